This is an optimization exercise on Yosys and OpenROAD, whose aim is small area, a short achievable clock period and few clock cycles per item, not a production implementation.
Where RTL was checked, it was by simulation tests only, not by an equivalence proof against the original.
Runs are listed by start time; runs that overlapped did not see each other's results, and the first one shown may already differ from the original design.
Not every run is shown, and edits may drop behaviour that the tests do not exercise.
The RTL of runs 3, 4, 6 to 9, 11, 14, 15 and 17 was laid out without a check of its function.

**flow/design.v**
```verilog
package sdft_pkg;
  typedef enum logic [1:0] {
    IDLE = 2'd0,
    LOAD = 2'd1,
    DIV  = 2'd2,
    DONE = 2'd3
  } state_t;
  function automatic int prod_w(input int in_w);
    prod_w = 2 * in_w + 1;
  endfunction
  function automatic int iter_n(input int in_w, input int fr_w);
    iter_n = prod_w(in_w) + fr_w;
  endfunction
  function automatic int cnt_w(input int n);
    cnt_w = $clog2(n + 1);
  endfunction
endpackage
module serial_udiv #(
  parameter int n_w = 25,
  parameter int d_w = 17
) (
  input  logic           clk,
  input  logic           reset_n,
  input  logic           start,
  input  logic           last,
  input  logic [n_w-1:0] dividend,
  input  logic [d_w-1:0] divisor,
  output logic           busy,
  output logic           done,
  output logic [n_w-1:0] quotient
);
  logic [d_w:0]   rem;
  logic [d_w:0]   rem_src;
  logic [d_w:0]   shifted;
  logic [d_w:0]   diff;
  logic [n_w-1:0] q_src;
  logic           take;
  always_comb begin
    rem_src = start ? '0 : rem;
    q_src   = start ? dividend : quotient;
    shifted = {rem_src[d_w-1:0], q_src[n_w-1]};
    take    = (shifted >= {1'b0, divisor});
    diff    = shifted - {1'b0, divisor};
  end
  always_ff @(posedge clk or negedge reset_n) begin
    if (!reset_n) begin
      rem      <= '0;
      quotient <= '0;
      busy     <= 1'b0;
      done     <= 1'b0;
    end else begin
      done <= 1'b0;
      if (start || busy) begin
        rem      <= take ? diff : shifted;
        quotient <= {q_src[n_w-2:0], take};
      end
      if (start) begin
        busy <= 1'b1;
      end else if (busy && last) begin
        busy <= 1'b0;
        done <= 1'b1;
      end
    end
  end
endmodule
module complex_div #(
  parameter int data_in_w  = 8,
  parameter int data_out_w = 16,
  parameter int frac_w     = 8
) (
  input  logic                         clk,
  input  logic                         reset_n,
  input  logic signed [data_in_w-1:0]  a_real,
  input  logic signed [data_in_w-1:0]  a_imag,
  input  logic signed [data_in_w-1:0]  b_real,
  input  logic signed [data_in_w-1:0]  b_imag,
  input  logic                         in_valid,
  output logic                         in_ready,
  output logic signed [data_out_w-1:0] out_real,
  output logic signed [data_out_w-1:0] out_imag,
  output logic                         out_valid,
  input  logic                         out_ready,
  output logic                         div_zero,
  output logic                         sat
);
  localparam int pw  = sdft_pkg::prod_w(data_in_w);
  localparam int nit = sdft_pkg::iter_n(data_in_w, frac_w);
  localparam int cw  = sdft_pkg::cnt_w(nit);
  localparam logic signed [data_out_w-1:0] omax = {1'b0, {(data_out_w-1){1'b1}}};
  localparam logic signed [data_out_w-1:0] omin = {1'b1, {(data_out_w-1){1'b0}}};
  sdft_pkg::state_t                       state;
  logic                         ld_ph;
  logic signed [data_in_w-1:0]  ar, ai, br, bi;
  logic signed [pw-1:0]         nr_c, ni_c;
  logic [pw-1:0]                d_c;
  logic                         nr_neg, ni_neg;
  logic [pw-1:0]                nr_mag, ni_mag, den;
  logic [cw-1:0]                cnt;
  logic                         start, last;
  logic                         busy_r, busy_i, done_r, done_i;
  logic [nit-1:0]               q_r, q_i;
  logic signed [data_out_w-1:0] res_r, res_i;
  logic                         sat_r, sat_i;
  assign nr_c = pw'(ar) * pw'(br) + pw'(ai) * pw'(bi);
  assign ni_c = pw'(ai) * pw'(br) - pw'(ar) * pw'(bi);
  assign d_c  = $unsigned(pw'(br) * pw'(br) + pw'(bi) * pw'(bi));
  assign start = (state == sdft_pkg::LOAD) && ld_ph && (den != '0);
  assign last  = (cnt == cw'(nit - 1));
  function automatic logic [data_out_w:0] clamp(input logic neg, input logic [nit-1:0] mag);
    logic [nit-1:0]        lim;
    logic [data_out_w-1:0] m;
    lim = neg ? nit'({1'b1, {(data_out_w-1){1'b0}}}) : nit'({1'b0, {(data_out_w-1){1'b1}}});
    m   = mag[data_out_w-1:0];
    if (mag > lim) clamp = {1'b1, neg ? omin : omax};
    else           clamp = {1'b0, neg ? -m : m};
  endfunction
  assign {sat_r, res_r} = clamp(nr_neg, q_r);
  assign {sat_i, res_i} = clamp(ni_neg, q_i);
  serial_udiv #(.n_w(nit), .d_w(pw)) u_div_real (
    .clk      (clk),
    .reset_n  (reset_n),
    .start    (start),
    .last     (last),
    .dividend ({nr_mag, {frac_w{1'b0}}}),
    .divisor  (den),
    .busy     (busy_r),
    .done     (done_r),
    .quotient (q_r)
  );
  serial_udiv #(.n_w(nit), .d_w(pw)) u_div_imag (
    .clk      (clk),
    .reset_n  (reset_n),
    .start    (start),
    .last     (last),
    .dividend ({ni_mag, {frac_w{1'b0}}}),
    .divisor  (den),
    .busy     (busy_i),
    .done     (done_i),
    .quotient (q_i)
  );
  always_ff @(posedge clk or negedge reset_n) begin
    if (!reset_n) begin
      state     <= sdft_pkg::IDLE;
      ld_ph     <= 1'b0;
      in_ready  <= 1'b0;
      out_valid <= 1'b0;
      out_real  <= '0;
      out_imag  <= '0;
      div_zero  <= 1'b0;
      sat       <= 1'b0;
      cnt       <= '0;
      ar        <= '0;
      ai        <= '0;
      br        <= '0;
      bi        <= '0;
      nr_neg    <= 1'b0;
      ni_neg    <= 1'b0;
      nr_mag    <= '0;
      ni_mag    <= '0;
      den       <= '0;
    end else begin
      case (state)
        sdft_pkg::IDLE: begin
          in_ready <= 1'b1;
          if (in_valid && in_ready) begin
            ar       <= a_real;
            ai       <= a_imag;
            br       <= b_real;
            bi       <= b_imag;
            in_ready <= 1'b0;
            ld_ph    <= 1'b0;
            state    <= sdft_pkg::LOAD;
          end
        end
        sdft_pkg::LOAD: begin
          ld_ph <= 1'b1;
          if (!ld_ph) begin
            nr_neg <= nr_c[pw-1];
            ni_neg <= ni_c[pw-1];
            nr_mag <= nr_c[pw-1] ? $unsigned(-nr_c) : $unsigned(nr_c);
            ni_mag <= ni_c[pw-1] ? $unsigned(-ni_c) : $unsigned(ni_c);
            den    <= d_c;
          end else if (den == '0) begin
            out_real  <= '0;
            out_imag  <= '0;
            div_zero  <= 1'b1;
            sat       <= 1'b0;
            out_valid <= 1'b1;
            state     <= sdft_pkg::DONE;
          end else begin
            cnt   <= cw'(1);
            state <= sdft_pkg::DIV;
          end
        end
        sdft_pkg::DIV: begin
          if (busy_r || busy_i) cnt <= cnt + cw'(1);
          if (done_r && done_i) begin
            out_real  <= res_r;
            out_imag  <= res_i;
            sat       <= sat_r || sat_i;
            div_zero  <= 1'b0;
            out_valid <= 1'b1;
            state     <= sdft_pkg::DONE;
          end
        end
        sdft_pkg::DONE: begin
          if (out_ready) begin
            out_valid <= 1'b0;
            in_ready  <= 1'b1;
            state     <= sdft_pkg::IDLE;
          end
        end
        default: state <= sdft_pkg::IDLE;
      endcase
    end
  end
endmodule
```
**flow/run.sh**
```bash
#!/bin/bash
# synth_recipe.tcl (not shown) runs the flow's synth.tcl, then flattens the netlist and writes it again
# the make line also repeats each setting of config.mk as NAME=value (left out here)
make -C /OpenROAD-flow-scripts/flow DESIGN_CONFIG=/design/flow/config.mk WORK_HOME=/design/flow/orfs CLKGATE_MAP_FILE= SYNTH_SCRIPT=/design/flow/synth_recipe.tcl finish
```
**flow/config.mk**
```make
export PLATFORM = sky130hd
export DESIGN_NAME = complex_div
export DESIGN_NICKNAME = complex_div
export VERILOG_FILES = /design/flow/design.v
export SDC_FILE = /design/flow/constraint.sdc
export NUM_CORES = 4
export LEC_CHECK = 0
export CAP_MARGIN = 20
export CORE_MARGIN = 2
export CORE_UTILIZATION = 40
export SLEW_MARGIN = 20
```
**flow/constraint.sdc**
```tcl
create_clock -name core_clock -period 7.0 [get_ports {clk}]
set_input_delay 1.4000 -clock core_clock [delete_from_list [all_inputs] [get_ports {clk}]]
set_output_delay 1.4000 -clock core_clock [all_outputs]
set_load 0.01 [all_outputs]
```
==> out/qor.yml, run 1 <==
status:
  status: "timing/DRC/antenna clean"
cts:
  clock-sinks: 217
  hold_buffers: 0
  root_buffer: "clkbuf_16"
  htree_levels: 1
  clk_path_buf_depth: 3
  numCtsBuffers: 26
  clkLatencyLatePin_ns: 0.59
  cts_tree: "done"
  clkTransAtPathRegs_ns: 0.07
synthesis:
  async_flop_share_pct: 100.0
  ys_seq_area_share_pct: 19.04
  mappedNetlistNets: 3746
  synth_adder_area_share_pct: 39.03
  synthMuxAreaShare_pct: 3.993
  yosys.area_share.simple_pct: 14.44
  yosysTopAreaCell: "fa_1"
  synth_comb_area_leader: "adder cells"
  yosysTopAreaCellShare_pct: 28.36
  yosys-top-cells-area: "fa_1 28%, dfrtp_1 19%, ha_1 11%, inv_1 7.2%, and2_1 4.7%"
  synthesis.area_sq_um: 28510
  yosysWarnings: 2
  synth_xor_area_share_pct: 4.081
  synth_edf_count: 0
  synthTopCellsByCount: "547 x inv_1, 404 x fa_1, 244 x nand2_1, 243 x ha_1, 217 x dfrtp_1"
  synth_compound_area_share_pct: 10.57
  synth-seq-cells: 217
  syn_avg_cell_area_sq_um: 9.309
  synth-main-ff-cell: "dfrtp_1"
  synthDistinctLibCells: 83
  syn_inst: 3063
  synth.most_common_cell: "inv_1"
placed_design:
  dp_hpwl_um: 54410
  io_buffer_count: 71
  gp_congestion: 0.8552
sta:
  period_minus_slack_ns: 6.587
  tightest_slew_ns: 1.067
  period_share_pct: 94.09
  finalHoldViolCount: 0
  fmax_ghz: 0.1518
  setup-violations-final: 0
  fin_skew_ns: 0.02685
  rsz0062_at_grt: "no"
  fin_tns_setup_ns: 0
  drv_slew: 0
  slew_headroom_pct: 28.88
floorplanning:
  ioPinCount: 72
  fp.dieArea_sq_um: 73440
  die_w_um: 271.0
  placementRows: 97
  start_util_pct: 40.58
  coreArea_sq_um: 70270
  die_h_um: 271.0
critical_path:
  crit_path_end_kind: "flip-flop"
  critPathMaxStageDelay_ns: 0.64
  path_max_fanout: 9
  path_common_cell: "inv_1"
  critPathArrivalTime_ns: 7.11
  cp.required_ns: 7.52
  critPathSlowestCell: "fa_1"
  startpoint_type: "flip-flop"
  critPathKind: "reg -> reg"
global_routing:
  grt_pass1_vias: 21050
  grt_usage_pct: 19.47
  grt_pass1_wl_um: 114700
  overflow: 0
  antenna_found_initial: 0
  grt_max_degree: 125
detailed_routing:
  finalWirelength_um: 68870
  drcViolationCount: 0
  ant_nets: 0
  drt_iter0_drc: 1243
  drt-pass1-iter-count: 5
  avgRoutedWirePerCell_um: 16.98
  detail_route.vias_per_cell: 5.022
  vias: 20360
run:
  max_cap_violations: 0
layout:
  nets: 3780
  n_fill_cell: 6847
  area_delta_synth_final_pct: 9.952
  drive_gt1_share_pct: 6.035
  diodes: 0
hold_path:
  hold_class: "reg -> reg"
## sequential cells by signal, indices dropped and copies added (netlist names), 2 cells and up
signal,cells
nr_mag,17
u_div_imag.rem,17
out_real,16
u_div_imag.quotient,25
ai,8
out_imag,16
u_div_real.rem,17
cnt,5
ar,8
bi,8
ni_mag,17
br,8
state,2
den,17
u_div_real.quotient,25
## per-stage QoR
stage          setup WS (ns)  hold WS [ns]  area [sq um]  utilization, %  instances
2_1_floorplan         0.8325        0.4418         28510               -       3063
3_3_place_gp          0.4254        0.4536         30380           43.23       4008
3_5_place_dp          0.3251        0.4606         30380           43.23       4008
4_1_cts               0.3117        0.4747         31320           44.56       4054
5_1_grt              0.02990        0.4999         31350           44.62       4055
6_report              0.4135        0.4718         31350           44.62       4055
## what timing repair did
item                       in CTS  in global routing
setup buffers                   0                  0
setup endpoints to repair       0                  5
resized for setup               0                  4
## path summary, 6_finish.rpt
path | start | endpoint | slack [ns] | cells after the start
max | br[2] | ni_mag[16] | 0.41 | 25
min | sat | sat | 0.47 | 2
max reg2reg | br[2] | ni_mag[16] | 0.41 | 25
min reg2reg | sat | sat | 0.47 | 2
max in group asynchronous | reset_n | bi[1] | 4.97 | 2
min in group asynchronous | reset_n | out_real[9] | 0.84 | 1
## metal layers
metal,routed length (um),share of wire (%),vias to the layer above,track usage [%]
met5,0,0,-,0
met4,1679,2.4,0,4.449
met3,2717,3.9,71,2.192
met2,32220,47,383,31.91
met1,32260,47,10050,27.62
li1,-,-,9862,-
## area by class of cell
cell class,count,area [sq um],share of cell area [%]
multi-input cells,2180,20590,65.68
flip-flops and latches,217,5434,17.33
inverters,547,2053,6.549
well taps,940,1176,3.751
repair buffers,125,1157,3.691
clock buffers,35,764.5,2.438
clock inverters,11,175.2,0.5587
## cell families (layout without fill, tap and decap cells)
kind of cell / count (synthesis) / in the layout
flip-flops: 217 / 217
buffers and inverters: 666 / 718
multiplexers: 108 / 108
AO/OA/AOI/OAI: 457 / 457
adder cells (fa/ha/maj): 647 / 647
XOR/XNOR: 132 / 132
AND/OR/NAND/NOR: 836 / 836
## worst max-delay path, delay by kind of cell (launching register included)
family,cells,cell delay [ns]
adder cells (fa/ha/maj),7,3.50
AO/OA/AOI/OAI,5,0.82
AND/OR/NAND/NOR,4,0.78
buffers and inverters,8,0.76
flip-flops,1,0.47
XOR/XNOR,1,0.17
## cell usage in the layout, fill, tap and decap left out, types with 8 or more instances in the layout
master,instances
nand3_1,33
inv_1,547
clkbuf_8,8
a32oi_1,22
buf_4,50
clkbuf_16,26
nor2_1,188
nand2b_1,22
o211ai_1,19
nor3_1,37
xor2_1,37
a31oi_1,11
a22o_1,8
o31ai_1,8
nor2b_1,24
o21ai_0,102
a221o_1,8
o21ai_1,17
ha_1,243
o21a_1,21
nor4_1,12
a21o_1,31
or3_1,17
and2_1,212
a21oi_1,121
mux2i_1,62
o21bai_1,8
fa_1,404
nand2_1,243
a211oi_1,8
xnor2_1,94
mux2_2,46
nand4_1,11
clkdlybuf4s50_1,70
dfrtp_1,214
Testbench counts, summed over its fixed seeds: cycles 92,808, items 3,200.
Power of run 1 is not shown: the default activity estimate is doubtful for this run.
==> run 2, diff against run 1 <==
==> flow/design.v (replaced) <==
package sdft_pkg;
  function automatic int prod_w(input int in_w);
    prod_w = 2 * in_w + 1;
  endfunction
  function automatic int iter_n(input int in_w, input int fr_w);
    iter_n = in_w + fr_w;
  endfunction
endpackage
module serial_udiv #(
  parameter int rem_w = 8,
  parameter int out_w = 9,
  parameter int d_w   = 16
) (
  input  logic [rem_w-1:0] rem,
  input  logic             xbit,
  input  logic [d_w-1:0]   divisor,
  output logic [out_w-1:0] rem_o,
  output logic             take
);
  localparam int sw = (rem_w + 1 > d_w) ? rem_w + 1 : d_w;
  logic [sw-1:0] sh, dv, diff;
  always_comb begin
    sh    = sw'({rem, xbit});
    dv    = sw'(divisor);
    take  = (sh >= dv);
    diff  = sh - dv;
    rem_o = take ? diff[out_w-1:0] : sh[out_w-1:0];
  end
endmodule
module complex_div #(
  parameter int data_in_w  = 8,
  parameter int data_out_w = 16,
  parameter int frac_w     = 8
) (
  input  logic                         clk,
  input  logic                         reset_n,
  input  logic signed [data_in_w-1:0]  a_real,
  input  logic signed [data_in_w-1:0]  a_imag,
  input  logic signed [data_in_w-1:0]  b_real,
  input  logic signed [data_in_w-1:0]  b_imag,
  input  logic                         in_valid,
  output logic                         in_ready,
  output logic signed [data_out_w-1:0] out_real,
  output logic signed [data_out_w-1:0] out_imag,
  output logic                         out_valid,
  input  logic                         out_ready,
  output logic                         div_zero,
  output logic                         sat
);
  localparam int NS = 16;    
  localparam int DW = 16;    
  logic          adv;                
  logic [NS+3:0] vld;                
  logic          kv;                 
  logic          push, pop, o_free;
  assign in_ready = adv;
  logic signed [7:0] ar0, ai0, br0, bi0;
  logic signed [15:0] p_rr, p_ii, p_ir, p_ri;
  logic        [14:0] s_rr, s_ii;
  logic               dz1;
  logic [NS:0][14:0] rem_r, rem_i;    
  logic [NS:0][15:0] dq_r, dq_i;      
  logic [NS:0][15:0] den;
  logic [NS:0]       ng_r, ng_i, dz;
  logic signed [16:0] nr_c, ni_c;
  logic        [15:0] d_c, nm_r_c, nm_i_c;
  assign nr_c   = 17'(p_rr) + 17'(p_ii);
  assign ni_c   = 17'(p_ir) - 17'(p_ri);
  assign d_c    = 16'(s_rr) + 16'(s_ii);
  assign nm_r_c = nr_c[16] ? 16'(-nr_c) : nr_c[15:0];
  assign nm_i_c = ni_c[16] ? 16'(-ni_c) : ni_c[15:0];
  always_ff @(posedge clk) begin
    if (adv) begin
      ar0  <= a_real;
      ai0  <= a_imag;
      br0  <= b_real;
      bi0  <= b_imag;
      p_rr <= ar0 * br0;
      p_ii <= ai0 * bi0;
      p_ir <= ai0 * br0;
      p_ri <= ar0 * bi0;
      s_rr <= 15'(br0 * br0);
      s_ii <= 15'(bi0 * bi0);
      dz1  <= (br0 == 8'sd0) && (bi0 == 8'sd0);
    end
  end
  logic [15:0] nm_r2, nm_i2, d2;
  logic        ng_r2, ng_i2, dz2;
  always_ff @(posedge clk) begin
    if (adv) begin
      nm_r2 <= nm_r_c;
      nm_i2 <= nm_i_c;
      d2    <= d_c;
      ng_r2 <= nr_c[16];
      ng_i2 <= ni_c[16];
      dz2   <= dz1;
    end
  end
  assign rem_r[0] = 15'(nm_r2[15:8]);
  assign rem_i[0] = 15'(nm_i2[15:8]);
  assign dq_r[0]  = {nm_r2[7:0], 8'b0};
  assign dq_i[0]  = {nm_i2[7:0], 8'b0};
  assign den[0]   = d2;
  assign ng_r[0]  = ng_r2;
  assign ng_i[0]  = ng_i2;
  assign dz[0]    = dz2;
  for (genvar j = 1; j <= NS; j++) begin : g_step
    localparam int WI = (8 + j - 1 < 15) ? 8 + j - 1 : 15;    
    localparam int WO = (8 + j < 15) ? 8 + j : 15;            
    localparam int XQ = (j < 8) ? 8 : j;                       
    logic [WO-1:0] nrem_r, nrem_i;
    logic          tk_r, tk_i;
    logic [15:0]   ndq_r, ndq_i;
    serial_udiv #(.rem_w(WI), .out_w(WO), .d_w(DW)) u_r (
      .rem(rem_r[j-1][WI-1:0]), .xbit(dq_r[j-1][15]), .divisor(den[j-1]),
      .rem_o(nrem_r), .take(tk_r));
    serial_udiv #(.rem_w(WI), .out_w(WO), .d_w(DW)) u_i (
      .rem(rem_i[j-1][WI-1:0]), .xbit(dq_i[j-1][15]), .divisor(den[j-1]),
      .rem_o(nrem_i), .take(tk_i));
    assign ndq_r = {dq_r[j-1][14:0], tk_r};
    assign ndq_i = {dq_i[j-1][14:0], tk_i};
    logic [XQ-1:0] xq_r, xq_i;
    logic          g_r, g_i, z;
    always_ff @(posedge clk) begin
      if (adv) begin
        g_r <= ng_r[j-1];
        g_i <= ng_i[j-1];
        z   <= dz[j-1];
      end
    end
    if (j < 8) begin : g_x
      always_ff @(posedge clk) begin
        if (adv) begin
          xq_r <= {ndq_r[15:8+j], ndq_r[j-1:0]};
          xq_i <= {ndq_i[15:8+j], ndq_i[j-1:0]};
        end
      end
      assign dq_r[j] = {xq_r[7:j], 8'b0, xq_r[j-1:0]};
      assign dq_i[j] = {xq_i[7:j], 8'b0, xq_i[j-1:0]};
    end else begin : g_q
      always_ff @(posedge clk) begin
        if (adv) begin
          xq_r <= ndq_r[j-1:0];
          xq_i <= ndq_i[j-1:0];
        end
      end
      assign dq_r[j] = 16'(xq_r);
      assign dq_i[j] = 16'(xq_i);
    end
    if (j < NS) begin : g_rem
      logic [WO-1:0] rr, ri;
      logic [15:0]   dd;
      always_ff @(posedge clk) begin
        if (adv) begin
          rr <= nrem_r;
          ri <= nrem_i;
          dd <= den[j-1];
        end
      end
      assign rem_r[j] = 15'(rr);
      assign rem_i[j] = 15'(ri);
      assign den[j]   = dd;
    end else begin : g_last
      assign rem_r[j] = '0;
      assign rem_i[j] = '0;
      assign den[j]   = '0;
    end
    assign ng_r[j] = g_r;
    assign ng_i[j] = g_i;
    assign dz[j]   = z;
  end
  function automatic logic [16:0] clamp(input logic neg, input logic zero, input logic [15:0] q);
    logic [15:0] v;
    logic        s;
    if (zero) begin
      v = 16'd0;
      s = 1'b0;
    end else if (q[15]) begin
      v = neg ? 16'h8000 : 16'h7fff;
      s = !neg || (q[14:0] != 15'd0);
    end else begin
      v = neg ? -q : q;
      s = 1'b0;
    end
    clamp = {s, v};
  endfunction
  logic [15:0] res_r, res_i;
  logic        st_r, st_i;
  assign {st_r, res_r} = clamp(ng_r[NS], dz[NS], dq_r[NS]);
  assign {st_i, res_i} = clamp(ng_i[NS], dz[NS], dq_i[NS]);
  logic [15:0] k_real, k_imag;
  logic        k_dz, k_sat;
  assign push   = adv && vld[NS+2];
  assign pop    = out_valid && out_ready;
  assign o_free = !out_valid || out_ready;
  always_ff @(posedge clk) begin
    if (adv) begin
      k_real <= res_r;
      k_imag <= res_i;
      k_dz   <= dz[NS];
      k_sat  <= st_r || st_i;
    end
    if (o_free) begin
      out_real <= kv ? k_real : res_r;
      out_imag <= kv ? k_imag : res_i;
      div_zero <= kv ? k_dz   : dz[NS];
      sat      <= kv ? k_sat  : (st_r || st_i);
    end
  end
  logic kv_n;
  always_comb begin
    if (o_free) kv_n = kv && push;
    else        kv_n = kv || push;
  end
  always_ff @(posedge clk or negedge reset_n) begin
    if (!reset_n) begin
      adv       <= 1'b0;
      vld       <= '0;
      kv        <= 1'b0;
      out_valid <= 1'b0;
    end else begin
      if (adv) vld <= {vld[NS+2:0], in_valid};
      kv        <= kv_n;
      out_valid <= o_free ? (kv || push) : 1'b1;
      adv       <= !kv_n;
    end
  end
endmodule
==> out/qor.yml, run 2 <==
critical_path:
  crit_chain: "and2_1, fa_1, inv_1, fa_1, inv_1, fa_1, inv_1, fa_1, inv_1, ha_1, o21ai_0, a21boi_0, o21ai_0, a21boi_0, o21ai_0, a21boi_0, nor4_1, a311o_1"
  crit_path_end_kind: "flip-flop"
  critPathKind: "reg -> reg"
  startpoint: "br0[2]"
  critPathMaxStageDelay_ns: 0.71  # +0.07 ns
  critPathSlowestCell: "edfxtp_1"
  reg2reg_from: "br0[2]"
  critPathArrivalTime_ns: 6.07  # -1.04 ns
  startpoint_type: "flip-flop"
  cp.required_ns: 7.51  # about the same
  path_max_fanout: 15  # +6
sta:
  drv_slew: 0  # unchanged
  period_share_pct: 79.37  # -15 points
  tightest_slew_ns: 1.097  # +0.03034 ns
  slew_headroom_pct: 26.86  # -2.0 points
  setup-violations-final: 0  # unchanged
  hold_slack_ns: 0.3775  # -0.09436 ns
  fmax_ghz: 0.1800  # +19%
  rsz0062_at_grt: "no"
  finalHoldViolCount: 0  # unchanged
  fin_skew_ns: 0.05665  # +0.02980 ns
  period_minus_slack_ns: 5.556  # -1.030 ns
layout:
  mostFrequentLayoutCells: "1,268 x edfxtp_1, 952 x inv_1, 674 x ha_1"
  instances_no_fill: 9790  # +140%
  nets: 8063  # +110%
  drive_gt1_share_pct: 8.103  # +2.1 points
  largest_reg_flops: 240
  final_common_cell: "edfxtp_1"
  area_delta_synth_final_pct: 11.05
  final_cell_area_sq_um: 89530  # +190%
  largest_registers: "g_step.g_rem.dd (240), g_step.g_rem.ri (204), g_step.g_rem.rr (204)"
  regMostFlops: "g_step.g_rem.dd"
cts:
  cts_resized: 0  # unchanged
  cts_setup_buffers: 0  # unchanged
  cts_tree: "done"
  clkTransAtPathRegs_ns: 0.06  # about the same
  hold_buffers: 0  # unchanged
  root_buffer: "clkbuf_16"
  numCtsBuffers: 143  # +450%
  clkLatencyLatePin_ns: 0.81  # +0.22 ns
  htree_levels: 4  # +3
  clk_path_buf_depth: 3  # unchanged
  clock-sinks: 1290  # +490%
synthesis:
  synth_xor_area_share_pct: 4.617  # +0.54 points
  synth_edf_count: 1268  # +1,268
  yosys-top-cells-area: "edfxtp_1 47%, ha_1 10%, fa_1 8.3%, inv_1 4.4%, mux2_2 3.4%"
  synthMuxAreaShare_pct: 3.795  # -0.20 points
  synthesis.area_sq_um: 80620  # +180%
  mappedNetlistNets: 7941  # +110%
  yosysTopAreaCell: "edfxtp_1"
  async_flop_share_pct: 1.705  # -98 points
  yosysWarnings: 9  # +7
  synthDistinctLibCells: 93  # +12%
  ys_seq_area_share_pct: 47.91  # +29 points
  synth.most_common_cell: "edfxtp_1"
  synthTopCellsByCount: "1,268 x edfxtp_1, 952 x inv_1, 674 x ha_1, 436 x nor2_1, 356 x a21oi_1"
  synth_adder_area_share_pct: 18.80  # -20 points
  synth_compound_area_share_pct: 9.953  # -0.62 points
  syn_avg_cell_area_sq_um: 11.69  # +26%
  syn_inst: 6895  # +130%
  synth_comb_area_leader: "adder cells"
  synth-seq-cells: 1290  # +490%
  synth-main-ff-cell: "edfxtp_1"
  yosys.area_share.simple_pct: 9.771  # -4.7 points
  yosysTopAreaCellShare_pct: 47.23  # +19 points
floorplanning:
  placementRows: 164  # +69%
  coreArea_sq_um: 200100  # +180%
  ioPinCount: 72  # unchanged
  fp.dieArea_sq_um: 205200  # +180%
  start_util_pct: 40.30  # -0.28 points
  die_w_um: 452.9  # +67%
  die_h_um: 452.9  # +67%
detailed_routing:
  detail_route.vias_per_cell: 5.139  # +2.3%
  drt_iter0_drc: 3458  # +180%
  ant_nets: 0  # unchanged
  finalWirelength_um: 180600  # +160%
  avgRoutedWirePerCell_um: 18.45  # +8.6%
  drt-pass1-iter-count: 5  # unchanged
  drcViolationCount: 0  # unchanged
  vias: 50310  # +150%
global_routing:
  grt_max_degree: 179  # +43%
  antenna_found_initial: 3  # +3
  grt_usage_pct: 17.69  # -1.8 points
  grt_pass1_wl_um: 285500  # +150%
  grt_pass1_vias: 50710  # +140%
  overflow: 0  # unchanged
run:
  max_cap_violations: 0  # unchanged
hold_path:
  worstHoldStart: "ng_i2"
  hold_class: "reg -> reg"
placed_design:
  io_buffer_count: 71  # unchanged
  dp_hpwl_um: 138400  # +150%
  gp_congestion: 0.8782  # +2.7%
  post_dp_cell_area_sq_um: 84530  # +180%
  dp.cells: 9527  # +140%
status:
  status: "timing/DRC/antenna clean"
## run 2: cell types whose count changed after synthesis, sizes merged, moves of 99 or more
| cell | change |
|---|---|
| a21oi | +233 |
| edfxtp | +1268 |
| xnor2 | +198 |
| nand2 | +99 |
| nor2 | +246 |
| ha | +431 |
| mux2 | +196 |
| dfrtp | -195 |
| o21ai | +147 |
| a21o | +103 |
| inv | +405 |
## run 2: layout make-up
| cell class | count | area (sq um) |
|---|---|---|
| clock buffer | 164 | 3657 |
| fill | 18350 | 110500 |
| inverter | 953 | 3577 |
| antenna | 1 | 2.502 |
| sequential | 1290 | 38630 |
| clock inverter | 97 | 1314 |
| tap | 2656 | 3323 |
| timing repair buffer | 112 | 1114 |
| multi-input combinational | 4517 | 37910 |
## run 2: cell families (layout without fill, tap and decap cells)
family / count (synthesis) / after routing
buffers and inverters: 1088 / 1326
adders and majority gates: 1010 / 1010
xor gates and xnor gates: 425 / 425
DFF: 1290 / 1290
other: 0 / 1
muxes: 275 / 275
AOI/OAI and AO/OA: 1230 / 1230
and+or+nand+nor: 1577 / 1577
## run 2: worst max-delay path, delay by kind of cell (launching register included)
kind	cells	cell delay, ns
AOI/OAI and AO/OA	7	1.63
DFF	1	0.71
buffers and inverters	4	0.20
adders and majority gates	5	2.32
and+or+nand+nor	2	0.40
## run 2: worst paths after layout
| kind | end | slack (ns) | cells past startpoint |
|---|---|---|---|
| max in group asynchronous | adv | 5.16 | 1 |
| worst max-delay path | p_ir[14] | 1.44 | 18 |
| worst min register to register | g_step[1].g_i | 0.38 | 0 |
| min in group asynchronous | out_valid | 1.14 | 1 |
| worst max register to register | p_ir[14] | 1.44 | 18 |
| worst min-delay path | g_step[1].g_i | 0.38 | 0 |
## run 2: metrics by stage
step                worst slack, ns  util (%)  setup TNS, ns
floorplan                    -2.720         -       -2620.22
finish                        1.444     44.75              0
global placement              1.418     42.25              0
detailed placement            1.362     42.25              0
global route                  1.035     44.75              0
CTS                           1.334     44.74              0
## run 2: metal layers
| layer | vias to the layer above | track usage [%] | part of all wire (%) |
|---|---|---|---|
| met5 | - | 0 | 0 |
| met4 | 0 | 4.313 | 2.0 |
| met3 | 210 | 2.462 | 3.7 |
| met2 | 907 | 30.38 | 49 |
| met1 | 24650 | 23.50 | 45 |
| li1 | 24540 | - | - |
Testbench counts for the RTL of run 2, summed over its fixed seeds: cycles 3,368, items 3,200.
Power of run 2 is not shown: default switching activity piles up to over one toggle a cycle in this logic, so the estimate is an artifact.
==> run 3, diff against run 2 <==
--- a/flow/design.v
+++ b/flow/design.v
@@ -49,8 +49,10 @@
 );
   localparam int NS = 16;    
   localparam int DW = 16;    
+  localparam int SPS = 2;    
+  localparam int NT = NS / SPS;  
   logic          adv;                
-  logic [NS+3:0] vld;                
+  logic [NT+3:0] vld;                
   logic          kv;                 
   logic          push, pop, o_free;
   assign in_ready = adv;
@@ -108,6 +110,7 @@
     localparam int WI = (8 + j - 1 < 15) ? 8 + j - 1 : 15;    
     localparam int WO = (8 + j < 15) ? 8 + j : 15;            
     localparam int XQ = (j < 8) ? 8 : j;                       
+    localparam bit REG = (j % SPS == 0) || (j == NS);
     logic [WO-1:0] nrem_r, nrem_i;
     logic          tk_r, tk_i;
     logic [15:0]   ndq_r, ndq_i;
@@ -119,55 +122,66 @@
       .rem_o(nrem_i), .take(tk_i));
     assign ndq_r = {dq_r[j-1][14:0], tk_r};
     assign ndq_i = {dq_i[j-1][14:0], tk_i};
-    logic [XQ-1:0] xq_r, xq_i;
-    logic          g_r, g_i, z;
-    always_ff @(posedge clk) begin
-      if (adv) begin
-        g_r <= ng_r[j-1];
-        g_i <= ng_i[j-1];
-        z   <= dz[j-1];
-      end
-    end
-    if (j < 8) begin : g_x
+    if (REG) begin : g_reg
+      logic [XQ-1:0] xq_r, xq_i;
+      logic          g_r, g_i, z;
       always_ff @(posedge clk) begin
         if (adv) begin
-          xq_r <= {ndq_r[15:8+j], ndq_r[j-1:0]};
-          xq_i <= {ndq_i[15:8+j], ndq_i[j-1:0]};
+          g_r <= ng_r[j-1];
+          g_i <= ng_i[j-1];
+          z   <= dz[j-1];
         end
       end
-      assign dq_r[j] = {xq_r[7:j], 8'b0, xq_r[j-1:0]};
-      assign dq_i[j] = {xq_i[7:j], 8'b0, xq_i[j-1:0]};
-    end else begin : g_q
-      always_ff @(posedge clk) begin
-        if (adv) begin
-          xq_r <= ndq_r[j-1:0];
-          xq_i <= ndq_i[j-1:0];
-        end
+      if (j < 8) begin : g_x
+        always_ff @(posedge clk) begin
+          if (adv) begin
+            xq_r <= {ndq_r[15:8+j], ndq_r[j-1:0]};
+            xq_i <= {ndq_i[15:8+j], ndq_i[j-1:0]};
+          end
+        end
+        assign dq_r[j] = {xq_r[7:j], 8'b0, xq_r[j-1:0]};
+        assign dq_i[j] = {xq_i[7:j], 8'b0, xq_i[j-1:0]};
+      end else begin : g_q
+        always_ff @(posedge clk) begin
+          if (adv) begin
+            xq_r <= ndq_r[j-1:0];
+            xq_i <= ndq_i[j-1:0];
+          end
+        end
+        assign dq_r[j] = 16'(xq_r);
+        assign dq_i[j] = 16'(xq_i);
       end
-      assign dq_r[j] = 16'(xq_r);
-      assign dq_i[j] = 16'(xq_i);
-    end
-    if (j < NS) begin : g_rem
-      logic [WO-1:0] rr, ri;
-      logic [15:0]   dd;
-      always_ff @(posedge clk) begin
-        if (adv) begin
-          rr <= nrem_r;
-          ri <= nrem_i;
-          dd <= den[j-1];
-        end
+      if (j < NS) begin : g_rem
+        logic [WO-1:0] rr, ri;
+        logic [15:0]   dd;
+        always_ff @(posedge clk) begin
+          if (adv) begin
+            rr <= nrem_r;
+            ri <= nrem_i;
+            dd <= den[j-1];
+          end
+        end
+        assign rem_r[j] = 15'(rr);
+        assign rem_i[j] = 15'(ri);
+        assign den[j]   = dd;
+      end else begin : g_last
+        assign rem_r[j] = '0;
+        assign rem_i[j] = '0;
+        assign den[j]   = '0;
       end
-      assign rem_r[j] = 15'(rr);
-      assign rem_i[j] = 15'(ri);
-      assign den[j]   = dd;
-    end else begin : g_last
-      assign rem_r[j] = '0;
-      assign rem_i[j] = '0;
-      assign den[j]   = '0;
-    end
-    assign ng_r[j] = g_r;
-    assign ng_i[j] = g_i;
-    assign dz[j]   = z;
+      assign ng_r[j] = g_r;
+      assign ng_i[j] = g_i;
+      assign dz[j]   = z;
+    end else begin : g_comb
+      assign rem_r[j] = 15'(nrem_r);
+      assign rem_i[j] = 15'(nrem_i);
+      assign dq_r[j]  = ndq_r;
+      assign dq_i[j]  = ndq_i;
+      assign den[j]   = den[j-1];
+      assign ng_r[j]  = ng_r[j-1];
+      assign ng_i[j]  = ng_i[j-1];
+      assign dz[j]    = dz[j-1];
+    end
   end
   function automatic logic [16:0] clamp(input logic neg, input logic zero, input logic [15:0] q);
     logic [15:0] v;
@@ -190,7 +204,7 @@
   assign {st_i, res_i} = clamp(ng_i[NS], dz[NS], dq_i[NS]);
   logic [15:0] k_real, k_imag;
   logic        k_dz, k_sat;
-  assign push   = adv && vld[NS+2];
+  assign push   = adv && vld[NT+2];
   assign pop    = out_valid && out_ready;
   assign o_free = !out_valid || out_ready;
   always_ff @(posedge clk) begin
@@ -219,7 +233,7 @@
       kv        <= 1'b0;
       out_valid <= 1'b0;
     end else begin
-      if (adv) vld <= {vld[NS+2:0], in_valid};
+      if (adv) vld <= {vld[NT+2:0], in_valid};
       kv        <= kv_n;
       out_valid <= o_free ? (kv || push) : 1'b1;
       adv       <= !kv_n;
--- a/flow/config.mk
+++ b/flow/config.mk
@@ -5,7 +5,9 @@
 export SDC_FILE = /design/flow/constraint.sdc
 export NUM_CORES = 4
 export LEC_CHECK = 0
+export ABC_CLOCK_PERIOD_IN_PS = 2800
 export CAP_MARGIN = 20
 export CORE_MARGIN = 2
 export CORE_UTILIZATION = 40
+export SETUP_SLACK_MARGIN = 4.2
 export SLEW_MARGIN = 20
==> out/qor.yml, run 3 <==
cts:
  numCtsBuffers: 88  # -38%
  clkTransAtPathRegs_ns: 0.06  # about the same
  root_buffer: "clkbuf_16"
  clkLatencyLatePin_ns: 0.72  # -0.09 ns
  cts_tree: "done"
  htree_levels: 3  # -1
  clock-sinks: 754  # -42%
  clk_path_buf_depth: 3  # unchanged
hold_path:
  hold_path_depth: 0  # unchanged
  min_to: "g_step[16].g_reg.xq_i[9]"
  worstHoldStart: "g_step[14].g_reg.xq_i[7]"
  hold_class: "reg -> reg"
sta:
  drv_slew: 0  # unchanged
  fin_skew_ns: 0.04311  # -0.01354 ns
  rsz0062_at_grt: "yes"
  slew_headroom_pct: 30.21  # +3.3 points
  period_share_pct: 77.04  # -2.3 points
  fmax_ghz: 0.1854  # +3.0%
  setup-violations-final: 0  # unchanged
  fin_tns_setup_ns: 0  # unchanged
  period_minus_slack_ns: 5.393  # -0.1634 ns
  setup_slack_ns: 1.607  # +0.1634 ns
  finalHoldViolCount: 0  # unchanged
  tightest_slew_ns: 1.043  # -0.05372 ns
synthesis:
  synthesis.area_sq_um: 63030  # -22%
  async_flop_share_pct: 1.857  # +0.15 points
  syn_inst: 5981  # -13%
  synth-seq-cells: 754  # -42%
  synthTopCellsByCount: "817 x inv_1, 740 x edfxtp_1, 662 x ha_1, 378 x nor2_1, 358 x a21oi_1"
  synth-main-ff-cell: "edfxtp_1"
  synthDistinctLibCells: 88  # -5.4%
  yosysWarnings: 9  # unchanged
  yosys-top-cells-area: "edfxtp_1 35%, ha_1 13%, fa_1 11%, mux2_2 6.0%, inv_1 4.9%"
  yosysTopAreaCell: "edfxtp_1"
  mappedNetlistNets: 7012  # -12%
  synth_edf_count: 740  # -42%
  yosysTopAreaCellShare_pct: 35.25  # -12 points
  synth.most_common_cell: "inv_1"
  syn_avg_cell_area_sq_um: 10.54  # -9.9%
  ys_seq_area_share_pct: 35.81  # -12 points
detailed_routing:
  ant_nets: 0  # unchanged
  finalWirelength_um: 170900  # -5.4%
  drt-pass1-iter-count: 9  # +4
  vias: 47630  # -5.3%
  drcViolationCount: 0  # unchanged
  detail_route.vias_per_cell: 5.254  # +2.3%
  avgRoutedWirePerCell_um: 18.85  # +2.2%
  drt_iter0_drc: 2315  # -33%
floorplanning:
  die_w_um: 401.0  # -11%
  coreArea_sq_um: 156400  # -22%
  die_h_um: 401.0  # -11%
  start_util_pct: 40.31  # about the same
  fp.dieArea_sq_um: 160800  # -22%
  ioPinCount: 72  # unchanged
  placementRows: 145  # -12%
critical_path:
  reg2reg_from: "g_step[6].g_reg.xq_i[7]"
  rrSetupSlack_ns: 1.61  # +0.16 ns
  cp_top_family: "compound AO/OA/AOI/OAI gates"
  critPathMaxStageDelay_ns: 0.38  # -0.33 ns
  path_max_fanout: 7  # -8
  startpoint_type: "flip-flop"
  critPathArrivalTime_ns: 5.85  # -0.22 ns
  cp.required_ns: 7.45  # -0.06 ns
  path_buf_inv: 4  # unchanged
  critPathKind: "reg -> reg"
  timing.rr.end: "g_step[8].g_reg.g_rem.ri[3]"
  critPathSlowestCell: "edfxtp_1"
  r2r_cells: 26  # +8
  crit_path_end_kind: "flip-flop"
global_routing:
  antenna_found_initial: 4  # +1
  grt_max_degree: 152  # -15%
  grt_pass1_vias: 48390  # -4.6%
  grt_pass1_wl_um: 261800  # -8.3%
  grt_usage_pct: 20.40  # +2.7 points
  overflow: 0  # unchanged
run:
  max_cap_violations: 0  # unchanged
layout:
  largest_registers: "g_step.g_reg.g_rem.dd (112), g_step.g_reg.g_rem.ri (96), g_step.g_reg.g_rem.rr (96)"
  nets: 7966  # -1.2%
  area_delta_synth_final_pct: 31.73
  utilization_pct: 53.09  # +8.3 points
  regMostFlops: "g_step.g_reg.g_rem.dd"
  final_common_cell: "edfxtp_1"
  drive_gt1_share_pct: 33.73  # +26 points
  mostFrequentLayoutCells: "740 x edfxtp_1, 666 x inv_1, 613 x buf_4"
  largest_reg_flops: 112  # -53%
placed_design:
  dp_worst_setup_slack_ns: 0.6979  # -0.6637 ns
  dp_hpwl_um: 113900  # -18%
  io_buffer_count: 71  # unchanged
  gp_congestion: 0.8879  # +1.1%
status:
  status: "timing/DRC/antenna clean"
==> run 3: cell families (layout without fill, tap and decap cells) <==
| family | after synthesis | count (layout) | share of synthesized area [%] |
|---|---|---|---|
| AND/OR/NAND/NOR | 1377 | 1377 | 10.81 |
| AO/OA/AOI/OAI | 1081 | 1092 | 10.93 |
| adder cells (fa/ha/maj) | 995 | 995 | 23.72 |
| buffers and inverters | 946 | 1959 | 5.737 |
| flip-flops | 754 | 754 | 35.81 |
| XOR/XNOR | 452 | 452 | 6.281 |
| multiplexers | 376 | 376 | 6.719 |
| other | 0 | 2 | 0 |
==> run 3: worst max path at each step <==
stage | from | to | slack [ns] | cells after the start
5_1_grt | g_step[6].g_reg.xq_i[7] | g_step[8].g_reg.g_rem.ri[3] | 1.40 | 26
6_report | g_step[6].g_reg.xq_i[7] | g_step[8].g_reg.g_rem.ri[3] | 1.61 | 26
3_5_place_dp | g_step[12].g_reg.g_rem.dd[0] | g_step[14].g_reg.g_rem.rr[10] | 0.70 | 21
4_1_cts | g_step[4].g_reg.xq_r[7] | g_step[6].g_reg.g_rem.rr[8] | 1.69 | 25
3_3_place_gp | g_step[12].g_reg.g_rem.dd[0] | g_step[14].g_reg.g_rem.rr[5] | 0.72 | 21
2_1_floorplan | adv | in_ready | 0.65 | 0
==> run 3: per-layer routing <==
| metal | track usage, % | part of all wire [%] | vias to the layer above |
|---|---|---|---|
| li1 | - | - | 22860 |
| met1 | 23.80 | 40 | 23320 |
| met2 | 37.02 | 51 | 1060 |
| met3 | 2.608 | 3.7 | 389 |
| met4 | 9.507 | 5.3 | 4 |
| met5 | 0 | 0.012 | - |
==> run 3: final cells by class <==
class                           count  area (sq um)
Multi-Input combinational cell   4292         42450
Clock buffer                       95          2228
Sequential cell                   754         22580
Timing Repair inverter              4         31.28
Timing Repair Buffer              975          9012
Tap cell                         2058          2575
Antenna cell                        2         5.005
Fill cell                       13190         73350
Clock inverter                     65         930.9
Inverter                          820          3219
==> run 3: worst reg2reg max path, delay by kind of cell (launching register included) <==
family	cells	cell delay, ns
DFF	1	0.38
and+or+nand+nor	3	0.42
AOI/OAI and AO/OA	14	2.54
muxes	2	0.67
buffers and inverters	4	0.45
adders and majority gates	3	0.70
==> run 3: repair_timing <==
item | in CTS | in global routing
pin swaps | 497 | 420
gates resized for setup | 1150 | 468
hold buffers | 0 | 0
setup buffers | 650 | 195
setup endpoints to repair | 364 | 572
cloned | 21 | 1
==> run 3: through the flow <==
step	hold WS, ns	instance area, sq um	std cells
floorplan	0.4003	63750	5981
global placement	0.4004	66820	8036
detailed placement	0.4045	66820	8036
CTS	0.3968	79580	8867
global route	0.4084	83030	9063
finish	0.4038	83030	9065
Power of run 3 is left out for the same reason.
==> run 4, diff against run 3 <==
--- a/flow/config.mk
+++ b/flow/config.mk
@@ -5,9 +5,7 @@
 export SDC_FILE = /design/flow/constraint.sdc
 export NUM_CORES = 4
 export LEC_CHECK = 0
-export ABC_CLOCK_PERIOD_IN_PS = 2800
 export CAP_MARGIN = 20
 export CORE_MARGIN = 2
 export CORE_UTILIZATION = 40
-export SETUP_SLACK_MARGIN = 4.2
 export SLEW_MARGIN = 20
==> out/qor.yml, run 4 <==
global_routing:
  grt_max_degree: 134  # -12%
  overflow: 0  # unchanged
  grt_pass1_vias: 43980  # -9.1%
  grt_usage_pct: 18.41  # -2.0 points
  antenna_found_initial: 1  # -3
  grt_pass1_wl_um: 236000  # -9.8%
cts:
  clk_path_buf_depth: 3  # unchanged
  clkTransAtPathRegs_ns: 0.06  # about the same
  hold_buffers: 0  # unchanged
  cts_tree: "done"
  root_buffer: "clkbuf_16"
  clock-sinks: 754  # unchanged
  htree_levels: 3  # unchanged
  clkLatencyLatePin_ns: 0.70  # -0.02 ns
  numCtsBuffers: 87  # -1.1%
critical_path:
  critPathKind: "reg -> reg"
  reg2reg_from: "g_step[10].g_reg.g_rem.dd[0]"
  rrSetupSlack_ns: 0.60  # -1.01 ns
  startpoint_type: "flip-flop"
  critPathArrivalTime_ns: 6.85  # +1.00 ns
  cp.required_ns: 7.45  # about the same
  r2r_cells: 21  # -19%
  crit_path_end_kind: "flip-flop"
  timing.rr.end: "g_step[12].g_reg.g_rem.rr[10]"
  path_max_fanout: 16  # +9
layout:
  area_delta_synth_final_pct: 10.18
  final_common_cell: "inv_1"
  largest_reg_flops: 112  # unchanged
  drive_gt1_share_pct: 10.24  # -23 points
  nets: 7132  # -10%
  regMostFlops: "g_step.g_reg.g_rem.dd"
  largest_registers: "g_step.g_reg.g_rem.dd (112), g_step.g_reg.g_rem.ri (96), g_step.g_reg.g_rem.rr (96)"
  mostFrequentLayoutCells: "817 x inv_1, 740 x edfxtp_1, 662 x ha_1"
  diodes: 0  # -2
placed_design:
  dp_hpwl_um: 116600  # +2.4%
  gp_congestion: 0.9280  # +4.5%
  dp_worst_setup_slack_ns: 0.5686  # -0.1292 ns
  io_buffer_count: 71  # unchanged
floorplanning:
  die_w_um: 401.0  # unchanged
  placementRows: 145  # unchanged
  ioPinCount: 72  # unchanged
  fp.dieArea_sq_um: 160800  # unchanged
  coreArea_sq_um: 156400  # unchanged
  start_util_pct: 40.31  # unchanged
  die_h_um: 401.0  # unchanged
detailed_routing:
  detail_route.vias_per_cell: 5.152  # -1.9%
  drt-pass1-iter-count: 5  # -4
  highest_layer: "met4"
  drcViolationCount: 0  # unchanged
  wl_met2_um: 74180  # -15%
  wl_met1_um: 57940  # -15%
  ant_nets: 0  # unchanged
  avgRoutedWirePerCell_um: 17.79  # -5.6%
  drt_iter0_drc: 2051  # -11%
  wl_met3_um: 4268  # -32%
  vias: 42410  # -11%
  finalWirelength_um: 146400  # -14%
sta:
  slew_headroom_pct: 24.23  # -6.0 points
  period_share_pct: 91.45  # +14 points
  period_minus_slack_ns: 6.402  # +1.009 ns
  setup-violations-final: 0  # unchanged
  setup_slack_ns: 0.5985  # -1.009 ns
  drv_slew: 0  # unchanged
  rsz0062_at_grt: "no"
  fin_skew_ns: 0.02852  # -0.01459 ns
  finalHoldViolCount: 0  # unchanged
  tightest_slew_ns: 1.121  # +0.07744 ns
  fin_tns_setup_ns: 0  # unchanged
  fmax_ghz: 0.1562  # -16%
synthesis:
  synthTopCellsByCount: "817 x inv_1, 740 x edfxtp_1, 662 x ha_1, 378 x nor2_1, 358 x a21oi_1"
  synth-main-ff-cell: "edfxtp_1"
  yosysTopAreaCellShare_pct: 35.25  # unchanged
  ys_seq_area_share_pct: 35.81  # unchanged
  syn_avg_cell_area_sq_um: 10.54  # unchanged
  yosysTopAreaCell: "edfxtp_1"
  syn_inst: 5981  # unchanged
  yosys-top-cells-area: "edfxtp_1 35%, ha_1 13%, fa_1 11%, mux2_2 6.0%, inv_1 4.9%"
  yosysWarnings: 9  # unchanged
  synthesis.area_sq_um: 63030  # unchanged
  synthDistinctLibCells: 88  # unchanged
  synth.most_common_cell: "inv_1"
  synth-seq-cells: 754  # unchanged
  async_flop_share_pct: 1.857  # unchanged
  mappedNetlistNets: 7012  # unchanged
  synth_edf_count: 740  # unchanged
hold_path:
  hold_path_depth: 0  # unchanged
  hold_class: "reg -> reg"
  min_to: "g_step[6].g_reg.xq_i[6]"
  worstHoldStart: "g_step[4].g_reg.xq_i[4]"
run:
  max_cap_violations: 0  # unchanged
status:
  status: "timing/DRC/antenna clean"
==> run 4: cell counts after synthesis <==
Identical to the previous run, type by type.
==> run 4: logic make-up after synthesis <==
logic type | after synthesis | synth area share (%)
flip-flops | 754 | 35.81
AO/OA/AOI/OAI | 1081 | 10.93
AND/OR/NAND/NOR | 1377 | 10.81
adder cells (fa/ha/maj) | 995 | 23.72
buffers and inverters | 946 | 5.737
multiplexers | 376 | 6.719
XOR/XNOR | 452 | 6.281
==> run 4: through the flow <==
step | util, % | area [sq um] | instances | hold WS (ns)
4_1_cts | 44.38 | 69410 | 8229 | 0.3973
3_5_place_dp | 42.52 | 66500 | 8068 | 0.4045
5_1_grt | 44.41 | 69450 | 8231 | 0.4039
2_1_floorplan | - | 63040 | 5981 | 0.4003
6_report | 44.41 | 69450 | 8231 | 0.3980
3_3_place_gp | 42.52 | 66500 | 8068 | 0.4002
==> run 4: worst max path at each step <==
stage	endpoint	slack, ns	depth (start not counted)	startpoint
after floorplan	in_ready	0.65	0	adv
after global routing	g_step[12].g_reg.g_rem.rr[2]	0.06	21	g_step[10].g_reg.g_rem.dd[0]
after global placement	g_step[12].g_reg.g_rem.rr[2]	0.74	21	g_step[10].g_reg.g_rem.dd[0]
after CTS	g_step[12].g_reg.g_rem.ri[9]	0.54	20	g_step[10].g_reg.g_rem.dd[0]
after detailed placement	g_step[12].g_reg.g_rem.ri[9]	0.57	20	g_step[10].g_reg.g_rem.dd[0]
final	g_step[12].g_reg.g_rem.rr[10]	0.60	21	g_step[10].g_reg.g_rem.dd[0]
==> run 4: worst max-delay path, stage by stage (launching register included) <==
cell and delay [ns]:
edfxtp_1 0.62, inv_1 0.26, fa_1 0.50, a21o_1 0.17, a21oi_1 0.30, nor2_1 0.10
o31a_1 0.28, o21ai_0 0.21, a21oi_1 0.16, o2111ai_1 0.22, a21oi_1 0.26, mux2_2 0.36
ha_1 0.33, o21a_1 0.15, o21ai_1 0.20, a21oi_1 0.12, a211oi_2 0.30, o21ai_1 0.16
a31oi_1 0.29, o21ai_1 0.15, a311o_1 0.62, mux2_2 0.38
==> run 4: cell type report <==
type / count / area [sq um]
clock inverter: 64 / 669.4
sequential: 754 / 22580
clock buffer: 97 / 2236
multi-input combinational: 4281 / 36900
inverter: 820 / 3078
timing repair buffer: 157 / 1421
tap: 2058 / 2575
fill: 14660 / 86940
==> run 4: what timing repair did <==
| item | in CTS | in global routing |
|---|---|---|
| resized for setup | 0 | 1 |
| setup buffers | 0 | 0 |
| endpoints found under the setup margin | 0 | 6 |
==> run 4: layer usage <==
layer	global-route usage (%)	vias to the layer above
li1	-	21130
met1	20.44	20280
met2	33.76	685
met3	2.229	312
met4	10.69	0
met5	0	-
Power of run 4 is left out for the same reason.
==> run 5, diff against run 4 <==
--- a/flow/design.v
+++ b/flow/design.v
@@ -6,27 +6,608 @@
     iter_n = in_w + fr_w;
   endfunction
 endpackage
-module serial_udiv #(
-  parameter int rem_w = 8,
-  parameter int out_w = 9,
-  parameter int d_w   = 16
-) (
-  input  logic [rem_w-1:0] rem,
-  input  logic             xbit,
-  input  logic [d_w-1:0]   divisor,
-  output logic [out_w-1:0] rem_o,
-  output logic             take
-);
+module serial_udiv #(parameter int rem_w = 15, parameter int out_w = 15, parameter int d_w = 16) (
+  input  logic [rem_w-1:0] rem, input logic xbit, input logic [d_w-1:0] divisor,
+  output logic [out_w-1:0] rem_o, output logic take);
   localparam int sw = (rem_w + 1 > d_w) ? rem_w + 1 : d_w;
-  logic [sw-1:0] sh, dv, diff;
+  localparam int TOPS = (sw > 16) ? 16 : (sw > 8) ? 8 : (sw > 4) ? 4 : (sw > 2) ? 2 : 1;
+  logic [sw-1:0] sh, dv, diff, g, p, gg, pp;
   always_comb begin
-    sh    = sw'({rem, xbit});
-    dv    = sw'(divisor);
-    take  = (sh >= dv);
-    diff  = sh - dv;
+    sh = sw'({rem, xbit}); dv = sw'(divisor);
+    g = ~sh & dv;
+    p = ~(sh ^ dv);
+    gg = g; pp = p;
+    for (int s = 1; s < sw; s = s * 2)
+      for (int i = 2*s-1; i < sw; i += 2*s) begin
+        gg[i] = gg[i] | (pp[i] & gg[i-s]);
+        pp[i] = pp[i] & pp[i-s];
+      end
+    for (int s = TOPS; s >= 1; s = s / 2)
+      for (int i = 3*s-1; i < sw; i += 2*s) begin
+        gg[i] = gg[i] | (pp[i] & gg[i-s]);
+        pp[i] = pp[i] & pp[i-s];
+      end
+    diff[0] = sh[0] ^ dv[0];
+    for (int i = 1; i < sw; i++) diff[i] = sh[i] ^ dv[i] ^ gg[i-1];
+    take = !gg[sw-1];
     rem_o = take ? diff[out_w-1:0] : sh[out_w-1:0];
   end
 endmodule
+module cd_front (
+  input  logic [7:0]  ar,
+  input  logic [7:0]  ai,
+  input  logic [7:0]  br,
+  input  logic [7:0]  bi,
+  input  logic [3:0]  br_one,
+  input  logic [3:0]  br_two,
+  input  logic [3:0]  br_neg,
+  input  logic [3:0]  bi_one,
+  input  logic [3:0]  bi_two,
+  input  logic [3:0]  bi_neg,
+  output logic [16:0] nr_x,
+  output logic [16:0] nr_y,
+  output logic [16:0] nr_z,
+  output logic [16:0] ni_x,
+  output logic [16:0] ni_y,
+  output logic [16:0] ni_z,
+  output logic [15:0] d_x,
+  output logic [15:0] d_y,
+  output logic [15:0] d_z
+);
+  wire r1 = (((br_one[0] & ar[0]) | (br_two[0] & 1'b0))) ^ br_neg[0];
+  wire r2 = (((br_one[0] & ar[1]) | (br_two[0] & ar[0]))) ^ br_neg[0];
+  wire r3 = (((br_one[0] & ar[2]) | (br_two[0] & ar[1]))) ^ br_neg[0];
+  wire r4 = (((br_one[0] & ar[3]) | (br_two[0] & ar[2]))) ^ br_neg[0];
+  wire r5 = (((br_one[0] & ar[4]) | (br_two[0] & ar[3]))) ^ br_neg[0];
+  wire r6 = (((br_one[0] & ar[5]) | (br_two[0] & ar[4]))) ^ br_neg[0];
+  wire r7 = (((br_one[0] & ar[6]) | (br_two[0] & ar[5]))) ^ br_neg[0];
+  wire r8 = (((br_one[0] & ar[7]) | (br_two[0] & ar[6]))) ^ br_neg[0];
+  wire r9 = (((br_one[0] & ar[7]) | (br_two[0] & ar[7]))) ^ br_neg[0];
+  wire r10 = (((br_one[0] & ar[7]) | (br_two[0] & ar[7]))) ^ br_neg[0];
+  wire nr11 = ~r10;
+  wire r12 = (((br_one[1] & ar[0]) | (br_two[1] & 1'b0))) ^ br_neg[1];
+  wire r13 = (((br_one[1] & ar[1]) | (br_two[1] & ar[0]))) ^ br_neg[1];
+  wire r14 = (((br_one[1] & ar[2]) | (br_two[1] & ar[1]))) ^ br_neg[1];
+  wire r15 = (((br_one[1] & ar[3]) | (br_two[1] & ar[2]))) ^ br_neg[1];
+  wire r16 = (((br_one[1] & ar[4]) | (br_two[1] & ar[3]))) ^ br_neg[1];
+  wire r17 = (((br_one[1] & ar[5]) | (br_two[1] & ar[4]))) ^ br_neg[1];
+  wire r18 = (((br_one[1] & ar[6]) | (br_two[1] & ar[5]))) ^ br_neg[1];
+  wire r19 = (((br_one[1] & ar[7]) | (br_two[1] & ar[6]))) ^ br_neg[1];
+  wire r20 = (((br_one[1] & ar[7]) | (br_two[1] & ar[7]))) ^ br_neg[1];
+  wire r21 = (((br_one[1] & ar[7]) | (br_two[1] & ar[7]))) ^ br_neg[1];
+  wire nr22 = ~r21;
+  wire r23 = (((br_one[2] & ar[0]) | (br_two[2] & 1'b0))) ^ br_neg[2];
+  wire r24 = (((br_one[2] & ar[1]) | (br_two[2] & ar[0]))) ^ br_neg[2];
+  wire r25 = (((br_one[2] & ar[2]) | (br_two[2] & ar[1]))) ^ br_neg[2];
+  wire r26 = (((br_one[2] & ar[3]) | (br_two[2] & ar[2]))) ^ br_neg[2];
+  wire r27 = (((br_one[2] & ar[4]) | (br_two[2] & ar[3]))) ^ br_neg[2];
+  wire r28 = (((br_one[2] & ar[5]) | (br_two[2] & ar[4]))) ^ br_neg[2];
+  wire r29 = (((br_one[2] & ar[6]) | (br_two[2] & ar[5]))) ^ br_neg[2];
+  wire r30 = (((br_one[2] & ar[7]) | (br_two[2] & ar[6]))) ^ br_neg[2];
+  wire r31 = (((br_one[2] & ar[7]) | (br_two[2] & ar[7]))) ^ br_neg[2];
+  wire r32 = (((br_one[2] & ar[7]) | (br_two[2] & ar[7]))) ^ br_neg[2];
+  wire nr33 = ~r32;
+  wire r34 = (((br_one[3] & ar[0]) | (br_two[3] & 1'b0))) ^ br_neg[3];
+  wire r35 = (((br_one[3] & ar[1]) | (br_two[3] & ar[0]))) ^ br_neg[3];
+  wire r36 = (((br_one[3] & ar[2]) | (br_two[3] & ar[1]))) ^ br_neg[3];
+  wire r37 = (((br_one[3] & ar[3]) | (br_two[3] & ar[2]))) ^ br_neg[3];
+  wire r38 = (((br_one[3] & ar[4]) | (br_two[3] & ar[3]))) ^ br_neg[3];
+  wire r39 = (((br_one[3] & ar[5]) | (br_two[3] & ar[4]))) ^ br_neg[3];
+  wire r40 = (((br_one[3] & ar[6]) | (br_two[3] & ar[5]))) ^ br_neg[3];
+  wire r41 = (((br_one[3] & ar[7]) | (br_two[3] & ar[6]))) ^ br_neg[3];
+  wire r42 = (((br_one[3] & ar[7]) | (br_two[3] & ar[7]))) ^ br_neg[3];
+  wire r43 = (((br_one[3] & ar[7]) | (br_two[3] & ar[7]))) ^ br_neg[3];
+  wire nr44 = ~r43;
+  wire r45 = (((bi_one[0] & ai[0]) | (bi_two[0] & 1'b0))) ^ bi_neg[0];
+  wire r46 = (((bi_one[0] & ai[1]) | (bi_two[0] & ai[0]))) ^ bi_neg[0];
+  wire r47 = (((bi_one[0] & ai[2]) | (bi_two[0] & ai[1]))) ^ bi_neg[0];
+  wire r48 = (((bi_one[0] & ai[3]) | (bi_two[0] & ai[2]))) ^ bi_neg[0];
+  wire r49 = (((bi_one[0] & ai[4]) | (bi_two[0] & ai[3]))) ^ bi_neg[0];
+  wire r50 = (((bi_one[0] & ai[5]) | (bi_two[0] & ai[4]))) ^ bi_neg[0];
+  wire r51 = (((bi_one[0] & ai[6]) | (bi_two[0] & ai[5]))) ^ bi_neg[0];
+  wire r52 = (((bi_one[0] & ai[7]) | (bi_two[0] & ai[6]))) ^ bi_neg[0];
+  wire r53 = (((bi_one[0] & ai[7]) | (bi_two[0] & ai[7]))) ^ bi_neg[0];
+  wire r54 = (((bi_one[0] & ai[7]) | (bi_two[0] & ai[7]))) ^ bi_neg[0];
+  wire nr55 = ~r54;
+  wire r56 = (((bi_one[1] & ai[0]) | (bi_two[1] & 1'b0))) ^ bi_neg[1];
+  wire r57 = (((bi_one[1] & ai[1]) | (bi_two[1] & ai[0]))) ^ bi_neg[1];
+  wire r58 = (((bi_one[1] & ai[2]) | (bi_two[1] & ai[1]))) ^ bi_neg[1];
+  wire r59 = (((bi_one[1] & ai[3]) | (bi_two[1] & ai[2]))) ^ bi_neg[1];
+  wire r60 = (((bi_one[1] & ai[4]) | (bi_two[1] & ai[3]))) ^ bi_neg[1];
+  wire r61 = (((bi_one[1] & ai[5]) | (bi_two[1] & ai[4]))) ^ bi_neg[1];
+  wire r62 = (((bi_one[1] & ai[6]) | (bi_two[1] & ai[5]))) ^ bi_neg[1];
+  wire r63 = (((bi_one[1] & ai[7]) | (bi_two[1] & ai[6]))) ^ bi_neg[1];
+  wire r64 = (((bi_one[1] & ai[7]) | (bi_two[1] & ai[7]))) ^ bi_neg[1];
+  wire r65 = (((bi_one[1] & ai[7]) | (bi_two[1] & ai[7]))) ^ bi_neg[1];
+  wire nr66 = ~r65;
+  wire r67 = (((bi_one[2] & ai[0]) | (bi_two[2] & 1'b0))) ^ bi_neg[2];
+  wire r68 = (((bi_one[2] & ai[1]) | (bi_two[2] & ai[0]))) ^ bi_neg[2];
+  wire r69 = (((bi_one[2] & ai[2]) | (bi_two[2] & ai[1]))) ^ bi_neg[2];
+  wire r70 = (((bi_one[2] & ai[3]) | (bi_two[2] & ai[2]))) ^ bi_neg[2];
+  wire r71 = (((bi_one[2] & ai[4]) | (bi_two[2] & ai[3]))) ^ bi_neg[2];
+  wire r72 = (((bi_one[2] & ai[5]) | (bi_two[2] & ai[4]))) ^ bi_neg[2];
+  wire r73 = (((bi_one[2] & ai[6]) | (bi_two[2] & ai[5]))) ^ bi_neg[2];
+  wire r74 = (((bi_one[2] & ai[7]) | (bi_two[2] & ai[6]))) ^ bi_neg[2];
+  wire r75 = (((bi_one[2] & ai[7]) | (bi_two[2] & ai[7]))) ^ bi_neg[2];
+  wire r76 = (((bi_one[2] & ai[7]) | (bi_two[2] & ai[7]))) ^ bi_neg[2];
+  wire nr77 = ~r76;
+  wire r78 = (((bi_one[3] & ai[0]) | (bi_two[3] & 1'b0))) ^ bi_neg[3];
+  wire r79 = (((bi_one[3] & ai[1]) | (bi_two[3] & ai[0]))) ^ bi_neg[3];
+  wire r80 = (((bi_one[3] & ai[2]) | (bi_two[3] & ai[1]))) ^ bi_neg[3];
+  wire r81 = (((bi_one[3] & ai[3]) | (bi_two[3] & ai[2]))) ^ bi_neg[3];
+  wire r82 = (((bi_one[3] & ai[4]) | (bi_two[3] & ai[3]))) ^ bi_neg[3];
+  wire r83 = (((bi_one[3] & ai[5]) | (bi_two[3] & ai[4]))) ^ bi_neg[3];
+  wire r84 = (((bi_one[3] & ai[6]) | (bi_two[3] & ai[5]))) ^ bi_neg[3];
+  wire r85 = (((bi_one[3] & ai[7]) | (bi_two[3] & ai[6]))) ^ bi_neg[3];
+  wire r86 = (((bi_one[3] & ai[7]) | (bi_two[3] & ai[7]))) ^ bi_neg[3];
+  wire r87 = (((bi_one[3] & ai[7]) | (bi_two[3] & ai[7]))) ^ bi_neg[3];
+  wire nr88 = ~r87;
+  wire e89 = br_neg[3] ^ bi_neg[3];
+  wire e90 = br_neg[3] & bi_neg[3];
+  wire s91 = r5 ^ r14 ^ r23;
+  wire c92 = (r5 & r14) | (r5 & r23) | (r14 & r23);
+  wire s93 = r6 ^ r15;
+  wire c94 = r6 & r15;
+  wire s95 = r7 ^ r16 ^ r25;
+  wire c96 = (r7 & r16) | (r7 & r25) | (r16 & r25);
+  wire s97 = r34 ^ r51 ^ r60;
+  wire c98 = (r34 & r51) | (r34 & r60) | (r51 & r60);
+  wire s99 = r8 ^ r17 ^ r26;
+  wire c100 = (r8 & r17) | (r8 & r26) | (r17 & r26);
+  wire s101 = r35 ^ r52 ^ r61;
+  wire c102 = (r35 & r52) | (r35 & r61) | (r52 & r61);
+  wire s103 = r70 ^ r79;
+  wire c104 = r70 & r79;
+  wire s105 = r9 ^ r18 ^ r27;
+  wire c106 = (r9 & r18) | (r9 & r27) | (r18 & r27);
+  wire s107 = r36 ^ r53 ^ r62;
+  wire c108 = (r36 & r53) | (r36 & r62) | (r53 & r62);
+  wire s109 = r71 ^ r80;
+  wire c110 = r71 & r80;
+  wire s111 = nr11 ^ r19 ^ r28;
+  wire c112 = (nr11 & r19) | (nr11 & r28) | (r19 & r28);
+  wire s113 = r37 ^ nr55 ^ r63;
+  wire c114 = (r37 & nr55) | (r37 & r63) | (nr55 & r63);
+  wire s115 = r72 ^ r81;
+  wire c116 = r72 & r81;
+  wire s117 = r20 ^ r29 ^ r38;
+  wire c118 = (r20 & r29) | (r20 & r38) | (r29 & r38);
+  wire s119 = r64 ^ r73 ^ r82;
+  wire c120 = (r64 & r73) | (r64 & r82) | (r73 & r82);
+  wire s121 = nr22 ^ r30 ^ r39;
+  wire c122 = (nr22 & r30) | (nr22 & r39) | (r30 & r39);
+  wire s123 = nr66 ^ r74;
+  wire c124 = nr66 & r74;
+  wire s125 = r3 ^ r12 ^ br_neg[1];
+  wire c126 = (r3 & r12) | (r3 & br_neg[1]) | (r12 & br_neg[1]);
+  wire s127 = r4 ^ r13;
+  wire c128 = r4 & r13;
+  wire s129 = s91 ^ br_neg[2] ^ r49;
+  wire c130 = (s91 & br_neg[2]) | (s91 & r49) | (br_neg[2] & r49);
+  wire s131 = r58 ^ r67;
+  wire c132 = r58 & r67;
+  wire s133 = c92 ^ s93 ^ r24;
+  wire c134 = (c92 & s93) | (c92 & r24) | (s93 & r24);
+  wire s135 = r50 ^ r59 ^ r68;
+  wire c136 = (r50 & r59) | (r50 & r68) | (r59 & r68);
+  wire s137 = c94 ^ s95 ^ s97;
+  wire c138 = (c94 & s95) | (c94 & s97) | (s95 & s97);
+  wire s139 = r69 ^ r78 ^ e89;
+  wire c140 = (r69 & r78) | (r69 & e89) | (r78 & e89);
+  wire s141 = c96 ^ c98 ^ s99;
+  wire c142 = (c96 & c98) | (c96 & s99) | (c98 & s99);
+  wire s143 = s101 ^ s103 ^ e90;
+  wire c144 = (s101 & s103) | (s101 & e90) | (s103 & e90);
+  wire s145 = c100 ^ c102 ^ c104;
+  wire c146 = (c100 & c102) | (c100 & c104) | (c102 & c104);
+  wire s147 = s105 ^ s107 ^ s109;
+  wire c148 = (s105 & s107) | (s105 & s109) | (s107 & s109);
+  wire s149 = c106 ^ c108 ^ c110;
+  wire c150 = (c106 & c108) | (c106 & c110) | (c108 & c110);
+  wire s151 = s111 ^ s113 ^ s115;
+  wire c152 = (s111 & s113) | (s111 & s115) | (s113 & s115);
+  wire s153 = c112 ^ c114 ^ c116;
+  wire c154 = (c112 & c114) | (c112 & c116) | (c114 & c116);
+  wire s155 = s117 ^ s119 ^ 1'b1;
+  wire c156 = (s117 & s119) | (s117 & 1'b1) | (s119 & 1'b1);
+  wire s157 = c118 ^ c120 ^ s121;
+  wire c158 = (c118 & c120) | (c118 & s121) | (c120 & s121);
+  wire s159 = s123 ^ r83 ^ 1'b1;
+  wire c160 = (s123 & r83) | (s123 & 1'b1) | (r83 & 1'b1);
+  wire s161 = c122 ^ c124 ^ r31;
+  wire c162 = (c122 & c124) | (c122 & r31) | (c124 & r31);
+  wire s163 = r40 ^ r75 ^ r84;
+  wire c164 = (r40 & r75) | (r40 & r84) | (r75 & r84);
+  wire s165 = nr33 ^ r41 ^ nr77;
+  wire c166 = (nr33 & r41) | (nr33 & nr77) | (r41 & nr77);
+  wire s167 = r85 ^ 1'b1;
+  wire c168 = r85 & 1'b1;
+  wire s169 = r1 ^ br_neg[0];
+  wire c170 = r1 & br_neg[0];
+  wire s171 = s125 ^ r47;
+  wire c172 = s125 & r47;
+  wire s173 = c126 ^ s127 ^ r48;
+  wire c174 = (c126 & s127) | (c126 & r48) | (s127 & r48);
+  wire s175 = c128 ^ s129 ^ s131;
+  wire c176 = (c128 & s129) | (c128 & s131) | (s129 & s131);
+  wire s177 = c130 ^ c132 ^ s133;
+  wire c178 = (c130 & c132) | (c130 & s133) | (c132 & s133);
+  wire s179 = c134 ^ c136 ^ s137;
+  wire c180 = (c134 & c136) | (c134 & s137) | (c136 & s137);
+  wire s181 = c138 ^ c140 ^ s141;
+  wire c182 = (c138 & c140) | (c138 & s141) | (c140 & s141);
+  wire s183 = c142 ^ c144 ^ s145;
+  wire c184 = (c142 & c144) | (c142 & s145) | (c144 & s145);
+  wire s185 = c146 ^ c148 ^ s149;
+  wire c186 = (c146 & c148) | (c146 & s149) | (c148 & s149);
+  wire s187 = c150 ^ c152 ^ s153;
+  wire c188 = (c150 & c152) | (c150 & s153) | (c152 & s153);
+  wire s189 = c154 ^ c156 ^ s157;
+  wire c190 = (c154 & c156) | (c154 & s157) | (c156 & s157);
+  wire s191 = c158 ^ c160 ^ s161;
+  wire c192 = (c158 & c160) | (c158 & s161) | (c160 & s161);
+  wire s193 = c162 ^ c164 ^ s165;
+  wire c194 = (c162 & c164) | (c162 & s165) | (c164 & s165);
+  wire s195 = c166 ^ c168 ^ r42;
+  wire c196 = (c166 & c168) | (c166 & r42) | (c168 & r42);
+  wire s197 = nr44 ^ nr88;
+  wire c198 = nr44 & nr88;
+  assign nr_x = {c198, c196, c194, c192, c190, c188, c186, c184, c182, c180, c178, c176, c174, c172, s171, c170, s169};
+  assign nr_y = {1'b0, s197, s195, s193, s191, s189, s187, s185, s183, s181, s179, s177, s175, s173, r56, r2, r45};
+  assign nr_z = {1'b0, 1'b1, r86, s167, s163, s159, s155, s151, s147, s143, s139, s135, bi_neg[2], r57, bi_neg[1], r46, bi_neg[0]};
+  wire r199 = (((br_one[0] & ai[0]) | (br_two[0] & 1'b0))) ^ br_neg[0];
+  wire r200 = (((br_one[0] & ai[1]) | (br_two[0] & ai[0]))) ^ br_neg[0];
+  wire r201 = (((br_one[0] & ai[2]) | (br_two[0] & ai[1]))) ^ br_neg[0];
+  wire r202 = (((br_one[0] & ai[3]) | (br_two[0] & ai[2]))) ^ br_neg[0];
+  wire r203 = (((br_one[0] & ai[4]) | (br_two[0] & ai[3]))) ^ br_neg[0];
+  wire r204 = (((br_one[0] & ai[5]) | (br_two[0] & ai[4]))) ^ br_neg[0];
+  wire r205 = (((br_one[0] & ai[6]) | (br_two[0] & ai[5]))) ^ br_neg[0];
+  wire r206 = (((br_one[0] & ai[7]) | (br_two[0] & ai[6]))) ^ br_neg[0];
+  wire r207 = (((br_one[0] & ai[7]) | (br_two[0] & ai[7]))) ^ br_neg[0];
+  wire r208 = (((br_one[0] & ai[7]) | (br_two[0] & ai[7]))) ^ br_neg[0];
+  wire nr209 = ~r208;
+  wire r210 = (((br_one[1] & ai[0]) | (br_two[1] & 1'b0))) ^ br_neg[1];
+  wire r211 = (((br_one[1] & ai[1]) | (br_two[1] & ai[0]))) ^ br_neg[1];
+  wire r212 = (((br_one[1] & ai[2]) | (br_two[1] & ai[1]))) ^ br_neg[1];
+  wire r213 = (((br_one[1] & ai[3]) | (br_two[1] & ai[2]))) ^ br_neg[1];
+  wire r214 = (((br_one[1] & ai[4]) | (br_two[1] & ai[3]))) ^ br_neg[1];
+  wire r215 = (((br_one[1] & ai[5]) | (br_two[1] & ai[4]))) ^ br_neg[1];
+  wire r216 = (((br_one[1] & ai[6]) | (br_two[1] & ai[5]))) ^ br_neg[1];
+  wire r217 = (((br_one[1] & ai[7]) | (br_two[1] & ai[6]))) ^ br_neg[1];
+  wire r218 = (((br_one[1] & ai[7]) | (br_two[1] & ai[7]))) ^ br_neg[1];
+  wire r219 = (((br_one[1] & ai[7]) | (br_two[1] & ai[7]))) ^ br_neg[1];
+  wire nr220 = ~r219;
+  wire r221 = (((br_one[2] & ai[0]) | (br_two[2] & 1'b0))) ^ br_neg[2];
+  wire r222 = (((br_one[2] & ai[1]) | (br_two[2] & ai[0]))) ^ br_neg[2];
+  wire r223 = (((br_one[2] & ai[2]) | (br_two[2] & ai[1]))) ^ br_neg[2];
+  wire r224 = (((br_one[2] & ai[3]) | (br_two[2] & ai[2]))) ^ br_neg[2];
+  wire r225 = (((br_one[2] & ai[4]) | (br_two[2] & ai[3]))) ^ br_neg[2];
+  wire r226 = (((br_one[2] & ai[5]) | (br_two[2] & ai[4]))) ^ br_neg[2];
+  wire r227 = (((br_one[2] & ai[6]) | (br_two[2] & ai[5]))) ^ br_neg[2];
+  wire r228 = (((br_one[2] & ai[7]) | (br_two[2] & ai[6]))) ^ br_neg[2];
+  wire r229 = (((br_one[2] & ai[7]) | (br_two[2] & ai[7]))) ^ br_neg[2];
+  wire r230 = (((br_one[2] & ai[7]) | (br_two[2] & ai[7]))) ^ br_neg[2];
+  wire nr231 = ~r230;
+  wire r232 = (((br_one[3] & ai[0]) | (br_two[3] & 1'b0))) ^ br_neg[3];
+  wire r233 = (((br_one[3] & ai[1]) | (br_two[3] & ai[0]))) ^ br_neg[3];
+  wire r234 = (((br_one[3] & ai[2]) | (br_two[3] & ai[1]))) ^ br_neg[3];
+  wire r235 = (((br_one[3] & ai[3]) | (br_two[3] & ai[2]))) ^ br_neg[3];
+  wire r236 = (((br_one[3] & ai[4]) | (br_two[3] & ai[3]))) ^ br_neg[3];
+  wire r237 = (((br_one[3] & ai[5]) | (br_two[3] & ai[4]))) ^ br_neg[3];
+  wire r238 = (((br_one[3] & ai[6]) | (br_two[3] & ai[5]))) ^ br_neg[3];
+  wire r239 = (((br_one[3] & ai[7]) | (br_two[3] & ai[6]))) ^ br_neg[3];
+  wire r240 = (((br_one[3] & ai[7]) | (br_two[3] & ai[7]))) ^ br_neg[3];
+  wire r241 = (((br_one[3] & ai[7]) | (br_two[3] & ai[7]))) ^ br_neg[3];
+  wire nr242 = ~r241;
+  wire ng243 = ~bi_neg[0] & (bi_one[0] | bi_two[0]);
+  wire r244 = (((bi_one[0] & ar[0]) | (bi_two[0] & 1'b0))) ^ ng243;
+  wire r245 = (((bi_one[0] & ar[1]) | (bi_two[0] & ar[0]))) ^ ng243;
+  wire r246 = (((bi_one[0] & ar[2]) | (bi_two[0] & ar[1]))) ^ ng243;
+  wire r247 = (((bi_one[0] & ar[3]) | (bi_two[0] & ar[2]))) ^ ng243;
+  wire r248 = (((bi_one[0] & ar[4]) | (bi_two[0] & ar[3]))) ^ ng243;
+  wire r249 = (((bi_one[0] & ar[5]) | (bi_two[0] & ar[4]))) ^ ng243;
+  wire r250 = (((bi_one[0] & ar[6]) | (bi_two[0] & ar[5]))) ^ ng243;
+  wire r251 = (((bi_one[0] & ar[7]) | (bi_two[0] & ar[6]))) ^ ng243;
+  wire r252 = (((bi_one[0] & ar[7]) | (bi_two[0] & ar[7]))) ^ ng243;
+  wire r253 = (((bi_one[0] & ar[7]) | (bi_two[0] & ar[7]))) ^ ng243;
+  wire nr254 = ~r253;
+  wire ng255 = ~bi_neg[1] & (bi_one[1] | bi_two[1]);
+  wire r256 = (((bi_one[1] & ar[0]) | (bi_two[1] & 1'b0))) ^ ng255;
+  wire r257 = (((bi_one[1] & ar[1]) | (bi_two[1] & ar[0]))) ^ ng255;
+  wire r258 = (((bi_one[1] & ar[2]) | (bi_two[1] & ar[1]))) ^ ng255;
+  wire r259 = (((bi_one[1] & ar[3]) | (bi_two[1] & ar[2]))) ^ ng255;
+  wire r260 = (((bi_one[1] & ar[4]) | (bi_two[1] & ar[3]))) ^ ng255;
+  wire r261 = (((bi_one[1] & ar[5]) | (bi_two[1] & ar[4]))) ^ ng255;
+  wire r262 = (((bi_one[1] & ar[6]) | (bi_two[1] & ar[5]))) ^ ng255;
+  wire r263 = (((bi_one[1] & ar[7]) | (bi_two[1] & ar[6]))) ^ ng255;
+  wire r264 = (((bi_one[1] & ar[7]) | (bi_two[1] & ar[7]))) ^ ng255;
+  wire r265 = (((bi_one[1] & ar[7]) | (bi_two[1] & ar[7]))) ^ ng255;
+  wire nr266 = ~r265;
+  wire ng267 = ~bi_neg[2] & (bi_one[2] | bi_two[2]);
+  wire r268 = (((bi_one[2] & ar[0]) | (bi_two[2] & 1'b0))) ^ ng267;
+  wire r269 = (((bi_one[2] & ar[1]) | (bi_two[2] & ar[0]))) ^ ng267;
+  wire r270 = (((bi_one[2] & ar[2]) | (bi_two[2] & ar[1]))) ^ ng267;
+  wire r271 = (((bi_one[2] & ar[3]) | (bi_two[2] & ar[2]))) ^ ng267;
+  wire r272 = (((bi_one[2] & ar[4]) | (bi_two[2] & ar[3]))) ^ ng267;
+  wire r273 = (((bi_one[2] & ar[5]) | (bi_two[2] & ar[4]))) ^ ng267;
+  wire r274 = (((bi_one[2] & ar[6]) | (bi_two[2] & ar[5]))) ^ ng267;
+  wire r275 = (((bi_one[2] & ar[7]) | (bi_two[2] & ar[6]))) ^ ng267;
+  wire r276 = (((bi_one[2] & ar[7]) | (bi_two[2] & ar[7]))) ^ ng267;
+  wire r277 = (((bi_one[2] & ar[7]) | (bi_two[2] & ar[7]))) ^ ng267;
+  wire nr278 = ~r277;
+  wire ng279 = ~bi_neg[3] & (bi_one[3] | bi_two[3]);
+  wire r280 = (((bi_one[3] & ar[0]) | (bi_two[3] & 1'b0))) ^ ng279;
+  wire r281 = (((bi_one[3] & ar[1]) | (bi_two[3] & ar[0]))) ^ ng279;
+  wire r282 = (((bi_one[3] & ar[2]) | (bi_two[3] & ar[1]))) ^ ng279;
+  wire r283 = (((bi_one[3] & ar[3]) | (bi_two[3] & ar[2]))) ^ ng279;
+  wire r284 = (((bi_one[3] & ar[4]) | (bi_two[3] & ar[3]))) ^ ng279;
+  wire r285 = (((bi_one[3] & ar[5]) | (bi_two[3] & ar[4]))) ^ ng279;
+  wire r286 = (((bi_one[3] & ar[6]) | (bi_two[3] & ar[5]))) ^ ng279;
+  wire r287 = (((bi_one[3] & ar[7]) | (bi_two[3] & ar[6]))) ^ ng279;
+  wire r288 = (((bi_one[3] & ar[7]) | (bi_two[3] & ar[7]))) ^ ng279;
+  wire r289 = (((bi_one[3] & ar[7]) | (bi_two[3] & ar[7]))) ^ ng279;
+  wire nr290 = ~r289;
+  wire e291 = br_neg[3] ^ ng279;
+  wire e292 = br_neg[3] & ng279;
+  wire s293 = r203 ^ r212 ^ r221;
+  wire c294 = (r203 & r212) | (r203 & r221) | (r212 & r221);
+  wire s295 = r204 ^ r213;
+  wire c296 = r204 & r213;
+  wire s297 = r205 ^ r214 ^ r223;
+  wire c298 = (r205 & r214) | (r205 & r223) | (r214 & r223);
+  wire s299 = r232 ^ r250 ^ r260;
+  wire c300 = (r232 & r250) | (r232 & r260) | (r250 & r260);
+  wire s301 = r206 ^ r215 ^ r224;
+  wire c302 = (r206 & r215) | (r206 & r224) | (r215 & r224);
+  wire s303 = r233 ^ r251 ^ r261;
+  wire c304 = (r233 & r251) | (r233 & r261) | (r251 & r261);
+  wire s305 = r271 ^ r281;
+  wire c306 = r271 & r281;
+  wire s307 = r207 ^ r216 ^ r225;
+  wire c308 = (r207 & r216) | (r207 & r225) | (r216 & r225);
+  wire s309 = r234 ^ r252 ^ r262;
+  wire c310 = (r234 & r252) | (r234 & r262) | (r252 & r262);
+  wire s311 = r272 ^ r282;
+  wire c312 = r272 & r282;
+  wire s313 = nr209 ^ r217 ^ r226;
+  wire c314 = (nr209 & r217) | (nr209 & r226) | (r217 & r226);
+  wire s315 = r235 ^ nr254 ^ r263;
+  wire c316 = (r235 & nr254) | (r235 & r263) | (nr254 & r263);
+  wire s317 = r273 ^ r283;
+  wire c318 = r273 & r283;
+  wire s319 = r218 ^ r227 ^ r236;
+  wire c320 = (r218 & r227) | (r218 & r236) | (r227 & r236);
+  wire s321 = r264 ^ r274 ^ r284;
+  wire c322 = (r264 & r274) | (r264 & r284) | (r274 & r284);
+  wire s323 = nr220 ^ r228 ^ r237;
+  wire c324 = (nr220 & r228) | (nr220 & r237) | (r228 & r237);
+  wire s325 = nr266 ^ r275;
+  wire c326 = nr266 & r275;
+  wire s327 = r201 ^ r210 ^ br_neg[1];
+  wire c328 = (r201 & r210) | (r201 & br_neg[1]) | (r210 & br_neg[1]);
+  wire s329 = r202 ^ r211;
+  wire c330 = r202 & r211;
+  wire s331 = s293 ^ br_neg[2] ^ r248;
+  wire c332 = (s293 & br_neg[2]) | (s293 & r248) | (br_neg[2] & r248);
+  wire s333 = r258 ^ r268;
+  wire c334 = r258 & r268;
+  wire s335 = c294 ^ s295 ^ r222;
+  wire c336 = (c294 & s295) | (c294 & r222) | (s295 & r222);
+  wire s337 = r249 ^ r259 ^ r269;
+  wire c338 = (r249 & r259) | (r249 & r269) | (r259 & r269);
+  wire s339 = c296 ^ s297 ^ s299;
+  wire c340 = (c296 & s297) | (c296 & s299) | (s297 & s299);
+  wire s341 = r270 ^ r280 ^ e291;
+  wire c342 = (r270 & r280) | (r270 & e291) | (r280 & e291);
+  wire s343 = c298 ^ c300 ^ s301;
+  wire c344 = (c298 & c300) | (c298 & s301) | (c300 & s301);
+  wire s345 = s303 ^ s305 ^ e292;
+  wire c346 = (s303 & s305) | (s303 & e292) | (s305 & e292);
+  wire s347 = c302 ^ c304 ^ c306;
+  wire c348 = (c302 & c304) | (c302 & c306) | (c304 & c306);
+  wire s349 = s307 ^ s309 ^ s311;
+  wire c350 = (s307 & s309) | (s307 & s311) | (s309 & s311);
+  wire s351 = c308 ^ c310 ^ c312;
+  wire c352 = (c308 & c310) | (c308 & c312) | (c310 & c312);
+  wire s353 = s313 ^ s315 ^ s317;
+  wire c354 = (s313 & s315) | (s313 & s317) | (s315 & s317);
+  wire s355 = c314 ^ c316 ^ c318;
+  wire c356 = (c314 & c316) | (c314 & c318) | (c316 & c318);
+  wire s357 = s319 ^ s321 ^ 1'b1;
+  wire c358 = (s319 & s321) | (s319 & 1'b1) | (s321 & 1'b1);
+  wire s359 = c320 ^ c322 ^ s323;
+  wire c360 = (c320 & c322) | (c320 & s323) | (c322 & s323);
+  wire s361 = s325 ^ r285 ^ 1'b1;
+  wire c362 = (s325 & r285) | (s325 & 1'b1) | (r285 & 1'b1);
+  wire s363 = c324 ^ c326 ^ r229;
+  wire c364 = (c324 & c326) | (c324 & r229) | (c326 & r229);
+  wire s365 = r238 ^ r276 ^ r286;
+  wire c366 = (r238 & r276) | (r238 & r286) | (r276 & r286);
+  wire s367 = nr231 ^ r239 ^ nr278;
+  wire c368 = (nr231 & r239) | (nr231 & nr278) | (r239 & nr278);
+  wire s369 = r287 ^ 1'b1;
+  wire c370 = r287 & 1'b1;
+  wire s371 = r199 ^ br_neg[0];
+  wire c372 = r199 & br_neg[0];
+  wire s373 = s327 ^ r246;
+  wire c374 = s327 & r246;
+  wire s375 = c328 ^ s329 ^ r247;
+  wire c376 = (c328 & s329) | (c328 & r247) | (s329 & r247);
+  wire s377 = c330 ^ s331 ^ s333;
+  wire c378 = (c330 & s331) | (c330 & s333) | (s331 & s333);
+  wire s379 = c332 ^ c334 ^ s335;
+  wire c380 = (c332 & c334) | (c332 & s335) | (c334 & s335);
+  wire s381 = c336 ^ c338 ^ s339;
+  wire c382 = (c336 & c338) | (c336 & s339) | (c338 & s339);
+  wire s383 = c340 ^ c342 ^ s343;
+  wire c384 = (c340 & c342) | (c340 & s343) | (c342 & s343);
+  wire s385 = c344 ^ c346 ^ s347;
+  wire c386 = (c344 & c346) | (c344 & s347) | (c346 & s347);
+  wire s387 = c348 ^ c350 ^ s351;
+  wire c388 = (c348 & c350) | (c348 & s351) | (c350 & s351);
+  wire s389 = c352 ^ c354 ^ s355;
+  wire c390 = (c352 & c354) | (c352 & s355) | (c354 & s355);
+  wire s391 = c356 ^ c358 ^ s359;
+  wire c392 = (c356 & c358) | (c356 & s359) | (c358 & s359);
+  wire s393 = c360 ^ c362 ^ s363;
+  wire c394 = (c360 & c362) | (c360 & s363) | (c362 & s363);
+  wire s395 = c364 ^ c366 ^ s367;
+  wire c396 = (c364 & c366) | (c364 & s367) | (c366 & s367);
+  wire s397 = c368 ^ c370 ^ r240;
+  wire c398 = (c368 & c370) | (c368 & r240) | (c370 & r240);
+  wire s399 = nr242 ^ nr290;
+  wire c400 = nr242 & nr290;
+  assign ni_x = {c400, c398, c396, c394, c392, c390, c388, c386, c384, c382, c380, c378, c376, c374, s373, c372, s371};
+  assign ni_y = {1'b0, s399, s397, s395, s393, s391, s389, s387, s385, s383, s381, s379, s377, s375, r256, r200, r244};
+  assign ni_z = {1'b0, 1'b1, r288, s369, s365, s361, s357, s353, s349, s345, s341, s337, ng267, r257, ng255, r245, ng243};
+  wire sq401 = br[0] & br[1];
+  wire sq402 = br[0] & br[2];
+  wire sq403 = br[0] & br[3];
+  wire sq404 = br[0] & br[4];
+  wire sq405 = br[0] & br[5];
+  wire sq406 = br[0] & br[6];
+  wire sq407 = br[0] & br[7];
+  wire nq408 = ~sq407;
+  wire sq409 = br[1] & br[2];
+  wire sq410 = br[1] & br[3];
+  wire sq411 = br[1] & br[4];
+  wire sq412 = br[1] & br[5];
+  wire sq413 = br[1] & br[6];
+  wire sq414 = br[1] & br[7];
+  wire nq415 = ~sq414;
+  wire sq416 = br[2] & br[3];
+  wire sq417 = br[2] & br[4];
+  wire sq418 = br[2] & br[5];
+  wire sq419 = br[2] & br[6];
+  wire sq420 = br[2] & br[7];
+  wire nq421 = ~sq420;
+  wire sq422 = br[3] & br[4];
+  wire sq423 = br[3] & br[5];
+  wire sq424 = br[3] & br[6];
+  wire sq425 = br[3] & br[7];
+  wire nq426 = ~sq425;
+  wire sq427 = br[4] & br[5];
+  wire sq428 = br[4] & br[6];
+  wire sq429 = br[4] & br[7];
+  wire nq430 = ~sq429;
+  wire sq431 = br[5] & br[6];
+  wire sq432 = br[5] & br[7];
+  wire nq433 = ~sq432;
+  wire sq434 = br[6] & br[7];
+  wire nq435 = ~sq434;
+  wire sq436 = bi[0] & bi[1];
+  wire sq437 = bi[0] & bi[2];
+  wire sq438 = bi[0] & bi[3];
+  wire sq439 = bi[0] & bi[4];
+  wire sq440 = bi[0] & bi[5];
+  wire sq441 = bi[0] & bi[6];
+  wire sq442 = bi[0] & bi[7];
+  wire nq443 = ~sq442;
+  wire sq444 = bi[1] & bi[2];
+  wire sq445 = bi[1] & bi[3];
+  wire sq446 = bi[1] & bi[4];
+  wire sq447 = bi[1] & bi[5];
+  wire sq448 = bi[1] & bi[6];
+  wire sq449 = bi[1] & bi[7];
+  wire nq450 = ~sq449;
+  wire sq451 = bi[2] & bi[3];
+  wire sq452 = bi[2] & bi[4];
+  wire sq453 = bi[2] & bi[5];
+  wire sq454 = bi[2] & bi[6];
+  wire sq455 = bi[2] & bi[7];
+  wire nq456 = ~sq455;
+  wire sq457 = bi[3] & bi[4];
+  wire sq458 = bi[3] & bi[5];
+  wire sq459 = bi[3] & bi[6];
+  wire sq460 = bi[3] & bi[7];
+  wire nq461 = ~sq460;
+  wire sq462 = bi[4] & bi[5];
+  wire sq463 = bi[4] & bi[6];
+  wire sq464 = bi[4] & bi[7];
+  wire nq465 = ~sq464;
+  wire sq466 = bi[5] & bi[6];
+  wire sq467 = bi[5] & bi[7];
+  wire nq468 = ~sq467;
+  wire sq469 = bi[6] & bi[7];
+  wire nq470 = ~sq469;
+  wire e471 = br[4] ^ bi[4];
+  wire e472 = br[4] & bi[4];
+  wire s473 = sq405 ^ sq411 ^ sq416;
+  wire c474 = (sq405 & sq411) | (sq405 & sq416) | (sq411 & sq416);
+  wire s475 = sq406 ^ sq412;
+  wire c476 = sq406 & sq412;
+  wire s477 = nq408 ^ sq413 ^ sq418;
+  wire c478 = (nq408 & sq413) | (nq408 & sq418) | (sq413 & sq418);
+  wire s479 = sq422 ^ nq443 ^ sq448;
+  wire c480 = (sq422 & nq443) | (sq422 & sq448) | (nq443 & sq448);
+  wire s481 = nq415 ^ sq419 ^ sq423;
+  wire c482 = (nq415 & sq419) | (nq415 & sq423) | (sq419 & sq423);
+  wire s483 = nq450 ^ sq454 ^ sq458;
+  wire c484 = (nq450 & sq454) | (nq450 & sq458) | (sq454 & sq458);
+  wire s485 = nq421 ^ sq424 ^ sq427;
+  wire c486 = (nq421 & sq424) | (nq421 & sq427) | (sq424 & sq427);
+  wire s487 = br[5] ^ nq456 ^ sq459;
+  wire c488 = (br[5] & nq456) | (br[5] & sq459) | (nq456 & sq459);
+  wire s489 = sq403 ^ sq409 ^ br[2];
+  wire c490 = (sq403 & sq409) | (sq403 & br[2]) | (sq409 & br[2]);
+  wire s491 = sq404 ^ sq410;
+  wire c492 = sq404 & sq410;
+  wire s493 = s473 ^ br[3] ^ sq440;
+  wire c494 = (s473 & br[3]) | (s473 & sq440) | (br[3] & sq440);
+  wire s495 = sq446 ^ sq451;
+  wire c496 = sq446 & sq451;
+  wire s497 = c474 ^ s475 ^ sq417;
+  wire c498 = (c474 & s475) | (c474 & sq417) | (s475 & sq417);
+  wire s499 = sq441 ^ sq447 ^ sq452;
+  wire c500 = (sq441 & sq447) | (sq441 & sq452) | (sq447 & sq452);
+  wire s501 = c476 ^ s477 ^ s479;
+  wire c502 = (c476 & s477) | (c476 & s479) | (s477 & s479);
+  wire s503 = sq453 ^ sq457 ^ e471;
+  wire c504 = (sq453 & sq457) | (sq453 & e471) | (sq457 & e471);
+  wire s505 = c478 ^ c480 ^ s481;
+  wire c506 = (c478 & c480) | (c478 & s481) | (c480 & s481);
+  wire s507 = s483 ^ 1'b1 ^ e472;
+  wire c508 = (s483 & 1'b1) | (s483 & e472) | (1'b1 & e472);
+  wire s509 = c482 ^ c484 ^ s485;
+  wire c510 = (c482 & c484) | (c482 & s485) | (c484 & s485);
+  wire s511 = s487 ^ sq462 ^ bi[5];
+  wire c512 = (s487 & sq462) | (s487 & bi[5]) | (sq462 & bi[5]);
+  wire s513 = c486 ^ c488 ^ nq426;
+  wire c514 = (c486 & c488) | (c486 & nq426) | (c488 & nq426);
+  wire s515 = sq428 ^ nq461 ^ sq463;
+  wire c516 = (sq428 & nq461) | (sq428 & sq463) | (nq461 & sq463);
+  wire s517 = nq430 ^ sq431 ^ br[6];
+  wire c518 = (nq430 & sq431) | (nq430 & br[6]) | (sq431 & br[6]);
+  wire s519 = nq465 ^ sq466 ^ bi[6];
+  wire c520 = (nq465 & sq466) | (nq465 & bi[6]) | (sq466 & bi[6]);
+  wire s521 = sq401 ^ br[1];
+  wire c522 = sq401 & br[1];
+  wire s523 = s489 ^ sq438;
+  wire c524 = s489 & sq438;
+  wire s525 = c490 ^ s491 ^ sq439;
+  wire c526 = (c490 & s491) | (c490 & sq439) | (s491 & sq439);
+  wire s527 = c492 ^ s493 ^ s495;
+  wire c528 = (c492 & s493) | (c492 & s495) | (s493 & s495);
+  wire s529 = c494 ^ c496 ^ s497;
+  wire c530 = (c494 & c496) | (c494 & s497) | (c496 & s497);
+  wire s531 = c498 ^ c500 ^ s501;
+  wire c532 = (c498 & c500) | (c498 & s501) | (c500 & s501);
+  wire s533 = c502 ^ c504 ^ s505;
+  wire c534 = (c502 & c504) | (c502 & s505) | (c504 & s505);
+  wire s535 = c506 ^ c508 ^ s509;
+  wire c536 = (c506 & c508) | (c506 & s509) | (c508 & s509);
+  wire s537 = c510 ^ c512 ^ s513;
+  wire c538 = (c510 & c512) | (c510 & s513) | (c512 & s513);
+  wire s539 = c514 ^ c516 ^ s517;
+  wire c540 = (c514 & c516) | (c514 & s517) | (c516 & s517);
+  wire s541 = c518 ^ c520 ^ nq433;
+  wire c542 = (c518 & c520) | (c518 & nq433) | (c520 & nq433);
+  wire s543 = nq435 ^ br[7] ^ nq470;
+  wire c544 = (nq435 & br[7]) | (nq435 & nq470) | (br[7] & nq470);
+  assign d_x = {c544, c542, c540, c538, c536, c534, c532, c530, c528, c526, c524, s523, c522, s521, 1'b0, br[0]};
+  assign d_y = {1'b0, s543, s541, s539, s537, s535, s533, s531, s529, s527, s525, sq444, sq402, sq436, 1'b0, bi[0]};
+  assign d_z = {1'b0, bi[7], nq468, s519, s515, s511, s507, s503, s499, bi[3], sq445, bi[2], sq437, bi[1], 1'b0, 1'b0};
+endmodule
 module complex_div #(
   parameter int data_in_w  = 8,
   parameter int data_out_w = 16,
@@ -49,43 +630,76 @@
 );
   localparam int NS = 16;    
   localparam int DW = 16;    
-  localparam int SPS = 2;    
+  localparam int SPS = 1;    
   localparam int NT = NS / SPS;  
   logic          adv;                
   logic [NT+3:0] vld;                
   logic          kv;                 
   logic          push, pop, o_free;
   assign in_ready = adv;
-  logic signed [7:0] ar0, ai0, br0, bi0;
-  logic signed [15:0] p_rr, p_ii, p_ir, p_ri;
-  logic        [14:0] s_rr, s_ii;
-  logic               dz1;
-  logic [NS:0][14:0] rem_r, rem_i;    
-  logic [NS:0][15:0] dq_r, dq_i;      
-  logic [NS:0][15:0] den;
-  logic [NS:0]       ng_r, ng_i, dz;
-  logic signed [16:0] nr_c, ni_c;
-  logic        [15:0] d_c, nm_r_c, nm_i_c;
-  assign nr_c   = 17'(p_rr) + 17'(p_ii);
-  assign ni_c   = 17'(p_ir) - 17'(p_ri);
-  assign d_c    = 16'(s_rr) + 16'(s_ii);
-  assign nm_r_c = nr_c[16] ? 16'(-nr_c) : nr_c[15:0];
-  assign nm_i_c = ni_c[16] ? 16'(-ni_c) : ni_c[15:0];
+  logic [7:0] ar0, ai0, br0, bi0;
+  logic [3:0] br_one, br_two, br_neg, bi_one, bi_two, bi_neg;
+  function automatic logic [11:0] booth(input logic [7:0] b);
+    logic [3:0] o, t, n;
+    logic       b2, b1, b0;
+    for (int k = 0; k < 4; k++) begin
+      b2   = b[2*k+1];
+      b1   = b[2*k];
+      b0   = (k == 0) ? 1'b0 : b[2*k-1];
+      o[k] = b1 ^ b0;
+      t[k] = (b2 & ~b1 & ~b0) | (~b2 & b1 & b0);
+      n[k] = b2 & ~(b1 & b0);
+    end
+    booth = {o, t, n};
+  endfunction
+  logic [16:0] nr_x, nr_y, nr_z, ni_x, ni_y, ni_z;
+  logic [15:0] d_x, d_y, d_z;
+  logic [16:0] nr_x1, nr_y1, nr_z1, ni_x1, ni_y1, ni_z1;
+  logic [15:0] d_x1, d_y1, d_z1;
+  logic        dz1;
+  cd_front u_front (
+    .ar(ar0), .ai(ai0), .br(br0), .bi(bi0),
+    .br_one(br_one), .br_two(br_two), .br_neg(br_neg),
+    .bi_one(bi_one), .bi_two(bi_two), .bi_neg(bi_neg),
+    .nr_x(nr_x), .nr_y(nr_y), .nr_z(nr_z),
+    .ni_x(ni_x), .ni_y(ni_y), .ni_z(ni_z),
+    .d_x(d_x), .d_y(d_y), .d_z(d_z)
+  );
   always_ff @(posedge clk) begin
     if (adv) begin
-      ar0  <= a_real;
-      ai0  <= a_imag;
-      br0  <= b_real;
-      bi0  <= b_imag;
-      p_rr <= ar0 * br0;
-      p_ii <= ai0 * bi0;
-      p_ir <= ai0 * br0;
-      p_ri <= ar0 * bi0;
-      s_rr <= 15'(br0 * br0);
-      s_ii <= 15'(bi0 * bi0);
-      dz1  <= (br0 == 8'sd0) && (bi0 == 8'sd0);
+      ar0   <= a_real;
+      ai0   <= a_imag;
+      br0   <= b_real;
+      bi0   <= b_imag;
+      {br_one, br_two, br_neg} <= booth(b_real);
+      {bi_one, bi_two, bi_neg} <= booth(b_imag);
+      nr_x1 <= nr_x;
+      nr_y1 <= nr_y;
+      nr_z1 <= nr_z;
+      ni_x1 <= ni_x;
+      ni_y1 <= ni_y;
+      ni_z1 <= ni_z;
+      d_x1  <= d_x;
+      d_y1  <= d_y;
+      d_z1  <= d_z;
+      dz1   <= (br0 == 8'd0) && (bi0 == 8'd0);
     end
   end
+  logic [NS:0][14:0] rem_r, rem_i;    
+  logic [NS:0][15:0] dq_r, dq_i;      
+  logic [NS:0][15:0] den;
+  logic [NS:0]       ng_r, ng_i, dz;
+  function automatic logic [16:0] mag3(input logic [16:0] x, input logic [16:0] y, input logic [16:0] z);
+    logic [16:0] p, n;
+    p    = x + y + z;
+    n    = ~x + ~y + ~z + 17'd3;
+    mag3 = {p[16], p[16] ? n[15:0] : p[15:0]};
+  endfunction
+  logic [15:0] nm_r_c, nm_i_c, d_c;
+  logic        ng_r_c, ng_i_c;
+  assign {ng_r_c, nm_r_c} = mag3(nr_x1, nr_y1, nr_z1);
+  assign {ng_i_c, nm_i_c} = mag3(ni_x1, ni_y1, ni_z1);
+  assign d_c = d_x1 + d_y1 + d_z1;
   logic [15:0] nm_r2, nm_i2, d2;
   logic        ng_r2, ng_i2, dz2;
   always_ff @(posedge clk) begin
@@ -93,8 +707,8 @@
       nm_r2 <= nm_r_c;
       nm_i2 <= nm_i_c;
       d2    <= d_c;
-      ng_r2 <= nr_c[16];
-      ng_i2 <= ni_c[16];
+      ng_r2 <= ng_r_c;
+      ng_i2 <= ng_i_c;
       dz2   <= dz1;
     end
   end
==> out/qor.yml, run 5 <==
placed_design:
  dp_hpwl_um: 101400  # -13%
  gp_congestion: 0.8231  # -11%
  dp.cells: 8082  # +0.17%
  io_buffer_count: 71  # unchanged
synthesis:
  ys_seq_area_share_pct: 53.80  # +18 points
  synthesis.area_sq_um: 75430  # +20%
  synth_edf_count: 1333  # +80%
  yosys.area_share.simple_pct: 5.388  # -5.4 points
  mappedNetlistNets: 6567  # -6.3%
  yosysWarnings: 9  # unchanged
  synth_xor_area_share_pct: 4.099  # -2.2 points
  yosysTopAreaCellShare_pct: 53.07  # +18 points
  synthMuxAreaShare_pct: 4.951  # -1.8 points
  syn_inst: 5623  # -6.0%
  yosysTopAreaCell: "edfxtp_1"
  syn_avg_cell_area_sq_um: 13.41  # +27%
  synth_compound_area_share_pct: 8.951  # -2.0 points
  synth.most_common_cell: "edfxtp_1"
  synthTopCellsByCount: "1,333 x edfxtp_1, 693 x inv_1, 559 x ha_1, 349 x fa_1, 309 x mux2i_1"
  synth-main-ff-cell: "edfxtp_1"
  synth-seq-cells: 1355  # +80%
  async_flop_share_pct: 1.624  # -0.23 points
  synth_comb_area_leader: "adder cells"
  synthDistinctLibCells: 73  # -17%
  synth_adder_area_share_pct: 18.53  # -5.2 points
  yosys-top-cells-area: "edfxtp_1 53%, ha_1 9.3%, fa_1 9.3%, mux2i_1 4.1%, inv_1 3.4%"
critical_path:
  path_max_fanout: 14  # -2
  startpoint_type: "flip-flop"
  cp.required_ns: 7.48  # +0.03 ns
  critPathArrivalTime_ns: 4.50  # -2.35 ns
  critPathKind: "reg -> reg"
  crit_path_end_kind: "flip-flop"
floorplanning:
  die_w_um: 438.3  # +9.3%
  placementRows: 159  # +9.7%
  start_util_pct: 40.21  # -0.098 points
  fp.dieArea_sq_um: 192100  # +19%
  die_h_um: 438.3  # +9.3%
  coreArea_sq_um: 187600  # +20%
  ioPinCount: 72  # unchanged
sta:
  finalHoldViolCount: 0  # unchanged
  slew_headroom_pct: 20.98  # -3.3 points
  fmax_ghz: 0.2485  # +59%
  tightest_slew_ns: 1.185  # +0.06455 ns
  period_minus_slack_ns: 4.024  # -2.377 ns
  rsz0062_at_grt: "no"
  drv_slew: 0  # unchanged
  setup-violations-final: 0  # unchanged
  fin_skew_ns: 0.03197  # +0.003447 ns
  period_share_pct: 57.49  # -34 points
run:
  max_cap_violations: 0  # unchanged
layout:
  multiInputGateArea_sq_um: 31670  # -14%
  final_common_cell: "edfxtp_1"
  regMostFlops: "g_step.g_reg.g_rem.dd"
  n_fill_cell: 16760  # +14%
  mostFrequentLayoutCells: "1,333 x edfxtp_1, 693 x inv_1, 559 x ha_1"
  instances_no_fill: 8352  # +1.5%
  largest_registers: "g_step.g_reg.g_rem.dd (240), g_step.g_reg.g_rem.ri (204), g_step.g_reg.g_rem.rr (204)"
  nets: 6685  # -6.3%
  drive_gt1_share_pct: 6.677  # -3.6 points
  regArea_sq_um: 40580  # +80%
  largest_reg_flops: 240  # +110%
  area_delta_synth_final_pct: 11.33
  utilization_pct: 44.76  # +0.35 points
detailed_routing:
  drt-pass1-iter-count: 6  # +1
  drt_iter0_drc: 2089  # +1.9%
  avgRoutedWirePerCell_um: 16.58  # -6.8%
  detail_route.vias_per_cell: 5.011  # -2.7%
  finalWirelength_um: 138500  # -5.4%
  vias: 41860  # -1.3%
  ant_nets: 0  # unchanged
  drcViolationCount: 0  # unchanged
global_routing:
  antenna_found_initial: 4  # +3
  grt_max_degree: 176  # +31%
  grt_usage_pct: 14.57  # -3.8 points
  grt_pass1_wl_um: 225500  # -4.4%
  overflow: 0  # unchanged
  grt_pass1_vias: 43800  # -0.43%
status:
  status: "timing/DRC/antenna clean"
hold_path:
  hold_class: "reg -> reg"
cts:
  clkTransAtPathRegs_ns: 0.06  # about the same
  clock-sinks: 1355  # +80%
  root_buffer: "clkbuf_16"
  numCtsBuffers: 151  # +74%
  cts_setup_buffers: 0  # unchanged
  cts_resized: 0  # unchanged
  hold_buffers: 0  # unchanged
  htree_levels: 4  # +1
  clkLatencyLatePin_ns: 0.79  # +0.09 ns
  cts_tree: "done"
  clk_path_buf_depth: 3  # unchanged
-- run 5: changes by cell type after synthesis, sizes merged, moves of 101 or more --
cell and change:
a22oi +101, mux2 -290, a21oi -177, and2 -117, nand2 -120, nor2 -185, ha -103, mux2i +280
edfxtp +593, inv -125, xnor2 -178
-- run 5: through the flow --
stage	cell area, sq um	setup TNS (ns)	hold WS (ns)	setup slack [ns]
2_1_floorplan	75430	-3332.83	0.4003	-3.136
3_3_place_gp	79080	0	0.4012	2.893
3_5_place_dp	79100	0	0.4045	2.876
4_1_cts	83960	0	0.3878	2.896
5_1_grt	83970	0	0.4100	2.711
6_report	83970	0	0.3977	2.976
-- run 5: path summary, 6_finish.rpt --
kind                                             startpoint                           to  slack (ns)  cells past startpoint
worst max-delay path            g_step[4].g_reg.g_rem.dd[0]  g_step[5].g_reg.g_rem.rr[0]        2.98                     10
worst min-delay path               g_step[12].g_reg.xq_i[3]     g_step[13].g_reg.xq_i[4]        0.40                      0
worst max register to register  g_step[4].g_reg.g_rem.dd[0]  g_step[5].g_reg.g_rem.rr[0]        2.98                     10
worst min register to register     g_step[12].g_reg.xq_i[3]     g_step[13].g_reg.xq_i[4]        0.40                      0
max in group asynchronous                           reset_n                          adv        5.13                      1
min in group asynchronous                           reset_n                      vld[12]        1.17                      1
-- run 5: logic make-up (layout without fill, tap and decap cells) --
kind of cell               Yosys count  in the layout
AOI/OAI and AO/OA                  984            984
xor gates and xnor gates           353            353
adders and majority gates          908            908
buffers and inverters              851           1084
DFF                               1355           1355
muxes                              366            366
other                                0              1
and+or+nand+nor                    806            806
-- run 5: routing by layer --
| metal | vias to the layer above | share of wire (%) | GRT usage [%] |
|---|---|---|---|
| li1 | 20480 | - | - |
| met1 | 20440 | 39 | 16.01 |
| met2 | 689 | 55 | 27.86 |
| met3 | 249 | 3.6 | 2.515 |
| met4 | 0 | 3.0 | 5.122 |
| met5 | - | 0 | 0 |
-- run 5: worst max-delay path, cell delays in order (launching register included) --
cell       delay, ns
edfxtp_1        0.42
ha_1            0.26
fa_1            0.48
a21o_1          0.19
a21o_1          0.22
a21o_1          0.20
a31o_2          0.27
a2111oi_0       0.44
o21bai_1        0.18
a31oi_2         0.91
mux2i_1         0.17
-- run 5: area by class of cell --
type	instances	area share [%]
repair buffers	123	1.350
clock inverters	90	1.141
multi-input cells	3417	37.71
clock buffers	178	4.646
flip-flops and latches	1355	48.33
inverters	693	3.098
diodes	1	0.002980
well taps	2495	3.718
Testbench counts for the RTL of run 5, summed over its fixed seeds: cycles 3,368, items 3,200.
Power of run 5 is left out for the same reason.
==> run 6, diff against run 5 <==
--- a/flow/design.v
+++ b/flow/design.v
@@ -630,7 +630,7 @@
 );
   localparam int NS = 16;    
   localparam int DW = 16;    
-  localparam int SPS = 1;    
+  localparam int SPS = 2;    
   localparam int NT = NS / SPS;  
   logic          adv;                
   logic [NT+3:0] vld;                
==> out/qor.yml, run 6 <==
status:
  status: "timing/DRC/antenna clean"
sta:
  fin_skew_ns: 0.04135  # +0.009379 ns
  tightest_slew_ns: 1.087  # -0.09841 ns
  slew_headroom_pct: 27.54  # +6.6 points
  fmax_ghz: 0.1671  # -33%
  finalHoldViolCount: 0  # unchanged
  drv_slew: 0  # unchanged
  setup-violations-final: 0  # unchanged
  rsz0062_at_grt: "no"
  period_share_pct: 85.47  # +28 points
  fin_tns_setup_ns: 0  # unchanged
  period_minus_slack_ns: 5.983  # +1.959 ns
cts:
  cts_tree: "done"
  htree_levels: 3  # -1
  clk_path_buf_depth: 3  # unchanged
  numCtsBuffers: 89  # -41%
  clkTransAtPathRegs_ns: 0.07  # about the same
  root_buffer: "clkbuf_16"
  clkLatencyLatePin_ns: 0.72  # -0.07 ns
  cts_setup_buffers: 0  # unchanged
  clock-sinks: 819  # -40%
  hold_buffers: 0  # unchanged
  cts_resized: 0  # unchanged
floorplanning:
  placementRows: 141  # -11%
  fp.dieArea_sq_um: 152100  # -21%
  coreArea_sq_um: 147800  # -21%
  die_w_um: 390.0  # -11%
  start_util_pct: 40.32  # +0.11 points
  ioPinCount: 72  # unchanged
  die_h_um: 390.0  # -11%
detailed_routing:
  ant_nets: 0  # unchanged
  drcViolationCount: 0  # unchanged
  avgRoutedWirePerCell_um: 18.10  # +9.1%
  finalWirelength_um: 132100  # -4.6%
  vias: 38310  # -8.5%
  drt_iter0_drc: 2103  # +0.67%
  drt-pass1-iter-count: 5  # -1
  detail_route.vias_per_cell: 5.250  # +4.8%
placed_design:
  io_buffer_count: 71  # unchanged
  gp_congestion: 0.8306  # +0.91%
  dp_hpwl_um: 100700  # -0.70%
synthesis:
  syn_avg_cell_area_sq_um: 11.36  # -15%
  yosysTopAreaCellShare_pct: 40.56  # -13 points
  synth-main-ff-cell: "edfxtp_1"
  syn_inst: 5247  # -6.7%
  async_flop_share_pct: 1.709  # +0.086 points
  mappedNetlistNets: 6203  # -5.5%
  yosysWarnings: 9  # unchanged
  yosysTopAreaCell: "edfxtp_1"
  yosys-top-cells-area: "edfxtp_1 41%, fa_1 12%, ha_1 12%, inv_1 4.4%, xnor2_1 3.5%"
  synth-seq-cells: 819  # -40%
  synthTopCellsByCount: "805 x edfxtp_1, 695 x inv_1, 559 x ha_1, 361 x fa_1, 325 x a21oi_1"
  synthDistinctLibCells: 90  # +23%
  synth.most_common_cell: "edfxtp_1"
  synthesis.area_sq_um: 59610  # -21%
  ys_seq_area_share_pct: 41.14  # -13 points
  synth_edf_count: 805  # -40%
hold_path:
  hold_class: "reg -> reg"
  worstHoldStart: "g_step[14].g_reg.g_r"
critical_path:
  critPathKind: "reg -> reg"
  path_max_fanout: 17  # +3
  cp.required_ns: 7.45  # -0.03 ns
  reg2reg_from: "d2[0]"
  startpoint_type: "flip-flop"
  startpoint: "d2[0]"
  critPathArrivalTime_ns: 6.43  # +1.93 ns
  crit_path_end_kind: "flip-flop"
global_routing:
  grt_pass1_vias: 39580  # -9.6%
  grt_pass1_wl_um: 214800  # -4.8%
  antenna_found_initial: 4  # unchanged
  grt_max_degree: 158  # -10%
  overflow: 0  # unchanged
  grt_usage_pct: 17.74  # +3.2 points
layout:
  mostFrequentLayoutCells: "805 x edfxtp_1, 695 x inv_1, 559 x ha_1"
  largest_reg_flops: 112  # -53%
  final_common_cell: "edfxtp_1"
  drive_gt1_share_pct: 6.747  # +0.071 points
  n_fill_cell: 13720  # -18%
  area_delta_synth_final_pct: 9.841
  nets: 6245  # -6.6%
  regMostFlops: "g_step.g_reg.g_rem.dd"
  largest_registers: "g_step.g_reg.g_rem.dd (112), g_step.g_reg.g_rem.ri (96), g_step.g_reg.g_rem.rr (96)"
run:
  max_cap_violations: 0  # unchanged
-- run 6: kinds of logic (layout without fill, tap and decap cells) --
kind of cell	after synthesis	in the layout	share of synthesized area, %
flip-flops	819	819	41.14
multiplexers	274	274	4.841
buffers and inverters	872	990	5.586
AND/OR/NAND/NOR	915	915	7.313
adder cells (fa/ha/maj)	926	926	23.96
AO/OA/AOI/OAI	1075	1075	11.78
other	0	2	0
XOR/XNOR	366	366	5.378
-- run 6: layout make-up --
type / instances / area (sq um) / area share [%]
multi-input combinational: 3556 / 31780 / 48.55
sequential: 819 / 24530 / 37.46
inverter: 696 / 2613 / 3.990
tap: 1930 / 2415 / 3.688
clock buffer: 102 / 2276 / 3.476
timing repair buffer: 127 / 1181 / 1.804
clock inverter: 65 / 670.6 / 1.024
antenna: 2 / 5.005 / 0.007644
-- run 6: per-stage QoR --
step	worst slack [ns]	utilization (%)	instances	area, sq um	hold slack (ns)
after floorplan	0.2356	-	5247	59610	0.4003
after global placement	1.158	42.29	7128	62520	0.4008
after detailed placement	1.026	42.29	7128	62520	0.4045
after CTS	1.012	44.28	7295	65460	0.3879
after global routing	0.4638	44.28	7296	65470	0.4143
final	1.017	44.29	7297	65470	0.3975
-- run 6: critical path, cell delays in order (launching register included) --
cell	delay, ns
edfxtp_1	0.48
ha_1	0.18
inv_1	0.05
fa_1	0.47
nor2b_1	0.13
o21a_1	0.14
o21a_1	0.10
o21ai_0	0.08
nand2b_1	0.13
a21oi_1	0.07
o21ai_0	0.46
and2_1	0.45
mux2_2	0.41
fa_1	0.45
a21o_1	0.17
a21oi_1	0.23
o21bai_1	0.10
a21oi_1	0.27
o21bai_1	0.09
a21o_1	0.21
a21o_1	0.18
a211o_1	0.51
mux2_2	0.35
-- run 6: path summary, 6_finish.rpt --
kind / to / depth (start not counted) / slack, ns
setup / recovery: g_step[2].g_reg.g_rem.ri[4] / 22 / 1.02
hold / removal: g_step[16].g_reg.g_r / 0 / 0.40
setup reg to reg: g_step[2].g_reg.g_rem.ri[4] / 22 / 1.02
hold reg to reg: g_step[16].g_reg.g_r / 0 / 0.40
max in group asynchronous: adv / 1 / 5.44
min in group asynchronous: vld[8] / 1 / 1.09
-- run 6: per-layer routing --
metal	up-vias	wire length (um)	GRT usage, %
li1	18590	-	-
met1	18770	57080	22.55
met2	733	65650	31.13
met3	208	5222	2.521
met4	0	4107	5.511
met5	-	0	0
Power of run 6 is left out for the same reason.
==> run 7, diff against run 6 <==
--- a/flow/design.v
+++ b/flow/design.v
@@ -630,7 +630,7 @@
 );
   localparam int NS = 16;    
   localparam int DW = 16;    
-  localparam int SPS = 2;    
+  localparam int SPS = 1;    
   localparam int NT = NS / SPS;  
   logic          adv;                
   logic [NT+3:0] vld;                
@@ -689,36 +689,27 @@
   logic [NS:0][15:0] dq_r, dq_i;      
   logic [NS:0][15:0] den;
   logic [NS:0]       ng_r, ng_i, dz;
-  function automatic logic [16:0] mag3(input logic [16:0] x, input logic [16:0] y, input logic [16:0] z);
-    logic [16:0] p, n;
-    p    = x + y + z;
-    n    = ~x + ~y + ~z + 17'd3;
-    mag3 = {p[16], p[16] ? n[15:0] : p[15:0]};
-  endfunction
-  logic [15:0] nm_r_c, nm_i_c, d_c;
-  logic        ng_r_c, ng_i_c;
-  assign {ng_r_c, nm_r_c} = mag3(nr_x1, nr_y1, nr_z1);
-  assign {ng_i_c, nm_i_c} = mag3(ni_x1, ni_y1, ni_z1);
-  assign d_c = d_x1 + d_y1 + d_z1;
-  logic [15:0] nm_r2, nm_i2, d2;
-  logic        ng_r2, ng_i2, dz2;
+  logic [16:0] nr2, ni2;
+  logic [15:0] d2;
+  logic        dz2;
   always_ff @(posedge clk) begin
     if (adv) begin
-      nm_r2 <= nm_r_c;
-      nm_i2 <= nm_i_c;
-      d2    <= d_c;
-      ng_r2 <= ng_r_c;
-      ng_i2 <= ng_i_c;
-      dz2   <= dz1;
+      nr2 <= nr_x1 + nr_y1 + nr_z1;
+      ni2 <= ni_x1 + ni_y1 + ni_z1;
+      d2  <= d_x1 + d_y1 + d_z1;
+      dz2 <= dz1;
     end
   end
+  logic [15:0] nm_r2, nm_i2;
+  assign nm_r2 = nr2[16] ? 16'(-nr2) : nr2[15:0];
+  assign nm_i2 = ni2[16] ? 16'(-ni2) : ni2[15:0];
   assign rem_r[0] = 15'(nm_r2[15:8]);
   assign rem_i[0] = 15'(nm_i2[15:8]);
   assign dq_r[0]  = {nm_r2[7:0], 8'b0};
   assign dq_i[0]  = {nm_i2[7:0], 8'b0};
   assign den[0]   = d2;
-  assign ng_r[0]  = ng_r2;
-  assign ng_i[0]  = ng_i2;
+  assign ng_r[0]  = nr2[16];
+  assign ng_i[0]  = ni2[16];
   assign dz[0]    = dz2;
   for (genvar j = 1; j <= NS; j++) begin : g_step
     localparam int WI = (8 + j - 1 < 15) ? 8 + j - 1 : 15;    
--- a/flow/config.mk
+++ b/flow/config.mk
@@ -8,4 +8,5 @@
 export CAP_MARGIN = 20
 export CORE_MARGIN = 2
 export CORE_UTILIZATION = 40
+export SETUP_SLACK_MARGIN = 3.8
 export SLEW_MARGIN = 20
==> out/qor.yml, run 7 <==
status:
  status: "timing/DRC/antenna clean"
layout:
  diodes: 0  # -2
  regMostFlops: "g_step.g_reg.g_rem.dd"
  nets: 6644  # +6.4%
  largest_registers: "g_step.g_reg.g_rem.dd (240), g_step.g_reg.g_rem.ri (204), g_step.g_reg.g_rem.rr (204)"
  instances_no_fill: 8348  # +14%
  mostFrequentLayoutCells: "1,333 x edfxtp_1, 607 x inv_1, 492 x ha_1"
  area_delta_synth_final_pct: 14.60
  largest_reg_flops: 240  # +110%
  drive_gt1_share_pct: 10.69  # +3.9 points
  final_common_cell: "edfxtp_1"
critical_path:
  critPathSlowestCell: "edfxtp_1"
  cp.required_ns: 7.53  # +0.08 ns
  path_common_cell: "fa_2"
  critPathKind: "reg -> reg"
  crit_chain: "nor4_4, nand2_2, o31ai_4, xor2_2, fa_2, and3_1, a221o_1, o31ai_2, nand2b_1, a31oi_4, fa_2, mux2_4"
  path_max_fanout: 5  # -12
  startpoint_type: "flip-flop"
  crit_path_end_kind: "flip-flop"
  critPathMaxStageDelay_ns: 0.47  # -0.04 ns
  critPathArrivalTime_ns: 4.44  # -1.99 ns
synthesis:
  synth-seq-cells: 1355  # +65%
  synthesis.area_sq_um: 73920  # +24%
  async_flop_share_pct: 1.624  # -0.086 points
  synthTopCellsByCount: "1,333 x edfxtp_1, 612 x inv_1, 501 x ha_1, 341 x fa_1, 258 x mux2i_1"
  syn_inst: 5510  # +5.0%
  yosysWarnings: 9  # unchanged
  syn_avg_cell_area_sq_um: 13.42  # +18%
  yosysTopAreaCellShare_pct: 54.15  # +14 points
  synth-main-ff-cell: "edfxtp_1"
  yosys-top-cells-area: "edfxtp_1 54%, fa_1 9.2%, ha_1 8.5%, mux2i_1 3.5%, inv_1 3.1%"
  yosysTopAreaCell: "edfxtp_1"
  synthDistinctLibCells: 78  # -13%
  mappedNetlistNets: 6388  # +3.0%
  ys_seq_area_share_pct: 54.90  # +14 points
  synth.most_common_cell: "edfxtp_1"
  synth_edf_count: 1333  # +66%
floorplanning:
  die_w_um: 433.9  # +11%
  die_h_um: 433.9  # +11%
  ioPinCount: 72  # unchanged
  coreArea_sq_um: 183300  # +24%
  start_util_pct: 40.33  # about the same
  placementRows: 157  # +11%
  fp.dieArea_sq_um: 188300  # +24%
sta:
  period_minus_slack_ns: 3.911  # -2.072 ns
  tightest_slew_ns: 1.130  # +0.04315 ns
  fmax_ghz: 0.2557  # +53%
  rsz0062_at_grt: "yes"
  drv_slew: 0  # unchanged
  setup_slack_ns: 3.089  # +2.072 ns
  setup-violations-final: 0  # unchanged
  period_share_pct: 55.87  # -30 points
  fin_tns_setup_ns: 0  # unchanged
  fin_skew_ns: 0.03590  # -0.005443 ns
  slew_headroom_pct: 24.66  # -2.9 points
  hold_slack_ns: 0.4086  # +0.01111 ns
  finalHoldViolCount: 0  # unchanged
cts:
  cts_tree: "done"
  clock-sinks: 1355  # +65%
  clkTransAtPathRegs_ns: 0.06  # about the same
  root_buffer: "clkbuf_16"
  htree_levels: 4  # +1
  clkLatencyLatePin_ns: 0.79  # +0.07 ns
  clk_path_buf_depth: 3  # unchanged
  numCtsBuffers: 147  # +65%
  hold_buffers: 0  # unchanged
placed_design:
  io_buffer_count: 71  # unchanged
  gp_congestion: 0.8514  # +2.5%
  dp_worst_setup_slack_ns: 2.194  # +1.167 ns
  dp_hpwl_um: 105700  # +4.9%
  dp.cells: 7932  # +11%
detailed_routing:
  detail_route.vias_per_cell: 5.096  # -2.9%
  finalWirelength_um: 148600  # +13%
  drcViolationCount: 0  # unchanged
  drt_iter0_drc: 2203  # +4.8%
  vias: 42540  # +11%
  ant_nets: 0  # unchanged
  avgRoutedWirePerCell_um: 17.80  # -1.6%
  drt-pass1-iter-count: 6  # +1
global_routing:
  grt_pass1_wl_um: 235200  # +9.5%
  grt_usage_pct: 15.87  # -1.9 points
  overflow: 0  # unchanged
  grt_pass1_vias: 44170  # +12%
  antenna_found_initial: 2  # -2
  grt_max_degree: 175  # +11%
run:
  max_cap_violations: 0  # unchanged
hold_path:
  hold_class: "reg -> reg"
## run 7: cells by family after synthesis
family                     after synthesis  share of synthesized area [%]
DFF                                   1355                          54.90
adders and majority gates              843                          17.73
AOI/OAI and AO/OA                      964                          8.605
buffers and inverters                  778                          3.976
xor gates and xnor gates               340                          4.049
and+or+nand+nor                        912                          6.329
muxes                                  318                          4.413
## run 7: timing repair
item	CTS	global route
setup buffers	89	59
cloned	1	0
gates resized for setup	143	75
setup endpoints to repair	244	260
pin swaps	64	52
endpoints found under the hold margin	0	0
## run 7: layout make-up
| cell class | instances | area [sq um] |
|---|---|---|
| Multi-Input combinational cell | 3378 | 31140 |
| Tap cell | 2464 | 3083 |
| Clock inverter | 90 | 1161 |
| Clock buffer | 177 | 3812 |
| Sequential cell | 1355 | 40580 |
| Inverter | 612 | 2297 |
| Fill cell | 16180 | 98560 |
| Timing Repair Buffer | 272 | 2640 |
## run 7: final timing paths
path	start	to	slack [ns]	cells after the start
setup / recovery	ni2[4]	g_step[1].g_reg.g_rem.ri[6]	3.09	12
hold / removal	g_step[5].g_reg.xq_i[5]	g_step[6].g_reg.xq_i[6]	0.41	0
setup reg to reg	ni2[4]	g_step[1].g_reg.g_rem.ri[6]	3.09	12
hold reg to reg	g_step[5].g_reg.xq_i[5]	g_step[6].g_reg.xq_i[6]	0.41	0
max in group asynchronous	reset_n	adv	5.14	1
min in group asynchronous	reset_n	out_valid	1.15	1
## run 7: worst max-delay path, delay by kind of cell (launching register included)
| kind | cells | cell delay (ns) |
|---|---|---|
| compound gates | 4 | 1.04 |
| simple gates | 4 | 0.87 |
| flops | 1 | 0.47 |
| mux | 1 | 0.26 |
| fa+ha+maj | 2 | 0.88 |
| xor+xnor | 1 | 0.12 |
## run 7: through the flow
step	area, sq um	utilization [%]
4_1_cts	83850	45.75
3_3_place_gp	77600	42.34
5_1_grt	84720	46.22
6_report	84720	46.22
2_1_floorplan	73920	-
3_5_place_dp	77610	42.34
## run 7: per-layer routing
layer	track usage [%]	wire (um)	part of all wire, %
met3	2.681	5759	3.9
met1	16.67	54750	37
met5	0	0	0
met4	7.911	7304	4.9
met2	30.23	80810	54
Power of run 7 is left out for the same reason.
==> run 8, diff against run 7 <==
--- a/flow/design.v
+++ b/flow/design.v
@@ -630,7 +630,7 @@
 );
   localparam int NS = 16;    
   localparam int DW = 16;    
-  localparam int SPS = 1;    
+  localparam int SPS = 2;    
   localparam int NT = NS / SPS;  
   logic          adv;                
   logic [NT+3:0] vld;                
@@ -689,27 +689,36 @@
   logic [NS:0][15:0] dq_r, dq_i;      
   logic [NS:0][15:0] den;
   logic [NS:0]       ng_r, ng_i, dz;
-  logic [16:0] nr2, ni2;
-  logic [15:0] d2;
-  logic        dz2;
+  function automatic logic [16:0] mag3(input logic [16:0] x, input logic [16:0] y, input logic [16:0] z);
+    logic [16:0] p, n;
+    p    = x + y + z;
+    n    = ~x + ~y + ~z + 17'd3;
+    mag3 = {p[16], p[16] ? n[15:0] : p[15:0]};
+  endfunction
+  logic [15:0] nm_r_c, nm_i_c, d_c;
+  logic        ng_r_c, ng_i_c;
+  assign {ng_r_c, nm_r_c} = mag3(nr_x1, nr_y1, nr_z1);
+  assign {ng_i_c, nm_i_c} = mag3(ni_x1, ni_y1, ni_z1);
+  assign d_c = d_x1 + d_y1 + d_z1;
+  logic [15:0] nm_r2, nm_i2, d2;
+  logic        ng_r2, ng_i2, dz2;
   always_ff @(posedge clk) begin
     if (adv) begin
-      nr2 <= nr_x1 + nr_y1 + nr_z1;
-      ni2 <= ni_x1 + ni_y1 + ni_z1;
-      d2  <= d_x1 + d_y1 + d_z1;
-      dz2 <= dz1;
+      nm_r2 <= nm_r_c;
+      nm_i2 <= nm_i_c;
+      d2    <= d_c;
+      ng_r2 <= ng_r_c;
+      ng_i2 <= ng_i_c;
+      dz2   <= dz1;
     end
   end
-  logic [15:0] nm_r2, nm_i2;
-  assign nm_r2 = nr2[16] ? 16'(-nr2) : nr2[15:0];
-  assign nm_i2 = ni2[16] ? 16'(-ni2) : ni2[15:0];
   assign rem_r[0] = 15'(nm_r2[15:8]);
   assign rem_i[0] = 15'(nm_i2[15:8]);
   assign dq_r[0]  = {nm_r2[7:0], 8'b0};
   assign dq_i[0]  = {nm_i2[7:0], 8'b0};
   assign den[0]   = d2;
-  assign ng_r[0]  = nr2[16];
-  assign ng_i[0]  = ni2[16];
+  assign ng_r[0]  = ng_r2;
+  assign ng_i[0]  = ng_i2;
   assign dz[0]    = dz2;
   for (genvar j = 1; j <= NS; j++) begin : g_step
     localparam int WI = (8 + j - 1 < 15) ? 8 + j - 1 : 15;    
--- a/flow/config.mk
+++ b/flow/config.mk
@@ -8,5 +8,5 @@
 export CAP_MARGIN = 20
 export CORE_MARGIN = 2
 export CORE_UTILIZATION = 40
-export SETUP_SLACK_MARGIN = 3.8
+export SETUP_SLACK_MARGIN = 2.8
 export SLEW_MARGIN = 20
==> out/qor.yml, run 8 <==
global_routing:
  grt_usage_pct: 19.16  # +3.3 points
  antenna_found_initial: 3  # +1
  grt_pass1_wl_um: 230300  # -2.0%
  grt_pass1_vias: 42590  # -3.6%
  grt_max_degree: 164  # -6.3%
  overflow: 0  # unchanged
floorplanning:
  coreArea_sq_um: 147800  # -19%
  ioPinCount: 72  # unchanged
  fp.dieArea_sq_um: 152100  # -19%
  die_w_um: 390.0  # -10%
  start_util_pct: 40.32  # about the same
  placementRows: 141  # -10%
  die_h_um: 390.0  # -10%
cts:
  clkLatencyLatePin_ns: 0.71  # -0.08 ns
  htree_levels: 3  # -1
  clock-sinks: 819  # -40%
  root_buffer: "clkbuf_16"
  clk_path_buf_depth: 3  # unchanged
  clkTransAtPathRegs_ns: 0.06  # about the same
  cts_tree: "done"
  numCtsBuffers: 91  # -38%
synthesis:
  syn_inst: 5247  # -4.8%
  synthesis.area_sq_um: 59610  # -19%
  async_flop_share_pct: 1.709  # +0.086 points
  yosysTopAreaCell: "edfxtp_1"
  mappedNetlistNets: 6203  # -2.9%
  synth-seq-cells: 819  # -40%
  yosysTopAreaCellShare_pct: 40.56  # -14 points
  syn_avg_cell_area_sq_um: 11.36  # -15%
  synthTopCellsByCount: "805 x edfxtp_1, 695 x inv_1, 559 x ha_1, 361 x fa_1, 325 x a21oi_1"
  yosysWarnings: 9  # unchanged
  synth.most_common_cell: "edfxtp_1"
  synthDistinctLibCells: 90  # +15%
  ys_seq_area_share_pct: 41.14  # -14 points
  synth_edf_count: 805  # -40%
  synth-main-ff-cell: "edfxtp_1"
  yosys-top-cells-area: "edfxtp_1 41%, fa_1 12%, ha_1 12%, inv_1 4.4%, xnor2_1 3.5%"
layout:
  largest_reg_flops: 112  # -53%
  nets: 6724  # +1.2%
  final_common_cell: "edfxtp_1"
  mostFrequentLayoutCells: "805 x edfxtp_1, 653 x inv_1, 516 x ha_1"
  regMostFlops: "g_step.g_reg.g_rem.dd"
  drive_gt1_share_pct: 21.51  # +11 points
  largest_registers: "g_step.g_reg.g_rem.dd (112), g_step.g_reg.g_rem.ri (96), g_step.g_reg.g_rem.rr (96)"
  area_delta_synth_final_pct: 22.22
sta:
  setup-violations-final: 0  # unchanged
  rsz0062_at_grt: "yes"
  tightest_slew_ns: 1.161  # +0.03108 ns
  period_share_pct: 71.51  # +16 points
  drv_slew: 0  # unchanged
  fin_tns_setup_ns: 0  # unchanged
  period_minus_slack_ns: 5.006  # +1.095 ns
  slew_headroom_pct: 22.59  # -2.1 points
  fin_skew_ns: 0.03253  # -0.003371 ns
  finalHoldViolCount: 0  # unchanged
  fmax_ghz: 0.1998  # -22%
run:
  max_cap_violations: 0  # unchanged
placed_design:
  io_buffer_count: 71  # unchanged
  dp_hpwl_um: 100200  # -5.2%
  gp_congestion: 0.8308  # -2.4%
critical_path:
  rrSetupSlack_ns: 1.99  # -1.10 ns
  crit_path_end_kind: "flip-flop"
  critPathArrivalTime_ns: 5.47  # +1.03 ns
  crit_chain: "buf_6, fa_2, a211oi_2, o21bai_1, a21o_1, a21o_1, a21oi_2, fa_2, a21oi_4, ha_4, a21o_1, a21o_1, a21oi_2, o31ai_4, o41ai_2, buf_4, nor2_4, a211oi_4, buf_4, buf_6, buf_16, mux2_4"
  path_max_fanout: 4  # -1
  r2r_cells: 22  # +10
  cp.required_ns: 7.47  # -0.06 ns
  critPathMaxStageDelay_ns: 0.48  # about the same
  startpoint: "g_step[12].g_reg.g_rem.dd[1]"
  path_common_cell: "a21o_1"
  startpoint_type: "flip-flop"
  critPathSlowestCell: "fa_2"
  critPathKind: "reg -> reg"
  reg2reg_from: "g_step[12].g_reg.g_rem.dd[1]"
hold_path:
  hold_path_depth: 0  # unchanged
  hold_class: "reg -> reg"
  worstHoldStart: "g_step[8].g_reg.xq_i[0]"
detailed_routing:
  avgRoutedWirePerCell_um: 18.88  # +6.0%
  vias: 40850  # -4.0%
  detail_route.vias_per_cell: 5.257  # +3.2%
  drcViolationCount: 0  # unchanged
  drt_iter0_drc: 2244  # +1.9%
  drt-pass1-iter-count: 5  # -1
  ant_nets: 0  # unchanged
  finalWirelength_um: 146700  # -1.3%
status:
  status: "timing/DRC/antenna clean"
run 8: logic make-up after synthesis:
kind of cell,count (synthesis),share of synthesized area (%)
buffers and inverters,872,5.586
xor gates and xnor gates,366,5.378
DFF,819,41.14
muxes,274,4.841
adders and majority gates,926,23.96
AOI/OAI and AO/OA,1075,11.78
and+or+nand+nor,915,7.313
run 8: final cells by class:
cell class                      count  area [sq um]
Inverter                          696          2646
Fill cell                       12920         74990
Clock buffer                      109          2345
Timing Repair Buffer              593          5572
Sequential cell                   819         24530
Tap cell                         1930          2415
Clock inverter                     54         555.5
Antenna cell                        2         5.005
Multi-Input combinational cell   3567         34780
run 8: worst max-delay path, delay by kind of cell (launching register included):
kind | cells | cell delay [ns]
multiplexers | 1 | 0.29
AO/OA/AOI/OAI | 12 | 2.21
flip-flops | 1 | 0.45
AND/OR/NAND/NOR | 1 | 0.04
adder cells (fa/ha/maj) | 3 | 1.09
buffers and inverters | 5 | 0.70
run 8: worst paths after layout:
| path | end |
|---|---|
| max reg2reg | g_step[14].g_reg.g_rem.ri[12] |
| max in group asynchronous | adv |
| min | g_step[10].g_reg.xq_i[2] |
| max | g_step[14].g_reg.g_rem.ri[12] |
| min in group asynchronous | out_valid |
| min reg2reg | g_step[10].g_reg.xq_i[2] |
run 8: what timing repair did:
item | CTS | global route
gates resized for setup | 488 | 242
setup endpoints to repair | 210 | 215
cloned | 20 | 0
setup buffers | 335 | 127
pin swaps | 208 | 184
hold buffers | 0 | 0
run 8: per-stage QoR:
| step | util [%] | worst slack [ns] | hold WS (ns) | instance area [sq um] | cells |
|---|---|---|---|---|---|
| floorplan | - | 0.2364 | 0.4003 | 60200 | 5247 |
| global placement | 42.52 | 0.8177 | 0.4004 | 62860 | 7123 |
| detailed placement | 42.52 | 0.7513 | 0.4045 | 62860 | 7123 |
| CTS | 47.88 | 1.990 | 0.3963 | 70780 | 7641 |
| global route | 49.27 | 1.760 | 0.4198 | 72840 | 7768 |
| finish | 49.28 | 1.994 | 0.4036 | 72850 | 7770 |
run 8: routing by layer:
| metal | vias to the layer above | track usage (%) | wire length (um) |
|---|---|---|---|
| li1 | 19580 | - | - |
| met1 | 20110 | 22.85 | 59410 |
| met2 | 868 | 34.28 | 75110 |
| met3 | 296 | 2.945 | 6249 |
| met4 | 0 | 7.940 | 5913 |
| met5 | - | 0 | 0 |
Power of run 8 is left out for the same reason.
==> run 9, diff against run 8 <==
--- a/flow/design.v
+++ b/flow/design.v
@@ -630,10 +630,10 @@
 );
   localparam int NS = 16;    
   localparam int DW = 16;    
-  localparam int SPS = 2;    
+  localparam int SPS = 1;    
   localparam int NT = NS / SPS;  
   logic          adv;                
-  logic [NT+3:0] vld;                
+  logic [NT+4:0] vld;                
   logic          kv;                 
   logic          push, pop, o_free;
   assign in_ready = adv;
@@ -689,37 +689,37 @@
   logic [NS:0][15:0] dq_r, dq_i;      
   logic [NS:0][15:0] den;
   logic [NS:0]       ng_r, ng_i, dz;
-  function automatic logic [16:0] mag3(input logic [16:0] x, input logic [16:0] y, input logic [16:0] z);
-    logic [16:0] p, n;
-    p    = x + y + z;
-    n    = ~x + ~y + ~z + 17'd3;
-    mag3 = {p[16], p[16] ? n[15:0] : p[15:0]};
-  endfunction
-  logic [15:0] nm_r_c, nm_i_c, d_c;
-  logic        ng_r_c, ng_i_c;
-  assign {ng_r_c, nm_r_c} = mag3(nr_x1, nr_y1, nr_z1);
-  assign {ng_i_c, nm_i_c} = mag3(ni_x1, ni_y1, ni_z1);
-  assign d_c = d_x1 + d_y1 + d_z1;
-  logic [15:0] nm_r2, nm_i2, d2;
-  logic        ng_r2, ng_i2, dz2;
+  logic [16:0] nr2, ni2;
+  logic [15:0] d2;
+  logic        dz2;
   always_ff @(posedge clk) begin
     if (adv) begin
-      nm_r2 <= nm_r_c;
-      nm_i2 <= nm_i_c;
-      d2    <= d_c;
-      ng_r2 <= ng_r_c;
-      ng_i2 <= ng_i_c;
-      dz2   <= dz1;
-    end
-  end
-  assign rem_r[0] = 15'(nm_r2[15:8]);
-  assign rem_i[0] = 15'(nm_i2[15:8]);
-  assign dq_r[0]  = {nm_r2[7:0], 8'b0};
-  assign dq_i[0]  = {nm_i2[7:0], 8'b0};
-  assign den[0]   = d2;
-  assign ng_r[0]  = ng_r2;
-  assign ng_i[0]  = ng_i2;
-  assign dz[0]    = dz2;
+      nr2 <= nr_x1 + nr_y1 + nr_z1;
+      ni2 <= ni_x1 + ni_y1 + ni_z1;
+      d2  <= d_x1 + d_y1 + d_z1;
+      dz2 <= dz1;
+    end
+  end
+  logic [15:0] nm_r3, nm_i3, d3;
+  logic        ng_r3, ng_i3, dz3;
+  always_ff @(posedge clk) begin
+    if (adv) begin
+      nm_r3 <= nr2[16] ? 16'(-nr2) : nr2[15:0];
+      nm_i3 <= ni2[16] ? 16'(-ni2) : ni2[15:0];
+      ng_r3 <= nr2[16];
+      ng_i3 <= ni2[16];
+      d3    <= d2;
+      dz3   <= dz2;
+    end
+  end
+  assign rem_r[0] = 15'(nm_r3[15:8]);
+  assign rem_i[0] = 15'(nm_i3[15:8]);
+  assign dq_r[0]  = {nm_r3[7:0], 8'b0};
+  assign dq_i[0]  = {nm_i3[7:0], 8'b0};
+  assign den[0]   = d3;
+  assign ng_r[0]  = ng_r3;
+  assign ng_i[0]  = ng_i3;
+  assign dz[0]    = dz3;
   for (genvar j = 1; j <= NS; j++) begin : g_step
     localparam int WI = (8 + j - 1 < 15) ? 8 + j - 1 : 15;    
     localparam int WO = (8 + j < 15) ? 8 + j : 15;            
@@ -818,7 +818,7 @@
   assign {st_i, res_i} = clamp(ng_i[NS], dz[NS], dq_i[NS]);
   logic [15:0] k_real, k_imag;
   logic        k_dz, k_sat;
-  assign push   = adv && vld[NT+2];
+  assign push   = adv && vld[NT+3];
   assign pop    = out_valid && out_ready;
   assign o_free = !out_valid || out_ready;
   always_ff @(posedge clk) begin
@@ -847,7 +847,7 @@
       kv        <= 1'b0;
       out_valid <= 1'b0;
     end else begin
-      if (adv) vld <= {vld[NT+2:0], in_valid};
+      if (adv) vld <= {vld[NT+3:0], in_valid};
       kv        <= kv_n;
       out_valid <= o_free ? (kv || push) : 1'b1;
       adv       <= !kv_n;
--- a/flow/config.mk
+++ b/flow/config.mk
@@ -8,5 +8,5 @@
 export CAP_MARGIN = 20
 export CORE_MARGIN = 2
 export CORE_UTILIZATION = 40
-export SETUP_SLACK_MARGIN = 2.8
+export SETUP_SLACK_MARGIN = 3.8
 export SLEW_MARGIN = 20
==> out/qor.yml, run 9 <==
status:
  status: "timing/DRC/antenna clean"
placed_design:
  post_dp_cell_area_sq_um: 79300  # +26%
  dp_hpwl_um: 106000  # +5.8%
  dp_worst_setup_slack_ns: 2.957  # +2.205 ns
  gp_congestion: 0.8379  # +0.85%
  io_buffer_count: 71  # unchanged
  dp.cells: 8115  # +14%
floorplanning:
  die_w_um: 438.8  # +13%
  die_h_um: 438.8  # +13%
  coreArea_sq_um: 187800  # +27%
  fp.dieArea_sq_um: 192600  # +27%
  start_util_pct: 40.27  # -0.045 points
  ioPinCount: 72  # unchanged
  placementRows: 159  # +13%
layout:
  final_common_cell: "edfxtp_1"
  final_cell_area_sq_um: 85730  # +18%
  largest_reg_flops: 240  # +110%
  area_delta_synth_final_pct: 13.35
  drive_gt1_share_pct: 9.341  # -12 points
  largest_registers: "g_step.g_reg.g_rem.dd (240), g_step.g_reg.g_rem.ri (204), g_step.g_reg.g_rem.rr (204)"
  regMostFlops: "g_step.g_reg.g_rem.dd"
  mostFrequentLayoutCells: "1,384 x edfxtp_1, 625 x inv_1, 498 x ha_1"
  nets: 6745  # +0.31%
  instances_no_fill: 8491  # +9.3%
sta:
  tightest_slew_ns: 1.014  # -0.1468 ns
  drv_slew: 0  # unchanged
  fin_skew_ns: 0.03157  # -0.0009609 ns
  period_share_pct: 48.71  # -23 points
  rsz0062_at_grt: "yes"
  finalHoldViolCount: 0  # unchanged
  setup-violations-final: 0  # unchanged
  period_minus_slack_ns: 3.410  # -1.596 ns
  fmax_ghz: 0.2933  # +47%
  slew_headroom_pct: 32.37  # +9.8 points
  setup_slack_ns: 3.590  # +1.596 ns
synthesis:
  ys_seq_area_share_pct: 55.71  # +15 points
  yosysTopAreaCell: "edfxtp_1"
  syn_avg_cell_area_sq_um: 13.34  # +17%
  syn_inst: 5668  # +8.0%
  synth-seq-cells: 1407  # +72%
  yosysTopAreaCellShare_pct: 54.95  # +14 points
  synthesis.area_sq_um: 75630  # +27%
  yosysWarnings: 9  # unchanged
  synthTopCellsByCount: "1,384 x edfxtp_1, 627 x inv_1, 507 x ha_1, 331 x fa_1, 300 x nand2_1"
  async_flop_share_pct: 1.635  # -0.075 points
  mappedNetlistNets: 6542  # +5.5%
  yosys-top-cells-area: "edfxtp_1 55%, fa_1 8.8%, ha_1 8.4%, mux2i_1 3.2%, inv_1 3.1%"
  synth.most_common_cell: "edfxtp_1"
  synthDistinctLibCells: 78  # -13%
  synth_edf_count: 1384  # +72%
  synth-main-ff-cell: "edfxtp_1"
detailed_routing:
  drt-pass1-iter-count: 27  # +22
  drt_iter0_drc: 2648  # +18%
  vias: 43350  # +6.1%
  finalWirelength_um: 150300  # +2.5%
  detail_route.vias_per_cell: 5.106  # -2.9%
  ant_nets: 0  # unchanged
  avgRoutedWirePerCell_um: 17.71  # -6.2%
  drcViolationCount: 0  # unchanged
global_routing:
  use_met1_pct: 17.78  # -5.1 points
  grt.busiest_layer: "met2"
  grt_max_degree: 203  # +24%
  grt_pass1_wl_um: 237800  # +3.2%
  antenna_found_initial: 3  # unchanged
  grt_pass1_vias: 44390  # +4.2%
  grt_usage_pct: 15.49  # -3.7 points
  met2_usage_pct: 28.96  # -5.3 points
  overflow: 0  # unchanged
  grt_use_met3_pct: 2.536  # -0.41 points
cts:
  root_buffer: "clkbuf_16"
  htree_levels: 4  # +1
  clkTransAtPathRegs_ns: 0.06  # about the same
  clock-sinks: 1407  # +72%
  cts_tree: "done"
  hold_buffers: 0  # unchanged
  clk_path_buf_depth: 3  # unchanged
  clkLatencyLatePin_ns: 0.78  # +0.07 ns
  numCtsBuffers: 156  # +71%
critical_path:
  critPathArrivalTime_ns: 3.89  # -1.58 ns
  cp.required_ns: 7.48  # about the same
  path_max_fanout: 3  # -1
  startpoint_type: "flip-flop"
  crit_path_end_kind: "flip-flop"
  critPathKind: "reg -> reg"
run:
  max_cap_violations: 0  # unchanged
hold_path:
  hold_class: "reg -> reg"
## run 9: cell count changes after synthesis, moves of 15 or more
cell      previous run  this run
xor2_1             131       161
mux2_2             105        52
edfxtp_1           805      1384
xnor2_1            235       195
clkbuf_1           142       127
mux2i_1            166       240
nand2_1            244       300
inv_1              695       627
a21oi_1            325       195
nor2_1             284       250
ha_1               559       507
fa_1               361       331
o21ai_0            195       235
## run 9: worst max-delay path, cell delays in order, from the launching register on
cell	delay (ns)
edfxtp_1	0.42
ha_1	0.24
fa_2	0.37
a21o_1	0.20
and4_1	0.25
nor4_4	0.35
o21ai_2	0.10
a31oi_2	0.17
inv_1	0.08
fa_2	0.36
nand2_1	0.06
o21ai_0	0.06
a221oi_1	0.32
o211ai_1	0.15
## run 9: final cells by class
class                      instances  area [sq um]
fill                           16660        102100
multi-input combinational       3472         31180
inverter                         627          2354
clock inverter                    74         755.7
sequential                      1407         42140
tap                             2495          3122
clock buffer                     208          4172
timing repair buffer             207          2002
antenna                            1         2.502
## run 9: path summary, 6_finish.rpt
kind                                        startpoint                      endpoint  slack, ns  cells after the start
max reg2reg                g_step[5].g_reg.g_rem.dd[0]  g_step[6].g_reg.g_rem.rr[13]       3.59                     13
max                        g_step[5].g_reg.g_rem.dd[0]  g_step[6].g_reg.g_rem.rr[13]       3.59                     13
min                            g_step[9].g_reg.xq_r[8]      g_step[10].g_reg.xq_r[9]       0.40                      0
min in group asynchronous                      reset_n                        vld[1]       0.59                      1
max in group asynchronous                      reset_n                           adv       6.02                      1
min reg2reg                    g_step[9].g_reg.xq_r[8]      g_step[10].g_reg.xq_r[9]       0.40                      0
## run 9: layer usage
layer	part of all wire, %	routed length [um]
met5	0	0
met4	3.2	4744
met3	4.0	5992
met2	54	80810
met1	39	58790
## run 9: kinds of logic after synthesis
group | synth area share [%]
compound gates | 8.824
xor+xnor | 4.123
fa+ha+maj | 17.18
buf+inv | 4.015
flops | 55.71
mux | 3.950
simple gates | 6.202
## run 9: per-stage QoR
stage | TNS (ns) | hold slack (ns) | utilization [%]
2_1_floorplan | -3941.23 | 0.4003 | -
3_3_place_gp | 0 | 0.4008 | 42.21
3_5_place_dp | 0 | 0.4045 | 42.22
4_1_cts | 0 | 0.4012 | 45.22
5_1_grt | 0 | 0.4190 | 45.65
6_report | 0 | 0.4028 | 45.65
## run 9: what timing repair did
action                                  in CTS  in global routing
setup buffers                               40                 50
gates cloned                                 1                  2
gates resized for setup                     91                 77
pin swaps                                   33                 62
endpoints found under the setup margin     244                202
Power of run 9 is left out for the same reason.
==> run 10, diff against run 9 <==
==> flow/design.v: back to that of run 5 <==
==> out/qor.yml, run 10 <==
status:
  status: "timing/DRC/antenna clean"
synthesis:
  async_flop_share_pct: 1.624  # -0.011 points
  syn_inst: 5623  # -0.79%
  yosys-top-cells-area: "edfxtp_1 53%, ha_1 9.3%, fa_1 9.3%, mux2i_1 4.1%, inv_1 3.4%"
  synth-seq-cells: 1355  # -3.7%
  yosysTopAreaCell: "edfxtp_1"
  ys_seq_area_share_pct: 53.80  # -1.9 points
  mappedNetlistNets: 6567  # +0.38%
  yosysTopAreaCellShare_pct: 53.07  # -1.9 points
  synth-main-ff-cell: "edfxtp_1"
  synthesis.area_sq_um: 75430  # -0.27%
  synth_edf_count: 1333  # -3.7%
  synth.most_common_cell: "edfxtp_1"
  synthTopCellsByCount: "1,333 x edfxtp_1, 693 x inv_1, 559 x ha_1, 349 x fa_1, 309 x mux2i_1"
  syn_avg_cell_area_sq_um: 13.41  # +0.53%
  synthDistinctLibCells: 73  # -6.4%
  yosysWarnings: 9  # unchanged
detailed_routing:
  drt-pass1-iter-count: 5  # -81%
  ant_nets: 0  # unchanged
  avgRoutedWirePerCell_um: 17.18  # -3.0%
  detail_route.vias_per_cell: 5.031  # -1.5%
  finalWirelength_um: 147100  # -2.2%
  drcViolationCount: 0  # unchanged
  drt_iter0_drc: 2298  # -13%
  vias: 43060  # -0.67%
critical_path:
  critPathKind: "reg -> reg"
  cp.required_ns: 7.54  # +0.06 ns
  path_max_fanout: 5  # +2
  r2r_cells: 13  # unchanged
  cp_top_family: "compound AO/OA/AOI/OAI gates"
  startpoint_type: "flip-flop"
  path_common_cell: "buf_6"
  crit_chain: "fa_2, buf_6, ha_4, a211oi_4, o21ai_2, a31oi_1, buf_4, a21oi_4, a221o_1, a21oi_2, xnor2_2, buf_6, mux2_2"
  critical_path_depth: 13  # unchanged
  critPathMaxStageDelay_ns: 0.62  # +0.20 ns
  crit_path_end_kind: "flip-flop"
  critPathSlowestCell: "fa_2"
  critPathArrivalTime_ns: 3.99  # +0.10 ns
  path_buf_inv: 3  # +2
layout:
  largest_registers: "g_step.g_reg.g_rem.dd (240), g_step.g_reg.g_rem.ri (204), g_step.g_reg.g_rem.rr (204)"
  nets: 6891  # +2.2%
  regMostFlops: "g_step.g_reg.g_rem.dd"
  largest_reg_flops: 240  # unchanged
  area_delta_synth_final_pct: 16.18
  mostFrequentLayoutCells: "1,333 x edfxtp_1, 682 x inv_1, 532 x ha_1"
  final_common_cell: "edfxtp_1"
  drive_gt1_share_pct: 13.59  # +4.3 points
sta:
  slew_headroom_pct: 29.74  # -2.6 points
  period_share_pct: 49.40  # +0.69 points
  setup-violations-final: 0  # unchanged
  fin_skew_ns: 0.03581  # +0.004236 ns
  period_minus_slack_ns: 3.458  # +0.04805 ns
  rsz0062_at_grt: "yes"
  fin_tns_setup_ns: 0  # unchanged
  fmax_ghz: 0.2892  # -1.4%
  finalHoldViolCount: 0  # unchanged
  tightest_slew_ns: 1.054  # +0.03956 ns
  drv_slew: 0  # unchanged
global_routing:
  grt_usage_pct: 15.15  # -0.34 points
  met2_usage_pct: 29.22  # +0.26 points
  grt_pass1_vias: 44850  # +1.0%
  use_met1_pct: 16.55  # -1.2 points
  grt.busiest_layer: "met2"
  grt_max_degree: 176  # -13%
  antenna_found_initial: 5  # +2
  grt_pass1_wl_um: 233700  # -1.7%
  grt_use_met3_pct: 2.562  # +0.026 points
  overflow: 0  # unchanged
floorplanning:
  coreArea_sq_um: 187600  # -0.11%
  ioPinCount: 72  # unchanged
  placementRows: 159  # unchanged
  fp.dieArea_sq_um: 192100  # -0.27%
  die_h_um: 438.3  # -0.13%
  start_util_pct: 40.21  # -0.065 points
  die_w_um: 438.3  # -0.13%
cts:
  htree_levels: 4  # unchanged
  clk_path_buf_depth: 3  # unchanged
  root_buffer: "clkbuf_16"
  clock-sinks: 1355  # -3.7%
  clkTransAtPathRegs_ns: 0.06  # about the same
  hold_buffers: 0  # unchanged
  clkLatencyLatePin_ns: 0.80  # +0.02 ns
  cts_tree: "done"
  numCtsBuffers: 151  # -3.2%
hold_path:
  hold_class: "reg -> reg"
  hold_path_depth: 0  # unchanged
run:
  max_cap_violations: 0  # unchanged
placed_design:
  gp_congestion: 0.8231  # -1.8%
  dp_hpwl_um: 101400  # -4.4%
  io_buffer_count: 71  # unchanged
-- run 10: cell types whose count changed after synthesis, moves of 18 or more --
cell / delta
o21ai_0: -83
inv_1: +66
nor2_1: -57
edfxtp_1: -51
a21o_1: +22
o21bai_1: +24
fa_1: +18
nand2_1: -109
ha_1: +52
mux2i_1: +69
xor2_1: +42
a21oi_1: -22
xnor2_1: -45
-- run 10: path summary, 6_finish.rpt --
kind | startpoint | endpoint | slack (ns)
setup / recovery | nr_x1[2] | nm_r2[11] | 3.54
hold / removal | g_step[12].g_reg.xq_i[3] | g_step[13].g_reg.xq_i[4] | 0.40
setup reg to reg | nr_x1[2] | nm_r2[11] | 3.54
hold reg to reg | g_step[12].g_reg.xq_i[3] | g_step[13].g_reg.xq_i[4] | 0.40
max in group asynchronous | reset_n | adv | 5.14
min in group asynchronous | reset_n | vld[12] | 1.16
-- run 10: final cells by class --
class	instances	area, sq um
clock buffer	178	3901
tap	2495	3122
clock inverter	90	958.4
inverter	693	2604
fill	16490	99970
multi-input combinational	3420	33310
sequential	1355	40580
timing repair buffer	326	3149
antenna	2	5.005
-- run 10: timing repair --
action	4_1_cts	5_1_grt
pin swaps	116	131
resized for setup	239	175
setup buffers	97	100
setup endpoints to repair	742	422
cloned	7	3
-- run 10: kinds of logic after synthesis --
family | after synthesis | share of synthesized area, %
fa+ha+maj | 908 | 18.53
xor+xnor | 353 | 4.099
compound gates | 984 | 8.951
mux | 366 | 4.951
simple gates | 806 | 5.388
flops | 1355 | 53.80
buf+inv | 851 | 4.280
-- run 10: worst register-to-register path: cells and delay by family (launching register included) --
family | cells | cell delay [ns]
flip-flops | 1 | 0.40
XOR/XNOR | 1 | 0.15
multiplexers | 1 | 0.34
buffers and inverters | 3 | 0.45
AO/OA/AOI/OAI | 6 | 1.07
adder cells (fa/ha/maj) | 2 | 0.82
-- run 10: layer usage --
metal / wire length [um] / vias to the layer above / part of all wire (%)
met1: 55830 / 21180 / 38
met2: 81250 / 711 / 55
li1: - / 20910 / -
met3: 5529 / 268 / 3.8
met5: 0 / - / 0
met4: 4453 / 0 / 3.0
-- run 10: through the flow --
stage | hold slack, ns | cell area (sq um) | setup WS, ns | util [%] | instances
after global placement | 0.4012 | 79080 | 2.893 | 42.16 | 8082
final | 0.3991 | 87640 | 3.542 | 46.71 | 8559
after global routing | 0.4101 | 87630 | 3.456 | 46.71 | 8558
after CTS | 0.3878 | 86000 | 3.488 | 45.84 | 8454
after detailed placement | 0.4045 | 79100 | 2.876 | 42.16 | 8082
after floorplan | 0.4003 | 75430 | -3.136 | - | 5623
Testbench counts for the RTL of run 10, summed over its fixed seeds: cycles 3,368, items 3,200.
Power of run 10 is left out for the same reason.
==> run 11, diff against run 10 <==
==> flow/design.v: back to that of run 9 <==
--- a/flow/config.mk
+++ b/flow/config.mk
@@ -7,6 +7,6 @@
 export LEC_CHECK = 0
 export CAP_MARGIN = 20
 export CORE_MARGIN = 2
-export CORE_UTILIZATION = 40
+export CORE_UTILIZATION = 60
 export SETUP_SLACK_MARGIN = 3.8
 export SLEW_MARGIN = 20
==> out/qor.yml, run 11 <==
status:
  status: "timing/DRC/antenna clean"
floorplanning:
  fp.dieArea_sq_um: 128900  # -33%
  die_h_um: 359.0  # -18%
  placementRows: 130  # -18%
  die_w_um: 359.0  # -18%
  start_util_pct: 60.31  # +20 points
  coreArea_sq_um: 125400  # -33%
  ioPinCount: 72  # unchanged
critical_path:
  rrSetupSlack_ns: 3.62  # +0.08 ns
  crit_path_end_kind: "flip-flop"
  critPathArrivalTime_ns: 3.90  # -0.09 ns
  startpoint_type: "flip-flop"
  timing.rr.end: "g_step[6].g_reg.g_rem.ri[12]"
  path_max_fanout: 2  # -3
  critPathKind: "reg -> reg"
  cp.required_ns: 7.52  # -0.02 ns
  r2r_cells: 12  # -1
  reg2reg_from: "g_step[5].g_reg.g_rem.dd[0]"
sta:
  fin_skew_ns: 0.02400  # -0.01181 ns
  period_minus_slack_ns: 3.381  # -0.07701 ns
  fmax_ghz: 0.2958  # +2.3%
  tightest_slew_ns: 1.096  # +0.04217 ns
  drv_slew: 0  # unchanged
  slew_headroom_pct: 26.25  # -3.5 points
  setup-violations-final: 0  # unchanged
  rsz0062_at_grt: "yes"
  finalHoldViolCount: 0  # unchanged
  period_share_pct: 48.30  # -1.1 points
  fin_tns_setup_ns: 0  # unchanged
detailed_routing:
  drt-pass1-iter-count: 6  # +1
  drcViolationCount: 0  # unchanged
  avgRoutedWirePerCell_um: 20.08  # +17%
  ant_nets: 0  # unchanged
  detail_route.vias_per_cell: 5.705  # +13%
  vias: 43610  # +1.3%
  finalWirelength_um: 153500  # +4.4%
  drt_iter0_drc: 3141  # +37%
cts:
  cts_tree: "done"
  numCtsBuffers: 150  # -0.66%
  clk_path_buf_depth: 3  # unchanged
  htree_levels: 4  # unchanged
  clkLatencyLatePin_ns: 0.78  # -0.02 ns
  clock-sinks: 1407  # +3.8%
  root_buffer: "clkbuf_16"
  clkTransAtPathRegs_ns: 0.06  # about the same
global_routing:
  grt_pass1_wl_um: 243100  # +4.0%
  antenna_found_initial: 2  # -3
  grt_max_degree: 170  # -3.4%
  grt_pass1_vias: 43560  # -2.9%
  grt_usage_pct: 24.10  # +8.9 points
  overflow: 0  # unchanged
run:
  max_cap_violations: 0  # unchanged
synthesis:
  yosys-top-cells-area: "edfxtp_1 55%, fa_1 8.8%, ha_1 8.4%, mux2i_1 3.2%, inv_1 3.1%"
  synth-main-ff-cell: "edfxtp_1"
  synth_edf_count: 1384  # +3.8%
  synthTopCellsByCount: "1,384 x edfxtp_1, 627 x inv_1, 507 x ha_1, 331 x fa_1, 300 x nand2_1"
  yosysTopAreaCellShare_pct: 54.95  # +1.9 points
  async_flop_share_pct: 1.635  # +0.011 points
  synth-seq-cells: 1407  # +3.8%
  mappedNetlistNets: 6542  # -0.38%
  yosysWarnings: 9  # unchanged
  ys_seq_area_share_pct: 55.71  # +1.9 points
  yosysTopAreaCell: "edfxtp_1"
  synth.most_common_cell: "edfxtp_1"
  synthesis.area_sq_um: 75630  # +0.27%
  synthDistinctLibCells: 78  # +6.8%
  syn_inst: 5668  # +0.80%
  syn_avg_cell_area_sq_um: 13.34  # -0.53%
placed_design:
  dp_hpwl_um: 108800  # +7.2%
  io_buffer_count: 71  # unchanged
  post_dp_cell_area_sq_um: 78200  # -1.1%
  gp_congestion: 0.8456  # +2.7%
layout:
  area_delta_synth_final_pct: 11.57
  n_fill_cell: 9046  # -45%
  largest_registers: "g_step.g_reg.g_rem.dd (240), g_step.g_reg.g_rem.ri (204), g_step.g_reg.g_rem.rr (204)"
  nets: 6762  # -1.9%
  diodes: 0  # -2
  final_cell_area_sq_um: 84380  # -3.7%
  multiInputGateArea_sq_um: 31120  # -6.6%
  regArea_sq_um: 42140  # +3.8%
  final_common_cell: "edfxtp_1"
  largest_reg_flops: 240  # unchanged
  drive_gt1_share_pct: 9.458  # -4.1 points
  regMostFlops: "g_step.g_reg.g_rem.dd"
  mostFrequentLayoutCells: "1,384 x edfxtp_1, 626 x inv_1, 498 x ha_1"
hold_path:
  min_to: "d3[6]"
  hold_class: "reg -> reg"
  hold_path_depth: 0  # unchanged
  worstHoldStart: "d2[6]"
==> run 11: final cells by class <==
type / instances / share of cell area (%)
flip-flops and latches: 1407 / 49.94
multi-input cells: 3471 / 36.88
clock buffers: 190 / 4.652
inverters: 627 / 2.789
repair buffers: 231 / 2.549
well taps: 1650 / 2.447
clock inverters: 69 / 0.7399
==> run 11: worst max path at each step <==
stage	start	cells after the start	endpoint	slack (ns)
after global routing	g_step[5].g_reg.g_rem.dd[0]	12	g_step[6].g_reg.g_rem.ri[12]	3.51
after floorplan	adv	0	in_ready	-3.47
after global placement	g_step[6].g_reg.g_rem.dd[0]	11	g_step[7].g_reg.g_rem.ri[11]	3.30
after CTS	adv	1	in_ready	3.56
after detailed placement	g_step[6].g_reg.g_rem.dd[0]	11	g_step[7].g_reg.g_rem.ri[11]	3.23
final	g_step[5].g_reg.g_rem.dd[0]	12	g_step[6].g_reg.g_rem.ri[12]	3.62
==> run 11: timing repair <==
item                       in CTS  in global routing
setup endpoints to repair     645                180
resized for setup              82                 71
hold buffers                    0                  0
setup buffers                  34                 74
hold endpoints to repair        0                  0
pin swaps                      35                 57
gates cloned                    1                  1
==> run 11: metal layers <==
layer,global-route usage [%],up-vias,wire [um]
li1,-,20850,-
met1,32.54,21510,66160
met2,40.58,990,75670
met3,3.316,259,6949
met4,8.009,0,4742
met5,0,-,0
==> run 11: logic make-up after synthesis <==
group           count (synthesis)  synth area share (%)
compound gates               1005                 8.824
mux                           292                 3.950
flops                        1407                 55.71
xor+xnor                      356                 4.123
fa+ha+maj                     840                 17.18
buf+inv                       792                 4.015
simple gates                  976                 6.202
==> run 11: worst max-delay path, cell delays in order, from the launching register on <==
cell and delay (ns):
edfxtp_1 0.41, buf_6 0.14, ha_4 0.15, fa_2 0.33, a21o_1 0.18, a311o_1 0.40, o311a_1 0.38, o21ai_1 0.13
nand2b_1 0.09, a21o_1 0.18, a21o_1 0.18, fa_2 0.51, mux2i_1 0.06
==> run 11: per-stage QoR <==
step                hold WS, ns  cells  worst slack [ns]  util [%]
floorplan                0.4003   5668            -3.467         -
global placement         0.4005   7275             3.303     62.36
global route             0.4125   7645             3.508     67.28
finish                   0.4107   7645             3.619     67.28
CTS                      0.4113   7569             3.557     66.53
detailed placement       0.4045   7275             3.234     62.36
Power of run 11 is left out for the same reason.
==> run 12, diff against run 11 <==
--- a/flow/design.v
+++ b/flow/design.v
@@ -656,7 +656,6 @@
   logic [15:0] d_x, d_y, d_z;
   logic [16:0] nr_x1, nr_y1, nr_z1, ni_x1, ni_y1, ni_z1;
   logic [15:0] d_x1, d_y1, d_z1;
-  logic        dz1;
   cd_front u_front (
     .ar(ar0), .ai(ai0), .br(br0), .bi(bi0),
     .br_one(br_one), .br_two(br_two), .br_neg(br_neg),
@@ -682,26 +681,23 @@
       d_x1  <= d_x;
       d_y1  <= d_y;
       d_z1  <= d_z;
-      dz1   <= (br0 == 8'd0) && (bi0 == 8'd0);
     end
   end
   logic [NS:0][14:0] rem_r, rem_i;    
   logic [NS:0][15:0] dq_r, dq_i;      
   logic [NS:0][15:0] den;
-  logic [NS:0]       ng_r, ng_i, dz;
+  logic [NS:0]       ng_r, ng_i, dz;   
   logic [16:0] nr2, ni2;
   logic [15:0] d2;
-  logic        dz2;
   always_ff @(posedge clk) begin
     if (adv) begin
       nr2 <= nr_x1 + nr_y1 + nr_z1;
       ni2 <= ni_x1 + ni_y1 + ni_z1;
       d2  <= d_x1 + d_y1 + d_z1;
-      dz2 <= dz1;
     end
   end
   logic [15:0] nm_r3, nm_i3, d3;
-  logic        ng_r3, ng_i3, dz3;
+  logic        ng_r3, ng_i3;
   always_ff @(posedge clk) begin
     if (adv) begin
       nm_r3 <= nr2[16] ? 16'(-nr2) : nr2[15:0];
@@ -709,7 +705,6 @@
       ng_r3 <= nr2[16];
       ng_i3 <= ni2[16];
       d3    <= d2;
-      dz3   <= dz2;
     end
   end
   assign rem_r[0] = 15'(nm_r3[15:8]);
@@ -719,7 +714,7 @@
   assign den[0]   = d3;
   assign ng_r[0]  = ng_r3;
   assign ng_i[0]  = ng_i3;
-  assign dz[0]    = dz3;
+  assign dz[0]    = 1'b0;
   for (genvar j = 1; j <= NS; j++) begin : g_step
     localparam int WI = (8 + j - 1 < 15) ? 8 + j - 1 : 15;    
     localparam int WO = (8 + j < 15) ? 8 + j : 15;            
@@ -738,12 +733,11 @@
     assign ndq_i = {dq_i[j-1][14:0], tk_i};
     if (REG) begin : g_reg
       logic [XQ-1:0] xq_r, xq_i;
-      logic          g_r, g_i, z;
+      logic          g_r, g_i;
       always_ff @(posedge clk) begin
         if (adv) begin
           g_r <= ng_r[j-1];
           g_i <= ng_i[j-1];
-          z   <= dz[j-1];
         end
       end
       if (j < 8) begin : g_x
@@ -778,14 +772,19 @@
         assign rem_r[j] = 15'(rr);
         assign rem_i[j] = 15'(ri);
         assign den[j]   = dd;
+        assign dz[j]    = 1'b0;
       end else begin : g_last
+        logic z;
+        always_ff @(posedge clk) begin
+          if (adv) z <= (den[j-1] == 16'd0);
+        end
         assign rem_r[j] = '0;
         assign rem_i[j] = '0;
         assign den[j]   = '0;
+        assign dz[j]    = z;
       end
       assign ng_r[j] = g_r;
       assign ng_i[j] = g_i;
-      assign dz[j]   = z;
     end else begin : g_comb
       assign rem_r[j] = 15'(nrem_r);
       assign rem_i[j] = 15'(nrem_i);
@@ -794,7 +793,7 @@
       assign den[j]   = den[j-1];
       assign ng_r[j]  = ng_r[j-1];
       assign ng_i[j]  = ng_i[j-1];
-      assign dz[j]    = dz[j-1];
+      assign dz[j]    = 1'b0;
     end
   end
   function automatic logic [16:0] clamp(input logic neg, input logic zero, input logic [15:0] q);
==> out/qor.yml, run 12 <==
status:
  status: "timing/DRC/antenna clean"
synthesis:
  yosys.area_share.simple_pct: 5.915  # -0.29 points
  synthDistinctLibCells: 81  # +3.8%
  syn_avg_cell_area_sq_um: 13.59  # +1.8%
  synthMuxAreaShare_pct: 4.588  # +0.64 points
  synthesis.area_sq_um: 75380  # -0.33%
  ys_seq_area_share_pct: 55.18  # -0.53 points
  yosys-top-cells-area: "edfxtp_1 54%, fa_1 8.8%, ha_1 8.4%, mux2i_1 3.8%, inv_1 3.0%"
  yosysTopAreaCell: "edfxtp_1"
  mappedNetlistNets: 6423  # -1.8%
  synth_edf_count: 1366  # -1.3%
  synthTopCellsByCount: "1,366 x edfxtp_1, 605 x inv_1, 507 x ha_1, 331 x fa_1, 287 x mux2i_1"
  synth_adder_area_share_pct: 17.22  # +0.043 points
  syn_inst: 5549  # -2.1%
  synth_compound_area_share_pct: 8.911  # +0.087 points
  synth_comb_area_leader: "adder cells"
  async_flop_share_pct: 1.656  # +0.021 points
  synth.most_common_cell: "edfxtp_1"
  yosysTopAreaCellShare_pct: 54.41  # -0.54 points
  synth_xor_area_share_pct: 4.113  # -0.0097 points
  synth-main-ff-cell: "edfxtp_1"
  yosysWarnings: 9  # unchanged
  synth-seq-cells: 1389  # -1.3%
cts:
  clock-sinks: 1389  # -1.3%
  clk_path_buf_depth: 3  # unchanged
  root_buffer: "clkbuf_16"
  clkTransAtPathRegs_ns: 0.06  # about the same
  cts_tree: "done"
  clkLatencyLatePin_ns: 0.76  # -0.02 ns
  numCtsBuffers: 150  # unchanged
  hold_buffers: 0  # unchanged
  htree_levels: 4  # unchanged
sta:
  drv_slew: 0  # unchanged
  period_minus_slack_ns: 3.157  # -0.2243 ns
  fin_skew_ns: 0.02157  # -0.002431 ns
  fmax_ghz: 0.3168  # +7.1%
  tightest_slew_ns: 1.114  # +0.01775 ns
  finalHoldViolCount: 0  # unchanged
  rsz0062_at_grt: "yes"
  slew_headroom_pct: 25.74  # -0.51 points
  fin_tns_setup_ns: 0  # unchanged
  setup-violations-final: 0  # unchanged
  period_share_pct: 45.10  # -3.2 points
  setup_slack_ns: 3.843  # +0.2243 ns
layout:
  area_delta_synth_final_pct: 11.76
  drive_gt1_share_pct: 9.727  # +0.27 points
  regArea_sq_um: 41600  # -1.3%
  mostFrequentLayoutCells: "1,366 x edfxtp_1, 600 x inv_1, 501 x ha_1"
  nets: 6649  # -1.7%
  final_common_cell: "edfxtp_1"
  largest_reg_flops: 240  # unchanged
  diodes: 0  # unchanged
  final_cell_area_sq_um: 84250  # -0.15%
  regMostFlops: "g_step.g_reg.g_rem.dd"
  largest_registers: "g_step.g_reg.g_rem.dd (240), g_step.g_reg.g_rem.ri (204), g_step.g_reg.g_rem.rr (204)"
  n_fill_cell: 9044  # -0.022%
  multiInputGateArea_sq_um: 31130  # about the same
detailed_routing:
  drt-pass1-iter-count: 8  # +2
  drcViolationCount: 0  # unchanged
  finalWirelength_um: 146800  # -4.3%
  drt_iter0_drc: 2821  # -10%
  vias: 42430  # -2.7%
  avgRoutedWirePerCell_um: 19.47  # -3.0%
  ant_nets: 0  # unchanged
  detail_route.vias_per_cell: 5.627  # -1.4%
floorplanning:
  ioPinCount: 72  # unchanged
  start_util_pct: 60.27  # about the same
  die_h_um: 358.5  # -0.16%
  fp.dieArea_sq_um: 128500  # -0.32%
  placementRows: 130  # unchanged
  die_w_um: 358.5  # -0.16%
  coreArea_sq_um: 125100  # -0.26%
global_routing:
  grt_pass1_vias: 42890  # -1.5%
  overflow: 0  # unchanged
  grt_usage_pct: 23.13  # -0.97 points
  antenna_found_initial: 0  # -2
  grt_pass1_wl_um: 230700  # -5.1%
  grt_max_degree: 181  # +6.5%
critical_path:
  critPathSlowestCell: "edfxtp_1"
  critPathArrivalTime_ns: 3.64  # -0.26 ns
  crit_path_end_kind: "flip-flop"
  cp.required_ns: 7.48  # -0.04 ns
  path_common_cell: "a21o_1"
  startpoint_type: "flip-flop"
  path_max_fanout: 2  # unchanged
  critPathMaxStageDelay_ns: 0.41  # -0.10 ns
  crit_chain: "buf_6, ha_4, fa_2, a21o_1, a21o_1, a21o_1, a31o_4, a21o_1, nand3_2, nand2_2, fa_2, xnor2_2, nand2_1, o21ai_1"
  critPathKind: "reg -> reg"
run:
  max_cap_violations: 0  # unchanged
placed_design:
  gp_congestion: 0.8361  # -1.1%
  io_buffer_count: 71  # unchanged
  post_dp_cell_area_sq_um: 77740  # -0.59%
  dp_hpwl_um: 104800  # -3.6%
  dp_worst_setup_slack_ns: 3.446  # +0.2127 ns
hold_path:
  hold_class: "reg -> reg"
[run 12: changes by cell type after synthesis, moves of 16 or more]
cell | before | now
buf_6 | 3 | 20
edfxtp_1 | 1384 | 1366
o21ai_0 | 235 | 188
xnor2_1 | 195 | 176
xor2_1 | 161 | 178
nor3_1 | 65 | 39
a21oi_1 | 195 | 157
nand2_1 | 300 | 253
mux2i_1 | 240 | 287
clkbuf_1 | 127 | 106
o211ai_1 | 15 | 31
inv_1 | 627 | 605
[run 12: logic make-up after synthesis]
logic type                 Yosys count
AOI/OAI and AO/OA                  946
xor gates and xnor gates           354
adders and majority gates          839
buffers and inverters              766
DFF                               1389
muxes                              339
and+or+nand+nor                    916
[run 12: per-layer routing]
metal  GRT usage (%)  vias up  wire (um)
met5               0        -          0
met4           12.04        0       8051
met1           27.17    20750      57430
met2           41.14      832      75860
li1                -    20510          -
met3           3.452      333       5512
[run 12: worst max-delay path: cells and delay by family (launching register included)]
kind / cells / cell delay, ns
and+or+nand+nor: 3 / 0.20
xor gates and xnor gates: 1 / 0.14
AOI/OAI and AO/OA: 6 / 1.09
buffers and inverters: 1 / 0.14
adders and majority gates: 3 / 0.88
DFF: 1 / 0.41
[run 12: repair_timing]
action | in CTS | in global routing
pin swaps | 16 | 40
gates resized for setup | 43 | 55
setup buffers | 28 | 97
cloned | 2 | 1
endpoints found under the setup margin | 217 | 187
[run 12: final timing paths]
kind	cells after the start	slack (ns)	endpoint	startpoint
max reg2reg	14	3.84	g_step[4].g_reg.g_rem.rr[11]	g_step[3].g_reg.g_rem.dd[0]
max	14	3.84	g_step[4].g_reg.g_rem.rr[11]	g_step[3].g_reg.g_rem.dd[0]
min reg2reg	0	0.41	g_step[5].g_reg.xq_i[6]	g_step[4].g_reg.xq_i[5]
max in group asynchronous	1	6.00	adv	reset_n
min in group asynchronous	1	0.61	vld[1]	reset_n
min	0	0.41	g_step[5].g_reg.xq_i[6]	g_step[4].g_reg.xq_i[5]
[run 12: metrics by stage]
step                      util (%)  hold slack [ns]  cells
after detailed placement     62.15           0.4045   7145
after floorplan                  -           0.4003   5549
after global placement       62.15           0.4005   7145
after global routing         67.36           0.4172   7541
final                        67.36           0.4082   7541
after CTS                    66.50           0.4070   7443
[run 12: cell type report]
class	count	area share, %
clock buffer	188	4.776
clock inverter	80	1.138
tap	1650	2.450
multi-input combinational	3397	36.95
inverter	606	2.710
timing repair buffer	231	2.599
sequential	1389	49.38
Testbench counts for the RTL of run 12, summed over its fixed seeds: cycles 3,376, items 3,200.
Power of run 12 is left out for the same reason.
==> run 13, diff against run 12 <==
--- a/flow/config.mk
+++ b/flow/config.mk
@@ -8,5 +8,7 @@
 export CAP_MARGIN = 20
 export CORE_MARGIN = 2
 export CORE_UTILIZATION = 60
+export CTS_BUF_LIST = sky130_fd_sc_hd__clkbuf_4
+export CTS_CLUSTER_SIZE = 24
 export SETUP_SLACK_MARGIN = 3.8
 export SLEW_MARGIN = 20
==> out/qor.yml, run 13 <==
floorplanning:
  fp.dieArea_sq_um: 128500  # unchanged
  die_h_um: 358.5  # unchanged
  placementRows: 130  # unchanged
  ioPinCount: 72  # unchanged
  coreArea_sq_um: 125100  # unchanged
  die_w_um: 358.5  # unchanged
  start_util_pct: 60.27  # unchanged
synthesis:
  yosysTopAreaCell: "edfxtp_1"
  synthesis.area_sq_um: 75380  # unchanged
  synthDistinctLibCells: 81  # unchanged
  synthTopCellsByCount: "1,366 x edfxtp_1, 605 x inv_1, 507 x ha_1, 331 x fa_1, 287 x mux2i_1"
  synth_adder_area_share_pct: 17.22  # unchanged
  synth_compound_area_share_pct: 8.911  # unchanged
  yosys.area_share.simple_pct: 5.915  # unchanged
  synth-main-ff-cell: "edfxtp_1"
  synth_edf_count: 1366  # unchanged
  yosysTopAreaCellShare_pct: 54.41  # unchanged
  syn_avg_cell_area_sq_um: 13.59  # unchanged
  synth.most_common_cell: "edfxtp_1"
  synthMuxAreaShare_pct: 4.588  # unchanged
  ys_seq_area_share_pct: 55.18  # unchanged
  mappedNetlistNets: 6423  # unchanged
  syn_inst: 5549  # unchanged
  synth_comb_area_leader: "adder cells"
  synth-seq-cells: 1389  # unchanged
  yosys-top-cells-area: "edfxtp_1 54%, fa_1 8.8%, ha_1 8.4%, mux2i_1 3.8%, inv_1 3.0%"
  synth_xor_area_share_pct: 4.113  # unchanged
  async_flop_share_pct: 1.656  # unchanged
  yosysWarnings: 9  # unchanged
critical_path:
  path_buf_inv: 1  # unchanged
  crit_chain: "buf_12"
  path_max_fanout: 2  # unchanged
  critPathSlowestCell: "dfrtp_4"
  critPathArrivalTime_ns: 1.96  # -1.68 ns
  cp_top_family: "flip-flops"
  cp.required_ns: 5.60  # -1.88 ns
  crit_path_end_kind: "output port"
  critPathMaxStageDelay_ns: 0.51  # +0.10 ns
  startpoint_type: "flip-flop"
  critPathKind: "reg -> out"
global_routing:
  antenna_found_initial: 4  # +4
  grt_pass1_wl_um: 234500  # +1.6%
  grt_usage_pct: 23.49  # +0.36 points
  grt_max_degree: 181  # unchanged
  grt_pass1_vias: 44820  # +4.5%
  overflow: 0  # unchanged
sta:
  tightest_slew_ns: 1.095  # -0.01897 ns
  rsz0062_at_grt: "yes"
  setup_slack_ns: 3.636  # -0.2075 ns
  finalHoldViolCount: 0  # unchanged
  period_minus_slack_ns: 3.364  # +0.2075 ns
  slew_headroom_pct: 27.01  # +1.3 points
  fmax_ghz: 0.2973  # -6.2%
  period_share_pct: 48.06  # +3.0 points
  fin_skew_ns: 0.07673  # +0.05516 ns
  drv_slew: 0  # unchanged
  fin_tns_setup_ns: 0  # unchanged
  setup-violations-final: 0  # unchanged
placed_design:
  dp_hpwl_um: 104800  # unchanged
  dp_worst_setup_slack_ns: 3.446  # unchanged
  gp_congestion: 0.8361  # unchanged
  post_dp_cell_area_sq_um: 77740  # unchanged
  io_buffer_count: 71  # unchanged
layout:
  largest_reg_flops: 240  # unchanged
  final_cell_area_sq_um: 83500  # -0.90%
  drive_gt1_share_pct: 15.22  # +5.5 points
  nets: 6872  # +3.4%
  regMostFlops: "g_step.g_reg.g_rem.dd"
  area_delta_synth_final_pct: 10.76
  mostFrequentLayoutCells: "1,366 x edfxtp_1, 601 x inv_1, 534 x clkbuf_4"
  final_common_cell: "edfxtp_1"
  n_fill_cell: 9412  # +4.1%
  largest_registers: "g_step.g_reg.g_rem.dd (240), g_step.g_reg.g_rem.ri (204), g_step.g_reg.g_rem.rr (204)"
cts:
  htree_levels: 5  # +1
  clock-sinks: 1389  # unchanged
  hold_buffers: 0  # unchanged
  clk_path_buf_depth: 4  # +1
  root_buffer: "clkbuf_4"
  clkTransAtPathRegs_ns: 0.07  # about the same
  clkLatencyLatePin_ns: 1.29  # +0.53 ns
  numCtsBuffers: 378  # +150%
  cts_tree: "done"
detailed_routing:
  drt_iter0_drc: 2696  # -4.4%
  drt-pass1-iter-count: 8  # unchanged
  ant_nets: 0  # unchanged
  avgRoutedWirePerCell_um: 18.77  # -3.6%
  drcViolationCount: 0  # unchanged
  finalWirelength_um: 148300  # +0.97%
  detail_route.vias_per_cell: 5.539  # -1.6%
  vias: 43760  # +3.1%
hold_path:
  hold_class: "in -> async"
status:
  status: "timing/DRC/antenna clean"
run:
  max_cap_violations: 0  # unchanged
-- run 13: changes by cell type in the layout (fill, tap and decap cells not counted), moves of 4 or more --
cell,previous run,this run
inv_6,5,0
bufinv_16,20,2
buf_2,1,36
clkinvlp_4,6,1
buf_4,131,125
clkbuf_4,0,534
inv_2,4,8
clkbuf_16,156,0
clkinv_1,27,65
diode_2,0,8
clkbuf_1,32,0
clkdlybuf4s50_1,69,34
-- run 13: cell families after synthesis --
logic type / after synthesis
buf+inv: 766
mux: 339
fa+ha+maj: 839
xor+xnor: 354
simple gates: 916
compound gates: 946
flops: 1389
-- run 13: final cells by class --
class                   instances  area (sq um)  share of cell area, %
flip-flops and latches       1389         41600                  49.82
multi-input cells            3397         31120                  37.27
clock buffers                 534          4009                  4.801
inverters                     606          2283                  2.735
well taps                    1650          2064                  2.473
repair buffers                226          1981                  2.372
clock inverters                91         417.9                 0.5005
diodes                          8         20.02                0.02398
-- run 13: through the flow --
stage / instances / hold WS (ns) / util, %
2_1_floorplan: 5549 / 0.4003 / -
3_3_place_gp: 7145 / 0.4005 / 62.15
3_5_place_dp: 7145 / 0.4045 / 62.15
4_1_cts: 7804 / 0.3816 / 65.96
5_1_grt: 7901 / 0.02929 / 66.75
6_report: 7901 / 0.09420 / 66.75
-- run 13: path summary, 6_finish.rpt --
check	to	depth (start not counted)	startpoint	slack (ns)
worst max-delay path	in_ready	1	adv	3.64
worst min-delay path	vld[0]	1	reset_n	0.09
worst max register to register	g_step[4].g_reg.g_rem.rr[10]	12	g_step[3].g_reg.g_rem.dd[0]	3.88
worst min register to register	g_step[13].g_reg.xq_r[3]	0	g_step[12].g_reg.xq_r[2]	0.39
max in group asynchronous	adv	1	reset_n	6.50
min in group core_clock	g_step[13].g_reg.xq_r[3]	0	g_step[12].g_reg.xq_r[2]	0.39
-- run 13: layer usage --
metal / up-vias / routed length [um] / global-route usage, % / share of wire [%]
met2: 1016 / 77630 / 41.88 / 52
met5: - / 0 / 0 / 0
met3: 402 / 5956 / 3.980 / 4.0
li1: 21210 / - / - / -
met4: 0 / 7664 / 13.21 / 5.2
met1: 21130 / 57020 / 26.76 / 38
-- run 13: timing repair --
| item | in CTS | in global routing |
|---|---|---|
| endpoints found under the hold margin | 0 | 0 |
| endpoints found under the setup margin | 244 | 222 |
| setup buffers | 32 | 88 |
| pin swaps | 16 | 43 |
| gates resized for setup | 183 | 57 |
| gates cloned | 2 | 1 |
Power of run 13 is left out for the same reason.
==> run 14, diff against run 13 <==
--- a/flow/design.v
+++ b/flow/design.v
@@ -51,8 +51,7 @@
   output logic [16:0] ni_y,
   output logic [16:0] ni_z,
   output logic [15:0] d_x,
-  output logic [15:0] d_y,
-  output logic [15:0] d_z
+  output logic [15:0] d_y
 );
   wire r1 = (((br_one[0] & ar[0]) | (br_two[0] & 1'b0))) ^ br_neg[0];
   wire r2 = (((br_one[0] & ar[1]) | (br_two[0] & ar[0]))) ^ br_neg[0];
@@ -604,9 +603,34 @@
   wire c542 = (c518 & c520) | (c518 & nq433) | (c520 & nq433);
   wire s543 = nq435 ^ br[7] ^ nq470;
   wire c544 = (nq435 & br[7]) | (nq435 & nq470) | (br[7] & nq470);
-  assign d_x = {c544, c542, c540, c538, c536, c534, c532, c530, c528, c526, c524, s523, c522, s521, 1'b0, br[0]};
-  assign d_y = {1'b0, s543, s541, s539, s537, s535, s533, s531, s529, s527, s525, sq444, sq402, sq436, 1'b0, bi[0]};
-  assign d_z = {1'b0, bi[7], nq468, s519, s515, s511, s507, s503, s499, bi[3], sq445, bi[2], sq437, bi[1], 1'b0, 1'b0};
+  wire s545 = s521 ^ sq436;
+  wire c546 = s521 & sq436;
+  wire s547 = c522 ^ sq402 ^ sq437;
+  wire c548 = (c522 & sq402) | (c522 & sq437) | (sq402 & sq437);
+  wire s549 = s523 ^ sq444 ^ bi[2];
+  wire c550 = (s523 & sq444) | (s523 & bi[2]) | (sq444 & bi[2]);
+  wire s551 = c524 ^ s525 ^ sq445;
+  wire c552 = (c524 & s525) | (c524 & sq445) | (s525 & sq445);
+  wire s553 = c526 ^ s527 ^ bi[3];
+  wire c554 = (c526 & s527) | (c526 & bi[3]) | (s527 & bi[3]);
+  wire s555 = c528 ^ s529 ^ s499;
+  wire c556 = (c528 & s529) | (c528 & s499) | (s529 & s499);
+  wire s557 = c530 ^ s531 ^ s503;
+  wire c558 = (c530 & s531) | (c530 & s503) | (s531 & s503);
+  wire s559 = c532 ^ s533 ^ s507;
+  wire c560 = (c532 & s533) | (c532 & s507) | (s533 & s507);
+  wire s561 = c534 ^ s535 ^ s511;
+  wire c562 = (c534 & s535) | (c534 & s511) | (s535 & s511);
+  wire s563 = c536 ^ s537 ^ s515;
+  wire c564 = (c536 & s537) | (c536 & s515) | (s537 & s515);
+  wire s565 = c538 ^ s539 ^ s519;
+  wire c566 = (c538 & s539) | (c538 & s519) | (s539 & s519);
+  wire s567 = c540 ^ s541 ^ nq468;
+  wire c568 = (c540 & s541) | (c540 & nq468) | (s541 & nq468);
+  wire s569 = c542 ^ s543 ^ bi[7];
+  wire c570 = (c542 & s543) | (c542 & bi[7]) | (s543 & bi[7]);
+  assign d_x = {c570, c568, c566, c564, c562, c560, c558, c556, c554, c552, c550, c548, c546, s545, 1'b0, br[0]};
+  assign d_y = {c544, s569, s567, s565, s563, s561, s559, s557, s555, s553, s551, s549, s547, bi[1], 1'b0, bi[0]};
 endmodule
 module complex_div #(
   parameter int data_in_w  = 8,
@@ -653,16 +677,16 @@
     booth = {o, t, n};
   endfunction
   logic [16:0] nr_x, nr_y, nr_z, ni_x, ni_y, ni_z;
-  logic [15:0] d_x, d_y, d_z;
+  logic [15:0] d_x, d_y;
   logic [16:0] nr_x1, nr_y1, nr_z1, ni_x1, ni_y1, ni_z1;
-  logic [15:0] d_x1, d_y1, d_z1;
+  logic [15:0] d_x1, d_y1;
   cd_front u_front (
     .ar(ar0), .ai(ai0), .br(br0), .bi(bi0),
     .br_one(br_one), .br_two(br_two), .br_neg(br_neg),
     .bi_one(bi_one), .bi_two(bi_two), .bi_neg(bi_neg),
     .nr_x(nr_x), .nr_y(nr_y), .nr_z(nr_z),
     .ni_x(ni_x), .ni_y(ni_y), .ni_z(ni_z),
-    .d_x(d_x), .d_y(d_y), .d_z(d_z)
+    .d_x(d_x), .d_y(d_y)
   );
   always_ff @(posedge clk) begin
     if (adv) begin
@@ -680,7 +704,6 @@
       ni_z1 <= ni_z;
       d_x1  <= d_x;
       d_y1  <= d_y;
-      d_z1  <= d_z;
     end
   end
   logic [NS:0][14:0] rem_r, rem_i;    
@@ -693,7 +716,7 @@
     if (adv) begin
       nr2 <= nr_x1 + nr_y1 + nr_z1;
       ni2 <= ni_x1 + ni_y1 + ni_z1;
-      d2  <= d_x1 + d_y1 + d_z1;
+      d2  <= d_x1 + d_y1;
     end
   end
   logic [15:0] nm_r3, nm_i3, d3;
--- a/flow/config.mk
+++ b/flow/config.mk
@@ -8,7 +8,8 @@
 export CAP_MARGIN = 20
 export CORE_MARGIN = 2
 export CORE_UTILIZATION = 60
-export CTS_BUF_LIST = sky130_fd_sc_hd__clkbuf_4
-export CTS_CLUSTER_SIZE = 24
+export CTS_BUF_LIST = sky130_fd_sc_hd__clkbuf_16
+export CTS_CLUSTER_DIAMETER = 70
+export CTS_CLUSTER_SIZE = 26
 export SETUP_SLACK_MARGIN = 3.8
 export SLEW_MARGIN = 20
==> out/qor.yml, run 14 <==
detailed_routing:
  finalWirelength_um: 147300  # -0.65%
  avgRoutedWirePerCell_um: 19.76  # +5.3%
  detail_route.vias_per_cell: 5.695  # +2.8%
  drcViolationCount: 0  # unchanged
  ant_nets: 0  # unchanged
  drt-pass1-iter-count: 23  # +15
  drt_iter0_drc: 2856  # +5.9%
  vias: 42460  # -3.0%
layout:
  area_delta_synth_final_pct: 10.41
  final_common_cell: "edfxtp_1"
  regMostFlops: "g_step.g_reg.g_rem.dd"
  nets: 6611  # -3.8%
  utilization_pct: 66.78  # about the same
  largest_reg_flops: 240  # unchanged
  final_cell_area_sq_um: 82670  # -0.99%
  instances_no_fill: 7455  # -5.6%
  largest_registers: "g_step.g_reg.g_rem.dd (240), g_step.g_reg.g_rem.ri (204), g_step.g_reg.g_rem.rr (204)"
  mostFrequentLayoutCells: "1,354 x edfxtp_1, 624 x inv_1, 500 x ha_1"
  drive_gt1_share_pct: 9.629  # -5.6 points
placed_design:
  dp.cells: 7133  # -0.17%
  post_dp_cell_area_sq_um: 77360  # -0.49%
  io_buffer_count: 71  # unchanged
  dp_hpwl_um: 104400  # -0.46%
  dp_worst_setup_slack_ns: 3.408  # -0.03786 ns
  gp_congestion: 0.8482  # +1.4%
global_routing:
  grt_usage_pct: 23.11  # -0.37 points
  grt_pass1_wl_um: 230200  # -1.8%
  antenna_found_initial: 6  # +2
  grt_pass1_vias: 42430  # -5.3%
  grt_max_degree: 170  # -6.1%
  overflow: 0  # unchanged
critical_path:
  cp.required_ns: 7.45  # +1.85 ns
  crit_path_end_kind: "flip-flop"
  path_max_fanout: 3  # +1
  rrSetupSlack_ns: 3.65  # -0.23 ns
  timing.rr.end: "g_step[6].g_reg.g_rem.ri[13]"
  critPathKind: "reg -> reg"
  r2r_cells: 15  # +3
  reg2reg_from: "g_step[5].g_reg.g_rem.dd[0]"
  startpoint_type: "flip-flop"
  critPathArrivalTime_ns: 3.80  # +1.84 ns
cts:
  htree_levels: 3  # -2
  clock-sinks: 1377  # -0.86%
  hold_buffers: 0  # unchanged
  clkTransAtPathRegs_ns: 0.09  # +0.02 ns
  numCtsBuffers: 95  # -75%
  root_buffer: "clkbuf_16"
  clkLatencyLatePin_ns: 0.73  # -0.56 ns
  clk_path_buf_depth: 3  # -1
  cts_tree: "done"
sta:
  period_minus_slack_ns: 3.351  # -0.01285 ns
  period_share_pct: 47.88  # -0.18 points
  setup_slack_ns: 3.649  # +0.01285 ns
  drv_slew: 0  # unchanged
  fmax_ghz: 0.2984  # +0.38%
  fin_skew_ns: 0.02949  # -0.04724 ns
  slew_headroom_pct: 31.05  # +4.0 points
  tightest_slew_ns: 1.034  # -0.06069 ns
  setup-violations-final: 0  # unchanged
  rsz0062_at_grt: "yes"
  finalHoldViolCount: 0  # unchanged
synthesis:
  synth_comb_area_leader: "adder cells"
  mappedNetlistNets: 6421  # -0.031%
  synth-seq-cells: 1377  # -0.86%
  async_flop_share_pct: 1.670  # +0.014 points
  synthTopCellsByCount: "1,354 x edfxtp_1, 621 x inv_1, 510 x ha_1, 329 x fa_1, 307 x mux2i_1"
  synth-main-ff-cell: "edfxtp_1"
  synthMuxAreaShare_pct: 4.901  # +0.31 points
  yosys-top-cells-area: "edfxtp_1 54%, fa_1 8.8%, ha_1 8.5%, mux2i_1 4.1%, inv_1 3.1%"
  yosys.area_share.simple_pct: 5.771  # -0.14 points
  syn_avg_cell_area_sq_um: 13.50  # -0.62%
  syn_inst: 5546  # -0.054%
  yosysWarnings: 9  # unchanged
  synth_edf_count: 1354  # -0.88%
  synthDistinctLibCells: 85  # +4.9%
  synthesis.area_sq_um: 74880  # -0.67%
  synth_adder_area_share_pct: 17.32  # +0.10 points
  synth_xor_area_share_pct: 4.141  # +0.028 points
  synth_compound_area_share_pct: 8.744  # -0.17 points
  ys_seq_area_share_pct: 55.07  # -0.11 points
  synth.most_common_cell: "edfxtp_1"
  yosysTopAreaCell: "edfxtp_1"
  yosysTopAreaCellShare_pct: 54.30  # -0.11 points
status:
  status: "timing/DRC/antenna clean"
hold_path:
  min_to: "g_step[4].g_reg.xq_i[3]"
  worstHoldStart: "g_step[3].g_reg.xq_i[2]"
  hold_path_depth: 0
  hold_class: "reg -> reg"
floorplanning:
  fp.dieArea_sq_um: 127600  # -0.66%
  die_h_um: 357.3  # -0.33%
  placementRows: 129  # -0.77%
  ioPinCount: 72  # unchanged
  start_util_pct: 60.49  # +0.22 points
  coreArea_sq_um: 123800  # -1.0%
  die_w_um: 357.3  # -0.33%
run:
  max_cap_violations: 0  # unchanged
-- run 14: layout make-up --
class                   instances  area [sq um]
multi-input cells            3382         31250
clock inverters                81          1037
inverters                     623          2338
clock buffers                  96          2402
well taps                    1637          2048
flip-flops and latches       1377         41240
repair buffers                257          2351
diodes                          2         5.005
fillers                      9113         41130
-- run 14: per-stage QoR --
| step | hold slack, ns | TNS [ns] |
|---|---|---|
| final | 0.4091 | 0 |
| after global routing | 0.4145 | 0 |
| after CTS | 0.4054 | 0 |
| after global placement | 0.4002 | 0 |
| after floorplan | 0.4003 | -3584.33 |
| after detailed placement | 0.4045 | 0 |
-- run 14: cells by family after synthesis --
group / after synthesis
AO/OA/AOI/OAI: 958
XOR/XNOR: 354
adder cells (fa/ha/maj): 839
buffers and inverters: 788
flip-flops: 1377
multiplexers: 360
AND/OR/NAND/NOR: 870
-- run 14: worst max-delay path by stage --
stage,start,endpoint,slack (ns)
3_5_place_dp,g_step[5].g_reg.g_rem.dd[0],g_step[6].g_reg.g_rem.rr[13],3.41
2_1_floorplan,adv,in_ready,-3.27
3_3_place_gp,g_step[5].g_reg.g_rem.dd[0],g_step[6].g_reg.g_rem.rr[13],3.40
6_report,g_step[5].g_reg.g_rem.dd[0],g_step[6].g_reg.g_rem.ri[13],3.65
5_1_grt,g_step[5].g_reg.g_rem.dd[0],g_step[6].g_reg.g_rem.ri[13],3.54
4_1_cts,g_step[5].g_reg.g_rem.dd[0],g_step[6].g_reg.g_rem.rr[13],3.64
-- run 14: metal layers --
metal | vias up | global-route usage, % | part of all wire (%)
met5 | - | 0 | 0.0088
met4 | 2 | 7.286 | 3.1
met3 | 235 | 3.413 | 4.5
met2 | 814 | 39.87 | 50
met1 | 20980 | 30.29 | 42
li1 | 20420 | - | -
-- run 14: worst max-delay path, stage by stage, from the launching register on --
cell and delay [ns]:
edfxtp_1 0.43, buf_4 0.17, ha_4 0.15, fa_2 0.35, a211oi_2 0.19, o21bai_1 0.11, o311a_1 0.33, a31oi_2 0.21
nand2b_1 0.10, a21o_1 0.18, a21o_1 0.18, fa_2 0.34, nand2_1 0.07, nor2_1 0.04, mux2i_1 0.13, o311ai_1 0.13
-- run 14: timing repair --
action,in CTS,in global routing
endpoints found under the setup margin,243,217
cloned,1,0
resized for setup,77,69
pin swaps,27,47
setup buffers,31,111
Power of run 14 is left out for the same reason.
==> run 15, diff against run 14 <==
--- a/flow/config.mk
+++ b/flow/config.mk
@@ -9,7 +9,7 @@
 export CORE_MARGIN = 2
 export CORE_UTILIZATION = 60
 export CTS_BUF_LIST = sky130_fd_sc_hd__clkbuf_16
-export CTS_CLUSTER_DIAMETER = 70
-export CTS_CLUSTER_SIZE = 26
+export CTS_CLUSTER_DIAMETER = 60
+export CTS_CLUSTER_SIZE = 22
 export SETUP_SLACK_MARGIN = 3.8
 export SLEW_MARGIN = 20
==> out/qor.yml, run 15 <==
cts:
  numCtsBuffers: 119  # +25%
  clk_path_buf_depth: 3  # unchanged
  root_buffer: "clkbuf_16"
  clkTransAtPathRegs_ns: 0.08  # about the same
  clock-sinks: 1377  # unchanged
  htree_levels: 3  # unchanged
  clkLatencyLatePin_ns: 0.74  # about the same
  cts_tree: "done"
global_routing:
  antenna_found_initial: 2  # -4
  overflow: 0  # unchanged
  grt_pass1_vias: 42720  # +0.67%
  grt_pass1_wl_um: 232600  # +1.0%
  grt_max_degree: 170  # unchanged
  grt_usage_pct: 23.25  # +0.14 points
floorplanning:
  coreArea_sq_um: 123800  # unchanged
  die_h_um: 357.3  # unchanged
  ioPinCount: 72  # unchanged
  fp.dieArea_sq_um: 127600  # unchanged
  die_w_um: 357.3  # unchanged
  start_util_pct: 60.49  # unchanged
  placementRows: 129  # unchanged
detailed_routing:
  drt_iter0_drc: 2922  # +2.3%
  avgRoutedWirePerCell_um: 19.69  # -0.36%
  detail_route.vias_per_cell: 5.685  # -0.17%
  vias: 42580  # +0.29%
  drcViolationCount: 0  # unchanged
  drt-pass1-iter-count: 22  # -4.3%
  finalWirelength_um: 147500  # +0.11%
  ant_nets: 0  # unchanged
critical_path:
  crit_path_end_kind: "flip-flop"
  path_buf_inv: 1  # unchanged
  critPathArrivalTime_ns: 3.84  # +0.04 ns
  reg2reg_from: "g_step[5].g_reg.g_rem.dd[0]"
  critPathSlowestCell: "edfxtp_1"
  startpoint_type: "flip-flop"
  critPathMaxStageDelay_ns: 0.40  # -0.03 ns
  crit_chain: "buf_4, ha_2, fa_2, a211oi_2, o21bai_1, o311a_1, a31oi_2, nand2b_1, a21o_1, a21o_1, fa_2, nand2_1, nor2_1, mux2i_1, o311ai_1"
  critPathKind: "reg -> reg"
  cp_top_family: "compound AO/OA/AOI/OAI gates"
  path_max_fanout: 2  # -1
  timing.rr.end: "g_step[6].g_reg.g_rem.ri[13]"
  cp.required_ns: 7.48  # +0.03 ns
  critical_path_depth: 15  # unchanged
  rrSetupSlack_ns: 3.64  # about the same
  r2r_cells: 15  # unchanged
sta:
  tightest_slew_ns: 1.097  # +0.06305 ns
  fmax_ghz: 0.2979  # -0.16%
  finalHoldViolCount: 0  # unchanged
  fin_skew_ns: 0.02257  # -0.006922 ns
  setup-violations-final: 0  # unchanged
  slew_headroom_pct: 26.85  # -4.2 points
  drv_slew: 0  # unchanged
  rsz0062_at_grt: "yes"
  period_minus_slack_ns: 3.357  # +0.005440 ns
  fin_tns_setup_ns: 0  # unchanged
  period_share_pct: 47.95  # +0.078 points
hold_path:
  hold_class: "reg -> reg"
  worstHoldStart: "g_step[3].g_reg.xq_i[2]"
  hold_path_depth: 0  # unchanged
  min_to: "g_step[4].g_reg.xq_i[3]"
layout:
  area_delta_synth_final_pct: 11.63
  drive_gt1_share_pct: 10.24  # +0.61 points
  mostFrequentLayoutCells: "1,354 x edfxtp_1, 621 x inv_1, 502 x ha_1"
  final_common_cell: "edfxtp_1"
  largest_reg_flops: 240  # unchanged
  largest_registers: "g_step.g_reg.g_rem.dd (240), g_step.g_reg.g_rem.ri (204), g_step.g_reg.g_rem.rr (204)"
  regMostFlops: "g_step.g_reg.g_rem.dd"
  utilization_pct: 67.52  # +0.74 points
  final_cell_area_sq_um: 83590  # +1.1%
  nets: 6628  # +0.26%
synthesis:
  yosysTopAreaCell: "edfxtp_1"
  ys_seq_area_share_pct: 55.07  # unchanged
  synth-seq-cells: 1377  # unchanged
  async_flop_share_pct: 1.670  # unchanged
  synthesis.area_sq_um: 74880  # unchanged
  syn_inst: 5546  # unchanged
  synthTopCellsByCount: "1,354 x edfxtp_1, 621 x inv_1, 510 x ha_1, 329 x fa_1, 307 x mux2i_1"
  yosysWarnings: 9  # unchanged
  synthDistinctLibCells: 85  # unchanged
  mappedNetlistNets: 6421  # unchanged
  synth_edf_count: 1354  # unchanged
  synth-main-ff-cell: "edfxtp_1"
  yosysTopAreaCellShare_pct: 54.30  # unchanged
  synth.most_common_cell: "edfxtp_1"
  syn_avg_cell_area_sq_um: 13.50  # unchanged
  yosys-top-cells-area: "edfxtp_1 54%, fa_1 8.8%, ha_1 8.5%, mux2i_1 4.1%, inv_1 3.1%"
placed_design:
  gp_congestion: 0.8482  # unchanged
  io_buffer_count: 71  # unchanged
  dp_hpwl_um: 104400  # unchanged
  post_dp_cell_area_sq_um: 77360  # unchanged
status:
  status: "timing/DRC/antenna clean"
run:
  max_cap_violations: 0  # unchanged
run 15: changes by cell type in the layout (fill, tap and decap cells not counted), moves of 3 or more:
cell	change
clkbuf_16	+24
clkinv_8	+23
inv_12	+6
inv_16	-6
buf_4	-5
clkinvlp_4	-3
inv_1	-3
inv_8	+3
run 15: kinds of logic after synthesis:
logic type	after synthesis	share of synthesized area [%]
AO/OA/AOI/OAI	958	8.744
buffers and inverters	788	4.057
adder cells (fa/ha/maj)	839	17.32
flip-flops	1377	55.07
multiplexers	360	4.901
AND/OR/NAND/NOR	870	5.772
XOR/XNOR	354	4.141
run 15: per-layer routing:
layer	vias to the layer above	share of wire, %	track usage [%]
met5	-	0	0
met3	214	4.2	3.250
met4	0	2.6	6.429
met2	764	50	40.28
li1	20510	-	-
met1	21100	43	30.83
run 15: area by class of cell:
| cell class | instances | area [sq um] |
|---|---|---|
| Clock buffer | 120 | 3003 |
| Tap cell | 1637 | 2048 |
| Clock inverter | 100 | 1440 |
| Timing Repair Buffer | 250 | 2293 |
| Sequential cell | 1377 | 41240 |
| Multi-Input combinational cell | 3382 | 31220 |
| Inverter | 623 | 2338 |
| Fill cell | 9009 | 40210 |
| Antenna cell | 1 | 2.502 |
run 15: how the worst max path moves through the flow:
stage	from	endpoint
6_report	g_step[5].g_reg.g_rem.dd[0]	g_step[6].g_reg.g_rem.ri[13]
5_1_grt	g_step[5].g_reg.g_rem.dd[0]	g_step[6].g_reg.g_rem.ri[13]
4_1_cts	g_step[5].g_reg.g_rem.dd[0]	g_step[6].g_reg.g_rem.rr[13]
3_5_place_dp	g_step[5].g_reg.g_rem.dd[0]	g_step[6].g_reg.g_rem.rr[13]
3_3_place_gp	g_step[5].g_reg.g_rem.dd[0]	g_step[6].g_reg.g_rem.rr[13]
2_1_floorplan	adv	in_ready
run 15: through the flow:
stage,cells,hold WS [ns],setup WS (ns)
after floorplan,5546,0.4003,-3.275
after global placement,7133,0.4002,3.401
after detailed placement,7133,0.4045,3.408
after CTS,7384,0.4080,3.614
after global routing,7490,0.4096,3.540
final,7490,0.4082,3.643
run 15: what timing repair did:
item                       4_1_cts  5_1_grt
pin swaps                       27       45
setup buffers                   30      105
setup endpoints to repair      257      220
gates resized for setup         77       67
cloned                           1        0
hold buffers                     0        0
Power of run 15 is left out for the same reason.
==> run 16, diff against run 15 <==
==> flow/design.v: back to that of run 12 <==
--- a/flow/config.mk
+++ b/flow/config.mk
@@ -8,8 +8,7 @@
 export CAP_MARGIN = 20
 export CORE_MARGIN = 2
 export CORE_UTILIZATION = 60
-export CTS_BUF_LIST = sky130_fd_sc_hd__clkbuf_16
-export CTS_CLUSTER_DIAMETER = 60
-export CTS_CLUSTER_SIZE = 22
-export SETUP_SLACK_MARGIN = 3.8
+export CTS_BUF_LIST = sky130_fd_sc_hd__clkbuf_8
+export CTS_CLUSTER_SIZE = 24
+export SETUP_SLACK_MARGIN = 4.0
 export SLEW_MARGIN = 20
==> out/qor.yml, run 16 <==
cts:
  hold_buffers: 0  # unchanged
  clkTransAtPathRegs_ns: 0.06  # -0.02 ns
  clkLatencyLatePin_ns: 0.93  # +0.19 ns
  htree_levels: 4  # +1
  clock-sinks: 1389  # +0.87%
  numCtsBuffers: 225  # +89%
  cts_tree: "done"
  clk_path_buf_depth: 3  # unchanged
  root_buffer: "clkbuf_8"
sta:
  fin_skew_ns: 0.03176  # +0.009188 ns
  period_share_pct: 44.15  # -3.8 points
  tightest_slew_ns: 1.112  # +0.01464 ns
  fmax_ghz: 0.3236  # +8.6%
  rsz0062_at_grt: "yes"
  setup_slack_ns: 3.910  # +0.2665 ns
  slew_headroom_pct: 25.87  # -0.98 points
  drv_slew: 0  # unchanged
  setup-violations-final: 0  # unchanged
  hold_slack_ns: 0.4122  # +0.003990 ns
  finalHoldViolCount: 0  # unchanged
  period_minus_slack_ns: 3.090  # -0.2665 ns
placed_design:
  io_buffer_count: 71  # unchanged
  dp_hpwl_um: 104800  # +0.46%
  dp.cells: 7145  # +0.17%
  post_dp_cell_area_sq_um: 77740  # +0.49%
  gp_congestion: 0.8361  # -1.4%
  dp_worst_setup_slack_ns: 3.446  # +0.03786 ns
layout:
  area_delta_synth_final_pct: 13.13
  n_fill_cell: 9038  # +0.32%
  regArea_sq_um: 41600  # +0.87%
  nets: 6841  # +3.2%
  largest_registers: "g_step.g_reg.g_rem.dd (240), g_step.g_reg.g_rem.ri (204), g_step.g_reg.g_rem.rr (204)"
  largest_reg_flops: 240  # unchanged
  mostFrequentLayoutCells: "1,366 x edfxtp_1, 660 x inv_1, 495 x ha_1"
  final_common_cell: "edfxtp_1"
  instances_no_fill: 7803  # +4.2%
  final_cell_area_sq_um: 85280  # +2.0%
  regMostFlops: "g_step.g_reg.g_rem.dd"
  multiInputGateArea_sq_um: 31640  # +1.3%
  drive_gt1_share_pct: 14.32  # +4.1 points
synthesis:
  synthesis.area_sq_um: 75380  # +0.68%
  mappedNetlistNets: 6423  # +0.031%
  synthTopCellsByCount: "1,366 x edfxtp_1, 605 x inv_1, 507 x ha_1, 331 x fa_1, 287 x mux2i_1"
  synth-main-ff-cell: "edfxtp_1"
  synth-seq-cells: 1389  # +0.87%
  async_flop_share_pct: 1.656  # -0.014 points
  yosysTopAreaCell: "edfxtp_1"
  synth.most_common_cell: "edfxtp_1"
  yosys-top-cells-area: "edfxtp_1 54%, fa_1 8.8%, ha_1 8.4%, mux2i_1 3.8%, inv_1 3.0%"
  syn_avg_cell_area_sq_um: 13.59  # +0.62%
  synth_edf_count: 1366  # +0.89%
  ys_seq_area_share_pct: 55.18  # +0.11 points
  syn_inst: 5549  # +0.054%
  yosysWarnings: 9  # unchanged
  yosysTopAreaCellShare_pct: 54.41  # +0.11 points
  synthDistinctLibCells: 81  # -4.7%
detailed_routing:
  detail_route.vias_per_cell: 5.603  # -1.4%
  ant_nets: 0  # unchanged
  finalWirelength_um: 152500  # +3.4%
  vias: 43720  # +2.7%
  drcViolationCount: 0  # unchanged
  avgRoutedWirePerCell_um: 19.54  # -0.74%
  drt_iter0_drc: 2880  # -1.4%
  drt-pass1-iter-count: 9  # -59%
global_routing:
  overflow: 0  # unchanged
  grt_max_degree: 181  # +6.5%
  grt_pass1_wl_um: 239600  # +3.0%
  grt_pass1_vias: 44570  # +4.3%
  grt_usage_pct: 24.06  # +0.81 points
  antenna_found_initial: 3  # +1
critical_path:
  critPathArrivalTime_ns: 3.76  # -0.08 ns
  crit_path_end_kind: "flip-flop"
  critPathKind: "reg -> reg"
  rrSetupSlack_ns: 3.91  # +0.27 ns
  startpoint_type: "flip-flop"
  cp.required_ns: 7.67  # +0.19 ns
  path_max_fanout: 2  # unchanged
floorplanning:
  die_h_um: 358.5  # +0.33%
  fp.dieArea_sq_um: 128500  # +0.67%
  placementRows: 130  # +0.78%
  coreArea_sq_um: 125100  # +1.0%
  ioPinCount: 72  # unchanged
  die_w_um: 358.5  # +0.33%
  start_util_pct: 60.27  # -0.22 points
hold_path:
  hold_class: "reg -> reg"
run:
  max_cap_violations: 0  # unchanged
status:
  status: "timing/DRC/antenna clean"
-- run 16: critical path, cell delays in order, from the launching register on --
cell and delay [ns]:
edfxtp_1 0.42, buf_6 0.15, ha_4 0.15, fa_2 0.34
a21o_1 0.16, a21o_1 0.19, a21o_1 0.22, a2111oi_4 0.37
nor2_2 0.08, inv_2 0.08, fa_2 0.42, mux2_4 0.26
-- run 16: layout make-up --
cell class	count	area share (%)
diodes	2	0.005868
clock buffers	233	3.760
clock inverters	178	1.510
inverters	606	2.686
multi-input cells	3399	37.09
flip-flops and latches	1389	48.78
well taps	1650	2.421
repair buffers	346	3.744
-- run 16: what timing repair did --
item                       4_1_cts  5_1_grt
setup buffers                  142       96
hold endpoints to repair         0        0
resized for setup              263      103
pin swaps                       69       91
setup endpoints to repair      409      311
gates cloned                     6        1
-- run 16: kinds of logic (layout without fill, tap and decap cells) --
family	Yosys count	after routing	synth area share (%)
DFF	1389	1389	55.18
AOI/OAI and AO/OA	946	951	8.911
and+or+nand+nor	916	916	5.915
adders and majority gates	839	839	17.22
buffers and inverters	766	1363	4.078
xor gates and xnor gates	354	354	4.113
muxes	339	339	4.588
other	0	2	0
-- run 16: per-stage QoR --
| step | util (%) | setup TNS [ns] |
|---|---|---|
| detailed placement | 62.15 | 0 |
| global route | 68.18 | 0 |
| finish | 68.18 | 0 |
| global placement | 62.15 | 0 |
| floorplan | - | -3725.64 |
| CTS | 67.14 | 0 |
-- run 16: path summary, 6_finish.rpt --
check	from	to	depth (start not counted)
worst min register to register	g_step[12].g_reg.xq_r[2]	g_step[13].g_reg.xq_r[3]	0
min in group asynchronous	reset_n	vld[4]	1
worst max-delay path	g_step[1].g_reg.g_rem.dd[0]	g_step[2].g_reg.g_rem.ri[8]	11
worst max register to register	g_step[1].g_reg.g_rem.dd[0]	g_step[2].g_reg.g_rem.ri[8]	11
max in group asynchronous	reset_n	adv	1
worst min-delay path	g_step[12].g_reg.xq_r[2]	g_step[13].g_reg.xq_r[3]	0
-- run 16: per-layer routing --
layer	vias to the layer above	wire length, um	global-route usage (%)
met5	-	0	0
li1	20940	-	-
met4	0	8273	12.83
met1	21390	58620	27.90
met3	406	6039	3.716
met2	992	79570	42.97
Testbench counts for the RTL of run 16, summed over its fixed seeds: cycles 3,376, items 3,200.
Power of run 16 is left out for the same reason.
==> run 17, diff against run 16 <==
==> flow/design.v: back to that of run 14 <==
--- a/flow/config.mk
+++ b/flow/config.mk
@@ -10,5 +10,5 @@
 export CORE_UTILIZATION = 60
 export CTS_BUF_LIST = sky130_fd_sc_hd__clkbuf_8
 export CTS_CLUSTER_SIZE = 24
-export SETUP_SLACK_MARGIN = 4.0
+export SETUP_SLACK_MARGIN = 3.8
 export SLEW_MARGIN = 20
==> out/qor.yml, run 17 <==
status:
  status: "timing/DRC/antenna clean"
sta:
  finalHoldViolCount: 0  # unchanged
  fin_tns_setup_ns: 0  # unchanged
  slew_headroom_pct: 29.51  # +3.6 points
  tightest_slew_ns: 1.057  # -0.05450 ns
  hold_slack_ns: 0.3998  # -0.01242 ns
  setup-violations-final: 0  # unchanged
  period_minus_slack_ns: 3.344  # +0.2537 ns
  setup_slack_ns: 3.656  # -0.2537 ns
  period_share_pct: 47.77  # +3.6 points
  fmax_ghz: 0.2990  # -7.6%
  fin_skew_ns: 0.04186  # +0.01010 ns
  rsz0062_at_grt: "yes"
  drv_slew: 0  # unchanged
run:
  max_cap_violations: 0  # unchanged
layout:
  drive_gt1_share_pct: 10.87  # -3.5 points
  regMostFlops: "g_step.g_reg.g_rem.dd"
  largest_reg_flops: 240  # unchanged
  final_common_cell: "edfxtp_1"
  mostFrequentLayoutCells: "1,354 x edfxtp_1, 682 x inv_1, 502 x ha_1"
  nets: 6729  # -1.6%
  area_delta_synth_final_pct: 11.08
  largest_registers: "g_step.g_reg.g_rem.dd (240), g_step.g_reg.g_rem.ri (204), g_step.g_reg.g_rem.rr (204)"
  instances_no_fill: 7678  # -1.6%
cts:
  cts_tree: "done"
  numCtsBuffers: 221  # -1.8%
  htree_levels: 4  # unchanged
  root_buffer: "clkbuf_8"
  clkLatencyLatePin_ns: 0.92  # about the same
  clkTransAtPathRegs_ns: 0.06  # about the same
  clock-sinks: 1377  # -0.86%
  clk_path_buf_depth: 3  # unchanged
floorplanning:
  die_h_um: 357.3  # -0.33%
  die_w_um: 357.3  # -0.33%
  placementRows: 129  # -0.77%
  ioPinCount: 72  # unchanged
  fp.dieArea_sq_um: 127600  # -0.66%
  coreArea_sq_um: 123800  # -1.0%
  start_util_pct: 60.49  # +0.22 points
global_routing:
  grt_max_degree: 170  # -6.1%
  grt_usage_pct: 23.57  # -0.49 points
  antenna_found_initial: 9  # +6
  grt_pass1_vias: 43480  # -2.4%
  overflow: 0  # unchanged
  grt_pass1_wl_um: 233600  # -2.5%
synthesis:
  synthesis.area_sq_um: 74880  # -0.67%
  synth-main-ff-cell: "edfxtp_1"
  syn_inst: 5546  # -0.054%
  synthDistinctLibCells: 85  # +4.9%
  synthTopCellsByCount: "1,354 x edfxtp_1, 621 x inv_1, 510 x ha_1, 329 x fa_1, 307 x mux2i_1"
  syn_avg_cell_area_sq_um: 13.50  # -0.62%
  yosysWarnings: 9  # unchanged
  async_flop_share_pct: 1.670  # +0.014 points
  ys_seq_area_share_pct: 55.07  # -0.11 points
  mappedNetlistNets: 6421  # -0.031%
  synth-seq-cells: 1377  # -0.86%
  synth.most_common_cell: "edfxtp_1"
  yosysTopAreaCellShare_pct: 54.30  # -0.11 points
  yosys-top-cells-area: "edfxtp_1 54%, fa_1 8.8%, ha_1 8.5%, mux2i_1 4.1%, inv_1 3.1%"
  synth_edf_count: 1354  # -0.88%
  yosysTopAreaCell: "edfxtp_1"
critical_path:
  critPathArrivalTime_ns: 3.98  # +0.22 ns
  critPathKind: "reg -> reg"
  startpoint_type: "flip-flop"
  rrSetupSlack_ns: 3.66  # -0.25 ns
  crit_path_end_kind: "flip-flop"
  r2r_cells: 15  # +4
  cp.required_ns: 7.64  # -0.03 ns
  path_max_fanout: 2  # unchanged
placed_design:
  dp.cells: 7133  # -0.17%
  gp_congestion: 0.8482  # +1.4%
  io_buffer_count: 71  # unchanged
  dp_hpwl_um: 104400  # -0.46%
  dp_worst_setup_slack_ns: 3.408  # -0.03786 ns
detailed_routing:
  drcViolationCount: 0  # unchanged
  finalWirelength_um: 149100  # -2.2%
  avgRoutedWirePerCell_um: 19.42  # -0.64%
  ant_nets: 0  # unchanged
  drt-pass1-iter-count: 22  # +13
  vias: 43110  # -1.4%
  detail_route.vias_per_cell: 5.614  # +0.19%
  drt_iter0_drc: 2919  # +1.4%
hold_path:
  hold_class: "reg -> reg"
  hold_path_depth: 0  # unchanged
[run 17: path summary, 6_finish.rpt]
check / endpoint / start
setup / recovery: g_step[6].g_reg.g_rem.ri[13] / g_step[5].g_reg.g_rem.dd[0]
hold / removal: g_step[4].g_reg.xq_i[3] / g_step[3].g_reg.xq_i[2]
setup reg to reg: g_step[6].g_reg.g_rem.ri[13] / g_step[5].g_reg.g_rem.dd[0]
hold reg to reg: g_step[4].g_reg.xq_i[3] / g_step[3].g_reg.xq_i[2]
max in group asynchronous: vld[4] / reset_n
min in group asynchronous: out_valid / reset_n
[run 17: stage by stage]
stage	area (sq um)	utilization (%)
floorplan	74880	-
global placement	77360	62.49
detailed placement	77360	62.49
CTS	82070	66.29
global route	83170	67.18
finish	83180	67.19
[run 17: layer usage]
metal | track usage (%) | routed length [um] | up-vias
li1 | - | - | 20720
met1 | 30.37 | 63200 | 21220
met5 | 0 | 27 | -
met3 | 4.413 | 7310 | 278
met2 | 39.59 | 73760 | 885
met4 | 9.496 | 4801 | 4
[run 17: final cells by class]
type | count | area, sq um
sequential | 1377 | 41240
fill | 9217 | 40620
multi-input combinational | 3382 | 31200
clock buffer | 225 | 3097
inverter | 623 | 2338
timing repair buffer | 249 | 2223
tap | 1637 | 2048
clock inverter | 181 | 1020
antenna | 4 | 10.01
[run 17: logic make-up after synthesis]
logic type,count (synthesis),synth area share (%)
flip-flops,1377,55.07
AND/OR/NAND/NOR,870,5.772
adder cells (fa/ha/maj),839,17.32
buffers and inverters,788,4.057
multiplexers,360,4.901
AO/OA/AOI/OAI,958,8.744
XOR/XNOR,354,4.141
[run 17: timing repair]
item | 4_1_cts | 5_1_grt
gates cloned | 1 | 0
setup buffers | 32 | 102
pin swaps | 27 | 41
endpoints found under the setup margin | 273 | 215
resized for setup | 112 | 65
hold buffers | 0 | 0
[run 17: worst max-delay path: stages (launching register included)]
cell and delay, ns:
edfxtp_1 0.41, buf_6 0.14, ha_4 0.14, fa_2 0.35
a211oi_2 0.18, o21bai_1 0.11, o311a_1 0.33, a31oi_2 0.21
nand2b_1 0.10, a21o_1 0.18, a21o_1 0.19, fa_2 0.34
nand2_1 0.07, nor2_1 0.04, mux2i_1 0.13, o311ai_1 0.13
Power of run 17 is left out for the same reason.
==> run 18, diff against run 17 <==
==> flow/design.v: back to that of run 12 <==
==> out/qor.yml, run 18 <==
cts:
  hold_buffers: 0  # unchanged
  root_buffer: "clkbuf_8"
  clkTransAtPathRegs_ns: 0.06  # about the same
  clk_path_buf_depth: 3  # unchanged
  clkLatencyLatePin_ns: 0.93  # about the same
  clock-sinks: 1389  # +0.87%
  cts_tree: "done"
  htree_levels: 4  # unchanged
  numCtsBuffers: 225  # +1.8%
placed_design:
  io_buffer_count: 71  # unchanged
  post_dp_cell_area_sq_um: 77740  # +0.49%
  dp_hpwl_um: 104800  # +0.46%
  gp_congestion: 0.8361  # -1.4%
layout:
  area_delta_synth_final_pct: 10.89
  largest_reg_flops: 240  # unchanged
  drive_gt1_share_pct: 10.81  # -0.054 points
  mostFrequentLayoutCells: "1,366 x edfxtp_1, 662 x inv_1, 502 x ha_1"
  final_common_cell: "edfxtp_1"
  utilization_pct: 66.83  # -0.36 points
  largest_registers: "g_step.g_reg.g_rem.dd (240), g_step.g_reg.g_rem.ri (204), g_step.g_reg.g_rem.rr (204)"
  regMostFlops: "g_step.g_reg.g_rem.dd"
  final_cell_area_sq_um: 83590  # +0.50%
  nets: 6711  # -0.27%
critical_path:
  crit_path_end_kind: "flip-flop"
  path_buf_inv: 1  # unchanged
  startpoint_type: "flip-flop"
  path_common_cell: "a21o_1"
  path_max_fanout: 2  # unchanged
  critPathMaxStageDelay_ns: 0.38  # -0.03 ns
  cp_top_family: "compound AO/OA/AOI/OAI gates"
  critPathKind: "reg -> reg"
  critPathArrivalTime_ns: 3.75  # -0.23 ns
  cp.required_ns: 7.65  # about the same
  critPathSlowestCell: "edfxtp_1"
  crit_chain: "inv_1, ha_2, fa_2, a21o_1, a21o_1, a21o_1, a31o_4, a21o_1, nand3_1, nand2_1, fa_1, xnor2_1, nand2_1, o21ai_0"
sta:
  tightest_slew_ns: 1.104  # +0.04611 ns
  period_share_pct: 44.36  # -3.4 points
  fin_tns_setup_ns: 0  # unchanged
  fin_skew_ns: 0.02560  # -0.01626 ns
  fmax_ghz: 0.3220  # +7.7%
  rsz0062_at_grt: "yes"
  setup-violations-final: 0  # unchanged
  drv_slew: 0  # unchanged
  period_minus_slack_ns: 3.105  # -0.2385 ns
  finalHoldViolCount: 0  # unchanged
  slew_headroom_pct: 26.43  # -3.1 points
floorplanning:
  ioPinCount: 72  # unchanged
  die_h_um: 358.5  # +0.33%
  start_util_pct: 60.27  # -0.22 points
  placementRows: 130  # +0.78%
  die_w_um: 358.5  # +0.33%
  fp.dieArea_sq_um: 128500  # +0.67%
  coreArea_sq_um: 125100  # +1.0%
hold_path:
  hold_class: "reg -> reg"
run:
  max_cap_violations: 0  # unchanged
synthesis:
  synth.most_common_cell: "edfxtp_1"
  async_flop_share_pct: 1.656  # -0.014 points
  yosys-top-cells-area: "edfxtp_1 54%, fa_1 8.8%, ha_1 8.4%, mux2i_1 3.8%, inv_1 3.0%"
  synth-main-ff-cell: "edfxtp_1"
  synthTopCellsByCount: "1,366 x edfxtp_1, 605 x inv_1, 507 x ha_1, 331 x fa_1, 287 x mux2i_1"
  yosysWarnings: 9  # unchanged
  mappedNetlistNets: 6423  # +0.031%
  syn_avg_cell_area_sq_um: 13.59  # +0.62%
  synthesis.area_sq_um: 75380  # +0.68%
  syn_inst: 5549  # +0.054%
  synthDistinctLibCells: 81  # -4.7%
  ys_seq_area_share_pct: 55.18  # +0.11 points
  synth-seq-cells: 1389  # +0.87%
  yosysTopAreaCellShare_pct: 54.41  # +0.11 points
  synth_edf_count: 1366  # +0.89%
  yosysTopAreaCell: "edfxtp_1"
global_routing:
  grt_pass1_vias: 43630  # +0.35%
  grt_usage_pct: 23.34  # -0.24 points
  overflow: 0  # unchanged
  grt_max_degree: 181  # +6.5%
  grt_pass1_wl_um: 233200  # -0.16%
  antenna_found_initial: 1  # -8
status:
  status: "timing/DRC/antenna clean"
detailed_routing:
  avgRoutedWirePerCell_um: 19.23  # -0.96%
  drt_iter0_drc: 2580  # -12%
  ant_nets: 0  # unchanged
  finalWirelength_um: 147600  # -1.0%
  drcViolationCount: 0  # unchanged
  vias: 42720  # -0.90%
  detail_route.vias_per_cell: 5.568  # -0.82%
  drt-pass1-iter-count: 6  # -73%
==> run 18: changes by cell type after synthesis, moves of 11 or more <==
cell      change
buf_6        +19
o21ai_0      +42
o21ai_1      -23
a32oi_1      -12
a211oi_2     +14
mux2i_1      -20
clkbuf_1     -11
a32oi_2      +13
nand2_1      +24
nor2_1       +19
inv_1        -16
edfxtp_1     +12
a21oi_1      -22
==> run 18: repair_timing <==
action / CTS / global route
gates resized for setup: 76 / 49
hold endpoints to repair: 0 / 0
cloned: 2 / 1
pin swaps: 14 / 41
setup buffers: 27 / 85
setup endpoints to repair: 238 / 188
==> run 18: path summary, 6_finish.rpt <==
kind                                           from                           end  slack, ns  depth (start not counted)
max in group asynchronous                   reset_n                           adv       6.16                          1
max                         g_step[3].g_reg.xq_r[7]  g_step[4].g_reg.g_rem.rr[11]       3.89                         14
min in group asynchronous                   reset_n                        vld[1]       0.44                          1
min                        g_step[12].g_reg.xq_r[2]      g_step[13].g_reg.xq_r[3]       0.41                          0
max reg2reg                 g_step[3].g_reg.xq_r[7]  g_step[4].g_reg.g_rem.rr[11]       3.89                         14
min reg2reg                g_step[12].g_reg.xq_r[2]      g_step[13].g_reg.xq_r[3]       0.41                          0
==> run 18: area by class of cell <==
class / instances / area [sq um]
diodes: 1 / 2.502
clock buffers: 233 / 3207
clock inverters: 178 / 1287
fillers: 9212 / 41490
inverters: 606 / 2283
multi-input cells: 3397 / 31120
flip-flops and latches: 1389 / 41600
well taps: 1650 / 2064
repair buffers: 218 / 2032
==> run 18: layer usage <==
layer | track usage, % | part of all wire (%) | routed length (um) | up-vias
met4 | 10.47 | 4.5 | 6577 | 0
li1 | - | - | - | 20670
met1 | 27.35 | 39 | 58000 | 20880
met2 | 42.27 | 53 | 77620 | 823
met3 | 3.609 | 3.6 | 5359 | 347
met5 | 0 | 0 | 0 | -
==> run 18: cells by family (layout without fill, tap and decap cells) <==
logic type,Yosys count,after routing,share of synthesized area (%)
fa+ha+maj,839,839,17.22
xor+xnor,354,354,4.113
compound gates,946,949,8.911
flops,1389,1389,55.18
simple gates,916,916,5.915
other cells,0,1,0
mux,339,339,4.588
buf+inv,766,1235,4.078
==> run 18: per-stage QoR <==
step	hold slack, ns	std cells	setup WS [ns]
after floorplan	0.4003	5549	-3.352
after global placement	0.4005	7145	3.461
after detailed placement	0.4045	7145	3.446
after CTS	0.4069	7585	3.637
after global routing	0.3979	7672	3.758
final	0.4130	7672	3.895
Testbench counts for the RTL of run 18, summed over its fixed seeds: cycles 3,376, items 3,200.
Power of run 18 is left out for the same reason.
==> run 19, diff against run 18 <==
--- a/flow/config.mk
+++ b/flow/config.mk
@@ -10,5 +10,5 @@
 export CORE_UTILIZATION = 60
 export CTS_BUF_LIST = sky130_fd_sc_hd__clkbuf_8
 export CTS_CLUSTER_SIZE = 24
-export SETUP_SLACK_MARGIN = 3.8
+export SETUP_SLACK_MARGIN = 3.9
 export SLEW_MARGIN = 20
==> out/qor.yml, run 19 <==
detailed_routing:
  wl_met2_um: 78460  # +1.1%
  detail_route.vias_per_cell: 5.585  # +0.31%
  wl_met3_um: 5699  # +6.3%
  highest_layer: "met4"
  vias: 43170  # +1.1%
  avgRoutedWirePerCell_um: 19.30  # +0.37%
  drt_iter0_drc: 2702  # +4.7%
  finalWirelength_um: 149200  # +1.1%
  drcViolationCount: 0  # unchanged
  wl_met1_um: 57820  # -0.31%
  drt-pass1-iter-count: 8  # +2
  ant_nets: 0  # unchanged
synthesis:
  synthTopCellsByCount: "1,366 x edfxtp_1, 605 x inv_1, 507 x ha_1, 331 x fa_1, 287 x mux2i_1"
  yosysTopAreaCellShare_pct: 54.41  # unchanged
  synth-seq-cells: 1389  # unchanged
  mappedNetlistNets: 6423  # unchanged
  ys_seq_area_share_pct: 55.18  # unchanged
  synthesis.area_sq_um: 75380  # unchanged
  synth_edf_count: 1366  # unchanged
  async_flop_share_pct: 1.656  # unchanged
  synthDistinctLibCells: 81  # unchanged
  yosysWarnings: 9  # unchanged
  yosysTopAreaCell: "edfxtp_1"
  synth.most_common_cell: "edfxtp_1"
  syn_avg_cell_area_sq_um: 13.59  # unchanged
  yosys-top-cells-area: "edfxtp_1 54%, fa_1 8.8%, ha_1 8.4%, mux2i_1 3.8%, inv_1 3.0%"
  syn_inst: 5549  # unchanged
  synth-main-ff-cell: "edfxtp_1"
critical_path:
  critPathArrivalTime_ns: 1.72  # -2.03 ns
  rrSetupSlack_ns: 3.91  # +0.02 ns
  reg2reg_from: "g_step[5].g_reg.g_rem.dd[2]"
  r2r_cells: 10  # -4
  timing.rr.end: "g_step[6].g_reg.g_rem.rr[13]"
  startpoint_type: "flip-flop"
  cp_top_family: "flip-flops"
  critPathMaxStageDelay_ns: 0.56  # +0.18 ns
  path_buf_inv: 1  # unchanged
  crit_chain: "buf_6"
  critPathKind: "reg -> out"
  cp.required_ns: 5.60  # -2.05 ns
  critPathSlowestCell: "dfrtp_4"
  path_max_fanout: 12  # +10
  crit_path_end_kind: "output port"
sta:
  drv_slew: 0  # unchanged
  tightest_slew_ns: 1.122  # +0.01809 ns
  setup_slack_ns: 3.879  # -0.01532 ns
  setup-violations-final: 0  # unchanged
  period_share_pct: 44.58  # +0.22 points
  finalHoldViolCount: 0  # unchanged
  slew_headroom_pct: 25.22  # -1.2 points
  fmax_ghz: 0.3204  # -0.49%
  fin_tns_setup_ns: 0  # unchanged
  period_minus_slack_ns: 3.121  # +0.01532 ns
  rsz0062_at_grt: "yes"
  fin_skew_ns: 0.02673  # +0.001128 ns
cts:
  clkLatencyLatePin_ns: 0.94  # about the same
  clkTransAtPathRegs_ns: 0.06  # about the same
  htree_levels: 4  # unchanged
  clock-sinks: 1389  # unchanged
  numCtsBuffers: 225  # unchanged
  root_buffer: "clkbuf_8"
  clk_path_buf_depth: 3  # unchanged
  cts_tree: "done"
global_routing:
  grt_pass1_vias: 44170  # +1.2%
  grt_max_degree: 181  # unchanged
  grt_usage_pct: 23.66  # +0.32 points
  overflow: 0  # unchanged
  antenna_found_initial: 3  # +2
  grt_pass1_wl_um: 236200  # +1.3%
hold_path:
  hold_path_depth: 0  # unchanged
  hold_class: "reg -> reg"
  worstHoldStart: "g_step[12].g_reg.xq_r[7]"
  min_to: "g_step[13].g_reg.xq_r[8]"
placed_design:
  dp_worst_setup_slack_ns: 3.446  # unchanged
  gp_congestion: 0.8361  # unchanged
  dp_hpwl_um: 104800  # unchanged
  io_buffer_count: 71  # unchanged
  dp.cells: 7145  # unchanged
layout:
  utilization_pct: 67.49  # +0.66 points
  nets: 6769  # +0.86%
  drive_gt1_share_pct: 11.99  # +1.2 points
  n_fill_cell: 9122  # -0.98%
  regMostFlops: "g_step.g_reg.g_rem.dd"
  area_delta_synth_final_pct: 11.99
  instances_no_fill: 7730  # +0.76%
  largest_registers: "g_step.g_reg.g_rem.dd (240), g_step.g_reg.g_rem.ri (204), g_step.g_reg.g_rem.rr (204)"
  largest_reg_flops: 240  # unchanged
  mostFrequentLayoutCells: "1,366 x edfxtp_1, 660 x inv_1, 500 x ha_1"
  final_common_cell: "edfxtp_1"
status:
  status: "timing/DRC/antenna clean"
floorplanning:
  start_util_pct: 60.27  # unchanged
  die_w_um: 358.5  # unchanged
  coreArea_sq_um: 125100  # unchanged
  placementRows: 130  # unchanged
  die_h_um: 358.5  # unchanged
  ioPinCount: 72  # unchanged
  fp.dieArea_sq_um: 128500  # unchanged
run:
  max_cap_violations: 0  # unchanged
[run 19: cell counts after synthesis]
Identical to the previous run, type by type.
[run 19: worst max-delay path by stage]
stage | startpoint | to | slack (ns) | depth (start not counted)
6_report | adv | in_ready | 3.88 | 1
5_1_grt | g_step[5].g_reg.g_rem.dd[0] | g_step[6].g_reg.g_rem.rr[11] | 3.77 | 12
4_1_cts | adv | in_ready | 3.64 | 1
3_5_place_dp | g_step[7].g_reg.g_rem.dd[0] | g_step[8].g_reg.g_rem.ri[12] | 3.45 | 9
3_3_place_gp | g_step[7].g_reg.g_rem.dd[0] | g_step[8].g_reg.g_rem.ri[12] | 3.46 | 9
2_1_floorplan | adv | in_ready | -3.35 | 0
[run 19: kinds of logic after synthesis]
kind of cell / after synthesis / synth area share [%]
muxes: 339 / 4.588
adders and majority gates: 839 / 17.22
and+or+nand+nor: 916 / 5.915
AOI/OAI and AO/OA: 946 / 8.911
xor gates and xnor gates: 354 / 4.113
DFF: 1389 / 55.18
buffers and inverters: 766 / 4.078
[run 19: stage by stage]
stage	hold WS [ns]	instance area (sq um)
2_1_floorplan	0.4003	75390
3_3_place_gp	0.4005	77730
3_5_place_dp	0.4045	77740
4_1_cts	0.4069	83280
5_1_grt	0.3981	84420
6_report	0.4118	84420
[run 19: timing repair]
action / in CTS / in global routing
setup buffers: 79 / 90
gates resized for setup: 117 / 69
gates cloned: 3 / 1
hold endpoints to repair: 0 / 0
hold buffers: 0 / 0
pin swaps: 40 / 54
setup endpoints to repair: 361 / 203
[run 19: layer usage]
layer	GRT usage, %	up-vias
li1	-	20790
met1	27.58	21110
met2	42.56	893
met3	3.680	387
met4	11.58	0
met5	0	-
[run 19: layout make-up]
class                           count  area, sq um  area share [%]
Clock inverter                    178         1287           1.525
Inverter                          606         2283           2.705
Tap cell                         1650         2064           2.445
Antenna cell                        1        2.502        0.002964
Multi-Input combinational cell   3397        31340           37.12
Timing Repair Buffer              276         2638           3.124
Sequential cell                  1389        41600           49.28
Clock buffer                      233         3207           3.799
Power of run 19 is left out for the same reason.
==> run 20, diff against run 19 <==
--- a/flow/config.mk
+++ b/flow/config.mk
@@ -7,8 +7,8 @@
 export LEC_CHECK = 0
 export CAP_MARGIN = 20
 export CORE_MARGIN = 2
-export CORE_UTILIZATION = 60
+export CORE_UTILIZATION = 70
 export CTS_BUF_LIST = sky130_fd_sc_hd__clkbuf_8
 export CTS_CLUSTER_SIZE = 24
-export SETUP_SLACK_MARGIN = 3.9
+export SETUP_SLACK_MARGIN = 3.8
 export SLEW_MARGIN = 20
==> out/qor.yml, run 20 <==
status:
  status: "timing/DRC/antenna clean"
synthesis:
  yosysWarnings: 9  # unchanged
  synth_adder_area_share_pct: 17.22  # unchanged
  synth.most_common_cell: "edfxtp_1"
  ys_seq_area_share_pct: 55.18  # unchanged
  synthesis.area_sq_um: 75380  # unchanged
  syn_avg_cell_area_sq_um: 13.59  # unchanged
  synthDistinctLibCells: 81  # unchanged
  synthMuxAreaShare_pct: 4.588  # unchanged
  async_flop_share_pct: 1.656  # unchanged
  yosysTopAreaCellShare_pct: 54.41  # unchanged
  synth-seq-cells: 1389  # unchanged
  syn_inst: 5549  # unchanged
  synth_compound_area_share_pct: 8.911  # unchanged
  synth_comb_area_leader: "adder cells"
  yosys.area_share.simple_pct: 5.915  # unchanged
  mappedNetlistNets: 6423  # unchanged
  synthTopCellsByCount: "1,366 x edfxtp_1, 605 x inv_1, 507 x ha_1, 331 x fa_1, 287 x mux2i_1"
  synth_xor_area_share_pct: 4.113  # unchanged
  synth-main-ff-cell: "edfxtp_1"
  yosys-top-cells-area: "edfxtp_1 54%, fa_1 8.8%, ha_1 8.4%, mux2i_1 3.8%, inv_1 3.0%"
  synth_edf_count: 1366  # unchanged
  yosysTopAreaCell: "edfxtp_1"
sta:
  setup-violations-final: 0  # unchanged
  rsz0062_at_grt: "yes"
  finalHoldViolCount: 0  # unchanged
  period_minus_slack_ns: 3.165  # +0.04433 ns
  setup_slack_ns: 3.835  # -0.04433 ns
  tightest_slew_ns: 1.027  # -0.09478 ns
  slew_headroom_pct: 31.54  # +6.3 points
  fin_skew_ns: 0.03914  # +0.01241 ns
  period_share_pct: 45.22  # +0.63 points
  hold_slack_ns: 0.3981  # -0.01371 ns
  fmax_ghz: 0.3159  # -1.4%
  drv_slew: 0  # unchanged
detailed_routing:
  avgRoutedWirePerCell_um: 19.81  # +2.6%
  drcViolationCount: 0  # unchanged
  detail_route.vias_per_cell: 5.866  # +5.0%
  ant_nets: 0  # unchanged
  finalWirelength_um: 146900  # -1.6%
  vias: 43490  # +0.74%
  drt-pass1-iter-count: 7  # -1
  drt_iter0_drc: 2970  # +9.9%
layout:
  largest_registers: "g_step.g_reg.g_rem.dd (240), g_step.g_reg.g_rem.ri (204), g_step.g_reg.g_rem.rr (204)"
  final_common_cell: "edfxtp_1"
  area_delta_synth_final_pct: 10.09
  nets: 6701  # -1.0%
  mostFrequentLayoutCells: "1,366 x edfxtp_1, 665 x inv_1, 502 x ha_1"
  regMostFlops: "g_step.g_reg.g_rem.dd"
  largest_reg_flops: 240  # unchanged
  drive_gt1_share_pct: 10.35  # -1.6 points
hold_path:
  hold_class: "reg -> reg"
global_routing:
  grt.busiest_layer: "met2"
  met2_usage_pct: 48.43  # +5.9 points
  grt_use_met3_pct: 3.853  # +0.17 points
  use_met1_pct: 30.87  # +3.3 points
  grt_pass1_vias: 44900  # +1.7%
  grt_max_degree: 173  # -4.4%
  grt_usage_pct: 26.77  # +3.1 points
  grt_pass1_wl_um: 232500  # -1.6%
  antenna_found_initial: 2  # -1
  overflow: 0  # unchanged
cts:
  root_buffer: "clkbuf_8"
  cts_tree: "done"
  clkLatencyLatePin_ns: 0.90  # -0.04 ns
  clock-sinks: 1389  # unchanged
  clkTransAtPathRegs_ns: 0.06  # about the same
  clk_path_buf_depth: 3  # unchanged
  numCtsBuffers: 218  # -3.1%
  htree_levels: 4  # unchanged
floorplanning:
  placementRows: 120  # -7.7%
  start_util_pct: 70.52  # +10 points
  die_w_um: 332.2  # -7.3%
  fp.dieArea_sq_um: 110300  # -14%
  ioPinCount: 72  # unchanged
  coreArea_sq_um: 106900  # -15%
  die_h_um: 332.2  # -7.3%
critical_path:
  critPathKind: "reg -> reg"
  startpoint_type: "flip-flop"
  critPathMaxStageDelay_ns: 0.42  # -0.14 ns
  critPathSlowestCell: "edfxtp_1"
  cp.required_ns: 7.63  # +2.03 ns
  path_max_fanout: 3  # -9
  path_common_cell: "fa_2"
  crit_chain: "ha_2, fa_2, a211oi_2, o21a_1, o31ai_4, nand3_2, nand2_2, fa_2, nor3b_4, a32o_2, o21ai_1, o311ai_1"
  crit_path_end_kind: "flip-flop"
  critPathArrivalTime_ns: 3.79  # +2.07 ns
placed_design:
  dp_worst_setup_slack_ns: 3.109  # -0.3372 ns
  dp_hpwl_um: 103100  # -1.7%
  io_buffer_count: 71  # unchanged
  gp_congestion: 0.8626  # +3.2%
run:
  max_cap_violations: 0  # unchanged
## run 20: cell counts after synthesis
No cell type changed its count.
## run 20: worst max-delay path: cells and delay by family (launching register included)
family | cells | cell delay, ns
adders and majority gates | 3 | 1.00
AOI/OAI and AO/OA | 6 | 1.14
and+or+nand+nor | 3 | 0.34
DFF | 1 | 0.42
## run 20: path summary, 6_finish.rpt
kind / start / to / slack, ns / depth (start not counted)
max: g_step[5].g_reg.g_rem.dd[0] / g_step[6].g_reg.g_rem.ri[13] / 3.83 / 12
min: g_step[1].g_reg.xq_r[2] / g_step[2].g_reg.xq_r[3] / 0.40 / 0
max reg2reg: g_step[5].g_reg.g_rem.dd[0] / g_step[6].g_reg.g_rem.ri[13] / 3.83 / 12
min reg2reg: g_step[1].g_reg.xq_r[2] / g_step[2].g_reg.xq_r[3] / 0.40 / 0
max in group asynchronous: reset_n / kv / 6.12 / 1
min in group asynchronous: reset_n / adv / 0.49 / 1
## run 20: layer usage
metal,up-vias,part of all wire (%)
met5,-,0
met4,0,4.9
met3,388,4.0
met2,1066,53
met1,21400,38
li1,20640,-
## run 20: area by class of cell
| type | instances | area (sq um) |
|---|---|---|
| Clock inverter | 178 | 988.4 |
| Inverter | 606 | 2283 |
| Sequential cell | 1389 | 41600 |
| Tap cell | 1403 | 1755 |
| Timing Repair Buffer | 215 | 2137 |
| Fill cell | 6532 | 23910 |
| Antenna cell | 2 | 5.005 |
| Clock buffer | 224 | 3083 |
| Multi-Input combinational cell | 3397 | 31140 |
## run 20: cells by family (layout without fill, tap and decap cells)
family	Yosys count	in the layout
DFF	1389	1389
AOI/OAI and AO/OA	946	949
and+or+nand+nor	916	916
adders and majority gates	839	839
buffers and inverters	766	1223
xor gates and xnor gates	354	354
muxes	339	339
other	0	2
## run 20: metrics by stage
step / cell area, sq um / util [%] / setup TNS, ns / std cells
after detailed placement: 77450 / 72.45 / 0 / 6899
after floorplan: 75390 / - / -3725.64 / 5549
after CTS: 82170 / 76.86 / 0 / 7348
after global placement: 77410 / 72.41 / 0 / 6898
after global routing: 82990 / 77.63 / 0 / 7414
final: 82990 / 77.63 / 0 / 7414
## run 20: repair_timing
item,4_1_cts,5_1_grt
setup buffers,43,63
endpoints found under the setup margin,640,378
pin swaps,15,42
resized for setup,77,52
hold endpoints to repair,0,0
hold buffers,0,0
cloned,4,1
Power of run 20 is left out for the same reason.
==> run 21, diff against run 20 <==
--- a/flow/config.mk
+++ b/flow/config.mk
@@ -5,9 +5,10 @@
 export SDC_FILE = /design/flow/constraint.sdc
 export NUM_CORES = 4
 export LEC_CHECK = 0
+export ABC_CLOCK_PERIOD_IN_PS = 3100
 export CAP_MARGIN = 20
 export CORE_MARGIN = 2
-export CORE_UTILIZATION = 70
+export CORE_UTILIZATION = 60
 export CTS_BUF_LIST = sky130_fd_sc_hd__clkbuf_8
 export CTS_CLUSTER_SIZE = 24
 export SETUP_SLACK_MARGIN = 3.8
==> out/qor.yml, run 21 <==
status:
  status: "timing/DRC/antenna clean"
floorplanning:
  coreArea_sq_um: 125100  # +17%
  die_h_um: 358.5  # +7.9%
  ioPinCount: 72  # unchanged
  placementRows: 130  # +8.3%
  start_util_pct: 60.27  # -10 points
  fp.dieArea_sq_um: 128500  # +16%
  die_w_um: 358.5  # +7.9%
synthesis:
  async_flop_share_pct: 1.656  # unchanged
  synth-seq-cells: 1389  # unchanged
  syn_avg_cell_area_sq_um: 13.59  # unchanged
  synthTopCellsByCount: "1,366 x edfxtp_1, 605 x inv_1, 507 x ha_1, 331 x fa_1, 287 x mux2i_1"
  synth.most_common_cell: "edfxtp_1"
  yosysTopAreaCellShare_pct: 54.41  # unchanged
  yosysWarnings: 9  # unchanged
  synthesis.area_sq_um: 75380  # unchanged
  syn_inst: 5549  # unchanged
  synthDistinctLibCells: 81  # unchanged
  synth-main-ff-cell: "edfxtp_1"
  yosysTopAreaCell: "edfxtp_1"
  mappedNetlistNets: 6423  # unchanged
  ys_seq_area_share_pct: 55.18  # unchanged
  yosys-top-cells-area: "edfxtp_1 54%, fa_1 8.8%, ha_1 8.4%, mux2i_1 3.8%, inv_1 3.0%"
  synth_edf_count: 1366  # unchanged
layout:
  area_delta_synth_final_pct: 10.89
  nets: 6711  # +0.15%
  largest_registers: "g_step.g_reg.g_rem.dd (240), g_step.g_reg.g_rem.ri (204), g_step.g_reg.g_rem.rr (204)"
  n_fill_cell: 9212  # +41%
  regArea_sq_um: 41600  # unchanged
  drive_gt1_share_pct: 10.81  # +0.46 points
  regMostFlops: "g_step.g_reg.g_rem.dd"
  final_common_cell: "edfxtp_1"
  final_cell_area_sq_um: 83590  # +0.73%
  mostFrequentLayoutCells: "1,366 x edfxtp_1, 662 x inv_1, 502 x ha_1"
  multiInputGateArea_sq_um: 31120  # about the same
  largest_reg_flops: 240  # unchanged
  instances_no_fill: 7672  # +3.5%
sta:
  fin_skew_ns: 0.02560  # -0.01354 ns
  rsz0062_at_grt: "yes"
  fmax_ghz: 0.3220  # +1.9%
  slew_headroom_pct: 26.43  # -5.1 points
  drv_slew: 0  # unchanged
  period_share_pct: 44.36  # -0.85 points
  fin_tns_setup_ns: 0  # unchanged
  finalHoldViolCount: 0  # unchanged
  setup-violations-final: 0  # unchanged
  period_minus_slack_ns: 3.105  # -0.05965 ns
  hold_slack_ns: 0.4130  # +0.01486 ns
  tightest_slew_ns: 1.104  # +0.07669 ns
critical_path:
  startpoint_type: "flip-flop"
  path_max_fanout: 2  # -1
  cp.required_ns: 7.65  # +0.02 ns
  startpoint: "g_step[3].g_reg.xq_r[7]"
  timing.rr.end: "g_step[4].g_reg.g_rem.rr[11]"
  critPathKind: "reg -> reg"
  r2r_cells: 14  # +2
  reg2reg_from: "g_step[3].g_reg.xq_r[7]"
  rrSetupSlack_ns: 3.89  # +0.06 ns
  crit_path_end_kind: "flip-flop"
  critPathArrivalTime_ns: 3.75  # -0.04 ns
  critPathCapture: "g_step[4].g_reg.g_rem.rr[11]"
global_routing:
  grt_usage_pct: 23.34  # -3.4 points
  overflow: 0  # unchanged
  grt_max_degree: 181  # +4.6%
  grt_pass1_vias: 43630  # -2.8%
  antenna_found_initial: 1  # -1
  grt_pass1_wl_um: 233200  # +0.29%
detailed_routing:
  drcViolationCount: 0  # unchanged
  drt_iter0_drc: 2580  # -13%
  drt-pass1-iter-count: 6  # -1
  vias: 42720  # -1.8%
  avgRoutedWirePerCell_um: 19.23  # -2.9%
  finalWirelength_um: 147600  # +0.48%
  detail_route.vias_per_cell: 5.568  # -5.1%
  ant_nets: 0  # unchanged
placed_design:
  dp_hpwl_um: 104800  # +1.7%
  dp.cells: 7145  # +3.6%
  post_dp_cell_area_sq_um: 77740  # +0.37%
  gp_congestion: 0.8361  # -3.1%
  io_buffer_count: 71  # unchanged
run:
  max_cap_violations: 0  # unchanged
cts:
  clk_path_buf_depth: 3  # unchanged
  clkTransAtPathRegs_ns: 0.06  # about the same
  clock-sinks: 1389  # unchanged
  numCtsBuffers: 225  # +3.2%
  clkLatencyLatePin_ns: 0.93  # +0.03 ns
  root_buffer: "clkbuf_8"
  cts_tree: "done"
  htree_levels: 4  # unchanged
hold_path:
  hold_class: "reg -> reg"
  worstHoldStart: "g_step[12].g_reg.xq_r[2]"
==> run 21: cell count changes in the layout (fill, tap and decap cells not counted), moves of 5 or more <==
cell       previous run  this run
buf_12               23        18
bufinv_16             6        16
clkinv_1             60        43
buf_4               108       118
clkinv_2             32        37
clkbuf_8            226       234
==> run 21: stage by stage <==
step | utilization (%) | setup WS, ns
floorplan | - | -3.352
global placement | 62.15 | 3.461
detailed placement | 62.15 | 3.446
CTS | 66.08 | 3.637
global route | 66.83 | 3.758
finish | 66.83 | 3.895
==> run 21: cells by family after synthesis <==
logic type / after synthesis / share of synthesized area, %
simple gates: 916 / 5.915
buf+inv: 766 / 4.078
fa+ha+maj: 839 / 17.22
flops: 1389 / 55.18
mux: 339 / 4.588
compound gates: 946 / 8.911
xor+xnor: 354 / 4.113
==> run 21: worst min path at each step <==
| stage | to | slack [ns] | depth (start not counted) |
|---|---|---|---|
| floorplan | d3[0] | 0.40 | 0 |
| global placement | g_step[7].g_reg.g_i | 0.40 | 0 |
| detailed placement | d3[0] | 0.40 | 0 |
| CTS | g_step[13].g_reg.xq_r[8] | 0.41 | 0 |
| global route | vld[1] | 0.40 | 1 |
| finish | g_step[13].g_reg.xq_r[3] | 0.41 | 0 |
==> run 21: worst max-delay path, cell delays in order (launching register included) <==
cell and delay, ns:
edfxtp_1 0.38, inv_1 0.07, ha_2 0.19, fa_2 0.36, a21o_1 0.17, a21o_1 0.17, a21o_1 0.18, a31o_4 0.26
a21o_1 0.21, nand3_1 0.08, nand2_1 0.07, fa_1 0.38, xnor2_1 0.13, nand2_1 0.06, o21ai_0 0.10
==> run 21: what timing repair did <==
item	4_1_cts	5_1_grt
pin swaps	14	41
hold buffers	0	0
endpoints found under the hold margin	0	0
setup buffers	27	85
setup endpoints to repair	238	188
cloned	2	1
resized for setup	76	49
==> run 21: layout make-up <==
type | count | share of cell area (%)
inverters | 606 | 2.732
clock buffers | 233 | 3.836
diodes | 1 | 0.002994
repair buffers | 218 | 2.431
multi-input cells | 3397 | 37.22
well taps | 1650 | 2.470
flip-flops and latches | 1389 | 49.76
clock inverters | 178 | 1.540
==> run 21: per-layer routing <==
layer,GRT usage (%),share of wire (%)
met1,27.35,39
met2,42.27,53
met3,3.609,3.6
met4,10.47,4.5
met5,0,0
Power of run 21 is left out for the same reason.
==> run 22, diff against run 21 <==
--- a/flow/config.mk
+++ b/flow/config.mk
@@ -5,7 +5,7 @@
 export SDC_FILE = /design/flow/constraint.sdc
 export NUM_CORES = 4
 export LEC_CHECK = 0
-export ABC_CLOCK_PERIOD_IN_PS = 3100
+export ABC_AREA = 1
 export CAP_MARGIN = 20
 export CORE_MARGIN = 2
 export CORE_UTILIZATION = 60
==> out/qor.yml, run 22 <==
status:
  status: "timing/DRC/antenna clean"
layout:
  nets: 7484  # +12%
  largest_reg_flops: 240  # unchanged
  mostFrequentLayoutCells: "1,366 x edfxtp_1, 1,186 x nand2_1, 1,039 x inv_1"
  multiInputGateArea_sq_um: 29840  # -4.1%
  largest_registers: "g_step.g_reg.g_rem.dd (240), g_step.g_reg.g_rem.ri (204), g_step.g_reg.g_rem.rr (204)"
  regArea_sq_um: 41600  # about the same
  area_delta_synth_final_pct: 8.235
  drive_gt1_share_pct: 10.45  # -0.36 points
  final_cell_area_sq_um: 82340  # -1.5%
  final_common_cell: "edfxtp_1"
  n_fill_cell: 9758  # +5.9%
  regMostFlops: "g_step.g_reg.g_rem.dd"
placed_design:
  io_buffer_count: 71  # unchanged
  dp_hpwl_um: 118300  # +13%
  post_dp_cell_area_sq_um: 78110  # +0.48%
  gp_congestion: 0.8596  # +2.8%
synthesis:
  synth-main-ff-cell: "edfxtp_1"
  synthTopCellsByCount: "1,366 x edfxtp_1, 1,188 x nand2_1, 981 x inv_1, 507 x ha_1, 336 x xor2_1"
  ys_seq_area_share_pct: 54.68  # -0.50 points
  yosys-top-cells-area: "edfxtp_1 54%, fa_1 8.7%, ha_1 8.3%, nand2_1 5.9%, inv_1 4.8%"
  synthDistinctLibCells: 53  # -35%
  yosysTopAreaCell: "edfxtp_1"
  mappedNetlistNets: 7290  # +13%
  synth-seq-cells: 1389  # unchanged
  async_flop_share_pct: 1.656  # unchanged
  yosysWarnings: 9  # unchanged
  syn_inst: 6416  # +16%
  synth_edf_count: 1366  # unchanged
  synthesis.area_sq_um: 76070  # +0.91%
  yosysTopAreaCellShare_pct: 53.92  # -0.49 points
  synth.most_common_cell: "edfxtp_1"
  syn_avg_cell_area_sq_um: 11.86  # -13%
sta:
  finalHoldViolCount: 0  # unchanged
  rsz0062_at_grt: "no"
  setup-violations-final: 0  # unchanged
  fmax_ghz: 0.3226  # +0.20%
  period_share_pct: 44.28  # -0.087 points
  period_minus_slack_ns: 3.099  # -0.006060 ns
  fin_skew_ns: 0.05210  # +0.02650 ns
  slew_headroom_pct: 27.06  # +0.63 points
  tightest_slew_ns: 1.094  # -0.009465 ns
  drv_slew: 0  # unchanged
global_routing:
  grt_pass1_vias: 46730  # +7.1%
  overflow: 0  # unchanged
  grt_usage_pct: 25.02  # +1.7 points
  antenna_found_initial: 1  # unchanged
  grt_max_degree: 176  # -2.8%
  grt_pass1_wl_um: 250900  # +7.6%
cts:
  hold_buffers: 0  # unchanged
  numCtsBuffers: 222  # -1.3%
  clkLatencyLatePin_ns: 0.95  # +0.02 ns
  cts_tree: "done"
  clock-sinks: 1389  # unchanged
  clkTransAtPathRegs_ns: 0.06  # about the same
  clk_path_buf_depth: 3  # unchanged
  htree_levels: 4  # unchanged
  root_buffer: "clkbuf_8"
detailed_routing:
  drt-pass1-iter-count: 5  # -1
  vias: 45040  # +5.4%
  drcViolationCount: 0  # unchanged
  finalWirelength_um: 156800  # +6.3%
  detail_route.vias_per_cell: 5.331  # -4.2%
  ant_nets: 0  # unchanged
  drt_iter0_drc: 2640  # +2.3%
  avgRoutedWirePerCell_um: 18.57  # -3.5%
critical_path:
  critPathSlowestCell: "inv_1"
  critPathMaxStageDelay_ns: 0.54  # +0.16 ns
  path_buf_inv: 2  # +1
  startpoint_type: "flip-flop"
  cp_top_family: "adder cells"
  path_max_fanout: 14  # +12
  crit_chain: "inv_1, nor2_1, xor2_1, inv_1, ha_1, xnor2_1, fa_1, fa_1"
  cp.required_ns: 7.63  # -0.02 ns
  critPathKind: "reg -> reg"
  crit_path_end_kind: "flip-flop"
  critPathArrivalTime_ns: 3.73  # -0.02 ns
floorplanning:
  placementRows: 130  # unchanged
  ioPinCount: 72  # unchanged
  start_util_pct: 60.50  # +0.23 points
  die_w_um: 360.1  # +0.45%
  fp.dieArea_sq_um: 129600  # +0.90%
  die_h_um: 360.1  # +0.45%
  coreArea_sq_um: 125700  # +0.52%
run:
  max_cap_violations: 0  # unchanged
hold_path:
  hold_class: "reg -> reg"
-- run 22: changes by cell type after synthesis, sizes merged, moves of 158 or more --
| cell | before | now |
|---|---|---|
| nand2 | 253 | 1238 |
| inv | 605 | 991 |
| mux2i | 287 | 0 |
| o21ai | 192 | 461 |
| nand3 | 42 | 204 |
| xor2 | 178 | 336 |
-- run 22: worst paths after layout --
| check | endpoint | depth (start not counted) | slack, ns | startpoint |
|---|---|---|---|---|
| worst max-delay path | nr_y1[10] | 8 | 3.90 | ai0[7] |
| worst min-delay path | g_step[2].g_reg.xq_r[6] | 0 | 0.40 | g_step[1].g_reg.xq_r[5] |
| worst max register to register | nr_y1[10] | 8 | 3.90 | ai0[7] |
| worst min register to register | g_step[2].g_reg.xq_r[6] | 0 | 0.40 | g_step[1].g_reg.xq_r[5] |
| max in group asynchronous | adv | 1 | 6.18 | reset_n |
| min in group asynchronous | vld[13] | 1 | 0.43 | reset_n |
-- run 22: layer usage --
layer	GRT usage (%)	vias to the layer above	wire length, um
met3	3.624	351	5467
li1	-	22200	-
met2	47.05	848	84910
met4	11.53	0	7472
met5	0	-	0
met1	27.73	21640	58980
-- run 22: stage by stage --
step	hold WS (ns)	setup WS, ns	instances	util (%)	setup TNS, ns
floorplan	0.4003	-3.356	6416	-	-3728.30
global placement	0.4000	3.668	8020	62.13	0
detailed placement	0.4045	3.698	8020	62.13	0
CTS	0.3997	3.800	8432	65.36	0
global route	0.3930	3.805	8445	65.48	0
finish	0.3970	3.901	8447	65.48	0
-- run 22: repair_timing --
item                                    in CTS  in global routing
setup buffers                                5                 10
gates resized for setup                     36                 14
gates cloned                                 0                  0
endpoints found under the setup margin      47                 80
-- run 22: cell families after synthesis --
logic type | share of synthesized area (%)
buffers and inverters | 6.145
XOR/XNOR | 4.283
adder cells (fa/ha/maj) | 17.05
AO/OA/AOI/OAI | 8.365
AND/OR/NAND/NOR | 9.433
multiplexers | 0.04441
flip-flops | 54.68
-- run 22: layout make-up --
cell class	count	area share (%)
Sequential cell	1389	50.52
Multi-Input combinational cell	3896	36.25
Inverter	995	4.554
Clock buffer	223	3.728
Tap cell	1650	2.507
Clock inverter	184	1.217
Timing Repair Buffer	106	1.211
Antenna cell	4	0.01216
Power of run 22 is left out for the same reason.
==> run 23, diff against run 22 <==
--- a/flow/config.mk
+++ b/flow/config.mk
@@ -11,5 +11,5 @@
 export CORE_UTILIZATION = 60
 export CTS_BUF_LIST = sky130_fd_sc_hd__clkbuf_8
 export CTS_CLUSTER_SIZE = 24
-export SETUP_SLACK_MARGIN = 3.8
+export SETUP_SLACK_MARGIN = 3.9
 export SLEW_MARGIN = 20
==> out/qor.yml, run 23 <==
status:
  status: "timing/DRC/antenna clean"
synthesis:
  synth_edf_count: 1366  # unchanged
  yosysWarnings: 9  # unchanged
  mappedNetlistNets: 7290  # unchanged
  yosys.area_share.simple_pct: 9.433  # unchanged
  synth_xor_area_share_pct: 4.283  # unchanged
  synth-main-ff-cell: "edfxtp_1"
  async_flop_share_pct: 1.656  # unchanged
  yosysTopAreaCell: "edfxtp_1"
  synth.most_common_cell: "edfxtp_1"
  synthesis.area_sq_um: 76070  # unchanged
  synth_compound_area_share_pct: 8.365  # unchanged
  syn_inst: 6416  # unchanged
  synthTopCellsByCount: "1,366 x edfxtp_1, 1,188 x nand2_1, 981 x inv_1, 507 x ha_1, 336 x xor2_1"
  yosysTopAreaCellShare_pct: 53.92  # unchanged
  ys_seq_area_share_pct: 54.68  # unchanged
  synthDistinctLibCells: 53  # unchanged
  synth_comb_area_leader: "adder cells"
  synth_adder_area_share_pct: 17.05  # unchanged
  synthMuxAreaShare_pct: 0.04441  # unchanged
  syn_avg_cell_area_sq_um: 11.86  # unchanged
  yosys-top-cells-area: "edfxtp_1 54%, fa_1 8.7%, ha_1 8.3%, nand2_1 5.9%, inv_1 4.8%"
  synth-seq-cells: 1389  # unchanged
layout:
  largest_registers: "g_step.g_reg.g_rem.dd (240), g_step.g_reg.g_rem.ri (204), g_step.g_reg.g_rem.rr (204)"
  nets: 7507  # +0.31%
  mostFrequentLayoutCells: "1,366 x edfxtp_1, 1,185 x nand2_1, 1,023 x inv_1"
  drive_gt1_share_pct: 11.03  # +0.58 points
  n_fill_cell: 9725  # -0.34%
  largest_reg_flops: 240  # unchanged
  area_delta_synth_final_pct: 8.635
  regMostFlops: "g_step.g_reg.g_rem.dd"
  final_cell_area_sq_um: 82640  # +0.37%
  final_common_cell: "edfxtp_1"
floorplanning:
  fp.dieArea_sq_um: 129600  # unchanged
  ioPinCount: 72  # unchanged
  placementRows: 130  # unchanged
  coreArea_sq_um: 125700  # unchanged
  die_w_um: 360.1  # unchanged
  start_util_pct: 60.50  # unchanged
  die_h_um: 360.1  # unchanged
global_routing:
  grt_max_degree: 176  # unchanged
  grt_pass1_vias: 46740  # +0.030%
  grt_pass1_wl_um: 251100  # about the same
  antenna_found_initial: 1  # unchanged
  overflow: 0  # unchanged
  grt_usage_pct: 25.02  # about the same
critical_path:
  critPathMaxStageDelay_ns: 0.55  # about the same
  crit_chain: "o21ai_0, xnor2_1, inv_1, ha_1, xor2_1, fa_1, fa_1"
  critPathKind: "reg -> reg"
  cp.required_ns: 7.65  # +0.02 ns
  cp_top_family: "adder cells"
  reg2reg_from: "bi_one[0]"
  path_buf_inv: 1  # -1
  path_max_fanout: 4  # -10
  critPathArrivalTime_ns: 3.73  # about the same
  startpoint: "bi_one[0]"
  startpoint_type: "flip-flop"
  critPathSlowestCell: "edfxtp_1"
  path_common_cell: "fa_1"
  crit_path_end_kind: "flip-flop"
hold_path:
  worstHoldStart: "g_step[1].g_reg.xq_r[5]"
  hold_class: "reg -> reg"
sta:
  slew_headroom_pct: 29.73  # +2.7 points
  setup_slack_ns: 3.919  # +0.01794 ns
  period_minus_slack_ns: 3.081  # -0.01794 ns
  setup-violations-final: 0  # unchanged
  finalHoldViolCount: 0  # unchanged
  rsz0062_at_grt: "yes"
  fmax_ghz: 0.3245  # +0.58%
  drv_slew: 0  # unchanged
  period_share_pct: 44.02  # -0.26 points
  tightest_slew_ns: 1.054  # -0.04003 ns
  fin_skew_ns: 0.04787  # -0.004236 ns
cts:
  cts_tree: "done"
  clkTransAtPathRegs_ns: 0.06  # about the same
  numCtsBuffers: 222  # unchanged
  root_buffer: "clkbuf_8"
  clkLatencyLatePin_ns: 0.95  # about the same
  clock-sinks: 1389  # unchanged
  htree_levels: 4  # unchanged
  clk_path_buf_depth: 3  # unchanged
  hold_buffers: 0  # unchanged
detailed_routing:
  drcViolationCount: 0  # unchanged
  avgRoutedWirePerCell_um: 18.54  # -0.16%
  vias: 45160  # +0.27%
  drt_iter0_drc: 2698  # +2.2%
  finalWirelength_um: 157000  # +0.10%
  detail_route.vias_per_cell: 5.332  # about the same
  ant_nets: 0  # unchanged
  drt-pass1-iter-count: 5  # unchanged
placed_design:
  dp_worst_setup_slack_ns: 3.698  # unchanged
  io_buffer_count: 71  # unchanged
  dp_hpwl_um: 118300  # unchanged
  gp_congestion: 0.8596  # unchanged
  post_dp_cell_area_sq_um: 78110  # unchanged
run:
  max_cap_violations: 0  # unchanged
==> run 23: cell counts after synthesis <==
Identical to the previous run, type by type.
==> run 23: timing repair <==
item | CTS | global route
pin swaps | 0 | 1
endpoints found under the setup margin | 57 | 127
gates cloned | 0 | 0
setup buffers | 6 | 32
gates resized for setup | 51 | 39
==> run 23: stage by stage <==
step / utilization [%] / TNS, ns / hold WS (ns) / instances
5_1_grt: 65.72 / 0 / 0.3930 / 8468
6_report: 65.73 / 0 / 0.3985 / 8469
4_1_cts: 65.39 / 0 / 0.3997 / 8433
2_1_floorplan: - / -3728.30 / 0.4003 / 6416
3_3_place_gp: 62.13 / 0 / 0.4000 / 8020
3_5_place_dp: 62.13 / 0 / 0.4045 / 8020
==> run 23: final cells by class <==
type | count | area [sq um] | share of cell area, %
Sequential cell | 1389 | 41600 | 50.34
Multi-Input combinational cell | 3896 | 29870 | 36.15
Inverter | 995 | 3810 | 4.610
Clock buffer | 223 | 3069 | 3.714
Tap cell | 1650 | 2064 | 2.498
Timing Repair Buffer | 129 | 1214 | 1.469
Clock inverter | 184 | 1002 | 1.213
Antenna cell | 3 | 7.507 | 0.009084
==> run 23: path summary, 6_finish.rpt <==
kind,cells past startpoint,slack [ns],endpoint
max reg2reg,7,3.92,ni_y1[10]
min,0,0.40,g_step[2].g_reg.xq_r[6]
min in group asynchronous,1,0.43,vld[13]
max,7,3.92,ni_y1[10]
min reg2reg,0,0.40,g_step[2].g_reg.xq_r[6]
max in group asynchronous,1,6.18,adv
==> run 23: kinds of logic (layout without fill, tap and decap cells) <==
family	Yosys count	in the layout
XOR/XNOR	372	372
AO/OA/AOI/OAI	959	959
buffers and inverters	1131	1531
AND/OR/NAND/NOR	1724	1724
adder cells (fa/ha/maj)	838	838
other	0	3
flip-flops	1389	1389
multiplexers	3	3
==> run 23: per-layer routing <==
| metal | GRT usage (%) | part of all wire [%] | vias to the layer above |
|---|---|---|---|
| li1 | - | - | 22250 |
| met1 | 27.75 | 38 | 21700 |
| met2 | 47.06 | 54 | 864 |
| met3 | 3.619 | 3.4 | 345 |
| met4 | 11.50 | 4.7 | 0 |
| met5 | 0 | 0 | - |
Power of run 23 is left out for the same reason.
==> run 24, diff against run 23 <==
--- a/flow/config.mk
+++ b/flow/config.mk
@@ -8,8 +8,8 @@
 export ABC_AREA = 1
 export CAP_MARGIN = 20
 export CORE_MARGIN = 2
-export CORE_UTILIZATION = 60
+export CORE_UTILIZATION = 65
 export CTS_BUF_LIST = sky130_fd_sc_hd__clkbuf_8
 export CTS_CLUSTER_SIZE = 24
-export SETUP_SLACK_MARGIN = 3.9
+export SETUP_SLACK_MARGIN = 3.8
 export SLEW_MARGIN = 20
==> out/qor.yml, run 24 <==
cts:
  hold_buffers: 0  # unchanged
  clock-sinks: 1389  # unchanged
  clk_path_buf_depth: 3  # unchanged
  clkLatencyLatePin_ns: 0.95  # about the same
  numCtsBuffers: 222  # unchanged
  htree_levels: 4  # unchanged
  root_buffer: "clkbuf_8"
  cts_tree: "done"
  clkTransAtPathRegs_ns: 0.07  # about the same
placed_design:
  post_dp_cell_area_sq_um: 77940  # -0.22%
  gp_congestion: 0.8800  # +2.4%
  dp.cells: 7890  # -1.6%
  io_buffer_count: 71  # unchanged
  dp_hpwl_um: 115700  # -2.2%
critical_path:
  rrSetupSlack_ns: 3.93  # about the same
  path_max_fanout: 2  # -2
  r2r_cells: 7  # unchanged
  critPathCapture: "in_ready"
  crit_path_end_kind: "output port"
  timing.rr.end: "nr_y1[8]"
  startpoint_type: "flip-flop"
  critPathArrivalTime_ns: 1.74  # -1.99 ns
  reg2reg_from: "br_one[3]"
  critPathKind: "reg -> out"
  startpoint: "adv"
  cp.required_ns: 5.60  # -2.05 ns
layout:
  largest_registers: "g_step.g_reg.g_rem.dd (240), g_step.g_reg.g_rem.ri (204), g_step.g_reg.g_rem.rr (204)"
  final_common_cell: "edfxtp_1"
  utilization_pct: 70.96  # +5.2 points
  drive_gt1_share_pct: 10.36  # -0.67 points
  largest_reg_flops: 240  # unchanged
  mostFrequentLayoutCells: "1,366 x edfxtp_1, 1,185 x nand2_1, 1,047 x inv_1"
  area_delta_synth_final_pct: 8.402
  n_fill_cell: 8388  # -14%
  regMostFlops: "g_step.g_reg.g_rem.dd"
  instances_no_fill: 8311  # -1.9%
  final_cell_area_sq_um: 82460  # -0.22%
  nets: 7484  # -0.31%
  regArea_sq_um: 41600  # unchanged
  multiInputGateArea_sq_um: 29810  # -0.22%
sta:
  hold_slack_ns: 0.3919  # -0.006586 ns
  tightest_slew_ns: 1.015  # -0.03906 ns
  fmax_ghz: 0.3186  # -1.8%
  finalHoldViolCount: 0  # unchanged
  rsz0062_at_grt: "yes"
  period_share_pct: 44.84  # +0.82 points
  drv_slew: 0  # unchanged
  fin_skew_ns: 0.03715  # -0.01072 ns
  slew_headroom_pct: 32.34  # +2.6 points
  period_minus_slack_ns: 3.139  # +0.05707 ns
  setup-violations-final: 0  # unchanged
synthesis:
  yosysTopAreaCellShare_pct: 53.92  # unchanged
  synthDistinctLibCells: 53  # unchanged
  async_flop_share_pct: 1.656  # unchanged
  syn_avg_cell_area_sq_um: 11.86  # unchanged
  synth.most_common_cell: "edfxtp_1"
  synth-main-ff-cell: "edfxtp_1"
  synth-seq-cells: 1389  # unchanged
  ys_seq_area_share_pct: 54.68  # unchanged
  synthesis.area_sq_um: 76070  # unchanged
  yosysWarnings: 9  # unchanged
  syn_inst: 6416  # unchanged
  synth_edf_count: 1366  # unchanged
  synthTopCellsByCount: "1,366 x edfxtp_1, 1,188 x nand2_1, 981 x inv_1, 507 x ha_1, 336 x xor2_1"
  mappedNetlistNets: 7290  # unchanged
  yosysTopAreaCell: "edfxtp_1"
  yosys-top-cells-area: "edfxtp_1 54%, fa_1 8.7%, ha_1 8.3%, nand2_1 5.9%, inv_1 4.8%"
detailed_routing:
  drt_iter0_drc: 2875  # +6.6%
  drt-pass1-iter-count: 6  # +1
  vias: 45580  # +0.94%
  finalWirelength_um: 157400  # +0.25%
  ant_nets: 0  # unchanged
  drcViolationCount: 0  # unchanged
  avgRoutedWirePerCell_um: 18.94  # +2.2%
  detail_route.vias_per_cell: 5.485  # +2.9%
floorplanning:
  start_util_pct: 65.46  # +5.0 points
  placementRows: 125  # -3.8%
  ioPinCount: 72  # unchanged
  die_h_um: 346.1  # -3.9%
  die_w_um: 346.1  # -3.9%
  coreArea_sq_um: 116200  # -7.6%
  fp.dieArea_sq_um: 119800  # -7.6%
status:
  status: "timing/DRC/antenna clean"
run:
  max_cap_violations: 0  # unchanged
global_routing:
  grt_pass1_vias: 46430  # -0.66%
  grt_usage_pct: 27.02  # +2.0 points
  antenna_found_initial: 2  # +1
  overflow: 0  # unchanged
  grt_max_degree: 191  # +8.5%
  grt_pass1_wl_um: 249400  # -0.67%
hold_path:
  hold_class: "reg -> reg"
==> run 24: layer usage <==
metal / part of all wire (%) / global-route usage [%]
met1: 38 / 30.78
met2: 54 / 50.45
met3: 4.0 / 4.023
met4: 4.0 / 11.35
met5: 0.0083 / 0
==> run 24: worst min path at each step <==
stage | start | end | slack, ns | cells after the start
final | g_step[15].g_reg.xq_r[13] | g_step[16].g_reg.xq_r[14] | 0.39 | 0
after global routing | reset_n | vld[2] | 0.38 | 1
after CTS | g_step[15].g_reg.xq_r[13] | g_step[16].g_reg.xq_r[14] | 0.38 | 0
after detailed placement | d2[0] | d3[0] | 0.40 | 0
after global placement | g_step[3].g_reg.xq_i[2] | g_step[4].g_reg.xq_i[3] | 0.40 | 0
after floorplan | d2[0] | d3[0] | 0.40 | 0
==> run 24: area by class of cell <==
| cell class | count | area share, % |
|---|---|---|
| Antenna cell | 1 | 0.003035 |
| Clock buffer | 225 | 3.755 |
| Clock inverter | 175 | 1.402 |
| Inverter | 995 | 4.538 |
| Multi-Input combinational cell | 3896 | 36.15 |
| Sequential cell | 1389 | 50.45 |
| Tap cell | 1524 | 2.312 |
| Timing Repair Buffer | 106 | 1.394 |
==> run 24: critical path, cell delays in order, from the launching register on <==
cell and delay [ns]:
dfrtp_4 0.48, buf_12 0.17, buf_6 0.13
==> run 24: logic make-up after synthesis <==
logic type | synth area share [%]
AO/OA/AOI/OAI | 8.365
XOR/XNOR | 4.283
adder cells (fa/ha/maj) | 17.05
buffers and inverters | 6.145
flip-flops | 54.68
multiplexers | 0.04441
AND/OR/NAND/NOR | 9.433
==> run 24: metrics by stage <==
stage / worst slack (ns) / TNS (ns)
2_1_floorplan: -3.356 / -3728.30
3_3_place_gp: 3.097 / 0
3_5_place_dp: 3.067 / 0
4_1_cts: 3.606 / 0
5_1_grt: 3.775 / 0
6_report: 3.861 / 0
==> run 24: repair_timing <==
| action | CTS | global route |
|---|---|---|
| setup endpoints to repair | 558 | 611 |
| gates cloned | 2 | 1 |
| gates resized for setup | 41 | 12 |
| pin swaps | 0 | 0 |
| setup buffers | 10 | 7 |
Power of run 24 is left out for the same reason.
==> run 25, diff against run 24 <==
--- a/flow/config.mk
+++ b/flow/config.mk
@@ -8,8 +8,8 @@
 export ABC_AREA = 1
 export CAP_MARGIN = 20
 export CORE_MARGIN = 2
-export CORE_UTILIZATION = 65
-export CTS_BUF_LIST = sky130_fd_sc_hd__clkbuf_8
+export CORE_UTILIZATION = 60
+export CTS_BUF_LIST = sky130_fd_sc_hd__clkbuf_8 sky130_fd_sc_hd__clkbuf_16
 export CTS_CLUSTER_SIZE = 24
 export SETUP_SLACK_MARGIN = 3.8
 export SLEW_MARGIN = 20
==> out/qor.yml, run 25 <==
critical_path:
  startpoint_type: "flip-flop"
  critPathCapture: "in_ready"
  reg2reg_from: "ai0[2]"
  critPathArrivalTime_ns: 1.73  # about the same
  critical_path_depth: 1  # -1
  critPathSlowestCell: "clkdlybuf4s50_1"
  cp.required_ns: 5.60  # about the same
  path_max_fanout: 2  # unchanged
  r2r_cells: 7  # unchanged
  path_buf_inv: 1  # -1
  critPathMaxStageDelay_ns: 0.49  # about the same
  timing.rr.end: "ni_y1[9]"
  startpoint: "adv"
  rrSetupSlack_ns: 3.90  # -0.03 ns
  crit_path_end_kind: "output port"
  cp_top_family: "buffers and inverters"
  crit_chain: "clkdlybuf4s50_1"
  critPathKind: "reg -> out"
detailed_routing:
  wl_met3_um: 4953  # -21%
  drcViolationCount: 0  # unchanged
  vias: 44660  # -2.0%
  avgRoutedWirePerCell_um: 18.88  # -0.32%
  detail_route.vias_per_cell: 5.377  # -2.0%
  ant_nets: 0  # unchanged
  finalWirelength_um: 156800  # -0.39%
  highest_layer: "met5"
  drt-pass1-iter-count: 5  # -1
  wl_met1_um: 59470  # +0.66%
  drt_iter0_drc: 2746  # -4.5%
  wl_met2_um: 84870  # -1.0%
synthesis:
  synthDistinctLibCells: 53  # unchanged
  syn_avg_cell_area_sq_um: 11.86  # unchanged
  synthesis.area_sq_um: 76070  # unchanged
  ys_seq_area_share_pct: 54.68  # unchanged
  syn_inst: 6416  # unchanged
  yosysTopAreaCell: "edfxtp_1"
  async_flop_share_pct: 1.656  # unchanged
  yosysWarnings: 9  # unchanged
  synth-seq-cells: 1389  # unchanged
  yosysTopAreaCellShare_pct: 53.92  # unchanged
  mappedNetlistNets: 7290  # unchanged
  synth_edf_count: 1366  # unchanged
  yosys-top-cells-area: "edfxtp_1 54%, fa_1 8.7%, ha_1 8.3%, nand2_1 5.9%, inv_1 4.8%"
  synthTopCellsByCount: "1,366 x edfxtp_1, 1,188 x nand2_1, 981 x inv_1, 507 x ha_1, 336 x xor2_1"
  synth.most_common_cell: "edfxtp_1"
  synth-main-ff-cell: "edfxtp_1"
global_routing:
  grt_max_degree: 176  # -7.9%
  antenna_found_initial: 1  # -1
  grt_pass1_vias: 46340  # -0.19%
  grt_pass1_wl_um: 250700  # +0.52%
  overflow: 0  # unchanged
  grt_usage_pct: 25.01  # -2.0 points
floorplanning:
  die_h_um: 360.1  # +4.0%
  coreArea_sq_um: 125700  # +8.2%
  start_util_pct: 60.50  # -5.0 points
  die_w_um: 360.1  # +4.0%
  placementRows: 130  # +4.0%
  fp.dieArea_sq_um: 129600  # +8.2%
  ioPinCount: 72  # unchanged
sta:
  slew_headroom_pct: 24.48  # -7.9 points
  setup_slack_ns: 3.871  # +0.009600 ns
  setup-violations-final: 0  # unchanged
  fmax_ghz: 0.3196  # +0.31%
  period_share_pct: 44.70  # -0.14 points
  fin_tns_setup_ns: 0  # unchanged
  period_minus_slack_ns: 3.129  # -0.009600 ns
  rsz0062_at_grt: "no"
  drv_slew: 0  # unchanged
  tightest_slew_ns: 1.133  # +0.1179 ns
  finalHoldViolCount: 0  # unchanged
  fin_skew_ns: 0.03207  # -0.005085 ns
hold_path:
  hold_class: "reg -> reg"
  worstHoldStart: "g_step[1].g_reg.xq_r[5]"
  hold_path_depth: 0  # unchanged
placed_design:
  dp_worst_setup_slack_ns: 3.698  # +0.6309 ns
  dp_hpwl_um: 118300  # +2.2%
  io_buffer_count: 71  # unchanged
  gp_congestion: 0.8596  # -2.3%
cts:
  hold_buffers: 0  # unchanged
  clkTransAtPathRegs_ns: 0.06  # about the same
  clkLatencyLatePin_ns: 0.78  # -0.17 ns
  cts_tree: "done"
  htree_levels: 4  # unchanged
  clock-sinks: 1389  # unchanged
  clk_path_buf_depth: 3  # unchanged
  root_buffer: "clkbuf_16"
  numCtsBuffers: 148  # -33%
status:
  status: "timing/DRC/antenna clean"
layout:
  drive_gt1_share_pct: 9.827  # -0.53 points
  regMostFlops: "g_step.g_reg.g_rem.dd"
  n_fill_cell: 9482  # +13%
  multiInputGateArea_sq_um: 29850  # +0.13%
  largest_registers: "g_step.g_reg.g_rem.dd (240), g_step.g_reg.g_rem.ri (204), g_step.g_reg.g_rem.rr (204)"
  regArea_sq_um: 41600  # unchanged
  mostFrequentLayoutCells: "1,366 x edfxtp_1, 1,185 x nand2_1, 994 x inv_1"
  diodes: 0  # -1
  largest_reg_flops: 240  # unchanged
  nets: 7409  # -1.0%
  final_common_cell: "edfxtp_1"
  area_delta_synth_final_pct: 9.586
run:
  max_cap_violations: 0  # unchanged
run 25: cell types whose count changed in the layout (fill, tap and decap cells not counted), moves of 7 or more:
cell             before  now
clkbuf_8            225    0
clkbuf_16             1  150
inv_1              1047  994
clkdlybuf4s50_1      34   70
dlygate4sd2_1        35    0
clkinv_1             55   26
bufinv_16            12   23
clkinv_2             25   34
buf_4                20   27
nand2_2              52   45
nand2_4               1    8
run 25: cell families (layout without fill, tap and decap cells):
kind of cell | count (synthesis) | count (layout) | synth area share (%)
xor+xnor | 372 | 372 | 4.283
compound gates | 959 | 959 | 8.365
fa+ha+maj | 838 | 838 | 17.05
simple gates | 1724 | 1724 | 9.433
flops | 1389 | 1389 | 54.68
buf+inv | 1131 | 1370 | 6.145
mux | 3 | 3 | 0.04441
run 25: repair_timing:
item                                    CTS  global route
hold endpoints to repair                  0             0
resized for setup                         0            14
cloned                                    0             0
endpoints found under the setup margin   13            85
setup buffers                             6             8
run 25: metrics by stage:
| stage | cells | util (%) | cell area (sq um) | hold WS, ns |
|---|---|---|---|---|
| 6_report | 8305 | 66.30 | 83360 | 0.3963 |
| 5_1_grt | 8305 | 66.30 | 83360 | 0.4023 |
| 4_1_cts | 8296 | 66.20 | 83230 | 0.3915 |
| 3_5_place_dp | 8020 | 62.13 | 78110 | 0.4045 |
| 3_3_place_gp | 8020 | 62.13 | 78110 | 0.4000 |
| 2_1_floorplan | 6416 | - | 76070 | 0.4003 |
run 25: worst min path at each step:
| stage | end | slack, ns |
|---|---|---|
| after global placement | g_step[9].g_reg.xq_i[8] | 0.40 |
| after global routing | g_step[2].g_reg.xq_r[6] | 0.40 |
| after floorplan | d3[0] | 0.40 |
| after detailed placement | d3[14] | 0.40 |
| after CTS | g_step[2].g_reg.xq_r[6] | 0.39 |
| final | g_step[2].g_reg.xq_r[6] | 0.40 |
run 25: cell type report:
cell class / count / area share, %
Inverter: 995 / 4.494
Sequential cell: 1389 / 49.90
Clock buffer: 150 / 4.503
Timing Repair Buffer: 105 / 1.241
Tap cell: 1650 / 2.477
Multi-Input combinational cell: 3896 / 35.80
Clock inverter: 120 / 1.582
run 25: metal layers:
layer / global-route usage [%] / vias to the layer above
met5: 0 / -
met2: 46.89 / 760
met4: 11.70 / 2
met3: 3.262 / 323
met1: 28.04 / 21560
li1: - / 22020
Power of run 25 is left out for the same reason.

## re-timing with driven ports
The flow's constraints put no driver on any port. The routed layouts listed below were extracted and timed again, unchanged, in two steps. Step 1 assumes that a clkbuf_16 drives the clock port and a buf_2 every other input. Step 2 moves the port delays by t, midway between the first and last clock arrival at a register: inputs arrive t later, outputs are due t later. That takes back most of the time a late clock gives input paths. a / b / c = ideal ports / drivers / drivers and shift; a / b = the first two.
run	t (ns)	setup WS [ns]	hold WS [ns]	clock arrival spread, ns	worst slew at a driven data input, ns
run 1	0.633	0.413 / 0.413 / 0.413	0.472 / 0.472 / 0.472	0.028 / 0.029	0.14
run 2	0.863	1.444 / 1.444 / 1.444	0.377 / 0.377 / 0.377	0.061 / 0.062	0.07
run 3	0.771	1.607 / 1.607 / 1.607	0.404 / 0.404 / 0.404	0.046 / 0.046	0.04
run 4	0.763	0.598 / 0.598 / 0.598	0.398 / 0.398 / 0.398	0.032 / 0.032	0.04
run 5	0.851	2.976 / 2.976 / 2.976	0.398 / 0.398 / 0.398	0.037 / 0.037	0.04
run 6	0.779	1.017 / 1.017 / 1.017	0.398 / 0.398 / 0.398	0.042 / 0.042	0.09
run 7	0.847	3.089 / 3.089 / 3.089	0.409 / 0.409 / 0.409	0.040 / 0.040	0.07
run 8	0.778	1.994 / 1.994 / 1.994	0.404 / 0.404 / 0.404	0.034 / 0.034	0.07
run 9	0.843	3.590 / 3.590 / 3.590	0.403 / 0.403 / 0.403	0.038 / 0.038	0.09
run 10	0.859	3.542 / 3.542 / 3.542	0.399 / 0.399 / 0.399	0.043 / 0.043	0.04
run 11	0.850	3.619 / 3.619 / 3.619	0.411 / 0.411 / 0.411	0.026 / 0.026	0.04
run 12	0.833	3.843 / 3.843 / 3.725	0.408 / 0.408 / 0.408	0.030 / 0.030	0.05
run 13	1.319	3.636 / 3.564 / 3.751	0.094 / 0.042 / 0.389	0.083 / 0.083	0.05
run 14	0.783	3.649 / 3.649 / 3.649	0.409 / 0.409 / 0.409	0.029 / 0.030	0.05
run 15	0.801	3.643 / 3.643 / 3.643	0.408 / 0.408 / 0.408	0.025 / 0.024	0.04
run 16	0.991	3.910 / 3.887 / 3.742	0.412 / 0.381 / 0.412	0.038 / 0.038	0.05
run 17	0.979	3.656 / 3.656 / 3.656	0.400 / 0.400 / 0.400	0.052 / 0.052	0.04
run 18	0.990	3.895 / 3.862 / 3.744	0.413 / 0.390 / 0.413	0.032 / 0.033	0.05
run 19	0.997	3.879 / 3.806 / 3.730	0.412 / 0.378 / 0.412	0.038 / 0.038	0.05
run 20	0.952	3.835 / 3.793 / 3.835	0.398 / 0.398 / 0.398	0.041 / 0.040	0.05
run 21	0.990	3.895 / 3.862 / 3.744	0.413 / 0.390 / 0.413	0.032 / 0.033	0.05
run 22	1.002	3.901 / 3.837 / 3.901	0.397 / 0.376 / 0.397	0.059 / 0.059	0.07
run 23	1.000	3.919 / 3.919 / 3.919	0.398 / 0.378 / 0.398	0.053 / 0.053	0.07
run 24	1.014	3.861 / 3.785 / 3.930	0.392 / 0.360 / 0.392	0.040 / 0.039	0.05
run 25	0.837	3.871 / 3.798 / 3.899	0.396 / 0.396 / 0.396	0.036 / 0.036	0.07
After both steps every run listed still meets setup and hold. The setup slack of run 16, which loses most, moves by -0.023 ns with the drivers and by -0.168 ns with both steps.
